What follows belongs to an exercise in optimizing a design on an open flow for a short achievable clock period and few clock cycles; a production flow would make more cautious choices. The RTL was checked by simulation tests, not by an equivalence proof against the original design. Order is by start time. A run may have started before the one above it ended, and the first run may already hold edits. Some runs may be left out. An edit can pass the tests and still lose a function that they never use. Power and IR drop assume default switching activity.

<file path="config.mk">
export PLATFORM = sky130hd
export DESIGN_NAME = cpu_top
export DESIGN_NICKNAME = cpu_top
export VERILOG_FILES = /design/flow/design.v
export SDC_FILE = /design/flow/constraint.sdc
export NUM_CORES = 4
export LEC_CHECK = 0
export CAP_MARGIN = 20
export CORE_MARGIN = 2
export CORE_UTILIZATION = 40
export SLEW_MARGIN = 20
</file>
<file path="constraint.sdc">
create_clock -name core_clock -period 9.0 [get_ports {clk}]
set_input_delay 1.8000 -clock core_clock [delete_from_list [all_inputs] [get_ports {clk}]]
set_output_delay 1.8000 -clock core_clock [all_outputs]
set_load 0.01 [all_outputs]
</file>
<file path="design.v">
`default_nettype none
package isa_pkg;
        typedef logic [15:0] word_t;
        typedef logic [3:0] reg_idx_t;
        typedef enum logic [3:0] {
                op_add  = 4'd0,
                op_addi = 4'd1,
                op_sub  = 4'd2,
                op_sw   = 4'd5,
                op_lw   = 4'd6,
                op_nand = 4'd8,
                op_beq  = 4'd14,
                op_jump = 4'd15
        } opcode_t;
        localparam int field_width = 4;
        localparam int opcode_lsb = 12;
        localparam int field_c_lsb = 8;
        localparam int field_b_lsb = 4;
        localparam int field_a_lsb = 0;
        localparam int jump_offset_width = 12;
        localparam int reg_count = 16;
endpackage
`default_nettype wire
`default_nettype none
package core_pkg;
        typedef enum logic [4:0] {
                st_add    = 5'd0,
                st_addi   = 5'd1,
                st_sub    = 5'd2,
                st_sw     = 5'd5,
                st_lw     = 5'd6,
                st_nand   = 5'd8,
                st_beq    = 5'd14,
                st_jump   = 5'd15,
                st_fetch  = 5'd16,
                st_beq2   = 5'd19,
                st_sw2    = 5'd20,
                st_decode = 5'd21,
                st_lw2    = 5'd22,
                st_lw3    = 5'd23,
                st_sw3    = 5'd24,
                st_sw4    = 5'd25,
                st_jump2  = 5'd26,
                st_nop    = 5'd28
        } state_t;
        typedef enum logic [2:0] {
                alu_add  = 3'd0,
                alu_sub  = 3'd1,
                alu_nand = 3'd3
        } alu_op_t;
        localparam logic [15:0] idle_store_data = '1;
endpackage
`default_nettype wire
`timescale 1ns/1ps
`default_nettype none
module instr_decode (
        input  logic              clk,
        input  logic              reset,
        input  logic              run_n,
        input  core_pkg::state_t  state,
        input  isa_pkg::word_t    sram_d,
        output logic [3:0]        opcode,
        output isa_pkg::word_t    jump_offset,
        output isa_pkg::reg_idx_t rd_a,
        output isa_pkg::reg_idx_t rd_b,
        output isa_pkg::reg_idx_t wr_c,
        output isa_pkg::word_t    imm,
        output logic              imm_en,
        output logic              reg_we,
        output core_pkg::alu_op_t alu_op
);
        isa_pkg::word_t    instr;
        isa_pkg::reg_idx_t field_a;
        isa_pkg::reg_idx_t field_b;
        isa_pkg::reg_idx_t field_c;
        always_ff @(posedge clk or negedge reset) begin
                if (!reset) begin
                        instr <= {isa_pkg::op_jump, {isa_pkg::jump_offset_width{1'b0}}};
                end else if (!run_n && state == core_pkg::st_fetch) begin
                        instr <= sram_d;
                end
        end
        assign opcode  = instr[isa_pkg::opcode_lsb +: isa_pkg::field_width];
        assign field_c = instr[isa_pkg::field_c_lsb +: isa_pkg::field_width];
        assign field_b = instr[isa_pkg::field_b_lsb +: isa_pkg::field_width];
        assign field_a = instr[isa_pkg::field_a_lsb +: isa_pkg::field_width];
        assign imm = {{(16 - isa_pkg::field_width){1'b0}}, field_a};
        assign jump_offset = {{(16 - isa_pkg::jump_offset_width){instr[isa_pkg::jump_offset_width - 1]}},
                              instr[isa_pkg::jump_offset_width - 1:0]};
        always_comb begin
                rd_a   = 4'hf;
                rd_b   = 4'hf;
                wr_c   = 4'hf;
                imm_en = 1'b0;
                reg_we = 1'b0;
                alu_op = core_pkg::alu_add;
                case (state)
                        core_pkg::st_add, core_pkg::st_sub, core_pkg::st_nand: begin
                                rd_a   = field_a;
                                rd_b   = field_b;
                                wr_c   = field_c;
                                reg_we = 1'b1;
                                if (state == core_pkg::st_sub)
                                        alu_op = core_pkg::alu_sub;
                                else if (state == core_pkg::st_nand)
                                        alu_op = core_pkg::alu_nand;
                        end
                        core_pkg::st_addi: begin
                                rd_b   = field_b;
                                wr_c   = field_c;
                                imm_en = 1'b1;
                                reg_we = 1'b1;
                        end
                        core_pkg::st_sw, core_pkg::st_sw2, core_pkg::st_sw3, core_pkg::st_sw4: begin
                                rd_a   = field_c;
                                rd_b   = field_b;
                                imm_en = 1'b1;
                        end
                        core_pkg::st_lw, core_pkg::st_lw2, core_pkg::st_lw3: begin
                                rd_b   = field_b;
                                wr_c   = field_c;
                                imm_en = 1'b1;
                                reg_we = (state == core_pkg::st_lw3);
                        end
                        core_pkg::st_beq, core_pkg::st_beq2: begin
                                rd_a   = field_c;
                                rd_b   = field_b;
                                alu_op = core_pkg::alu_sub;
                        end
                        default: ;
                endcase
        end
endmodule
`default_nettype wire
`timescale 1ns/1ps
`default_nettype none
module sequencer #(
        parameter isa_pkg::word_t reset_pc = '0
) (
        input  logic              clk,
        input  logic              reset,
        input  logic              run_n,
        input  logic [3:0]        opcode,
        input  isa_pkg::word_t    jump_offset,
        input  logic              zero,
        output core_pkg::state_t  state,
        output isa_pkg::word_t    pc,
        output isa_pkg::word_t    next_fetch
);
        core_pkg::state_t state_next;
        isa_pkg::word_t  pc_next;
        isa_pkg::word_t  branch_disp;
        assign branch_disp = {{(16 - isa_pkg::field_width){1'b0}},
                              jump_offset[isa_pkg::field_a_lsb +: isa_pkg::field_width]};
        always_ff @(posedge clk or negedge reset) begin
                if (!reset) begin
                        state <= core_pkg::st_fetch;
                        pc    <= reset_pc;
                end else if (!run_n) begin
                        state <= state_next;
                        pc    <= pc_next;
                end
        end
        always_comb begin
                state_next = core_pkg::st_fetch;
                case (state)
                        core_pkg::st_fetch:
                                state_next = core_pkg::st_decode;
                        core_pkg::st_decode: begin
                                case (opcode)
                                        isa_pkg::op_add:  state_next = core_pkg::st_add;
                                        isa_pkg::op_addi: state_next = core_pkg::st_addi;
                                        isa_pkg::op_sub:  state_next = core_pkg::st_sub;
                                        isa_pkg::op_nand: state_next = core_pkg::st_nand;
                                        isa_pkg::op_sw:   state_next = core_pkg::st_sw;
                                        isa_pkg::op_lw:   state_next = core_pkg::st_lw;
                                        isa_pkg::op_beq:  state_next = core_pkg::st_beq;
                                        isa_pkg::op_jump: state_next = core_pkg::st_jump;
                                        default: state_next = core_pkg::st_nop;
                                endcase
                        end
                        core_pkg::st_sw:
                                state_next = core_pkg::st_sw2;
                        core_pkg::st_sw2:
                                state_next = core_pkg::st_sw3;
                        core_pkg::st_sw3:
                                state_next = core_pkg::st_sw4;
                        core_pkg::st_lw:
                                state_next = core_pkg::st_lw2;
                        core_pkg::st_lw2:
                                state_next = core_pkg::st_lw3;
                        core_pkg::st_beq:
                                state_next = core_pkg::st_beq2;
                        core_pkg::st_jump:
                                state_next = core_pkg::st_jump2;
                        default:
                                state_next = core_pkg::st_fetch;
                endcase
        end
        always_comb begin
                pc_next = pc;
                case (state)
                        core_pkg::st_add, core_pkg::st_addi, core_pkg::st_sub, core_pkg::st_nand, core_pkg::st_nop, core_pkg::st_lw3, core_pkg::st_sw4:
                                pc_next = pc + 16'd1;
                        core_pkg::st_beq2: begin
                                if (zero)
                                        pc_next = pc + branch_disp;
                                else
                                        pc_next = pc + 16'd1;
                        end
                        core_pkg::st_jump:
                                pc_next = pc + jump_offset - 16'd1;
                        core_pkg::st_jump2:
                                pc_next = pc + 16'd1;
                        default: ;
                endcase
        end
        assign next_fetch = (state == core_pkg::st_jump) ? pc + jump_offset : pc_next;
endmodule
`default_nettype wire
`timescale 1ns/1ps
`default_nettype none
module datapath (
        input  logic              clk,
        input  logic              reset,
        input  logic              run_n,
        input  isa_pkg::reg_idx_t rd_a,
        input  isa_pkg::reg_idx_t rd_b,
        input  isa_pkg::reg_idx_t wr_c,
        input  isa_pkg::word_t    imm,
        input  logic              imm_en,
        input  logic              reg_we,
        input  core_pkg::alu_op_t alu_op,
        input  core_pkg::state_t  state,
        input  isa_pkg::word_t    sram_d,
        output isa_pkg::word_t    alu_out,
        output isa_pkg::word_t    store_data,
        output logic              zero
);
        isa_pkg::word_t regs [isa_pkg::reg_count];
        isa_pkg::word_t reg_a;
        isa_pkg::word_t reg_b;
        isa_pkg::word_t op_a;
        isa_pkg::word_t wr_data;
        logic  ram_to_reg;
        assign reg_a = regs[rd_a];
        assign reg_b = regs[rd_b];
        assign store_data = reg_a;
        assign op_a = imm_en ? imm : reg_a;
        always_comb begin
                case (alu_op)
                        core_pkg::alu_add:  alu_out = op_a + reg_b;
                        core_pkg::alu_sub:  alu_out = op_a - reg_b;
                        core_pkg::alu_nand: alu_out = ~(op_a & reg_b);
                        default:  alu_out = op_a + reg_b;
                endcase
        end
        assign zero = (alu_out == '0);
        assign ram_to_reg = (state == core_pkg::st_lw) || (state == core_pkg::st_lw2) || (state == core_pkg::st_lw3);
        assign wr_data    = ram_to_reg ? sram_d : alu_out;
        always_ff @(posedge clk or negedge reset) begin
                if (!reset) begin
                        for (int i = 0; i < isa_pkg::reg_count; i++) begin
                                regs[i] <= '0;
                        end
                end else if (!run_n && reg_we) begin
                        regs[wr_c] <= wr_data;
                end
        end
endmodule
`default_nettype wire
`timescale 1ns/1ps
`default_nettype none
module mem_port #(
        parameter isa_pkg::word_t reset_pc = '0
) (
        input  logic             clk,
        input  logic             reset,
        input  logic             run_n,
        input  core_pkg::state_t state,
        input  isa_pkg::word_t   pc,
        input  isa_pkg::word_t   next_fetch,
        input  isa_pkg::word_t   alu_out,
        input  isa_pkg::word_t   store_data,
        output isa_pkg::word_t   sram_addr,
        output isa_pkg::word_t   sram_q,
        output logic             sram_we_n
);
        logic we_n_q;
        always_ff @(posedge clk or negedge reset) begin
                if (!reset) begin
                        sram_addr <= reset_pc;
                        sram_q    <= core_pkg::idle_store_data;
                        we_n_q    <= 1'b1;
                end else if (!run_n) begin
                        sram_q <= core_pkg::idle_store_data;
                        we_n_q <= 1'b1;
                        case (state)
                                core_pkg::st_fetch:
                                        sram_addr <= pc;
                                core_pkg::st_sw, core_pkg::st_sw2, core_pkg::st_sw3: begin
                                        sram_addr <= alu_out;
                                        sram_q    <= store_data;
                                        we_n_q    <= (state != core_pkg::st_sw2);
                                end
                                core_pkg::st_lw, core_pkg::st_lw2:
                                        sram_addr <= alu_out;
                                core_pkg::st_add, core_pkg::st_addi, core_pkg::st_sub, core_pkg::st_nand, core_pkg::st_nop, core_pkg::st_beq2,
                                core_pkg::st_jump, core_pkg::st_jump2, core_pkg::st_lw3, core_pkg::st_sw4:
                                        sram_addr <= next_fetch;
                                default: ;
                        endcase
                end
        end
        assign sram_we_n = we_n_q | run_n;
endmodule
`default_nettype wire
`timescale 1ns/1ps
`default_nettype none
module cpu_top #(
        parameter isa_pkg::word_t reset_pc = '0
) (
        input  logic           clk,
        input  logic           reset,
        input  logic           run_n,
        input  isa_pkg::word_t sram_d,
        output isa_pkg::word_t sram_addr,
        output isa_pkg::word_t sram_q,
        output logic           sram_we_n
);
        core_pkg::state_t   state;
        logic [3:0]        opcode;
        core_pkg::alu_op_t  alu_op;
        isa_pkg::word_t    pc;
        isa_pkg::word_t    next_fetch;
        isa_pkg::word_t    jump_offset;
        isa_pkg::word_t    imm;
        isa_pkg::word_t    alu_out;
        isa_pkg::word_t    store_data;
        isa_pkg::reg_idx_t rd_a;
        isa_pkg::reg_idx_t rd_b;
        isa_pkg::reg_idx_t wr_c;
        logic     imm_en;
        logic     reg_we;
        logic     zero;
        instr_decode decode_i (
                .clk(clk), .reset(reset), .run_n(run_n), .state(state), .sram_d(sram_d),
                .opcode(opcode), .jump_offset(jump_offset), .rd_a(rd_a), .rd_b(rd_b),
                .wr_c(wr_c), .imm(imm), .imm_en(imm_en), .reg_we(reg_we), .alu_op(alu_op)
        );
        sequencer #(.reset_pc(reset_pc)) seq_i (
                .clk(clk), .reset(reset), .run_n(run_n), .opcode(opcode),
                .jump_offset(jump_offset), .zero(zero), .state(state), .pc(pc),
                .next_fetch(next_fetch)
        );
        datapath dp_i (
                .clk(clk), .reset(reset), .run_n(run_n), .rd_a(rd_a), .rd_b(rd_b),
                .wr_c(wr_c), .imm(imm), .imm_en(imm_en), .reg_we(reg_we), .alu_op(alu_op),
                .state(state), .sram_d(sram_d), .alu_out(alu_out), .store_data(store_data),
                .zero(zero)
        );
        mem_port #(.reset_pc(reset_pc)) port_i (
                .clk(clk), .reset(reset), .run_n(run_n), .state(state), .pc(pc),
                .next_fetch(next_fetch), .alu_out(alu_out), .store_data(store_data),
                .sram_addr(sram_addr), .sram_q(sram_q), .sram_we_n(sram_we_n)
        );
endmodule
`default_nettype wire
</file>
<file path="run.sh">
#!/bin/bash
# synth_recipe.tcl (not shown) runs the flow's synth.tcl, then flattens the netlist and writes it again
# the make line also repeats each setting of config.mk as NAME=value (left out here)
make -C /OpenROAD-flow-scripts/flow DESIGN_CONFIG=/design/flow/config.mk WORK_HOME=/design/flow/orfs CLKGATE_MAP_FILE= SYNTH_SCRIPT=/design/flow/synth_recipe.tcl finish
</file>
==> impl_results.md, run 1 <==
- Routed length per instance: 30.9 um
- Area leader, netlist: dfrtp_1
- Worst Hold Launch: port_i.sram_q[10]
- Drt pass-1 iters: 8
- Detailed placement HPWL: 71.8 mm
- Starting density of the core: 0.403
- Fraction of layout cells with a size suffix above 1: 0.119
- Core area: 0.0536 mm2
- WP data arrival: 8790 ps
- Worst EP required: 9450 ps
- Synth cell count leaders: 304 x dfrtp_1, 285 x nor2_1, 237 x nand2_1
- Total I/O pin count: 52
- Top-count cell post-synth: dfrtp_1
- Fin crit period: 8350 ps
- Hold worst-path end: port_i.sram_q[10]
- Met2 WL: 42.8 mm
- Final GP Congestion: 1.06
- Vias/cell: 6.75
- Global route overflow: 0
- Final Max Slew Viols: 0
- Post_cts resized: 0
- Ys flop type: dfrtp_1
- Total wire length: 101 mm
- Critical Path End Type: flip-flop
- Crit path cell chain: nand4bb_1 > a31oi_1 > o22ai_1 > and2_1 > a22o_1 > a2111oi_0 > a31oi_1 > mux2i_1 > inv_1 > ha_1 > nor2b_1 > o2111ai_1 > a31oi_1 > o311a_1 > o21ai_0 > a21oi_1 > a211oi_1 > xnor3_2 > o311ai_4 > buf_4 > and3_1 > o21ai_1 > nor3b_1 > o41ai_1
- Distinct cell type count after synthesis: 110
- IO buf count: 51
- Post-synth ARST share: 1.00
- Period utilisation layout: 0.927
- Worst Setup Start Kind: flip-flop
- #FFs+latches synth: 326
- Worst Tran Pin Value: 1350 ps
- YS warnings: 5
- Pin count of the biggest net entering global routing: 165
- Clk buf depth: 3
- Vias in the first global route: 21000
- Syn nets: 2616
- Initial antenna violation count: 4
- Clock transition at path regs: 60 ps
- FF-to-FF path depth: 24
- Crit Path Category: flip-flop to flip-flop
- Cell Rows: 85
- Chip width: 237 um
- Hold Path Stages: 2
- Num CTS Buffers: 39
- Area growth from synthesis to layout: 12.6%
- H-tree lvl count: 2
- Average cell area after synthesis: 8.46 um2
- Clock Skew: 23.4 ps
- CP Max Fanout: 24
- Die Area: 0.0559 mm2
- Synth top area share: 0.352
- Wire length on met1: 40.5 mm
- Final ANT Viol Nets: 0
- Nets: 2612
- FF-to-FF setup slack: 650 ps
- Top Layer Used: met5
- Metal3 WL: 12.1 mm
- CTS tree: built
- Die H: 237 um
- Slew Limit Headroom: 0.0972
- Insertion delay to the later sink of the worst-skew pair: 580 ps
- Min-Delay Path Class: flip-flop to flip-flop
- Root Driver: clkbuf_16
- Slowest-stage cell, CP: dfrtp_1
- Mapped cell area: 0.0216 mm2
- Synth top area cells: dfrtp_1 35%, o21ai_0 5.4%, a21oi_1 5.3%
- Number of flops mapped to enable cells by yosys: 0
- Drt drc: 0
- Total of max-cap violations: 0
- Via count: 22200
- Post-synthesis sequential area ratio: 0.378
- Worst r2r src: seq_i.state[3]
- CP dominant cell by count: a31oi_1
- FF-to-FF End: seq_i.pc[7]
- Post-CTS Setup Bufs: 0
- Status: complete, no violations
- Clock sink total: 326
- First-pass GRT wire length: 147 mm
- Mapped Cells: 2557
- Setup TNS Final: 0 ps
- RSZ-0062 raised after global routing: false
- Total track usage: 0.356
- Fmax: 120 MHz
- CTS Hold Buffers Added: 0
- Final setup violation count: 0
- Final hold vios: 0
- Initial drt markers: 3122
- Max incr delay on CP: 680 ps
-- layout make-up --
type | instances | area (um2)
diodes | 4 | 10.0
inverters | 49 | 184
clock buffers | 47 | 1090
flip-flops and latches | 326 | 8190
fillers | 5270 | 29300
multi-input cells | 1981 | 12400
well taps | 696 | 871
repair buffers | 156 | 1320
clock inverters | 22 | 248
-- through the flow --
step / setup slack (ps) / hold WS, ps / area (um2) / cells / util
after floorplan: 2420 / 450 / 21600 / 2557 / -
after global placement: 1010 / 454 / 23000 / 3208 / 0.429
after detailed placement: 913 / 467 / 23000 / 3208 / 0.429
after CTS: 849 / 477 / 24300 / 3277 / 0.454
after global routing: 145 / 490 / 24300 / 3277 / 0.454
final: 654 / 471 / 24300 / 3281 / 0.454
-- placed cells by master (no fill, tap or decap), types with 18 or more instances in the layout --
cell type / n
clkbuf_16: 41
nor2_1: 275
nor2b_1: 31
dfrtp_1: 300
o21ai_0: 235
nand4_1: 21
mux2_2: 39
inv_1: 46
and3_1: 23
nor3_1: 39
dfstp_2: 22
o21a_1: 22
a21o_1: 18
o211ai_1: 18
o22ai_1: 19
ha_1: 38
nand2b_1: 21
a221oi_1: 26
mux2i_1: 51
o22a_1: 22
xnor2_1: 36
a31oi_1: 43
nand3_1: 81
a21oi_1: 229
clkdlybuf4s50_1: 50
xor2_1: 23
a22o_1: 33
nand2_1: 236
a22oi_1: 48
buf_4: 104
-- worst max-delay path: cells and delay by family (launching register included) --
family,cells,cell delay [ps]
AOI/OAI and AO/OA,14,4470
and+or+nand+nor,5,1590
adders and majority gates,1,280
buffers and inverters,2,320
muxes,1,370
xor gates and xnor gates,1,500
DFF,1,680
-- cells by family (layout without fill, tap and decap cells) --
kind of cell,after synthesis,after routing,synth area share
buf+inv,250,274,0.0489
fa+ha+maj,40,40,0.0238
xor+xnor,60,60,0.0250
mux,96,96,0.0496
compound gates,930,930,0.288
other cells,0,4,0
flops,326,326,0.378
simple gates,855,855,0.186
-- layer usage --
layer | global-route usage | vias up
met1 | 0.476 | 10800
met4 | 0.177 | 2
met3 | 0.103 | 399
met2 | 0.526 | 1495
met5 | 0 | -
li1 | - | 9495
-- how the worst max path moves through the flow --
| stage | slack [ps] | start | endpoint |
|---|---|---|---|
| floorplan | 2420 | seq_i.state[0] | seq_i.pc[15] |
| global placement | 1010 | seq_i.state[3] | seq_i.pc[15] |
| detailed placement | 910 | seq_i.state[3] | seq_i.pc[7] |
| CTS | 850 | seq_i.state[3] | seq_i.pc[7] |
| global route | 140 | seq_i.state[3] | seq_i.pc[7] |
| finish | 650 | seq_i.state[3] | seq_i.pc[7] |
-- flip-flops by register name, indices dropped and copies added, names as in the netlist --
| signal | count |
|---|---|
| seq_i.pc | 16 |
| decode_i.instr | 16 |
| dp_i.regs | 256 |
| seq_i.state | 5 |
| port_i.we_n_q | 1 |
| port_i.sram_addr | 16 |
| port_i.sram_q | 16 |
Testbench counts, summed over its fixed seeds: cycles 96,485.
Power of run 1 is left out: the tool's default activity adds up to more than one toggle a clock period on the data nets, which glitch-free logic cannot reach.
==> run 2: changes to the inputs <==
==> design.v (replaced) <==
`default_nettype none
package isa_pkg;
        typedef logic [15:0] word_t;
        typedef logic [3:0] reg_idx_t;
        typedef enum logic [3:0] {
                op_add  = 4'd0,
                op_addi = 4'd1,
                op_sub  = 4'd2,
                op_sw   = 4'd5,
                op_lw   = 4'd6,
                op_nand = 4'd8,
                op_beq  = 4'd14,
                op_jump = 4'd15
        } opcode_t;
        localparam int field_width = 4;
        localparam int opcode_lsb = 12;
        localparam int field_c_lsb = 8;
        localparam int field_b_lsb = 4;
        localparam int field_a_lsb = 0;
        localparam int jump_offset_width = 12;
        localparam int reg_count = 16;
endpackage
`default_nettype wire
`timescale 1ns/1ps
`default_nettype none
module cpu_top #(
        parameter logic [15:0] reset_pc = '0
) (
        input  logic        clk,
        input  logic        reset,
        input  logic        run_n,
        input  logic [15:0] sram_d,
        output logic [15:0] sram_addr,
        output logic [15:0] sram_q,
        output logic        sram_we_n
);
        localparam int CI = 4;           
        localparam int CN = 1 << CI;     
        localparam int TW = 16 - CI;     
        logic [15:0] addr_q;
        logic [15:0] q_q;
        logic        we_n_q;
        logic        bus_fetch;
        logic        bus_load;
        logic [3:0]  ld_c;
        logic [15:0] fpc;
        logic [15:0] ir;
        logic [15:0] ir_pc;
        logic        ir_v;
        logic [3:0]  ir_s1;
        logic        d_add, d_addi, d_sub, d_nand, d_sw, d_lw, d_beq, d_j;
        logic [15:0] regs [16];
        logic          c_v   [CN];
        logic [TW-1:0] c_tag [CN];
        logic [15:0]   c_dat [CN];
        logic          c_pt  [CN];
        logic [15:0]   c_tgt [CN];
        logic [3:0]  fa, fb, fc;
        logic [15:0] r1, rb;
        logic [15:0] ea, sum, diff, alu;
        logic        eq, taken, mispredict;
        logic [15:0] seq, tgt, actual_next;
        logic        smc, smc_f, ld_haz, e_fire, redirect, e_mem, alu_we;
        assign fa = ir[3:0];
        assign fb = ir[7:4];
        assign fc = ir[11:8];
        assign r1 = regs[ir_s1];
        assign rb = regs[fb];
        assign ea   = {12'h000, fa} + rb;
        assign sum  = r1 + rb;
        assign diff = r1 - rb;
        always_comb begin
                if (d_addi)      alu = ea;
                else if (d_sub)  alu = diff;
                else if (d_nand) alu = ~(r1 & rb);
                else             alu = sum;
        end
        assign eq    = (r1 == rb);
        assign taken = d_j | (d_beq & eq);
        assign seq   = ir_pc + 16'd1;
        assign tgt   = ir_pc + (d_j ? {{4{ir[11]}}, ir[11:0]} : {12'h000, fa});
        assign actual_next = taken ? tgt : seq;
        assign mispredict = taken ? (fpc != tgt) : (fpc != seq);
        assign smc   = ~we_n_q & ir_v & (addr_q == ir_pc);
        assign smc_f = ~we_n_q & (addr_q == fpc);
        assign ld_haz = bus_load & (
                ((d_add | d_addi | d_sub | d_nand | d_sw | d_lw | d_beq) & (fb == ld_c)) |
                ((d_add | d_sub | d_nand) & (fa == ld_c)) |
                ((d_add | d_addi | d_sub | d_nand | d_sw | d_beq) & (fc == ld_c)));
        assign e_fire   = ir_v & ~ld_haz & ~smc;
        assign redirect = e_fire & mispredict;
        assign e_mem    = e_fire & (d_lw | d_sw);
        assign alu_we   = e_fire & (d_add | d_addi | d_sub | d_nand);
        logic [CI-1:0] idx;
        logic          hit, avail, ir_free, deliver, pt_in;
        logic [15:0]   instr_in, pnext, fpc_next, addr_next;
        logic [3:0]    op_in;
        assign idx      = fpc[CI-1:0];
        assign hit      = c_v[idx] & (c_tag[idx] == fpc[15:CI]) & ~smc_f;
        assign avail    = hit | bus_fetch;
        assign ir_free  = ~ir_v | e_fire;
        assign deliver  = avail & ir_free & ~redirect & ~smc;
        assign instr_in = bus_fetch ? sram_d : c_dat[idx];
        assign op_in    = instr_in[15:12];
        assign pt_in    = hit & c_pt[idx];
        assign pnext    = pt_in ? c_tgt[idx] : fpc + 16'd1;
        always_comb begin
                if (smc)           fpc_next = ir_pc;
                else if (redirect) fpc_next = actual_next;
                else if (deliver)  fpc_next = pnext;
                else               fpc_next = fpc;
        end
        assign addr_next = e_mem ? ea : fpc_next;
        always_ff @(posedge clk or negedge reset) begin
                if (!reset) begin
                        addr_q    <= reset_pc;
                        q_q       <= '0;
                        we_n_q    <= 1'b1;
                        bus_fetch <= 1'b1;
                        bus_load  <= 1'b0;
                        ld_c      <= '0;
                        fpc       <= reset_pc;
                        ir        <= '0;
                        ir_pc     <= '0;
                        ir_v      <= 1'b0;
                        ir_s1     <= '0;
                        d_add     <= 1'b0;
                        d_addi    <= 1'b0;
                        d_sub     <= 1'b0;
                        d_nand    <= 1'b0;
                        d_sw      <= 1'b0;
                        d_lw      <= 1'b0;
                        d_beq     <= 1'b0;
                        d_j       <= 1'b0;
                end else if (!run_n) begin
                        addr_q    <= addr_next;
                        q_q       <= r1;
                        we_n_q    <= ~(e_fire & d_sw);
                        bus_fetch <= ~e_mem;
                        bus_load  <= e_fire & d_lw;
                        ld_c      <= fc;
                        fpc       <= fpc_next;
                        if (deliver) begin
                                ir     <= instr_in;
                                ir_pc  <= fpc;
                                ir_v   <= 1'b1;
                                ir_s1  <= (op_in == 4'd5 || op_in == 4'd14) ? instr_in[11:8] : instr_in[3:0];
                                d_add  <= (op_in == 4'd0);
                                d_addi <= (op_in == 4'd1);
                                d_sub  <= (op_in == 4'd2);
                                d_nand <= (op_in == 4'd8);
                                d_sw   <= (op_in == 4'd5);
                                d_lw   <= (op_in == 4'd6);
                                d_beq  <= (op_in == 4'd14);
                                d_j    <= (op_in == 4'd15);
                        end else if (e_fire || smc) begin
                                ir_v   <= 1'b0;
                        end
                end
        end
        always_ff @(posedge clk or negedge reset) begin
                if (!reset) begin
                        for (int i = 0; i < 16; i++) begin
                                regs[i] <= '0;
                        end
                end else if (!run_n) begin
                        for (int i = 0; i < 16; i++) begin
                                if (alu_we && fc == i[3:0])
                                        regs[i] <= alu;
                                else if (bus_load && ld_c == i[3:0])
                                        regs[i] <= sram_d;
                        end
                end
        end
        logic [CI-1:0] eidx;
        logic          e_upd;
        assign eidx  = ir_pc[CI-1:0];
        assign e_upd = e_fire & c_v[eidx] & (c_tag[eidx] == ir_pc[15:CI]);
        always_ff @(posedge clk or negedge reset) begin
                if (!reset) begin
                        for (int i = 0; i < CN; i++) begin
                                c_v[i] <= 1'b0;
                        end
                end else if (!run_n) begin
                        for (int i = 0; i < CN; i++) begin
                                if (~we_n_q && addr_q[CI-1:0] == i[CI-1:0] && c_tag[i] == addr_q[15:CI])
                                        c_v[i] <= 1'b0;
                                else if (bus_fetch && !hit && idx == i[CI-1:0])
                                        c_v[i] <= 1'b1;
                        end
                end
        end
        always_ff @(posedge clk) begin
                if (!run_n) begin
                        for (int i = 0; i < CN; i++) begin
                                if (bus_fetch && !hit && idx == i[CI-1:0]) begin
                                        c_tag[i] <= fpc[15:CI];
                                        c_dat[i] <= sram_d;
                                end
                                if (e_upd && eidx == i[CI-1:0]) begin
                                        c_pt[i]  <= taken;
                                        c_tgt[i] <= tgt;
                                end else if (bus_fetch && !hit && idx == i[CI-1:0]) begin
                                        c_pt[i]  <= 1'b0;
                                end
                        end
                end
        end
        assign sram_addr = addr_q;
        assign sram_q    = q_q;
        assign sram_we_n = we_n_q | run_n;
endmodule
`default_nettype wire
==> impl_results.md, run 2 <==
- Max incr delay on CP: 920 ps
- Clk buf depth: 3
- CP Max Fanout: 67
- Mapped Cells: 5367
- Grt met2 use: 0.509
- Critical Path End Type: flip-flop
- Final ANT Viol Nets: 0
- Setup crit start: ir[6]
- Final GP Congestion: 1.06
- Crit path cell chain: buf_4 > nand2_1 > nor3_1 > buf_4 > a32o_1 > a211oi_1 > a31oi_1 > ha_1 > or2_2 > nor4_4 > a21o_1 > a21o_1 > o32a_1 > nand4b_1 > or4_4 > o21ai_4 > nand3_2 > buf_4 > o41ai_1
- Min-Delay Path Class: flip-flop to flip-flop
- CP dominant cell by count: buf_4
- Adder-cell share of the synthesized area: 0.0142
- #FFs+latches synth: 1088
- Chip width: 381 um
- Hold worst-path end: q_q[0]
- IO buf count: 51
- Finished Cell Area: 0.0641 mm2
- H-tree lvl count: 3
- Synth top area share: 0.380
- Clock transition at path regs: 70 ps
- Synth cell count leaders: 720 x edfxtp_1, 578 x nand2_1, 405 x nor2_1
- Drt drc: 0
- Die Area: 0.145 mm2
- Post_cts resized: 0
- Vias/cell: 6.82
- Via count: 49800
- Main combinational cell family by area after synthesis: compound AO/OA/AOI/OAI gates
- Ys flop type: edfxtp_1
- Top delay family on crit path: compound AO/OA/AOI/OAI gates
- FF-to-FF End: d_add
- Commonest non-fill, non-tap cells in the layout: 720 x edfxtp_1, 575 x nand2_1, 359 x nor2_1, 359 x dfrtp_1, 311 x a21oi_1
- Total track usage: 0.365
- Fraction of layout cells with a size suffix above 1: 0.113
- Final Max Slew Viols: 0
- CTS tree: built
- Slew Limit Headroom: 0.0983
- Drt pass-1 iters: 7
- Top-count cell post-synth: edfxtp_1
- Final setup violation count: 0
- Clock Skew: 82.3 ps
- Number of flops mapped to enable cells by yosys: 720
- Post-synthesis compound-gate area fraction: 0.199
- Pre-CTS WS: 1590 ps
- Detailed placement HPWL: 178 mm
- Fin crit period: 7530 ps
- Root Driver: clkbuf_16
- FF-to-FF path depth: 19
- Global route overflow: 0
- Setup TNS Final: 0 ps
- Worst Setup Start Kind: flip-flop
- Vias in the first global route: 46200
- GR Util met1: 0.511
- Most common cell after layout, fill and taps aside: edfxtp_1
- Syn nets: 5448
- Starting density of the core: 0.403
- GR peak layer: met1
- XOR/XNOR Fraction of Synth Area: 0.0503
- Largest registers: c_dat: 256 flops, c_tgt: 256 flops, regs: 256 flops
- Area leader, netlist: edfxtp_1
- Met3 usage: 0.126
- Area growth from synthesis to layout: 12.6%
- Initial antenna violation count: 10
- Post-synth ARST share: 0.338
- CTS Hold Buffers Added: 0
- Post-DP Area: 0.0601 mm2
- Fmax: 133 MHz
- Worst Hold Launch: q_q[0]
- Total of max-cap violations: 0
- YS warnings: 7
- Distinct cell type count after synthesis: 104
- Final hold vios: 0
- WP data arrival: 8230 ps
- First-pass GRT wire length: 377 mm
- Post-CTS Setup Bufs: 0
- Post-synthesis simple-gate area fraction: 0.128
- Pin count of the biggest net entering global routing: 150
- Slowest-stage cell, CP: dfrtp_2
- Cell Rows: 138
- Clock sink total: 1088
- Status: complete, no violations
- Num CTS Buffers: 118
- Synth top area cells: edfxtp_1 38%, dfrtp_1 16%, nand2_1 3.8%
- Total I/O pin count: 52
- Nets: 5388
- Worst Tran Pin Value: 1350 ps
- Crit Path Category: flip-flop to flip-flop
- Hold Path Stages: 2
- RSZ-0062 raised after global routing: false
- FF-to-FF setup slack: 1470 ps
- Setup WS post-layout: 1470 ps
- Insertion delay to the later sink of the worst-skew pair: 810 ps
- Die H: 381 um
- Routed length per instance: 37.2 um
- Worst EP required: 9700 ps
- Proportion of synthesized area in mux cells: 0.0297
- Buf+Inv Stages, Crit Path: 3
- Worst r2r src: ir[6]
- Core area: 0.141 mm2
- Initial drt markers: 9161
- Period utilisation layout: 0.837
- Total wire length: 272 mm
- Post-synthesis sequential area ratio: 0.542
- Mapped cell area: 0.0569 mm2
- Average cell area after synthesis: 10.6 um2
-- run 2: changes by cell type in the layout (fill, tap and decap cells not counted), moves of 78 or more --
| cell | delta |
|---|---|
| edfxtp_1 | +720 |
| nand2_1 | +339 |
| a22oi_1 | +232 |
| xnor2_1 | +169 |
| buf_4 | +113 |
| nand3_1 | +100 |
| xor2_1 | +86 |
| nor2_1 | +84 |
| a21oi_1 | +82 |
| a221oi_1 | +80 |
| a22o_1 | +78 |
-- run 2: final cells by class --
cell class | count | area [um2]
inverters | 72 | 270
well taps | 1890 | 2360
clock inverters | 71 | 795
fillers | 13100 | 77300
clock buffers | 149 | 3140
flip-flops and latches | 1088 | 30800
repair buffers | 276 | 2290
multi-input cells | 3751 | 24400
diodes | 5 | 12.5
-- run 2: routing by layer --
layer	wire [um]	share of wire
met2	111000	0.41
met5	76	0.00028
met4	13700	0.050
met3	38300	0.14
met1	109000	0.40
-- run 2: worst min-delay path: cells and delay by family, from the launching register on --
family / cells / cell delay, ps
DFF: 1 / 350
and+or+nand+nor: 1 / 50
AOI/OAI and AO/OA: 1 / 60
-- run 2: worst max path at each step --
| stage | endpoint | slack [ps] | depth (start not counted) |
|---|---|---|---|
| 2_1_floorplan | fpc[7] | 3160 | 21 |
| 3_3_place_gp | d_add | 1680 | 19 |
| 3_5_place_dp | d_nand | 1590 | 19 |
| 4_1_cts | d_nand | 1660 | 19 |
| 5_1_grt | d_nand | 1140 | 19 |
| 6_report | d_add | 1470 | 19 |
-- run 2: cell families after synthesis --
logic type,Yosys count
compound gates,1636
xor+xnor,319
fa+ha+maj,62
buf+inv,528
flops,1088
mux,156
simple gates,1578
-- run 2: metrics by stage --
stage,hold WS (ps),utilization,instances
6_report,491,0.453,7302
5_1_grt,529,0.453,7298
4_1_cts,490,0.453,7296
3_5_place_dp,475,0.425,7076
3_3_place_gp,467,0.425,7076
2_1_floorplan,455,-,5367
Testbench counts for the RTL of run 2, summed over its fixed seeds: cycles 28,076.
Power of run 2 is not shown: the default activity estimate is doubtful for this run.
==> run 3: changes to the inputs <==
--- a/design.v
+++ b/design.v
@@ -92,14 +92,15 @@
         assign e_mem    = e_fire & (d_lw | d_sw);
         assign alu_we   = e_fire & (d_add | d_addi | d_sub | d_nand);
         logic [CI-1:0] idx;
-        logic          hit, avail, ir_free, deliver, pt_in;
+        logic          hit, avail, ir_free, deliver, ir_load, pt_in;
         logic [15:0]   instr_in, pnext, fpc_next, addr_next;
         logic [3:0]    op_in;
         assign idx      = fpc[CI-1:0];
         assign hit      = c_v[idx] & (c_tag[idx] == fpc[15:CI]) & ~smc_f;
         assign avail    = hit | bus_fetch;
         assign ir_free  = ~ir_v | e_fire;
-        assign deliver  = avail & ir_free & ~redirect & ~smc;
+        assign ir_load  = avail & ir_free & ~smc;
+        assign deliver  = ir_load & ~redirect;
         assign instr_in = bus_fetch ? sram_d : c_dat[idx];
         assign op_in    = instr_in[15:12];
         assign pt_in    = hit & c_pt[idx];
@@ -140,10 +141,10 @@
                         bus_load  <= e_fire & d_lw;
                         ld_c      <= fc;
                         fpc       <= fpc_next;
-                        if (deliver) begin
+                        ir_v   <= deliver | (ir_v & ~e_fire & ~smc);
+                        if (ir_load) begin
                                 ir     <= instr_in;
                                 ir_pc  <= fpc;
-                                ir_v   <= 1'b1;
                                 ir_s1  <= (op_in == 4'd5 || op_in == 4'd14) ? instr_in[11:8] : instr_in[3:0];
                                 d_add  <= (op_in == 4'd0);
                                 d_addi <= (op_in == 4'd1);
@@ -153,8 +154,6 @@
                                 d_lw   <= (op_in == 4'd6);
                                 d_beq  <= (op_in == 4'd14);
                                 d_j    <= (op_in == 4'd15);
-                        end else if (e_fire || smc) begin
-                                ir_v   <= 1'b0;
                         end
                 end
         end
--- a/config.mk
+++ b/config.mk
@@ -5,7 +5,9 @@
 export SDC_FILE = /design/flow/constraint.sdc
 export NUM_CORES = 4
 export LEC_CHECK = 0
+export ABC_CLOCK_PERIOD_IN_PS = 3500
 export CAP_MARGIN = 20
 export CORE_MARGIN = 2
 export CORE_UTILIZATION = 40
+export SETUP_SLACK_MARGIN = 5
 export SLEW_MARGIN = 20
==> impl_results.md, run 3 <==
- Status: complete, no violations
- Total of max-cap violations: 0
- CTS tree: built
- Clock sink total: 1088
- Average cell area after synthesis: 10.6 um2
- Mapped Cells: 5360
- Critical Path End Type: flip-flop
- Fraction of layout cells with a size suffix above 1: 0.241
- Final Max Slew Viols: 0
- Final setup violation count: 0
- Synth cell count leaders: 720 x edfxtp_1, 550 x nand2_1, 378 x nor2_1
- Period utilisation layout: 0.615
- Worst Hold Launch: q_q[1]
- Die Area: 0.146 mm2
- Leak: 26.7 nW
- Fmax: 181 MHz
- Worst Tran Pin Value: 1250 ps
- Die H: 382 um
- Top-count cell post-synth: edfxtp_1
- YS warnings: 7
- Drt pass-1 iters: 11
- Worst Setup Start Kind: flip-flop
- CP Max Fanout: 16
- Final GP Congestion: 1.05
- Mapped cell area: 0.0571 mm2
- Clock transition at path regs: 60 ps
- Nets: 5803
- Pin count of the biggest net entering global routing: 132
- First-pass GRT wire length: 386 mm
- WP data arrival: 6230 ps
- IO buf count: 51
- Initial antenna violation count: 13
- Distinct cell type count after synthesis: 97
- Hold Path Stages: 2
- Total wire length: 287 mm
- Peak VDD IR: 0.332 mV
- Min-Delay Path Class: flip-flop to flip-flop
- Core area: 0.142 mm2
- Hold worst-path end: q_q[1]
- Insertion delay to the later sink of the worst-skew pair: 800 ps
- Chip width: 382 um
- Final hold vios: 0
- Worst EP required: 9690 ps
- Area growth from synthesis to layout: 28.5%
- Cell Rows: 138
- Synth top area share: 0.379
- Vias in the first global route: 48200
- Final ANT Viol Nets: 0
- Ys flop type: edfxtp_1
- Crit Path Category: flip-flop to flip-flop
- Root Driver: clkbuf_16
- Commonest non-fill, non-tap cells in the layout: 720 x edfxtp_1, 503 x nand2_1, 348 x dfrtp_1
- Most common cell after layout, fill and taps aside: edfxtp_1
- Initial drt markers: 9978
- Num CTS Buffers: 116
- Synth top area cells: edfxtp_1 38%, dfrtp_1 16%, a22oi_1 4.5%
- Post-DP Area: 0.0604 mm2
- Syn nets: 5441
- Post-synthesis sequential area ratio: 0.540
- Drt drc: 0
- Cell area power density: 386 mW/mm2
- Post-synth ARST share: 0.338
- Total I/O pin count: 52
- Setup TNS Final: 0 ps
- Largest registers: c_dat: 256 flops, c_tgt: 256 flops, regs: 256 flops
- Clk buf depth: 3
- RSZ-0062 raised after global routing: true
- Vias/cell: 6.88
- Total track usage: 0.373
- Routed length per instance: 37.1 um
- FF-to-FF End: fpc[8]
- Number of flops mapped to enable cells by yosys: 720
- Detailed placement HPWL: 173 mm
- Slew Limit Headroom: 0.165
- Global route overflow: 0
- Worst r2r src: ir_s1[3]
- Starting density of the core: 0.403
- #FFs+latches synth: 1088
- H-tree lvl count: 3
- Via count: 53100
- FF-to-FF setup slack: 3460 ps
- Fin crit period: 5540 ps
- Area leader, netlist: edfxtp_1
- Clock Skew: 85.1 ps
- Finished Cell Area: 0.0733 mm2
- FF-to-FF path depth: 22
-- run 3: cell types whose count changed in the layout (fill, tap and decap cells not counted), sizes merged, moves of 23 or more --
cell	change
nor2	-26
o21ai	+43
buf	+396
a221oi	-27
a21oi	-23
a22oi	+63
nand2	-26
a22o	-36
xor2	-23
mux2i	+46
o22ai	-23
-- run 3: final cells by class --
cell class              instances  area, um2
inverters                      73        305
diodes                          6       15.0
flip-flops and latches       1088      30900
clock inverters                77        671
clock buffers                 142       3040
well taps                    1890       2360
repair buffers                695       8810
multi-input cells            3748      27200
fillers                     12300      68300
-- run 3: critical path, cell delays in order, from the launching register on --
cell and delay (ps):
dfrtp_2 480, buf_4 170, nor4_2 360, buf_6 320, a21oi_1 70, nand4_1 310, o22a_2 270, ha_4 230
or4_4 570, or2_4 290, o2111ai_2 190, o211ai_1 170, a2111oi_4 430, nand4b_1 130, a2111o_1 350, buf_6 140
a21oi_4 260, buf_6 170, buf_4 110, buf_6 90, o21ai_2 50, a21oi_2 160, a2bb2oi_2 140
-- run 3: per-layer routing --
| layer | routed length (um) | vias to the layer above | track usage | share of wire |
|---|---|---|---|---|
| li1 | - | 21100 | - | - |
| met3 | 46200 | 1101 | 0.151 | 0.16 |
| met5 | 252 | - | 0.000992 | 0.00088 |
| met2 | 114000 | 4671 | 0.513 | 0.40 |
| met4 | 18600 | 20 | 0.184 | 0.065 |
| met1 | 107000 | 26200 | 0.504 | 0.37 |
-- run 3: worst max path at each step --
stage	from	to	cells after the start
2_1_floorplan	ir[4]	addr_q[1]	24
3_3_place_gp	ir[6]	addr_q[9]	18
3_5_place_dp	ir[6]	addr_q[9]	18
4_1_cts	ir[6]	addr_q[1]	21
5_1_grt	ir[7]	addr_q[5]	17
6_report	ir_s1[3]	fpc[8]	22
-- run 3: kinds of logic (layout without fill, tap and decap cells) --
group,count (synthesis),in the layout,share of synthesized area
mux,197,197,0.0377
buf+inv,529,987,0.0366
xor+xnor,319,319,0.0509
other cells,0,6,0
simple gates,1558,1561,0.127
flops,1088,1088,0.540
fa+ha+maj,62,62,0.0141
compound gates,1607,1609,0.193
-- run 3: through the flow --
stage	setup slack [ps]	util	instances	total power, mW	hold WS [ps]
2_1_floorplan	3970	-	5360	14.1	459
3_3_place_gp	1920	0.427	7046	18.6	479
3_5_place_dp	1740	0.427	7046	18.7	484
4_1_cts	3570	0.500	7584	25.8	498
5_1_grt	3410	0.518	7715	28.7	530
6_report	3460	0.518	7719	28.3	491
-- run 3: repair_timing --
action | in CTS | in global routing
cloned | 49 | 19
hold buffers | 0 | 0
resized for setup | 621 | 319
setup endpoints to repair | 1169 | 1091
pin swaps | 116 | 130
endpoints found under the hold margin | 0 | 0
setup buffers | 270 | 110
-- run 3: power by group --
group / total [mW] / switching, mW / leakage, nW / internal [mW]
sequential: 8.00 / 1.41 / 11.3 / 6.59
clock: 4.77 / 2.18 / 1.81 / 2.59
combinational: 15.5 / 9.61 / 13.6 / 5.93
total: 28.3 / 13.2 / 26.7 / 15.1
Testbench counts for the RTL of run 3, summed over its fixed seeds: cycles 28,076.
==> run 4: changes to the inputs <==
--- a/design.v
+++ b/design.v
@@ -44,10 +44,13 @@
         logic        bus_load;
         logic [3:0]  ld_c;
         logic [15:0] fpc;
+        logic        rd_pend;
+        logic [15:0] rd_tgt;
         logic [15:0] ir;
         logic [15:0] ir_pc;
         logic        ir_v;
-        logic [3:0]  ir_s1;
+        logic [15:0] oh_s1;      
+        logic [15:0] oh_b;
         logic        d_add, d_addi, d_sub, d_nand, d_sw, d_lw, d_beq, d_j;
         logic [15:0] regs [16];
         logic          c_v   [CN];
@@ -59,13 +62,19 @@
         logic [15:0] r1, rb;
         logic [15:0] ea, sum, diff, alu;
         logic        eq, taken, mispredict;
-        logic [15:0] seq, tgt, actual_next;
-        logic        smc, smc_f, ld_haz, e_fire, redirect, e_mem, alu_we;
+        logic [15:0] seq, tgt;
+        logic        smc, ld_haz, e_fire, e_mem, alu_we;
         assign fa = ir[3:0];
         assign fb = ir[7:4];
         assign fc = ir[11:8];
-        assign r1 = regs[ir_s1];
-        assign rb = regs[fb];
+        always_comb begin
+                r1 = '0;
+                rb = '0;
+                for (int i = 0; i < 16; i++) begin
+                        r1 = r1 | (regs[i] & {16{oh_s1[i]}});
+                        rb = rb | (regs[i] & {16{oh_b[i]}});
+                end
+        end
         assign ea   = {12'h000, fa} + rb;
         assign sum  = r1 + rb;
         assign diff = r1 - rb;
@@ -79,37 +88,45 @@
         assign taken = d_j | (d_beq & eq);
         assign seq   = ir_pc + 16'd1;
         assign tgt   = ir_pc + (d_j ? {{4{ir[11]}}, ir[11:0]} : {12'h000, fa});
-        assign actual_next = taken ? tgt : seq;
         assign mispredict = taken ? (fpc != tgt) : (fpc != seq);
-        assign smc   = ~we_n_q & ir_v & (addr_q == ir_pc);
-        assign smc_f = ~we_n_q & (addr_q == fpc);
+        assign smc = ~we_n_q & ir_v & ~rd_pend & (addr_q == ir_pc);
         assign ld_haz = bus_load & (
                 ((d_add | d_addi | d_sub | d_nand | d_sw | d_lw | d_beq) & (fb == ld_c)) |
                 ((d_add | d_sub | d_nand) & (fa == ld_c)) |
                 ((d_add | d_addi | d_sub | d_nand | d_sw | d_beq) & (fc == ld_c)));
-        assign e_fire   = ir_v & ~ld_haz & ~smc;
-        assign redirect = e_fire & mispredict;
-        assign e_mem    = e_fire & (d_lw | d_sw);
-        assign alu_we   = e_fire & (d_add | d_addi | d_sub | d_nand);
+        assign e_fire = ir_v & ~rd_pend & ~ld_haz & ~smc;
+        assign e_mem  = e_fire & (d_lw | d_sw);
+        assign alu_we = e_fire & (d_add | d_addi | d_sub | d_nand);
+        logic [15:0]   cur;
         logic [CI-1:0] idx;
-        logic          hit, avail, ir_free, deliver, ir_load, pt_in;
-        logic [15:0]   instr_in, pnext, fpc_next, addr_next;
-        logic [3:0]    op_in;
-        assign idx      = fpc[CI-1:0];
-        assign hit      = c_v[idx] & (c_tag[idx] == fpc[15:CI]) & ~smc_f;
-        assign avail    = hit | bus_fetch;
-        assign ir_free  = ~ir_v | e_fire;
-        assign ir_load  = avail & ir_free & ~smc;
-        assign deliver  = ir_load & ~redirect;
-        assign instr_in = bus_fetch ? sram_d : c_dat[idx];
-        assign op_in    = instr_in[15:12];
-        assign pt_in    = hit & c_pt[idx];
-        assign pnext    = pt_in ? c_tgt[idx] : fpc + 16'd1;
-        always_comb begin
-                if (smc)           fpc_next = ir_pc;
-                else if (redirect) fpc_next = actual_next;
-                else if (deliver)  fpc_next = pnext;
-                else               fpc_next = fpc;
+        logic [CN-1:0] cmatch, amatch;
+        logic          hit, smc_f, avail, ir_free, deliver, pt_in;
+        logic [15:0]   instr_in, c_out, pnext, fpc_next, addr_next;
+        logic [3:0]    op_in, s1_in, b_in;
+        assign cur = rd_pend ? rd_tgt : fpc;
+        assign idx = cur[CI-1:0];
+        always_comb begin
+                for (int i = 0; i < CN; i++) begin
+                        cmatch[i] = c_v[i] & (c_tag[i] == cur[15:CI]) & (idx == i[CI-1:0]);
+                        amatch[i] = c_v[i] & (c_tag[i] == addr_q[15:CI]) & (addr_q[CI-1:0] == i[CI-1:0]);
+                end
+        end
+        assign smc_f   = ~we_n_q & (addr_q == cur);
+        assign hit     = (|cmatch) & ~smc_f;
+        assign avail   = hit | (bus_fetch & ~rd_pend);
+        assign ir_free = ~ir_v | e_fire | rd_pend;
+        assign deliver = avail & ir_free & ~smc;
+        assign c_out   = c_dat[idx];
+        assign instr_in = (bus_fetch & ~rd_pend) ? sram_d : c_out;
+        assign op_in   = instr_in[15:12];
+        assign s1_in   = (op_in == 4'd5 || op_in == 4'd14) ? instr_in[11:8] : instr_in[3:0];
+        assign b_in    = instr_in[7:4];
+        assign pt_in   = c_pt[idx];
+        assign pnext   = pt_in ? c_tgt[idx] : cur + 16'd1;
+        always_comb begin
+                if (deliver)  fpc_next = pnext;
+                else if (smc) fpc_next = ir_pc;
+                else          fpc_next = cur;
         end
         assign addr_next = e_mem ? ea : fpc_next;
         always_ff @(posedge clk or negedge reset) begin
@@ -121,10 +138,13 @@
                         bus_load  <= 1'b0;
                         ld_c      <= '0;
                         fpc       <= reset_pc;
+                        rd_pend   <= 1'b0;
+                        rd_tgt    <= '0;
                         ir        <= '0;
                         ir_pc     <= '0;
                         ir_v      <= 1'b0;
-                        ir_s1     <= '0;
+                        oh_s1     <= '0;
+                        oh_b      <= '0;
                         d_add     <= 1'b0;
                         d_addi    <= 1'b0;
                         d_sub     <= 1'b0;
@@ -141,11 +161,14 @@
                         bus_load  <= e_fire & d_lw;
                         ld_c      <= fc;
                         fpc       <= fpc_next;
-                        ir_v   <= deliver | (ir_v & ~e_fire & ~smc);
-                        if (ir_load) begin
+                        rd_pend   <= e_fire & mispredict;
+                        rd_tgt    <= taken ? tgt : seq;
+                        ir_v      <= deliver | (ir_v & ~e_fire & ~smc & ~rd_pend);
+                        if (deliver) begin
                                 ir     <= instr_in;
-                                ir_pc  <= fpc;
-                                ir_s1  <= (op_in == 4'd5 || op_in == 4'd14) ? instr_in[11:8] : instr_in[3:0];
+                                ir_pc  <= cur;
+                                oh_s1  <= 16'd1 << s1_in;
+                                oh_b   <= 16'd1 << b_in;
                                 d_add  <= (op_in == 4'd0);
                                 d_addi <= (op_in == 4'd1);
                                 d_sub  <= (op_in == 4'd2);
@@ -178,30 +201,35 @@
         always_ff @(posedge clk or negedge reset) begin
                 if (!reset) begin
                         for (int i = 0; i < CN; i++) begin
-                                c_v[i] <= 1'b0;
+                                c_v[i]  <= 1'b0;
+                                c_pt[i] <= 1'b0;
                         end
                 end else if (!run_n) begin
                         for (int i = 0; i < CN; i++) begin
-                                if (~we_n_q && addr_q[CI-1:0] == i[CI-1:0] && c_tag[i] == addr_q[15:CI])
-                                        c_v[i] <= 1'b0;
-                                else if (bus_fetch && !hit && idx == i[CI-1:0])
-                                        c_v[i] <= 1'b1;
+                                if (~we_n_q && amatch[i]) begin
+                                        c_v[i]  <= 1'b0;
+                                        c_pt[i] <= 1'b0;
+                                end else if (e_upd && eidx == i[CI-1:0]) begin
+                                        c_pt[i] <= taken;
+                                        if (bus_fetch && addr_q[CI-1:0] == i[CI-1:0])
+                                                c_v[i] <= 1'b1;
+                                end else if (bus_fetch && addr_q[CI-1:0] == i[CI-1:0]) begin
+                                        c_v[i]  <= 1'b1;
+                                        if (!amatch[i])
+                                                c_pt[i] <= 1'b0;
+                                end
                         end
                 end
         end
         always_ff @(posedge clk) begin
                 if (!run_n) begin
                         for (int i = 0; i < CN; i++) begin
-                                if (bus_fetch && !hit && idx == i[CI-1:0]) begin
-                                        c_tag[i] <= fpc[15:CI];
+                                if (bus_fetch && addr_q[CI-1:0] == i[CI-1:0]) begin
+                                        c_tag[i] <= addr_q[15:CI];
                                         c_dat[i] <= sram_d;
                                 end
-                                if (e_upd && eidx == i[CI-1:0]) begin
-                                        c_pt[i]  <= taken;
+                                if (e_upd && eidx == i[CI-1:0])
                                         c_tgt[i] <= tgt;
-                                end else if (bus_fetch && !hit && idx == i[CI-1:0]) begin
-                                        c_pt[i]  <= 1'b0;
-                                end
                         end
                 end
         end
==> impl_results.md, run 4 <==
- Initial drt markers: 9881
- Drt pass-1 iters: 10
- Pin count of the biggest net entering global routing: 134
- Hold worst-path end: oh_s1[4]
- Worst Hold Launch: oh_s1[4]
- CTS tree: built
- FF-to-FF End: rd_pend
- First-pass GRT wire length: 372 mm
- Number of flops mapped to enable cells by yosys: 704
- Status: complete, no violations
- Starting density of the core: 0.403
- Core area: 0.148 mm2
- H-tree lvl count: 4
- Total I/O pin count: 52
- Final setup violation count: 0
- Worst EP required: 9600 ps
- Finished Cell Area: 0.0706 mm2
- Min-Delay Path Class: flip-flop to flip-flop
- Area growth from synthesis to layout: 18.6%
- Clk buf depth: 3
- Cells after DPL: 7243
- Total track usage: 0.342
- Commonest non-fill, non-tap cells in the layout: 704 x edfxtp_1, 614 x nand2_1, 398 x dfrtp_1
- Top-count cell post-synth: edfxtp_1
- Final Max Slew Viols: 0
- Global route overflow: 0
- GR Util met1: 0.464
- Synth top area share: 0.355
- Fmax: 203 MHz
- Clock transition at path regs: 60 ps
- Root Driver: clkbuf_16
- FF-to-FF path depth: 14
- Syn nets: 5606
- Final hold vios: 0
- YS warnings: 7
- Clock Skew: 39.3 ps
- Post-DP Area: 0.0626 mm2
- #FFs+latches synth: 1133
- Mapped cell area: 0.0595 mm2
- Worst Tran Pin Value: 1270 ps
- Total of max-cap violations: 0
- Grt met2 use: 0.463
- GR peak layer: met1
- Final ANT Viol Nets: 0
- Largest registers: c_dat: 256 flops, c_tgt: 256 flops, regs: 256 flops
- Most common cell after layout, fill and taps aside: edfxtp_1
- Via count: 52400
- FF-to-FF setup slack: 4080 ps
- Chip width: 390 um
- IO buf count: 51
- Worst Setup Start Kind: flip-flop
- Nets: 5705
- Drt drc: 0
- CTS Hold Buffers Added: 0
- Post-synthesis sequential area ratio: 0.536
- Setup TNS Final: 0 ps
- Period utilisation layout: 0.546
- Average cell area after synthesis: 10.8 um2
- Mapped Cells: 5525
- Die Area: 0.152 mm2
- Distinct cell type count after synthesis: 101
- Area leader, netlist: edfxtp_1
- Insertion delay to the later sink of the worst-skew pair: 790 ps
- Slew Limit Headroom: 0.152
- RSZ-0062 raised after global routing: true
- Fin crit period: 4920 ps
- Fraction of layout cells with a size suffix above 1: 0.171
- Detailed placement HPWL: 164 mm
- Clock sink total: 1133
- WP data arrival: 5520 ps
- Hold Path Stages: 2
- Vias in the first global route: 49000
- Cell Rows: 141
- Ys flop type: edfxtp_1
- CP Max Fanout: 16
- Routed length per instance: 34.9 um
- Total wire length: 267 mm
- Crit Path Category: flip-flop to flip-flop
- Vias/cell: 6.85
- Final GP Congestion: 1.08
- Die H: 390 um
- Fin cells: 7654
- Critical Path End Type: flip-flop
- Met3 usage: 0.135
- Num CTS Buffers: 130
- Worst r2r src: oh_s1[3]
- Synth cell count leaders: 704 x edfxtp_1, 618 x nand2_1, 427 x dfrtp_1
- Synth top area cells: edfxtp_1 36%, dfrtp_1 18%, xnor2_1 4.0%
- Post-synth ARST share: 0.379
- Initial antenna violation count: 9
[run 4: metal layers]
metal / routed length [um] / vias to the layer above
met4: 18300 / 10
li1: - / 21000
met5: 110 / -
met2: 106000 / 4453
met3: 40800 / 1115
met1: 102000 / 25800
[run 4: cell families after synthesis]
kind of cell    after synthesis  synth area share
compound gates             1509             0.180
buf+inv                     553            0.0404
mux                         117            0.0219
xor+xnor                    535            0.0795
fa+ha+maj                    62            0.0135
simple gates               1616             0.129
flops                      1133             0.536
[run 4: repair_timing]
item / in CTS / in global routing
gates cloned: 13 / 4
resized for setup: 277 / 171
setup buffers: 124 / 38
setup endpoints to repair: 628 / 603
pin swaps: 60 / 39
[run 4: worst max path at each step]
stage,from,depth (start not counted),to
4_1_cts,oh_b[13],18,rd_pend
5_1_grt,oh_b[13],18,rd_pend
3_5_place_dp,rd_pend,13,oh_s1[14]
6_report,oh_s1[3],14,rd_pend
2_1_floorplan,ir_pc[1],16,c_tgt[0][0]
3_3_place_gp,rd_pend,13,oh_s1[14]
[run 4: layout make-up]
cell class              instances  area [um2]
diodes                          2        5.00
well taps                    1930        2410
clock buffers                 174        3640
multi-input cells            3845       27200
repair buffers                442        4390
inverters                      71         282
flip-flops and latches       1133       31900
fillers                     13200       77100
repair inverters                1        6.26
clock inverters                56         648
[run 4: worst max-delay path, stage by stage (launching register included)]
cell and delay, ps:
dfrtp_1 390, buf_4 300, a22o_1 270, a221oi_1 280
nand4_1 590, ha_4 600, nor3b_4 70, a31o_4 270
buf_12 150, o311a_1 360, a2111oi_2 330, nand4_1 180
a2111o_1 470, a2111oi_4 250, a31oi_2 220
[run 4: stage by stage]
step	utilization	hold slack, ps	worst slack [ps]
after floorplan	-	438	4300
after global placement	0.423	457	2910
after detailed placement	0.424	472	2750
after CTS	0.469	507	4300
after global routing	0.478	524	4000
final	0.478	501	4080
Testbench counts for the RTL of run 4, summed over its fixed seeds: cycles 28,419.
Power of run 4 is not shown: the default activity estimate is doubtful for this run.
==> run 5: changes to the inputs <==
==> design.v (replaced) <==
`default_nettype none
package isa_pkg;
        typedef logic [15:0] word_t;
        typedef logic [3:0] reg_idx_t;
        typedef enum logic [3:0] {
                op_add  = 4'd0,
                op_addi = 4'd1,
                op_sub  = 4'd2,
                op_sw   = 4'd5,
                op_lw   = 4'd6,
                op_nand = 4'd8,
                op_beq  = 4'd14,
                op_jump = 4'd15
        } opcode_t;
        localparam int field_width = 4;
        localparam int opcode_lsb = 12;
        localparam int field_c_lsb = 8;
        localparam int field_b_lsb = 4;
        localparam int field_a_lsb = 0;
        localparam int jump_offset_width = 12;
        localparam int reg_count = 16;
endpackage
`default_nettype wire
`timescale 1ns/1ps
`default_nettype none
module cpu_top #(
        parameter logic [15:0] reset_pc = '0
) (
        input  logic        clk,
        input  logic        reset,
        input  logic        run_n,
        input  logic [15:0] sram_d,
        output logic [15:0] sram_addr,
        output logic [15:0] sram_q,
        output logic        sram_we_n
);
        localparam int CI = 4;           
        localparam int CN = 1 << CI;     
        localparam int TW = 16 - CI;     
        logic [15:0] addr_q;
        logic [15:0] q_q;
        logic        we_n_q;
        logic        bus_fetch;
        logic        bus_load;
        logic [3:0]  ld_c;
        logic [15:0] fpc;
        logic [15:0] ir;
        logic [15:0] d_pc;
        logic [15:0] d_pn;
        logic        d_v;
        logic [15:0] oh_s1;      
        logic [15:0] oh_b;
        logic [3:0]  d_s1;
        logic        d_add, d_addi, d_sub, d_nand, d_sw, d_lw, d_beq, d_j;
        logic        x_v;
        logic [15:0] x_pc;
        logic [15:0] x_tgt;
        logic [15:0] x_seq;
        logic        x_ne_t, x_ne_s;
        logic [15:0] opa, opb;
        logic [3:0]  x_imm;
        logic [3:0]  x_c;
        logic        x_add, x_addi, x_sub, x_nand, x_sw, x_lw, x_beq, x_j;
        logic [15:0] regs [16];
        logic          c_v   [CN];
        logic [TW-1:0] c_tag [CN];
        logic [15:0]   c_dat [CN];
        logic          c_pt  [CN];
        logic [15:0]   c_tgt [CN];
        logic st_w, smc_x, smc_d, smc_f;
        assign st_w  = ~we_n_q;
        assign smc_x = st_w & x_v & (addr_q == x_pc);
        assign smc_d = st_w & d_v & (addr_q == d_pc);
        assign smc_f = st_w & (addr_q == fpc);
        logic [15:0] ea, sum, diff, alu;
        logic        eq, taken, mispredict, x_fire, redirect, x_mem, x_we;
        assign ea   = {12'h000, x_imm} + opb;
        assign sum  = opa + opb;
        assign diff = opa - opb;
        always_comb begin
                if (x_addi)      alu = ea;
                else if (x_sub)  alu = diff;
                else if (x_nand) alu = ~(opa & opb);
                else             alu = sum;
        end
        assign eq         = (opa == opb);
        assign taken      = x_j | (x_beq & eq);
        assign mispredict = taken ? x_ne_t : x_ne_s;
        assign x_fire   = x_v & ~smc_x;
        assign redirect = x_fire & mispredict;
        assign x_mem    = x_fire & (x_lw | x_sw);
        assign x_we     = x_fire & (x_add | x_addi | x_sub | x_nand);
        logic [3:0]  fa, fb, fc;
        logic [15:0] r1, rb, fwd1, fwdb, d_tgt, d_seq;
        logic        ld_haz, d_kill, d_adv;
        assign fa = ir[3:0];
        assign fb = ir[7:4];
        assign fc = ir[11:8];
        always_comb begin
                r1 = '0;
                rb = '0;
                for (int i = 0; i < 16; i++) begin
                        r1 = r1 | (regs[i] & {16{oh_s1[i]}});
                        rb = rb | (regs[i] & {16{oh_b[i]}});
                end
        end
        always_comb begin
                if (x_we && x_c == d_s1)             fwd1 = alu;
                else if (bus_load && ld_c == d_s1)   fwd1 = sram_d;
                else                                 fwd1 = r1;
                if (x_we && x_c == fb)               fwdb = alu;
                else if (bus_load && ld_c == fb)     fwdb = sram_d;
                else                                 fwdb = rb;
        end
        assign d_seq = d_pc + 16'd1;
        assign d_tgt = d_pc + (d_j ? {{4{ir[11]}}, ir[11:0]} : {12'h000, fa});
        assign ld_haz = x_fire & x_lw & (
                ((d_add | d_addi | d_sub | d_nand | d_sw | d_lw | d_beq) & (fb == x_c)) |
                ((d_add | d_sub | d_nand | d_sw | d_beq) & (d_s1 == x_c)));
        assign d_kill = redirect | smc_x | smc_d;
        assign d_adv  = d_v & ~ld_haz & ~d_kill;
        logic [CI-1:0] idx;
        logic [CN-1:0] cmatch, amatch;
        logic          hit, avail, d_free, ir_load, deliver, pt_in;
        logic [15:0]   instr_in, pnext, fpc_next, addr_next;
        logic [3:0]    op_in, s1_in;
        assign idx = fpc[CI-1:0];
        always_comb begin
                for (int i = 0; i < CN; i++) begin
                        cmatch[i] = c_v[i] & (c_tag[i] == fpc[15:CI]) & (idx == i[CI-1:0]);
                        amatch[i] = c_v[i] & (c_tag[i] == addr_q[15:CI]) & (addr_q[CI-1:0] == i[CI-1:0]);
                end
        end
        assign hit      = (|cmatch) & ~smc_f;
        assign avail    = hit | bus_fetch;
        assign d_free   = ~d_v | d_adv;
        assign ir_load  = avail & d_free & ~smc_x & ~smc_d;
        assign deliver  = ir_load & ~redirect;
        assign instr_in = bus_fetch ? sram_d : c_dat[idx];
        assign op_in    = instr_in[15:12];
        assign s1_in    = (op_in == 4'd5 || op_in == 4'd14) ? instr_in[11:8] : instr_in[3:0];
        assign pt_in    = c_pt[idx];
        assign pnext    = pt_in ? c_tgt[idx] : fpc + 16'd1;
        always_comb begin
                if (smc_x)         fpc_next = x_pc;
                else if (redirect) fpc_next = taken ? x_tgt : x_seq;
                else if (smc_d)    fpc_next = d_pc;
                else if (deliver)  fpc_next = pnext;
                else               fpc_next = fpc;
        end
        assign addr_next = x_mem ? ea : fpc_next;
        always_ff @(posedge clk or negedge reset) begin
                if (!reset) begin
                        addr_q    <= reset_pc;
                        q_q       <= '0;
                        we_n_q    <= 1'b1;
                        bus_fetch <= 1'b1;
                        bus_load  <= 1'b0;
                        ld_c      <= '0;
                        fpc       <= reset_pc;
                        ir        <= '0;
                        d_pc      <= '0;
                        d_pn      <= '0;
                        d_v       <= 1'b0;
                        oh_s1     <= '0;
                        oh_b      <= '0;
                        d_s1      <= '0;
                        d_add     <= 1'b0;
                        d_addi    <= 1'b0;
                        d_sub     <= 1'b0;
                        d_nand    <= 1'b0;
                        d_sw      <= 1'b0;
                        d_lw      <= 1'b0;
                        d_beq     <= 1'b0;
                        d_j       <= 1'b0;
                        x_v       <= 1'b0;
                        x_pc      <= '0;
                        x_tgt     <= '0;
                        x_seq     <= '0;
                        x_ne_t    <= 1'b0;
                        x_ne_s    <= 1'b0;
                        opa       <= '0;
                        opb       <= '0;
                        x_imm     <= '0;
                        x_c       <= '0;
                        x_add     <= 1'b0;
                        x_addi    <= 1'b0;
                        x_sub     <= 1'b0;
                        x_nand    <= 1'b0;
                        x_sw      <= 1'b0;
                        x_lw      <= 1'b0;
                        x_beq     <= 1'b0;
                        x_j       <= 1'b0;
                end else if (!run_n) begin
                        addr_q    <= addr_next;
                        q_q       <= opa;
                        we_n_q    <= ~(x_fire & x_sw);
                        bus_fetch <= ~x_mem;
                        bus_load  <= x_fire & x_lw;
                        ld_c      <= x_c;
                        fpc       <= fpc_next;
                        d_v <= deliver | (d_v & ~d_adv & ~d_kill);
                        if (ir_load) begin
                                ir    <= instr_in;
                                d_pc  <= fpc;
                                d_pn  <= pnext;
                                oh_s1 <= 16'd1 << s1_in;
                                oh_b  <= 16'd1 << instr_in[7:4];
                                d_s1  <= s1_in;
                                d_add  <= (op_in == 4'd0);
                                d_addi <= (op_in == 4'd1);
                                d_sub  <= (op_in == 4'd2);
                                d_nand <= (op_in == 4'd8);
                                d_sw   <= (op_in == 4'd5);
                                d_lw   <= (op_in == 4'd6);
                                d_beq  <= (op_in == 4'd14);
                                d_j    <= (op_in == 4'd15);
                        end
                        x_v <= d_adv;
                        if (d_adv) begin
                                x_pc   <= d_pc;
                                x_tgt  <= d_tgt;
                                x_seq  <= d_seq;
                                x_ne_t <= (d_pn != d_tgt);
                                x_ne_s <= (d_pn != d_seq);
                                opa    <= fwd1;
                                opb    <= fwdb;
                                x_imm  <= fa;
                                x_c    <= fc;
                                x_add  <= d_add;
                                x_addi <= d_addi;
                                x_sub  <= d_sub;
                                x_nand <= d_nand;
                                x_sw   <= d_sw;
                                x_lw   <= d_lw;
                                x_beq  <= d_beq;
                                x_j    <= d_j;
                        end
                end
        end
        always_ff @(posedge clk or negedge reset) begin
                if (!reset) begin
                        for (int i = 0; i < 16; i++) begin
                                regs[i] <= '0;
                        end
                end else if (!run_n) begin
                        for (int i = 0; i < 16; i++) begin
                                if (x_we && x_c == i[3:0])
                                        regs[i] <= alu;
                                else if (bus_load && ld_c == i[3:0])
                                        regs[i] <= sram_d;
                        end
                end
        end
        logic [CI-1:0] eidx;
        logic          e_upd;
        assign eidx  = x_pc[CI-1:0];
        assign e_upd = x_fire & c_v[eidx] & (c_tag[eidx] == x_pc[15:CI]);
        always_ff @(posedge clk or negedge reset) begin
                if (!reset) begin
                        for (int i = 0; i < CN; i++) begin
                                c_v[i]  <= 1'b0;
                                c_pt[i] <= 1'b0;
                        end
                end else if (!run_n) begin
                        for (int i = 0; i < CN; i++) begin
                                if (st_w && amatch[i]) begin
                                        c_v[i]  <= 1'b0;
                                        c_pt[i] <= 1'b0;
                                end else if (e_upd && eidx == i[CI-1:0]) begin
                                        c_pt[i] <= taken;
                                        if (bus_fetch && addr_q[CI-1:0] == i[CI-1:0])
                                                c_v[i] <= 1'b1;
                                end else if (bus_fetch && addr_q[CI-1:0] == i[CI-1:0]) begin
                                        c_v[i]  <= 1'b1;
                                        if (!amatch[i])
                                                c_pt[i] <= 1'b0;
                                end
                        end
                end
        end
        always_ff @(posedge clk) begin
                if (!run_n) begin
                        for (int i = 0; i < CN; i++) begin
                                if (bus_fetch && addr_q[CI-1:0] == i[CI-1:0]) begin
                                        c_tag[i] <= addr_q[15:CI];
                                        c_dat[i] <= sram_d;
                                end
                                if (e_upd && eidx == i[CI-1:0])
                                        c_tgt[i] <= x_tgt;
                        end
                end
        end
        assign sram_addr = addr_q;
        assign sram_q    = q_q;
        assign sram_we_n = we_n_q | run_n;
endmodule
`default_nettype wire
==> impl_results.md, run 5 <==
- Drt pass-1 iters: 8
- Ys flop type: edfxtp_1
- Final setup violation count: 0
- Total of max-cap violations: 0
- Reg area: 0.0345 mm2
- Total chip power: 26.9 mW
- Average cell area after synthesis: 10.7 um2
- Critical Path End Type: flip-flop
- Final hold vios: 0
- Most common cell after layout, fill and taps aside: edfxtp_1
- Insertion delay to the later sink of the worst-skew pair: 800 ps
- Post-synthesis sequential area ratio: 0.543
- Synth cell count leaders: 704 x edfxtp_1, 594 x nand2_1, 529 x dfrtp_1
- Cells after DPL: 7744
- Vias/cell: 6.52
- Fill cell count: 14400
- YS warnings: 7
- Setup WS post-layout: 4940 ps
- Mapped Cells: 5916
- Initial antenna violation count: 9
- Nets: 5997
- Pre-CTS WS: 3130 ps
- Global route overflow: 0
- Commonest non-fill, non-tap cells in the layout: 704 x edfxtp_1, 584 x nand2_1, 502 x dfrtp_1
- Clock transition at path regs: 60 ps
- Chip width: 402 um
- Crit Path Category: flip-flop to flip-flop
- CTS tree: built
- Num CTS Buffers: 139
- CTS Hold Buffers Added: 0
- H-tree lvl count: 4
- Worst r2r src: fpc[6]
- Top-count cell post-synth: edfxtp_1
- Status: complete, no violations
- Worst Tran Pin Value: 1370 ps
- Largest registers: c_dat: 256 flops, c_tgt: 256 flops, regs: 256 flops
- Routed length per instance: 33.3 um
- Total track usage: 0.324
- IO buf count: 51
- Synth top area share: 0.334
- WP data arrival: 4730 ps
- Pin count of the biggest net entering global routing: 150
- Core area: 0.158 mm2
- Min-Delay Path Class: flip-flop to flip-flop
- Period utilisation layout: 0.451
- Crit path cell chain: buf_4 > xnor2_1 > nand4_1 > nor4_2 > buf_4 > a31oi_1 > nand4_1 > nor4_4 > a211oi_4 > buf_12 > nand2_8 > bufbuf_16 > o41ai_2
- Hold Path Stages: 2
- Leak: 26.9 nW
- FF-to-FF End: d_j
- Clk buf depth: 3
- RSZ-0062 raised after global routing: true
- Peak VDD IR: 0.239 mV
- Fmax: 247 MHz
- Post-synth ARST share: 0.430
- Final Max Slew Viols: 0
- Root Driver: clkbuf_16
- FF-to-FF path depth: 13
- Detailed placement HPWL: 173 mm
- First-pass GRT wire length: 377 mm
- Vias in the first global route: 49300
- Slew Limit Headroom: 0.0843
- Starting density of the core: 0.401
- Mapped cell area: 0.0634 mm2
- Distinct cell type count after synthesis: 84
- Cell Rows: 146
- Area of the multi-input gates: 0.0276 mm2
- Synth top area cells: edfxtp_1 33%, dfrtp_1 21%, xnor2_1 6.5%
- Total wire length: 270 mm
- Final GP Congestion: 1.05
- Cell area power density: 367 mW/mm2
- Via count: 52900
- Drt drc: 0
- Max incr delay on CP: 630 ps
- Area growth from synthesis to layout: 15.6%
- #FFs+latches synth: 1235
- CP Max Fanout: 50
- Setup TNS Final: 0 ps
- Clock sink total: 1235
- Final ANT Viol Nets: 0
- Fin cells: 8101
- Slowest-stage cell, CP: dfrtp_2
- Worst EP required: 9670 ps
- Number of flops mapped to enable cells by yosys: 704
- Total I/O pin count: 52
- Fin crit period: 4060 ps
- Hold worst-path end: x_seq[3]
- Worst Hold Launch: x_seq[3]
- Fraction of layout cells with a size suffix above 1: 0.137
- FF-to-FF setup slack: 4940 ps
- Area leader, netlist: edfxtp_1
- Clock Skew: 44.5 ps
- Die H: 402 um
- Die Area: 0.162 mm2
- Initial drt markers: 8238
- Syn nets: 5994
- Worst Setup Start Kind: flip-flop
-- run 5: cell count changes after synthesis, sizes merged, moves of 39 or more --
cell    previous run  this run
o21ai            227       485
xnor2            270       468
xor2             262        90
clkbuf           220       366
buf              262       133
mux2              32       135
dfrtp            427       529
o211ai            98        14
a21oi            259       329
a31oi             92        28
nor2             311       375
mux2i             84       123
-- run 5: how the worst max path moves through the flow --
stage,from,end,slack [ps],depth (start not counted)
3_5_place_dp,x_pc[2],c_pt[10],3130,11
6_report,fpc[6],d_j,4940,13
4_1_cts,fpc[0],fpc[8],4920,13
3_3_place_gp,x_pc[2],c_pt[8],3100,12
2_1_floorplan,run_n,c_pt[2],4760,8
5_1_grt,fpc[0],d_j,4950,15
-- run 5: area by class of cell --
type	instances	share of cell area
well taps	2072	0.0354
clock buffers	201	0.0559
repair buffers	356	0.0505
diodes	6	0.000205
clock inverters	44	0.00593
repair inverters	2	0.000239
multi-input cells	4104	0.376
flip-flops and latches	1235	0.471
inverters	81	0.00456
-- run 5: kinds of logic (layout without fill, tap and decap cells) --
kind of cell	after synthesis	count (layout)	synth area share
AOI/OAI and AO/OA	1650	1652	0.171
xor gates and xnor gates	558	558	0.0771
adders and majority gates	59	59	0.0121
buffers and inverters	580	684	0.0360
DFF	1235	1235	0.543
muxes	261	261	0.0445
other	0	6	0
and+or+nand+nor	1573	1574	0.116
-- run 5: metal layers --
layer | share of wire | vias to the layer above | GRT usage
met4 | 0.070 | 2 | 0.191
met2 | 0.44 | 3793 | 0.492
met5 | 0.00010 | - | 0
met1 | 0.38 | 26100 | 0.422
met3 | 0.11 | 1021 | 0.0770
li1 | - | 21900 | -
-- run 5: report_power, final --
part           leakage (nW)  internal, mW  total, mW  switching [mW]
registers              13.3          7.26       8.91            1.66
clock network          2.22          3.33       5.74            2.41
logic                  11.4          4.23       12.2            8.01
-- run 5: critical path: cells and delay by family, from the launching register on --
family                    cells  cell delay (ps)
and+or+nand+nor               5             1130
xor gates and xnor gates      1              170
AOI/OAI and AO/OA             3              760
buffers and inverters         4             1210
DFF                           1              630
-- run 5: stage by stage --
stage | utilization | instance area [um2] | hold WS [ps]
after floorplan | - | 63500 | 428
after global placement | 0.421 | 66400 | 462
after detailed placement | 0.421 | 66400 | 470
after CTS | 0.460 | 72600 | 485
after global routing | 0.464 | 73200 | 497
final | 0.464 | 73200 | 487
-- run 5: what timing repair did --
item / 4_1_cts / 5_1_grt
setup buffers: 66 / 26
endpoints found under the setup margin: 602 / 545
pin swaps: 20 / 11
cloned: 8 / 6
resized for setup: 202 / 78
Testbench counts for the RTL of run 5, summed over its fixed seeds: cycles 29,150.
==> run 6: changes to the inputs <==
--- a/config.mk
+++ b/config.mk
@@ -5,9 +5,9 @@
 export SDC_FILE = /design/flow/constraint.sdc
 export NUM_CORES = 4
 export LEC_CHECK = 0
-export ABC_CLOCK_PERIOD_IN_PS = 3500
+export ABC_CLOCK_PERIOD_IN_PS = 2500
 export CAP_MARGIN = 20
 export CORE_MARGIN = 2
-export CORE_UTILIZATION = 40
+export CORE_UTILIZATION = 60
 export SETUP_SLACK_MARGIN = 5
 export SLEW_MARGIN = 20
==> impl_results.md, run 6 <==
- Peak VDD IR: 0.282 mV
- Min-Delay Path Class: flip-flop to flip-flop
- Commonest non-fill, non-tap cells in the layout: 704 x edfxtp_1, 582 x nand2_1, 498 x dfrtp_1
- Synth top area share: 0.334
- Hold Path Stages: 2
- Routed length per instance: 35.1 um
- Fraction of layout cells with a size suffix above 1: 0.133
- Worst r2r src: fpc[0]
- Drt drc: 0
- Final setup violation count: 0
- Worst Hold Launch: x_seq[4]
- Synth cell count leaders: 704 x edfxtp_1, 594 x nand2_1, 529 x dfrtp_1
- CTS tree: built
- Fin crit period: 4040 ps
- FF-to-FF setup slack: 4960 ps
- Post-synth ARST share: 0.430
- Worst Setup Start Kind: flip-flop
- Post-synthesis sequential area ratio: 0.543
- Area growth from synthesis to layout: 13.1%
- Final Max Slew Viols: 0
- Via count: 53900
- Largest registers: c_dat: 256 flops, c_tgt: 256 flops, regs: 256 flops
- Mapped Cells: 5916
- Fmax: 248 MHz
- Mapped cell area: 0.0634 mm2
- Die H: 329 um
- Status: complete, no violations
- Adder-cell share of the synthesized area: 0.0121
- Final core occ: 0.683
- Proportion of synthesized area in mux cells: 0.0445
- IO buf count: 51
- YS warnings: 7
- Starting density of the core: 0.604
- Worst EP required: 9660 ps
- Chip width: 329 um
- First-pass GRT wire length: 364 mm
- Pin count of the biggest net entering global routing: 163
- FF-to-FF End: addr_q[1]
- Initial antenna violation count: 21
- Root Driver: clkbuf_16
- Syn nets: 5994
- Slew Limit Headroom: 0.0576
- Fill cell count: 7814
- Number of flops mapped to enable cells by yosys: 704
- H-tree lvl count: 4
- CTS Hold Buffers Added: 0
- Total wire length: 259 mm
- Finished Cell Area: 0.0717 mm2
- Final GP Congestion: 1.05
- Worst Tran Pin Value: 1410 ps
- Critical Path End Type: flip-flop
- Vias/cell: 7.30
- Clock sink total: 1235
- Top-count cell post-synth: edfxtp_1
- Initial drt markers: 9958
- Cell area power density: 371 mW/mm2
- Setup TNS Final: 0 ps
- Clock Skew: 47.4 ps
- Average cell area after synthesis: 10.7 um2
- Post-synthesis simple-gate area fraction: 0.116
- Total chip power: 26.6 mW
- Detailed placement HPWL: 166 mm
- Post-DP Area: 0.0654 mm2
- XOR/XNOR Fraction of Synth Area: 0.0771
- Core area: 0.105 mm2
- Clock transition at path regs: 60 ps
- RSZ-0062 raised after global routing: true
- Most common cell after layout, fill and taps aside: edfxtp_1
- Nets: 5955
- Die Area: 0.108 mm2
- Cell Rows: 119
- Final hold vios: 0
- Leak: 26.6 nW
- Synth top area cells: edfxtp_1 33%, dfrtp_1 21%, xnor2_1 6.5%
- FF-to-FF path depth: 15
- Global route overflow: 0
- Final ANT Viol Nets: 0
- CP Max Fanout: 26
- Post-synthesis compound-gate area fraction: 0.171
- Main combinational cell family by area after synthesis: compound AO/OA/AOI/OAI gates
- Drt pass-1 iters: 10
- Distinct cell type count after synthesis: 84
- Ys flop type: edfxtp_1
- Clk buf depth: 3
- #FFs+latches synth: 1235
- Total track usage: 0.473
- Hold worst-path end: x_seq[4]
- Total I/O pin count: 52
- Vias in the first global route: 49700
- Area leader, netlist: edfxtp_1
- Crit Path Category: flip-flop to flip-flop
- Worst hold slack: 483 ps
- Total of max-cap violations: 0
- Insertion delay to the later sink of the worst-skew pair: 800 ps
- WP data arrival: 4700 ps
- Period utilisation layout: 0.448
- Num CTS Buffers: 132
==> run 6: cell counts after synthesis <==
No cell type changed its count.
==> run 6: area by class of cell <==
class	instances	area (um2)	area share
timing repair inverter	2	17.5	0.000244
timing repair buffer	322	3170	0.0442
clock inverter	58	722	0.0101
tap	1391	1740	0.0243
inverter	81	335	0.00468
multi-input combinational	4103	27600	0.385
clock buffer	181	3620	0.0505
sequential	1235	34500	0.481
antenna	7	17.5	0.000244
==> run 6: how the worst max path moves through the flow <==
stage	from	end	cells after the start
floorplan	run_n	c_pt[2]	8
global route	addr_q[14]	opa[15]	13
global placement	x_pc[3]	c_pt[8]	12
detailed placement	x_pc[2]	c_pt[10]	11
CTS	fpc[1]	addr_q[1]	16
finish	fpc[0]	addr_q[1]	15
==> run 6: repair_timing <==
item | in CTS | in global routing
pin swaps | 18 | 11
setup endpoints to repair | 761 | 479
gates cloned | 7 | 3
setup buffers | 53 | 29
gates resized for setup | 176 | 84
==> run 6: cell families after synthesis <==
| family | count (synthesis) |
|---|---|
| AOI/OAI and AO/OA | 1650 |
| xor gates and xnor gates | 558 |
| muxes | 261 |
| DFF | 1235 |
| buffers and inverters | 580 |
| and+or+nand+nor | 1573 |
| adders and majority gates | 59 |
==> run 6: power by group <==
group	switching (mW)	leakage, nW	internal [mW]
clock network	2.41	2.10	3.09
logic	8.03	11.2	4.10
registers	1.67	13.3	7.26
total	12.1	26.6	14.5
==> run 6: routing by layer <==
layer,GRT usage,wire length [um],vias to the layer above,part of all wire
met5,0.00217,188,-,0.00073
met4,0.262,17500,20,0.067
met3,0.181,40600,1183,0.16
met2,0.670,108000,4733,0.42
met1,0.625,92600,26100,0.36
li1,-,-,21800,-
==> run 6: per-stage QoR <==
stage          instances  worst slack [ps]
4_1_cts             7341              5000
2_1_floorplan       5916              4760
5_1_grt             7373              4980
3_5_place_dp        7042              3110
3_3_place_gp        7040              3100
6_report            7380              4960
==> run 6: critical path, stage by stage (launching register included) <==
cell      delay [ps]
dfrtp_2          360
buf_4            170
ha_4             230
and3_1           250
clkbuf_8         390
nand4_1          180
nor3_2           360
a31oi_1          190
nand4_1          240
nor4_4           100
a211oi_4         270
buf_12           230
mux2i_1          220
a21oi_1          150
a211o_1          350
a22o_1           200
==> run 7: changes to the inputs <==
--- a/design.v
+++ b/design.v
@@ -51,6 +51,7 @@
         logic [15:0] oh_s1;      
         logic [15:0] oh_b;
         logic [3:0]  d_s1;
+        logic        d_pt;       
         logic        d_add, d_addi, d_sub, d_nand, d_sw, d_lw, d_beq, d_j;
         logic        x_v;
         logic [15:0] x_pc;
@@ -92,7 +93,7 @@
         assign x_we     = x_fire & (x_add | x_addi | x_sub | x_nand);
         logic [3:0]  fa, fb, fc;
         logic [15:0] r1, rb, fwd1, fwdb, d_tgt, d_seq;
-        logic        ld_haz, d_kill, d_adv;
+        logic        ld_haz, d_kill, d_adv, early;
         assign fa = ir[3:0];
         assign fb = ir[7:4];
         assign fc = ir[11:8];
@@ -119,6 +120,7 @@
                 ((d_add | d_sub | d_nand | d_sw | d_beq) & (d_s1 == x_c)));
         assign d_kill = redirect | smc_x | smc_d;
         assign d_adv  = d_v & ~ld_haz & ~d_kill;
+        assign early = d_v & ~d_kill & ~d_pt & (d_j | (d_beq & (fc == fb)));
         logic [CI-1:0] idx;
         logic [CN-1:0] cmatch, amatch;
         logic          hit, avail, d_free, ir_load, deliver, pt_in;
@@ -135,7 +137,7 @@
         assign avail    = hit | bus_fetch;
         assign d_free   = ~d_v | d_adv;
         assign ir_load  = avail & d_free & ~smc_x & ~smc_d;
-        assign deliver  = ir_load & ~redirect;
+        assign deliver  = ir_load & ~redirect & ~early;
         assign instr_in = bus_fetch ? sram_d : c_dat[idx];
         assign op_in    = instr_in[15:12];
         assign s1_in    = (op_in == 4'd5 || op_in == 4'd14) ? instr_in[11:8] : instr_in[3:0];
@@ -145,6 +147,7 @@
                 if (smc_x)         fpc_next = x_pc;
                 else if (redirect) fpc_next = taken ? x_tgt : x_seq;
                 else if (smc_d)    fpc_next = d_pc;
+                else if (early)    fpc_next = d_tgt;
                 else if (deliver)  fpc_next = pnext;
                 else               fpc_next = fpc;
         end
@@ -165,6 +168,7 @@
                         oh_s1     <= '0;
                         oh_b      <= '0;
                         d_s1      <= '0;
+                        d_pt      <= 1'b0;
                         d_add     <= 1'b0;
                         d_addi    <= 1'b0;
                         d_sub     <= 1'b0;
@@ -200,10 +204,11 @@
                         ld_c      <= x_c;
                         fpc       <= fpc_next;
                         d_v <= deliver | (d_v & ~d_adv & ~d_kill);
-                        if (ir_load) begin
+                        if (ir_load & ~early) begin
                                 ir    <= instr_in;
                                 d_pc  <= fpc;
                                 d_pn  <= pnext;
+                                d_pt  <= pt_in;
                                 oh_s1 <= 16'd1 << s1_in;
                                 oh_b  <= 16'd1 << instr_in[7:4];
                                 d_s1  <= s1_in;
@@ -216,13 +221,17 @@
                                 d_beq  <= (op_in == 4'd14);
                                 d_j    <= (op_in == 4'd15);
                         end
+                        if (early) begin
+                                d_pn <= d_tgt;
+                                d_pt <= 1'b1;
+                        end
                         x_v <= d_adv;
                         if (d_adv) begin
                                 x_pc   <= d_pc;
                                 x_tgt  <= d_tgt;
                                 x_seq  <= d_seq;
-                                x_ne_t <= (d_pn != d_tgt);
-                                x_ne_s <= (d_pn != d_seq);
+                                x_ne_t <= ~early & (d_pn != d_tgt);
+                                x_ne_s <= early | (d_pn != d_seq);
                                 opa    <= fwd1;
                                 opb    <= fwdb;
                                 x_imm  <= fa;
--- a/config.mk
+++ b/config.mk
@@ -5,9 +5,9 @@
 export SDC_FILE = /design/flow/constraint.sdc
 export NUM_CORES = 4
 export LEC_CHECK = 0
-export ABC_CLOCK_PERIOD_IN_PS = 2500
+export ABC_CLOCK_PERIOD_IN_PS = 3500
 export CAP_MARGIN = 20
 export CORE_MARGIN = 2
-export CORE_UTILIZATION = 60
+export CORE_UTILIZATION = 40
 export SETUP_SLACK_MARGIN = 5
 export SLEW_MARGIN = 20
==> impl_results.md, run 7 <==
- Critical Path End Type: output port
- Area leader, netlist: edfxtp_1
- FF-to-FF setup slack: 4980 ps
- Fraction of layout cells with a size suffix above 1: 0.138
- Starting density of the core: 0.402
- Fmax: 247 MHz
- Vias/cell: 6.55
- Comb pwr share: 0.479
- Met3 usage: 0.0830
- Cell Rows: 147
- Initial drt markers: 8159
- Proportion of synthesized area in mux cells: 0.0405
- Worst Setup Start Kind: input port
- Drt drc: 0
- Detailed placement HPWL: 180 mm
- Min-Delay Path Class: flip-flop to flip-flop
- Post-synth ARST share: 0.430
- CTS tree: built
- Leak: 27.5 nW
- GR Util met1: 0.418
- Distinct cell type count after synthesis: 93
- Clock transition at path regs: 60 ps
- Seq pwr share: 0.314
- Peak VDD IR: 0.239 mV
- Final setup violation count: 0
- Synth cell count leaders: 713 x nand2_1, 704 x edfxtp_1, 530 x dfrtp_1
- WP data arrival: 2250 ps
- Total I/O pin count: 52
- Crit Path Category: input port to output port
- Final hold vios: 0
- Worst hold slack: 486 ps
- Setup crit start: run_n
- Main combinational cell family by area after synthesis: compound AO/OA/AOI/OAI gates
- Clk network pwr share: 0.206
- Cells after DPL: 7994
- Pin count of the biggest net entering global routing: 149
- Syn nets: 6129
- Root Driver: clkbuf_16
- GR peak layer: met2
- P_sw: 13.5 mW
- Top-count cell post-synth: nand2_1
- Chip width: 405 um
- Number of flops mapped to enable cells by yosys: 704
- Sw Ratio: 0.463
- XOR/XNOR Fraction of Synth Area: 0.0763
- Core area: 0.160 mm2
- Fin cells: 8331
- #FFs+latches synth: 1236
- Fin crit period: 4050 ps
- Mapped Cells: 6051
- Total track usage: 0.333
- Largest registers: c_dat: 256 flops, c_tgt: 256 flops, regs: 256 flops
- Drt pass-1 iters: 26
- Total of max-cap violations: 0
- Final Max Slew Viols: 0
- Clock Skew: 30.0 ps
- Slew Limit Headroom: 0.0979
- Internal power: 15.7 mW
- Cell area power density: 392 mW/mm2
- Most common cell after layout, fill and taps aside: edfxtp_1
- Via count: 54600
- FF-to-FF path depth: 12
- Ys flop type: edfxtp_1
- RSZ-0062 raised after global routing: true
- Post-synthesis compound-gate area fraction: 0.175
- IO buf count: 51
- Area growth from synthesis to layout: 16.0%
- Worst r2r src: x_pc[1]
- Nets: 6130
- Period utilisation layout: 0.450
- Num CTS Buffers: 139
- Die Area: 0.164 mm2
- Final ANT Viol Nets: 0
- Synth top area share: 0.328
- YS warnings: 7
- Clock sink total: 1236
- Vias in the first global route: 51400
- Post-synthesis simple-gate area fraction: 0.127
- Adder-cell share of the synthesized area: 0.0119
- Status: complete, no violations
- Global route overflow: 0
- Die H: 405 um
- Total wire length: 280 mm
- Routed length per instance: 33.6 um
- Mapped cell area: 0.0644 mm2
- Commonest non-fill, non-tap cells in the layout: 704 x edfxtp_1, 700 x nand2_1, 503 x dfrtp_1
- Insertion delay to the later sink of the worst-skew pair: 810 ps
- CP endpoint: sram_we_n
- Average cell area after synthesis: 10.6 um2
- Setup TNS Final: 0 ps
- First-pass GRT wire length: 391 mm
- CP Max Fanout: 3
- Clk buf depth: 3
- Initial antenna violation count: 9
- Final GP Congestion: 1.08
- Grt met2 use: 0.511
- FF-to-FF End: c_pt[9]
- Worst EP required: 7200 ps
- Post-synthesis sequential area ratio: 0.535
- Synth top area cells: edfxtp_1 33%, dfrtp_1 21%, xnor2_1 6.7%
- H-tree lvl count: 4
- Worst Tran Pin Value: 1350 ps
## run 7: cell count changes after synthesis, moves of 25 or more
cell	previous run	this run
a21oi_1	329	281
a31oi_1	28	72
mux2_2	130	92
nand2_1	594	713
nand3_1	127	165
o211ai_1	14	66
o21a_1	15	54
o21ai_0	474	356
xnor2_1	468	496
xor2_1	90	65
## run 7: metrics by stage
| step | instance area, um2 | util | setup WS [ps] | power [mW] |
|---|---|---|---|---|
| 2_1_floorplan | 64500 | - | 4550 | 16.2 |
| 3_3_place_gp | 67700 | 0.423 | 3770 | 21.6 |
| 3_5_place_dp | 67800 | 0.423 | 3880 | 21.7 |
| 4_1_cts | 73800 | 0.461 | 4960 | 28.3 |
| 5_1_grt | 74700 | 0.466 | 4930 | 30.1 |
| 6_report | 74700 | 0.466 | 4950 | 29.2 |
## run 7: final cells by class
| cell class | instances | area, um2 |
|---|---|---|
| fill | 14700 | 85500 |
| clock inverter | 91 | 1130 |
| multi-input combinational | 4262 | 28900 |
| antenna | 4 | 10.0 |
| tap | 2160 | 2700 |
| timing repair buffer | 353 | 3580 |
| inverter | 60 | 239 |
| sequential | 1236 | 34500 |
| clock buffer | 165 | 3660 |
## run 7: critical path, cell delays in order
cell and delay [ps]:
buf_16 130, nor2_4 120, inv_4 70, buf_6 130
## run 7: cells by family (layout without fill, tap and decap cells)
family / Yosys count / after routing
other: 0 / 4
flip-flops: 1236 / 1236
buffers and inverters: 553 / 669
adder cells (fa/ha/maj): 59 / 59
XOR/XNOR: 561 / 561
AO/OA/AOI/OAI: 1642 / 1642
multiplexers: 243 / 243
AND/OR/NAND/NOR: 1757 / 1757
## run 7: how the worst min path moves through the flow
stage / start / to / slack, ps / cells past startpoint
after global placement: x_seq[0] / x_seq[0] / 460 / 2
after global routing: x_seq[10] / x_seq[10] / 500 / 2
final: x_seq[0] / x_seq[0] / 490 / 2
after floorplan: x_sw / we_n_q / 430 / 1
after detailed placement: x_seq[0] / x_seq[0] / 470 / 2
after CTS: x_seq[0] / x_seq[0] / 480 / 2
## run 7: metal layers
| layer | vias to the layer above | share of wire |
|---|---|---|
| li1 | 22600 | - |
| met1 | 27000 | 0.37 |
| met2 | 3779 | 0.44 |
| met3 | 1170 | 0.11 |
| met4 | 12 | 0.081 |
| met5 | - | 0.00024 |
## run 7: repair_timing
action | 4_1_cts | 5_1_grt
setup endpoints to repair | 687 | 359
setup buffers | 40 | 28
hold endpoints to repair | 0 | 0
cloned | 4 | 4
pin swaps | 9 | 12
gates resized for setup | 204 | 119
hold buffers | 0 | 0
## run 7: power by group through the flow
stage	Sequential [mW]	Combinational (mW)	Clock (mW)
6_report	9.19	14.0	6.04
5_1_grt	9.24	14.6	6.29
4_1_cts	9.07	13.2	6.07
3_5_place_dp	9.30	12.4	0
3_3_place_gp	9.27	12.4	0
2_1_floorplan	8.32	7.91	0
Testbench counts for the RTL of run 7, summed over its fixed seeds: cycles 28,863.
==> run 8: changes to the inputs <==
==> design.v (replaced) <==
`default_nettype none
package isa_pkg;
        typedef logic [15:0] word_t;
        typedef logic [3:0] reg_idx_t;
        typedef enum logic [3:0] {
                op_add  = 4'd0,
                op_addi = 4'd1,
                op_sub  = 4'd2,
                op_sw   = 4'd5,
                op_lw   = 4'd6,
                op_nand = 4'd8,
                op_beq  = 4'd14,
                op_jump = 4'd15
        } opcode_t;
        localparam int field_width = 4;
        localparam int opcode_lsb = 12;
        localparam int field_c_lsb = 8;
        localparam int field_b_lsb = 4;
        localparam int field_a_lsb = 0;
        localparam int jump_offset_width = 12;
        localparam int reg_count = 16;
endpackage
`default_nettype wire
`timescale 1ns/1ps
`default_nettype none
module cpu_top #(
        parameter logic [15:0] reset_pc = '0
) (
        input  logic        clk,
        input  logic        reset,
        input  logic        run_n,
        input  logic [15:0] sram_d,
        output logic [15:0] sram_addr,
        output logic [15:0] sram_q,
        output logic        sram_we_n
);
        localparam int CI = 4;           
        localparam int CN = 1 << CI;     
        localparam int TW = 16 - CI;     
        localparam int F_ADD  = 0;
        localparam int F_ADDI = 1;
        localparam int F_SUB  = 2;
        localparam int F_NAND = 3;
        localparam int F_SW   = 4;
        localparam int F_LW   = 5;
        localparam int F_BEQ  = 6;
        localparam int F_J    = 7;
        function automatic logic [7:0] dec(input logic [15:0] w);
                logic [7:0] f;
                f = '0;
                case (w[15:12])
                        4'd0:    f[F_ADD]  = 1'b1;
                        4'd1:    f[F_ADDI] = 1'b1;
                        4'd2:    f[F_SUB]  = 1'b1;
                        4'd8:    f[F_NAND] = 1'b1;
                        4'd5:    f[F_SW]   = 1'b1;
                        4'd6:    f[F_LW]   = 1'b1;
                        4'd14:   f[F_BEQ]  = 1'b1;
                        4'd15:   f[F_J]    = 1'b1;
                        default: ;
                endcase
                dec = f;
        endfunction
        function automatic logic [3:0] s1f(input logic [15:0] w);
                s1f = (w[15:12] == 4'd5 || w[15:12] == 4'd14) ? w[11:8] : w[3:0];
        endfunction
        function automatic logic reads(input logic [7:0] f, input logic [15:0] w, input logic [3:0] r);
                reads = ((f[F_ADD] | f[F_ADDI] | f[F_SUB] | f[F_NAND] | f[F_SW] | f[F_LW] | f[F_BEQ]) & (w[7:4] == r)) |
                       ((f[F_ADD] | f[F_SUB] | f[F_NAND] | f[F_SW] | f[F_BEQ]) & (s1f(w) == r));
        endfunction
        function automatic logic writes(input logic [7:0] f);
                writes = f[F_ADD] | f[F_ADDI] | f[F_SUB] | f[F_NAND] | f[F_LW];
        endfunction
        function automatic logic pairable(input logic [15:0] w0, input logic [15:0] w1);
                logic [7:0] f0, f1;
                f0 = dec(w0);
                f1 = dec(w1);
                pairable = ~(f0[F_BEQ] & (w0[11:8] == w0[7:4])) & ~f0[F_J] & ~f0[F_SW] &
                           ~(f0[F_LW] & (f1[F_LW] | f1[F_SW])) &
                           ~(writes(f0) & (reads(f1, w1, w0[11:8]) | (writes(f1) & (w1[11:8] == w0[11:8]))));
        endfunction
        function automatic logic is_alu(input logic [7:0] f);
                is_alu = f[F_ADD] | f[F_ADDI] | f[F_SUB] | f[F_NAND];
        endfunction
        logic [15:0] addr_q;
        logic [15:0] q_q;
        logic        we_n_q;
        logic        bus_fetch;
        logic        bus_load;
        logic [3:0]  ld_c;
        logic [15:0] fpc;
        logic        d_v, d1_v;
        logic [15:0] d_w   [2];
        logic [15:0] d_pc  [2];
        logic [7:0]  d_f   [2];
        logic [15:0] oh_s1 [2];
        logic [15:0] oh_b  [2];
        logic [3:0]  d_s1  [2];
        logic [15:0] d_pn;
        logic        d_pt;
        logic        x_v, x1_v;
        logic [15:0] x_pc  [2];
        logic [7:0]  x_f   [2];
        logic [3:0]  x_c   [2];
        logic [3:0]  x_imm [2];
        logic [15:0] opa   [2];
        logic [15:0] opb   [2];
        logic [15:0] x_lpc;
        logic [15:0] x_tgt0;     
        logic [15:0] x_tgt;
        logic [15:0] x_seq;
        logic        x_ne_t, x_ne_s;
        logic [15:0] regs [16];
        logic          c_v   [CN];
        logic [TW-1:0] c_tag [CN];
        logic [15:0]   c_dat [CN];
        logic          c_pt  [CN];
        logic [15:0]   c_tgt [CN];
        logic st_w, smc_x0, smc_x1, smc_d;
        assign st_w   = ~we_n_q;
        assign smc_x0 = st_w & x_v & (addr_q == x_pc[0]);
        assign smc_x1 = st_w & x1_v & (addr_q == x_pc[1]);
        assign smc_d  = st_w & d_v & ((addr_q == d_pc[0]) | (d1_v & (addr_q == d_pc[1])));
        logic [15:0] ea [2];
        logic [15:0] alu [2];
        logic        eqv [2];
        logic        x_fire [2];
        logic        x_we [2];
        logic        m0, m1, x_mem, x_sw, x_lw, l_fire, taken, mispredict, redirect, mis0;
        always_comb begin
                for (int k = 0; k < 2; k++) begin
                        ea[k] = {12'h000, x_imm[k]} + opb[k];
                        if (x_f[k][F_ADDI])      alu[k] = ea[k];
                        else if (x_f[k][F_SUB])  alu[k] = opa[k] - opb[k];
                        else if (x_f[k][F_NAND]) alu[k] = ~(opa[k] & opb[k]);
                        else                     alu[k] = opa[k] + opb[k];
                        eqv[k] = (opa[k] == opb[k]);
                end
        end
        assign x_fire[0] = x_v & ~smc_x0;
        assign mis0      = x_fire[0] & x1_v & x_f[0][F_BEQ] & eqv[0] & (x_imm[0] != 4'd1);
        assign x_fire[1] = x1_v & ~smc_x0 & ~smc_x1 & ~mis0;
        assign x_we[0]   = x_fire[0] & is_alu(x_f[0]);
        assign x_we[1]   = x_fire[1] & is_alu(x_f[1]);
        assign l_fire = x1_v ? x_fire[1] : x_fire[0];
        assign taken  = x1_v ? (x_f[1][F_J] | (x_f[1][F_BEQ] & eqv[1]))
                             : (x_f[0][F_J] | (x_f[0][F_BEQ] & eqv[0]));
        assign mispredict = taken ? x_ne_t : x_ne_s;
        assign redirect   = mis0 | (l_fire & mispredict);
        assign m0    = x_fire[0] & (x_f[0][F_LW] | x_f[0][F_SW]);
        assign m1    = x_fire[1] & (x_f[1][F_LW] | x_f[1][F_SW]);
        assign x_mem = m0 | m1;
        assign x_sw  = (x_fire[0] & x_f[0][F_SW]) | (x_fire[1] & x_f[1][F_SW]);
        assign x_lw  = (x_fire[0] & x_f[0][F_LW]) | (x_fire[1] & x_f[1][F_LW]);
        logic [15:0] r1 [2];
        logic [15:0] rb [2];
        logic [15:0] fwd1 [2];
        logic [15:0] fwdb [2];
        logic [15:0] l_w, l_pc, d_tgt, d_seq;
        logic [7:0]  l_f;
        logic        ld_haz, d_kill, d_adv, early;
        function automatic logic [15:0] fwd(input logic [3:0] r, input logic [15:0] raw,
                                            input logic we1, input logic [3:0] c1, input logic [15:0] v1,
                                            input logic we0, input logic [3:0] c0, input logic [15:0] v0,
                                            input logic wl, input logic [3:0] cl, input logic [15:0] vl);
                if (we1 && c1 == r)      fwd = v1;
                else if (we0 && c0 == r) fwd = v0;
                else if (wl && cl == r)  fwd = vl;
                else                     fwd = raw;
        endfunction
        always_comb begin
                for (int k = 0; k < 2; k++) begin
                        r1[k] = '0;
                        rb[k] = '0;
                        for (int i = 0; i < 16; i++) begin
                                r1[k] = r1[k] | (regs[i] & {16{oh_s1[k][i]}});
                                rb[k] = rb[k] | (regs[i] & {16{oh_b[k][i]}});
                        end
                        fwd1[k] = fwd(d_s1[k], r1[k], x_we[1], x_c[1], alu[1], x_we[0], x_c[0], alu[0],
                                      bus_load, ld_c, sram_d);
                        fwdb[k] = fwd(d_w[k][7:4], rb[k], x_we[1], x_c[1], alu[1], x_we[0], x_c[0], alu[0],
                                      bus_load, ld_c, sram_d);
                end
        end
        assign l_w   = d1_v ? d_w[1] : d_w[0];
        assign l_pc  = d1_v ? d_pc[1] : d_pc[0];
        assign l_f   = d1_v ? d_f[1] : d_f[0];
        logic [15:0] s_seq [2];
        logic [15:0] s_tgt [2];
        logic        s_ne_t [2];
        logic        s_ne_s [2];
        always_comb begin
                for (int k = 0; k < 2; k++) begin
                        s_seq[k]  = d_pc[k] + 16'd1;
                        s_tgt[k]  = d_pc[k] + (d_f[k][F_J] ? {{4{d_w[k][11]}}, d_w[k][11:0]} : {12'h000, d_w[k][3:0]});
                        s_ne_t[k] = (d_pn != s_tgt[k]);
                        s_ne_s[k] = (d_pn != s_seq[k]);
                end
        end
        assign d_seq = d1_v ? s_seq[1] : s_seq[0];
        assign d_tgt = d1_v ? s_tgt[1] : s_tgt[0];
        always_comb begin
                ld_haz = 1'b0;
                for (int k = 0; k < 2; k++) begin
                        if (x_fire[k] && x_f[k][F_LW] &&
                            (reads(d_f[0], d_w[0], x_c[k]) || (d1_v && reads(d_f[1], d_w[1], x_c[k]))))
                                ld_haz = 1'b1;
                end
        end
        assign d_kill = redirect | smc_x0 | smc_x1 | smc_d;
        assign d_adv  = d_v & ~ld_haz & ~d_kill;
        assign early = d_v & ~d_kill & ~d_pt & (l_f[F_J] | (l_f[F_BEQ] & (l_w[11:8] == l_w[7:4])));
        logic [CI-1:0] idx;
        logic [CN-1:0] pmask;
        logic [15:0]   c_dnx [CN];
        logic [15:0]   c_tnx [CN];
        logic [CN-1:0] c_pnx;
        logic [CN-1:0] tmatch, amatch;
        logic          hit0, smc_f0, avail, d_free, ir_load, deliver, pair;
        logic [15:0]   w0, w0c, w1c, pnext, fpc_next, addr_next;
        logic [7:0]    f1c;
        assign idx  = fpc[CI-1:0];
        always_comb begin
                for (int i = 0; i < CN; i++) begin
                        tmatch[i] = c_v[i] & (c_tag[i] == fpc[15:CI]);
                        amatch[i] = c_v[i] & (c_tag[i] == addr_q[15:CI]) & (addr_q[CI-1:0] == i[CI-1:0]);
                end
        end
        assign smc_f0 = st_w & (addr_q == fpc);
        assign hit0   = tmatch[idx] & ~smc_f0;
        assign w0c = c_dat[idx];
        assign w1c = c_dnx[idx];
        assign f1c = dec(w1c);
        always_comb begin
                for (int i = 0; i < CN; i++) begin
                        if (i < CN - 1) begin
                                pmask[i] = tmatch[i] & tmatch[i + 1] & ~c_pt[i] & pairable(c_dat[i], c_dat[i + 1]);
                                c_dnx[i] = c_dat[i + 1];
                                c_tnx[i] = c_tgt[i + 1];
                                c_pnx[i] = c_pt[i + 1];
                        end else begin
                                pmask[i] = 1'b0;
                                c_dnx[i] = c_dat[0];
                                c_tnx[i] = c_tgt[0];
                                c_pnx[i] = c_pt[0];
                        end
                end
        end
        assign pair = pmask[idx] & ~smc_f0 & ~(st_w & (addr_q == fpc + 16'd1));
        assign avail   = hit0 | bus_fetch;
        assign w0      = hit0 ? w0c : sram_d;
        assign d_free  = ~d_v | d_adv;
        assign ir_load = avail & d_free & ~smc_x0 & ~smc_x1 & ~smc_d & ~early;
        assign deliver = ir_load & ~redirect;
        assign pnext   = pair ? (c_pnx[idx] ? c_tnx[idx] : fpc + 16'd2)
                              : (c_pt[idx] ? c_tgt[idx] : fpc + 16'd1);
        always_comb begin
                if (smc_x0)        fpc_next = x_pc[0];
                else if (smc_x1)   fpc_next = x_pc[1];
                else if (mis0)     fpc_next = x_tgt0;
                else if (redirect) fpc_next = taken ? x_tgt : x_seq;
                else if (smc_d)    fpc_next = d_pc[0];
                else if (early)    fpc_next = d_tgt;
                else if (deliver)  fpc_next = pnext;
                else               fpc_next = fpc;
        end
        assign addr_next = x_mem ? (m1 ? ea[1] : ea[0]) : fpc_next;
        always_ff @(posedge clk or negedge reset) begin
                if (!reset) begin
                        addr_q    <= reset_pc;
                        q_q       <= '0;
                        we_n_q    <= 1'b1;
                        bus_fetch <= 1'b1;
                        bus_load  <= 1'b0;
                        ld_c      <= '0;
                        fpc       <= reset_pc;
                        d_v       <= 1'b0;
                        d1_v      <= 1'b0;
                        d_pn      <= '0;
                        d_pt      <= 1'b0;
                        x_v       <= 1'b0;
                        x1_v      <= 1'b0;
                        x_lpc     <= '0;
                        x_tgt0    <= '0;
                        x_tgt     <= '0;
                        x_seq     <= '0;
                        x_ne_t    <= 1'b0;
                        x_ne_s    <= 1'b0;
                        for (int k = 0; k < 2; k++) begin
                                d_w[k]   <= '0;
                                d_pc[k]  <= '0;
                                d_f[k]   <= '0;
                                oh_s1[k] <= '0;
                                oh_b[k]  <= '0;
                                d_s1[k]  <= '0;
                                x_pc[k]  <= '0;
                                x_f[k]   <= '0;
                                x_c[k]   <= '0;
                                x_imm[k] <= '0;
                                opa[k]   <= '0;
                                opb[k]   <= '0;
                        end
                end else if (!run_n) begin
                        addr_q    <= addr_next;
                        q_q       <= m1 ? opa[1] : opa[0];
                        we_n_q    <= ~x_sw;
                        bus_fetch <= ~x_mem;
                        bus_load  <= x_lw;
                        ld_c      <= m1 ? x_c[1] : x_c[0];
                        fpc       <= fpc_next;
                        d_v <= deliver | (d_v & ~d_adv & ~d_kill);
                        if (ir_load) begin
                                d1_v     <= pair;
                                d_pn     <= pnext;
                                d_pt     <= pair ? c_pnx[idx] : c_pt[idx];
                                d_w[0]   <= w0;
                                d_pc[0]  <= fpc;
                                d_f[0]   <= dec(w0);
                                oh_s1[0] <= 16'd1 << s1f(w0);
                                oh_b[0]  <= 16'd1 << w0[7:4];
                                d_s1[0]  <= s1f(w0);
                                d_w[1]   <= w1c;
                                d_pc[1]  <= fpc + 16'd1;
                                d_f[1]   <= f1c;
                                oh_s1[1] <= 16'd1 << s1f(w1c);
                                oh_b[1]  <= 16'd1 << w1c[7:4];
                                d_s1[1]  <= s1f(w1c);
                        end else if (early) begin
                                d_pn <= d_tgt;
                                d_pt <= 1'b1;
                        end
                        x_v  <= d_adv;
                        x1_v <= d_adv & d1_v;
                        if (d_adv) begin
                                x_lpc  <= l_pc;
                                x_tgt0 <= s_tgt[0];
                                x_tgt  <= d_tgt;
                                x_seq  <= d_seq;
                                x_ne_t <= ~early & (d1_v ? s_ne_t[1] : s_ne_t[0]);
                                x_ne_s <= early | (d1_v ? s_ne_s[1] : s_ne_s[0]);
                                for (int k = 0; k < 2; k++) begin
                                        x_pc[k]  <= d_pc[k];
                                        x_f[k]   <= d_f[k];
                                        x_c[k]   <= d_w[k][11:8];
                                        x_imm[k] <= d_w[k][3:0];
                                        opa[k]   <= fwd1[k];
                                        opb[k]   <= fwdb[k];
                                end
                        end
                end
        end
        always_ff @(posedge clk or negedge reset) begin
                if (!reset) begin
                        for (int i = 0; i < 16; i++) begin
                                regs[i] <= '0;
                        end
                end else if (!run_n) begin
                        for (int i = 0; i < 16; i++) begin
                                if (x_we[1] && x_c[1] == i[3:0])
                                        regs[i] <= alu[1];
                                else if (x_we[0] && x_c[0] == i[3:0])
                                        regs[i] <= alu[0];
                                else if (bus_load && ld_c == i[3:0])
                                        regs[i] <= sram_d;
                        end
                end
        end
        logic          u_v, u_taken;
        logic [15:0]   u_pc, u_tgt;
        logic [CI-1:0] eidx;
        logic          e_upd, etaken;
        logic [15:0]   etgt;
        assign eidx   = u_pc[CI-1:0];
        assign e_upd  = u_v & c_v[eidx] & (c_tag[eidx] == u_pc[15:CI]);
        assign etaken = u_taken;
        assign etgt   = u_tgt;
        always_ff @(posedge clk or negedge reset) begin
                if (!reset) begin
                        u_v     <= 1'b0;
                        u_taken <= 1'b0;
                        u_pc    <= '0;
                        u_tgt   <= '0;
                end else if (!run_n) begin
                        u_v     <= mis0 | l_fire;
                        u_taken <= mis0 | taken;
                        u_pc    <= mis0 ? x_pc[0] : x_lpc;
                        u_tgt   <= mis0 ? x_tgt0 : x_tgt;
                end
        end
        always_ff @(posedge clk or negedge reset) begin
                if (!reset) begin
                        for (int i = 0; i < CN; i++) begin
                                c_v[i]  <= 1'b0;
                                c_pt[i] <= 1'b0;
                        end
                end else if (!run_n) begin
                        for (int i = 0; i < CN; i++) begin
                                if (st_w && amatch[i]) begin
                                        c_v[i]  <= 1'b0;
                                        c_pt[i] <= 1'b0;
                                end else if (e_upd && eidx == i[CI-1:0]) begin
                                        c_pt[i] <= etaken;
                                        if (bus_fetch && addr_q[CI-1:0] == i[CI-1:0])
                                                c_v[i] <= 1'b1;
                                end else if (bus_fetch && addr_q[CI-1:0] == i[CI-1:0]) begin
                                        c_v[i]  <= 1'b1;
                                        if (!amatch[i])
                                                c_pt[i] <= 1'b0;
                                end
                        end
                end
        end
        always_ff @(posedge clk) begin
                if (!run_n) begin
                        for (int i = 0; i < CN; i++) begin
                                if (bus_fetch && addr_q[CI-1:0] == i[CI-1:0]) begin
                                        c_tag[i] <= addr_q[15:CI];
                                        c_dat[i] <= sram_d;
                                end
                                if (e_upd && eidx == i[CI-1:0])
                                        c_tgt[i] <= etgt;
                        end
                end
        end
        assign sram_addr = addr_q;
        assign sram_q    = q_q;
        assign sram_we_n = we_n_q | run_n;
endmodule
`default_nettype wire
==> impl_results.md, run 8 <==
- Fin cells: 14200
- XOR/XNOR Fraction of Synth Area: 0.0862
- Min-Delay Path Class: flip-flop to flip-flop
- Fin crit period: 4590 ps
- Slowest-stage cell, CP: o211ai_1
- Synth top area cells: edfxtp_1 22%, dfrtp_1 19%, xnor2_1 5.9%
- Pre-CTS WS: 2360 ps
- Mapped cell area: 0.0968 mm2
- Starting density of the core: 0.402
- Vias in the first global route: 92800
- Adder-cell share of the synthesized area: 0.0154
- Final Max Slew Viols: 0
- WP data arrival: 5340 ps
- Total wire length: 584 mm
- Vias/cell: 7.07
- CTS Hold Buffers Added: 0
- Buf+Inv Stages, Crit Path: 2
- Clock Skew: 43.3 ps
- Sw Ratio: 0.511
- Post-synth ARST share: 0.472
- Initial antenna violation count: 37
- Clk network pwr share: 0.169
- IO buf count: 51
- Distinct cell type count after synthesis: 101
- Via count: 101000
- CP Max Fanout: 6
- Drt pass-1 iters: 9
- Fmax: 218 MHz
- Syn nets: 10700
- Total of max-cap violations: 0
- Final setup violation count: 0
- Mapped Cells: 10600
- Num CTS Buffers: 190
- Synth top area share: 0.218
- Cells after DPL: 13200
- Final hold vios: 0
- Total I/O pin count: 52
- Post-synthesis sequential area ratio: 0.437
- Top delay family on crit path: compound AO/OA/AOI/OAI gates
- Setup WS post-layout: 4410 ps
- Comb pwr share: 0.566
- Period utilisation layout: 0.510
- Commonest non-fill, non-tap cells in the layout: 1319 x nand2_1, 784 x o21ai_0, 704 x edfxtp_1
- Worst hold slack: 488 ps
- Area growth from synthesis to layout: 24.3%
- Post-synthesis simple-gate area fraction: 0.158
- Number of flops mapped to enable cells by yosys: 704
- Die H: 496 um
- Average cell area after synthesis: 9.14 um2
- Peak VDD IR: 0.339 mV
- Synth cell count leaders: 1407 x nand2_1, 847 x o21ai_0, 785 x clkbuf_1
- Seq pwr share: 0.266
- Ys flop type: dfrtp_1
- P_sw: 24.9 mW
- Clk buf depth: 3
- Root Driver: clkbuf_16
- Area leader, netlist: edfxtp_1
- Routed length per instance: 41.1 um
- Total chip power: 48.7 mW
- Internal power: 23.8 mW
- Finished Cell Area: 0.120 mm2
- Fraction of layout cells with a size suffix above 1: 0.205
- Setup TNS Final: 0 ps
- Final GP Congestion: 1.04
- Die Area: 0.246 mm2
- Clock transition at path regs: 60 ps
- Post-DP Area: 0.101 mm2
- CTS tree: built
- Initial drt markers: 17600
- Pin count of the biggest net entering global routing: 146
- H-tree lvl count: 4
- Most common cell after layout, fill and taps aside: nand2_1
- Nets: 11000
- Detailed placement HPWL: 373 mm
- Max incr delay on CP: 660 ps
- Worst Tran Pin Value: 1320 ps
- Post-synthesis compound-gate area fraction: 0.219
- Global route overflow: 0
- Crit Path Category: flip-flop to flip-flop
- Final core occ: 0.500
- Worst EP required: 9740 ps
- Core area: 0.241 mm2
- Clock sink total: 1575
- Critical Path End Type: flip-flop
- Worst Setup Start Kind: flip-flop
- First-pass GRT wire length: 777 mm
- Cell Rows: 180
- Insertion delay to the later sink of the worst-skew pair: 910 ps
- Cell area power density: 405 mW/mm2
- Total track usage: 0.452
- Final ANT Viol Nets: 0
- Chip width: 496 um
- Slew Limit Headroom: 0.113
- Leak: 45.3 nW
- #FFs+latches synth: 1575
- Drt drc: 0
- Crit path cell chain: xnor2_1 > nand4_1 > nor2_1 > o211ai_1 > nand4_1 > a31o_2 > nand4_1 > and4b_4 > buf_8 > buf_12 > mux2i_4 > o211ai_1 > o211ai_1 > a21o_1 > o21ai_1
- Top-count cell post-synth: nand2_1
- Status: complete, no violations
- YS warnings: 34
- Largest registers: c_dat: 256 flops, c_tgt: 256 flops, regs: 256 flops
- RSZ-0062 raised after global routing: true
- Proportion of synthesized area in mux cells: 0.0396
- Main combinational cell family by area after synthesis: compound AO/OA/AOI/OAI gates
[run 8: logic make-up after synthesis]
kind of cell / Yosys count
AO/OA/AOI/OAI: 3173
XOR/XNOR: 953
adder cells (fa/ha/maj): 114
buffers and inverters: 1093
flip-flops: 1575
multiplexers: 362
AND/OR/NAND/NOR: 3325
[run 8: worst min-delay path, cell delays in order (launching register included)]
cell and delay (ps):
dfrtp_1 350, nand2_1 50, o21ai_0 50
[run 8: power by group through the flow]
| stage | combinational [mW] | clock [mW] | sequential [mW] |
|---|---|---|---|
| 2_1_floorplan | 12.2 | 0 | 10.5 |
| 3_3_place_gp | 19.7 | 0 | 12.7 |
| 3_5_place_dp | 19.8 | 0 | 12.7 |
| 4_1_cts | 23.7 | 8.21 | 12.5 |
| 5_1_grt | 28.1 | 8.48 | 12.8 |
| 6_report | 27.5 | 8.22 | 12.9 |
[run 8: area by class of cell]
type	instances	area [um2]
multi-input combinational	7947	55900
clock inverter	89	1130
clock buffer	268	5380
sequential	1575	42500
timing repair buffer	980	10700
antenna	21	52.6
inverter	155	692
tap	3185	3990
fill	22100	120000
timing repair inverter	4	28.8
[run 8: final timing paths]
check / start / to / slack [ps] / depth (start not counted)
min in group asynchronous: reset / opa[1][12] / 920 / 1
setup / recovery: c_dat[14][8] / fpc[10] / 4410 / 15
max in group asynchronous: reset / regs[3][10] / 5930 / 3
setup reg to reg: c_dat[14][8] / fpc[10] / 4410 / 15
hold reg to reg: q_q[10] / q_q[10] / 490 / 2
hold / removal: q_q[10] / q_q[10] / 490 / 2
[run 8: repair_timing]
action                                  in CTS  in global routing
cloned                                      43                 41
endpoints found under the hold margin        0                  0
resized for setup                          860                612
setup buffers                              331                202
pin swaps                                  145                222
endpoints found under the setup margin    1030                728
[run 8: metal layers]
metal,part of all wire,vias up,global-route usage
met5,0.00056,-,0.00193
met4,0.10,37,0.341
met3,0.14,2449,0.155
met2,0.40,8768,0.639
met1,0.36,49500,0.566
li1,-,39800,-
Testbench counts for the RTL of run 8, summed over its fixed seeds: cycles 23,641.
==> run 9: changes to the inputs <==
--- a/design.v
+++ b/design.v
@@ -34,7 +34,7 @@
         output logic [15:0] sram_q,
         output logic        sram_we_n
 );
-        localparam int CI = 4;           
+        localparam int CI = 5;           
         localparam int CN = 1 << CI;     
         localparam int TW = 16 - CI;     
         localparam int F_ADD  = 0;
@@ -85,10 +85,12 @@
         logic [15:0] addr_q;
         logic [15:0] q_q;
         logic        we_n_q;
-        logic        bus_fetch;
+        logic        bus_fetch;      
+        logic        bus_dem;        
         logic        bus_load;
         logic [3:0]  ld_c;
         logic [15:0] fpc;
+        logic [15:0] pfa;
         logic        d_v, d1_v;
         logic [15:0] d_w   [2];
         logic [15:0] d_pc  [2];
@@ -212,6 +214,7 @@
         assign early = d_v & ~d_kill & ~d_pt & (l_f[F_J] | (l_f[F_BEQ] & (l_w[11:8] == l_w[7:4])));
         logic [CI-1:0] idx;
         logic [CN-1:0] pmask;
+        logic [CN-2:0] pok_q, pokf_q;
         logic [15:0]   c_dnx [CN];
         logic [15:0]   c_tnx [CN];
         logic [CN-1:0] c_pnx;
@@ -234,7 +237,7 @@
         always_comb begin
                 for (int i = 0; i < CN; i++) begin
                         if (i < CN - 1) begin
-                                pmask[i] = tmatch[i] & tmatch[i + 1] & ~c_pt[i] & pairable(c_dat[i], c_dat[i + 1]);
+                                pmask[i] = tmatch[i] & tmatch[i + 1] & ~c_pt[i] & pok_q[i] & pokf_q[i];
                                 c_dnx[i] = c_dat[i + 1];
                                 c_tnx[i] = c_tgt[i + 1];
                                 c_pnx[i] = c_pt[i + 1];
@@ -247,8 +250,8 @@
                 end
         end
         assign pair = pmask[idx] & ~smc_f0 & ~(st_w & (addr_q == fpc + 16'd1));
-        assign avail   = hit0 | bus_fetch;
-        assign w0      = hit0 ? w0c : sram_d;
+        assign avail   = hit0 | bus_dem;
+        assign w0      = bus_dem ? sram_d : w0c;
         assign d_free  = ~d_v | d_adv;
         assign ir_load = avail & d_free & ~smc_x0 & ~smc_x1 & ~smc_d & ~early;
         assign deliver = ir_load & ~redirect;
@@ -264,53 +267,45 @@
                 else if (deliver)  fpc_next = pnext;
                 else               fpc_next = fpc;
         end
-        assign addr_next = x_mem ? (m1 ? ea[1] : ea[0]) : fpc_next;
+        logic [15:0] pf_dist, pf_addr;
+        assign pf_addr = (bus_fetch & ~bus_dem) ? addr_q + 16'd1 : pfa;
+        logic        use_pf;
+        assign pf_dist = pf_addr - fpc;
+        assign use_pf  = ~x_mem & hit0 & ~redirect & ~early & (pf_dist[15:5] == '0) & ~(pf_dist[4] & pf_dist[3]);
+        assign addr_next = x_mem ? (m1 ? ea[1] : ea[0]) : use_pf ? pf_addr : fpc_next;
         always_ff @(posedge clk or negedge reset) begin
                 if (!reset) begin
                         addr_q    <= reset_pc;
-                        q_q       <= '0;
                         we_n_q    <= 1'b1;
                         bus_fetch <= 1'b1;
+                        bus_dem   <= 1'b1;
+                        pfa       <= reset_pc;
                         bus_load  <= 1'b0;
-                        ld_c      <= '0;
                         fpc       <= reset_pc;
                         d_v       <= 1'b0;
                         d1_v      <= 1'b0;
-                        d_pn      <= '0;
-                        d_pt      <= 1'b0;
                         x_v       <= 1'b0;
                         x1_v      <= 1'b0;
-                        x_lpc     <= '0;
-                        x_tgt0    <= '0;
-                        x_tgt     <= '0;
-                        x_seq     <= '0;
-                        x_ne_t    <= 1'b0;
-                        x_ne_s    <= 1'b0;
-                        for (int k = 0; k < 2; k++) begin
-                                d_w[k]   <= '0;
-                                d_pc[k]  <= '0;
-                                d_f[k]   <= '0;
-                                oh_s1[k] <= '0;
-                                oh_b[k]  <= '0;
-                                d_s1[k]  <= '0;
-                                x_pc[k]  <= '0;
-                                x_f[k]   <= '0;
-                                x_c[k]   <= '0;
-                                x_imm[k] <= '0;
-                                opa[k]   <= '0;
-                                opb[k]   <= '0;
-                        end
                 end else if (!run_n) begin
                         addr_q    <= addr_next;
-                        q_q       <= m1 ? opa[1] : opa[0];
                         we_n_q    <= ~x_sw;
                         bus_fetch <= ~x_mem;
+                        bus_dem   <= ~x_mem & ~use_pf;
+                        pfa       <= (bus_dem & ~hit0) ? addr_q + 16'd1 : pf_addr;
                         bus_load  <= x_lw;
-                        ld_c      <= m1 ? x_c[1] : x_c[0];
                         fpc       <= fpc_next;
-                        d_v <= deliver | (d_v & ~d_adv & ~d_kill);
+                        d_v       <= deliver | (d_v & ~d_adv & ~d_kill);
+                        if (ir_load)
+                                d1_v <= pair;
+                        x_v       <= d_adv;
+                        x1_v      <= d_adv & d1_v;
+                end
+        end
+        always_ff @(posedge clk) begin
+                if (!run_n) begin
+                        q_q  <= m1 ? opa[1] : opa[0];
+                        ld_c <= m1 ? x_c[1] : x_c[0];
                         if (ir_load) begin
-                                d1_v     <= pair;
                                 d_pn     <= pnext;
                                 d_pt     <= pair ? c_pnx[idx] : c_pt[idx];
                                 d_w[0]   <= w0;
@@ -329,8 +324,6 @@
                                 d_pn <= d_tgt;
                                 d_pt <= 1'b1;
                         end
-                        x_v  <= d_adv;
-                        x1_v <= d_adv & d1_v;
                         if (d_adv) begin
                                 x_lpc  <= l_pc;
                                 x_tgt0 <= s_tgt[0];
@@ -365,44 +358,58 @@
                         end
                 end
         end
-        logic          u_v, u_taken;
+        logic          u_v, u_taken, u_hit;
+        logic          hit_x0, hit_xl;
         logic [15:0]   u_pc, u_tgt;
         logic [CI-1:0] eidx;
         logic          e_upd, etaken;
         logic [15:0]   etgt;
         assign eidx   = u_pc[CI-1:0];
-        assign e_upd  = u_v & c_v[eidx] & (c_tag[eidx] == u_pc[15:CI]);
+        assign e_upd  = u_v & u_hit;
+        assign hit_x0 = c_v[x_pc[0][CI-1:0]] & (c_tag[x_pc[0][CI-1:0]] == x_pc[0][15:CI]);
+        assign hit_xl = c_v[x_lpc[CI-1:0]] & (c_tag[x_lpc[CI-1:0]] == x_lpc[15:CI]);
         assign etaken = u_taken;
         assign etgt   = u_tgt;
         always_ff @(posedge clk or negedge reset) begin
-                if (!reset) begin
-                        u_v     <= 1'b0;
-                        u_taken <= 1'b0;
-                        u_pc    <= '0;
-                        u_tgt   <= '0;
-                end else if (!run_n) begin
-                        u_v     <= mis0 | l_fire;
+                if (!reset)
+                        u_v <= 1'b0;
+                else if (!run_n)
+                        u_v <= mis0 | l_fire;
+        end
+        always_ff @(posedge clk) begin
+                if (!run_n) begin
                         u_taken <= mis0 | taken;
                         u_pc    <= mis0 ? x_pc[0] : x_lpc;
+                        u_hit   <= mis0 ? hit_x0 : hit_xl;
                         u_tgt   <= mis0 ? x_tgt0 : x_tgt;
                 end
         end
+        logic [CN-1:0] fill_we;
+        always_comb begin
+                for (int i = 0; i < CN; i++)
+                        fill_we[i] = bus_fetch & (addr_q[CI-1:0] == i[CI-1:0]);
+        end
         always_ff @(posedge clk or negedge reset) begin
                 if (!reset) begin
                         for (int i = 0; i < CN; i++) begin
                                 c_v[i]  <= 1'b0;
                                 c_pt[i] <= 1'b0;
                         end
-                end else if (!run_n) begin
+                end else if (run_n) begin
+                        for (int i = 0; i < CN; i++) begin
+                                if (fill_we[i])
+                                        c_v[i] <= 1'b0;
+                        end
+                end else begin
                         for (int i = 0; i < CN; i++) begin
                                 if (st_w && amatch[i]) begin
                                         c_v[i]  <= 1'b0;
                                         c_pt[i] <= 1'b0;
                                 end else if (e_upd && eidx == i[CI-1:0]) begin
                                         c_pt[i] <= etaken;
-                                        if (bus_fetch && addr_q[CI-1:0] == i[CI-1:0])
+                                        if (fill_we[i])
                                                 c_v[i] <= 1'b1;
-                                end else if (bus_fetch && addr_q[CI-1:0] == i[CI-1:0]) begin
+                                end else if (fill_we[i]) begin
                                         c_v[i]  <= 1'b1;
                                         if (!amatch[i])
                                                 c_pt[i] <= 1'b0;
@@ -411,15 +418,19 @@
                 end
         end
         always_ff @(posedge clk) begin
-                if (!run_n) begin
-                        for (int i = 0; i < CN; i++) begin
-                                if (bus_fetch && addr_q[CI-1:0] == i[CI-1:0]) begin
-                                        c_tag[i] <= addr_q[15:CI];
-                                        c_dat[i] <= sram_d;
-                                end
-                                if (e_upd && eidx == i[CI-1:0])
-                                        c_tgt[i] <= etgt;
+                for (int i = 0; i < CN; i++) begin
+                        if (fill_we[i]) begin
+                                c_tag[i] <= addr_q[15:CI];
+                                c_dat[i] <= sram_d;
                         end
+                        if (e_upd && eidx == i[CI-1:0])
+                                c_tgt[i] <= etgt;
+                end
+        end
+        always_ff @(posedge clk) begin
+                for (int i = 0; i < CN - 1; i++) begin
+                        pok_q[i]  <= pairable(c_dat[i], c_dat[i + 1]);
+                        pokf_q[i] <= ~(fill_we[i] | fill_we[i + 1]);
                 end
         end
         assign sram_addr = addr_q;
==> impl_results.md, run 9 <==
- Buf+Inv Stages, Crit Path: 6
- Total wire length: 1040 mm
- Ys flop type: edfxtp_1
- Final ANT Viol Nets: 0
- Root Driver: clkbuf_16
- Insertion delay to the later sink of the worst-skew pair: 1050 ps
- Mapped cell area: 0.143 mm2
- Worst EP required: 9910 ps
- Routed length per instance: 52.6 um
- H-tree lvl count: 5
- Cell area power density: 433 mW/mm2
- Synth top area cells: edfxtp_1 38%, dfrtp_1 6.6%, xnor2_1 6.2%
- Leak: 60.9 nW
- Final hold vios: 0
- Clk buf depth: 4
- Most common cell after layout, fill and taps aside: edfxtp_1
- Die Area: 0.361 mm2
- Peak VDD IR: 0.298 mV
- Global route overflow: 0
- IO buf count: 51
- Total I/O pin count: 52
- Crit path cell chain: buf_8 > xor2_1 > nor4_4 > buf_4 > nand4_1 > and3_1 > o21ai_1 > o2111ai_2 > o21ai_4 > buf_4 > buf_4 > nand4_1 > nor4_4 > buf_6 > buf_6 > and3b_1 > o31ai_1
- CP dominant cell by count: buf_4
- RSZ-0062 raised after global routing: true
- Average cell area after synthesis: 10.1 um2
- Synth top area share: 0.376
- Syn nets: 14300
- YS warnings: 34
- Vias/cell: 7.67
- Top delay family on crit path: simple AND/OR/NAND/NOR gates
- Cell Rows: 219
- First-pass GRT wire length: 1320 mm
- Mapped Cells: 14200
- Number of flops mapped to enable cells by yosys: 1782
- Post-synthesis sequential area ratio: 0.486
- Final setup violation count: 0
- Detailed placement HPWL: 698 mm
- Fin crit period: 4700 ps
- Core area: 0.355 mm2
- Fmax: 213 MHz
- Post-synth ARST share: 0.152
- Initial antenna violation count: 157
- Clock transition at path regs: 70 ps
- Max incr delay on CP: 620 ps
- Critical Path End Type: flip-flop
- Total chip power: 75.6 mW
- Drt pass-1 iters: 12
- Nets: 14800
- Crit Path Category: flip-flop to flip-flop
- Distinct cell type count after synthesis: 121
- Synth cell count leaders: 1782 x edfxtp_1, 1198 x nor2_1, 1014 x nand2_1
- Final Max Slew Viols: 14
- Die H: 601 um
- CTS tree: built
- Setup TNS Final: 0 ps
- Slowest-stage cell, CP: dfrtp_2
- Final GP Congestion: 1.13
- Violated checks: capacitance limit, slew limit
- Period utilisation layout: 0.523
- Commonest non-fill, non-tap cells in the layout: 1782 x edfxtp_1, 1001 x nor2_1, 982 x nand2_1
- CP Max Fanout: 16
- Slew Limit Headroom: -0.158
- Clock sink total: 2476
- Fill cell count: 32500
- Min-Delay Path Class: flip-flop to flip-flop
- Status: finished with violations
- Clock Skew: 108 ps
- Pin count of the biggest net entering global routing: 153
- Num CTS Buffers: 297
- Fraction of layout cells with a size suffix above 1: 0.189
- #FFs+latches synth: 2476
- Via count: 152000
- Worst Setup Start Kind: flip-flop
- Chip width: 601 um
- Vias in the first global route: 132000
- WP data arrival: 5610 ps
- Worst Tran Pin Value: 1730 ps
- Total of max-cap violations: 3
- Initial drt markers: 33400
- Total track usage: 0.547
- Area growth from synthesis to layout: 22.6%
- Area leader, netlist: edfxtp_1
- Top-count cell post-synth: edfxtp_1
- Drt drc: 0
- Starting density of the core: 0.401
-- run 9: cell count changes in the layout (fill, tap and decap cells not counted), sizes merged, moves of 275 or more --
| cell | previous run | this run |
|---|---|---|
| edfxtp | 704 | 1782 |
| nor2 | 701 | 1205 |
| nand2 | 1410 | 1020 |
| buf | 898 | 1278 |
| dfrtp | 742 | 374 |
| xnor2 | 657 | 1002 |
| a22oi | 598 | 875 |
| a221oi | 207 | 482 |
-- run 9: cell type report --
type	count	area (um2)	area share
clock buffer	373	8000	0.0458
inverter	224	911	0.00521
sequential	2476	69400	0.397
antenna	165	413	0.00236
multi-input combinational	10300	73600	0.421
tap	4751	5940	0.0340
clock inverter	170	2340	0.0134
timing repair buffer	1346	14100	0.0809
-- run 9: kinds of logic after synthesis --
kind of cell | Yosys count | share of synthesized area
compound gates | 4172 | 0.206
xor+xnor | 1548 | 0.0951
fa+ha+maj | 136 | 0.0124
buf+inv | 1446 | 0.0404
flops | 2476 | 0.486
mux | 264 | 0.0202
simple gates | 4111 | 0.139
-- run 9: where the power goes --
| group | switching (mW) | leakage (nW) | internal, mW |
|---|---|---|---|
| Combinational | 28.4 | 32.5 | 14.7 |
| Clock | 5.69 | 5.00 | 7.55 |
| Sequential | 3.91 | 23.4 | 15.4 |
| Total | 38.0 | 60.9 | 37.6 |
-- run 9: worst paths after layout --
kind / cells after the start / to / from / slack [ps]
max: 17 / addr_q[2] / fpc[6] / 4300
min: 2 / pok_q[13] / flip-flop / 460
max in group asynchronous: 3 / regs[8][5] / reset / 6410
min reg2reg: 2 / pok_q[13] / flip-flop / 460
max reg2reg: 17 / addr_q[2] / fpc[6] / 4300
min in group asynchronous: 1 / regs[2][12] / reset / 720
-- run 9: worst reg2reg max path, stage by stage, from the launching register on --
cell	delay (ps)
dfrtp_2	620
buf_8	330
xor2_1	180
nor4_4	260
buf_4	200
nand4_1	500
and3_1	400
o21ai_1	180
o2111ai_2	170
o21ai_4	200
buf_4	200
buf_4	110
nand4_1	130
nor4_4	390
buf_6	200
buf_6	120
and3b_1	170
o31ai_1	250
-- run 9: metrics by stage --
stage	instance area [um2]	setup slack [ps]	hold slack, ps	std cells	util
finish	175000	4300	457	19800	0.492
global route	174000	4470	477	19600	0.491
floorplan	143000	2130	417	14200	-
CTS	171000	4740	474	19400	0.481
global placement	151000	2790	455	18400	0.424
detailed placement	151000	2800	454	18400	0.424
-- run 9: what timing repair did --
item	4_1_cts	5_1_grt
cloned	66	23
gates resized for setup	937	381
pin swaps	191	152
hold buffers	0	0
setup endpoints to repair	1092	764
setup buffers	412	157
-- run 9: layer usage --
layer	part of all wire	global-route usage	wire, um	vias to the layer above
li1	-	-	-	55200
met1	0.36	0.677	377000	75000
met2	0.36	0.688	376000	16900
met3	0.19	0.355	196000	4362
met4	0.083	0.326	86000	112
met5	0.0048	0.0721	4940	-
Testbench counts for the RTL of run 9, summed over its fixed seeds: cycles 22,260.
==> run 10: changes to the inputs <==
--- a/design.v
+++ b/design.v
@@ -201,16 +201,21 @@
         end
         assign d_seq = d1_v ? s_seq[1] : s_seq[0];
         assign d_tgt = d1_v ? s_tgt[1] : s_tgt[0];
+        logic x_in [2];
+        assign x_in[0] = x_v;
+        assign x_in[1] = x1_v;
         always_comb begin
                 ld_haz = 1'b0;
                 for (int k = 0; k < 2; k++) begin
-                        if (x_fire[k] && x_f[k][F_LW] &&
+                        if (x_in[k] && x_f[k][F_LW] &&
                             (reads(d_f[0], d_w[0], x_c[k]) || (d1_v && reads(d_f[1], d_w[1], x_c[k]))))
                                 ld_haz = 1'b1;
                 end
         end
         assign d_kill = redirect | smc_x0 | smc_x1 | smc_d;
         assign d_adv  = d_v & ~ld_haz & ~d_kill;
+        logic d_ld;
+        assign d_ld = ~d_v | ~ld_haz;
         assign early = d_v & ~d_kill & ~d_pt & (l_f[F_J] | (l_f[F_BEQ] & (l_w[11:8] == l_w[7:4])));
         logic [CI-1:0] idx;
         logic [CN-1:0] pmask;
@@ -271,7 +276,8 @@
         assign pf_addr = (bus_fetch & ~bus_dem) ? addr_q + 16'd1 : pfa;
         logic        use_pf;
         assign pf_dist = pf_addr - fpc;
-        assign use_pf  = ~x_mem & hit0 & ~redirect & ~early & (pf_dist[15:5] == '0) & ~(pf_dist[4] & pf_dist[3]);
+        logic        pf_ok;
+        assign use_pf  = ~x_mem & hit0 & ~redirect & ~early & pf_ok;
         assign addr_next = x_mem ? (m1 ? ea[1] : ea[0]) : use_pf ? pf_addr : fpc_next;
         always_ff @(posedge clk or negedge reset) begin
                 if (!reset) begin
@@ -280,6 +286,7 @@
                         bus_fetch <= 1'b1;
                         bus_dem   <= 1'b1;
                         pfa       <= reset_pc;
+                        pf_ok     <= 1'b0;
                         bus_load  <= 1'b0;
                         fpc       <= reset_pc;
                         d_v       <= 1'b0;
@@ -292,10 +299,11 @@
                         bus_fetch <= ~x_mem;
                         bus_dem   <= ~x_mem & ~use_pf;
                         pfa       <= (bus_dem & ~hit0) ? addr_q + 16'd1 : pf_addr;
+                        pf_ok     <= (pf_dist[15:5] == '0) & ~(pf_dist[4] & pf_dist[3]);
                         bus_load  <= x_lw;
                         fpc       <= fpc_next;
                         d_v       <= deliver | (d_v & ~d_adv & ~d_kill);
-                        if (ir_load)
+                        if (d_ld)
                                 d1_v <= pair;
                         x_v       <= d_adv;
                         x1_v      <= d_adv & d1_v;
@@ -305,7 +313,7 @@
                 if (!run_n) begin
                         q_q  <= m1 ? opa[1] : opa[0];
                         ld_c <= m1 ? x_c[1] : x_c[0];
-                        if (ir_load) begin
+                        if (d_ld) begin
                                 d_pn     <= pnext;
                                 d_pt     <= pair ? c_pnx[idx] : c_pt[idx];
                                 d_w[0]   <= w0;
@@ -324,7 +332,7 @@
                                 d_pn <= d_tgt;
                                 d_pt <= 1'b1;
                         end
-                        if (d_adv) begin
+                        begin
                                 x_lpc  <= l_pc;
                                 x_tgt0 <= s_tgt[0];
                                 x_tgt  <= d_tgt;
==> impl_results.md, run 10 <==
- Vias/cell: 7.52
- FF-to-FF End: oh_s1[0][7]
- Sw Ratio: 0.492
- FF-to-FF setup slack: 4320 ps
- Fmax: 214 MHz
- Synth cell count leaders: 1782 x edfxtp_1, 1118 x nand2_1, 1114 x nor2_1
- Total I/O pin count: 52
- Initial antenna violation count: 113
- Via count: 147000
- Comb pwr share: 0.546
- #FFs+latches synth: 2477
- Average cell area after synthesis: 10.1 um2
- Final core occ: 0.485
- H-tree lvl count: 5
- FF-to-FF path depth: 15
- Peak VDD IR: 0.272 mV
- Syn nets: 14200
- Initial drt markers: 31600
- Die H: 600 um
- Final ANT Viol Nets: 0
- Pin count of the biggest net entering global routing: 131
- Starting density of the core: 0.402
- Post-synthesis sequential area ratio: 0.488
- Die Area: 0.360 mm2
- Clock transition at path regs: 60 ps
- Seq pwr share: 0.270
- Total of max-cap violations: 0
- Nets: 14600
- Worst EP required: 9800 ps
- Area leader, netlist: edfxtp_1
- Detailed placement HPWL: 660 mm
- Fin crit period: 4680 ps
- Clock sink total: 2477
- Ys flop type: edfxtp_1
- Slew Limit Headroom: 0.156
- Worst Setup Start Kind: flip-flop
- Critical Path End Type: flip-flop
- Mapped Cells: 14100
- Top-count cell post-synth: edfxtp_1
- Worst Tran Pin Value: 1260 ps
- Cell area power density: 403 mW/mm2
- Crit Path Category: flip-flop to flip-flop
- Min-Delay Path Class: flip-flop to flip-flop
- Num CTS Buffers: 292
- CTS tree: built
- WP data arrival: 5490 ps
- Commonest non-fill, non-tap cells in the layout: 1782 x edfxtp_1, 1065 x nand2_1, 968 x nor2_1
- Distinct cell type count after synthesis: 112
- Root Driver: clkbuf_16
- Fraction of layout cells with a size suffix above 1: 0.181
- CP Max Fanout: 10
- Drt drc: 0
- Cell Rows: 218
- P_sw: 33.9 mW
- Synth top area share: 0.376
- Area growth from synthesis to layout: 20.5%
- Routed length per instance: 50.7 um
- First-pass GRT wire length: 1270 mm
- Setup crit start: fpc[1]
- Insertion delay to the later sink of the worst-skew pair: 1070 ps
- Period utilisation layout: 0.520
- Chip width: 600 um
- Vias in the first global route: 130000
- Worst r2r src: fpc[1]
- Post-synth ARST share: 0.153
- RSZ-0062 raised after global routing: true
- Setup TNS Final: 0 ps
- Clock Skew: 117 ps
- Drt pass-1 iters: 15
- Number of flops mapped to enable cells by yosys: 1782
- Total track usage: 0.528
- Final GP Congestion: 1.11
- Global route overflow: 0
- Mapped cell area: 0.142 mm2
- Final setup violation count: 0
- Final Max Slew Viols: 0
- Internal power: 35.0 mW
- Status: complete, no violations
- Clk network pwr share: 0.184
- YS warnings: 35
- IO buf count: 51
- CP endpoint: oh_s1[0][7]
- Total wire length: 987 mm
- Final hold vios: 0
- Core area: 0.353 mm2
- Synth top area cells: edfxtp_1 38%, dfrtp_1 6.6%, xnor2_1 5.8%
- Most common cell after layout, fill and taps aside: edfxtp_1
- Leak: 60.2 nW
- Total chip power: 68.9 mW
- Clk buf depth: 4
- CTS Hold Buffers Added: 0
[run 10: cell types whose count changed in the layout (fill, tap and decap cells not counted), moves of 44 or more]
cell      delta
nor2_4      -70
o22ai_1     +44
a22oi_1    -170
diode_2     -83
buf_4       -52
a22o_1      +61
a221oi_1    +67
xor2_1      +59
nand2_1     +83
nor3_1      +62
[run 10: routing by layer]
metal | up-vias | wire (um) | global-route usage
li1 | 54600 | - | -
met1 | 72200 | 351000 | 0.643
met2 | 15300 | 373000 | 0.699
met3 | 4383 | 167000 | 0.283
met4 | 97 | 94800 | 0.376
met5 | - | 1720 | 0.0253
[run 10: cell families after synthesis]
family | after synthesis | synth area share
muxes | 264 | 0.0205
buffers and inverters | 1426 | 0.0407
and+or+nand+nor | 4156 | 0.142
adders and majority gates | 136 | 0.0124
xor gates and xnor gates | 1552 | 0.0956
AOI/OAI and AO/OA | 4076 | 0.201
DFF | 2477 | 0.488
[run 10: layout make-up]
cell class | instances | area [um2]
Fill cell | 32300 | 182000
Sequential cell | 2477 | 69400
Clock inverter | 167 | 1860
Inverter | 205 | 837
Multi-Input combinational cell | 10200 | 72200
Tap cell | 4730 | 5920
Antenna cell | 82 | 205
Clock buffer | 369 | 7980
Timing Repair Buffer | 1253 | 12800
[run 10: metrics by stage]
step | setup WS, ps | hold slack [ps] | cell area, um2 | instances
final | 4320 | 442 | 171000 | 19500
after global routing | 4320 | 493 | 171000 | 19400
after CTS | 4620 | 463 | 168000 | 19300
after detailed placement | 2580 | 450 | 150000 | 18300
after global placement | 2420 | 454 | 150000 | 18300
after floorplan | 3830 | 417 | 142000 | 14100
[run 10: what timing repair did]
action,CTS,global route
endpoints found under the setup margin,772,335
setup buffers,387,120
resized for setup,803,366
pin swaps,166,158
cloned,46,11
[run 10: power by group through the flow]
stage / Sequential, mW / Combinational [mW] / Clock [mW]
3_5_place_dp: 19.0 / 27.5 / 0
4_1_cts: 18.3 / 33.1 / 12.5
5_1_grt: 18.5 / 37.5 / 13.0
6_report: 18.6 / 37.6 / 12.7
2_1_floorplan: 16.7 / 16.1 / 0
3_3_place_gp: 19.0 / 27.6 / 0
[run 10: worst max-delay path: stages, from the launching register on]
cell and delay, ps:
dfrtp_4 550, ha_4 230, and3_4 180, ha_4 180, buf_16 140, buf_16 130
a222oi_1 710, nand4_1 470, a2111oi_4 660, a21oi_4 60, mux2i_2 260, nand2_4 170
mux2i_4 250, inv_4 190, nand2_2 120, nor3_2 160
[run 10: how the worst min path moves through the flow]
stage / from / endpoint / slack [ps] / cells after the start
after floorplan: d_f[1][4] / x_f[1][4] / 420 / 0
after global placement: d_f[1][1] / x_f[1][1] / 450 / 0
after detailed placement: d_f[1][1] / x_f[1][1] / 450 / 0
after CTS: d_f[1][1] / x_f[1][1] / 460 / 0
after global routing: d_f[1][1] / x_f[1][1] / 490 / 0
final: flip-flop / pok_q[6] / 440 / 3
Testbench counts for the RTL of run 10, summed over its fixed seeds: cycles 22,240.
==> run 11: changes to the inputs <==
--- a/config.mk
+++ b/config.mk
@@ -6,8 +6,8 @@
 export NUM_CORES = 4
 export LEC_CHECK = 0
 export ABC_CLOCK_PERIOD_IN_PS = 3500
-export CAP_MARGIN = 20
+export CAP_MARGIN = 40
 export CORE_MARGIN = 2
-export CORE_UTILIZATION = 40
+export CORE_UTILIZATION = 30
 export SETUP_SLACK_MARGIN = 5
-export SLEW_MARGIN = 20
+export SLEW_MARGIN = 40
==> impl_results.md, run 11 <==
- Pre-CTS WS: 2670 ps
- Status: complete, no violations
- Initial antenna violation count: 110
- Final Max Slew Viols: 0
- CTS Hold Buffers Added: 0
- Setup WS post-layout: 4450 ps
- Fraction of layout cells with a size suffix above 1: 0.170
- Leak: 59.4 nW
- #FFs+latches synth: 2477
- Clock sink total: 2477
- Fin crit period: 4550 ps
- Top-count cell post-synth: edfxtp_1
- Mapped cell area: 0.142 mm2
- Global route overflow: 0
- Area growth from synthesis to layout: 20.8%
- Critical Path End Type: flip-flop
- H-tree lvl count: 5
- Synth top area cells: edfxtp_1 38%, dfrtp_1 6.6%, xnor2_1 5.8%
- Synth top area share: 0.376
- Insertion delay to the later sink of the worst-skew pair: 1060 ps
- Final hold vios: 0
- Setup TNS Final: 0 ps
- CTS tree: built
- Clock Skew: 106 ps
- Worst EP required: 9810 ps
- Most common cell after layout, fill and taps aside: edfxtp_1
- Distinct cell type count after synthesis: 112
- Post-synth ARST share: 0.153
- Average cell area after synthesis: 10.1 um2
- Period utilisation layout: 0.505
- Total chip power: 66.8 mW
- Synth cell count leaders: 1782 x edfxtp_1, 1118 x nand2_1, 1114 x nor2_1
- RSZ-0062 raised after global routing: true
- Starting density of the core: 0.302
- Slew Limit Headroom: 0.305
- Root Driver: clkbuf_16
- IO buf count: 51
- Total track usage: 0.363
- CP dominant cell by count: buf_12
- FF-to-FF setup slack: 4450 ps
- Die Area: 0.479 mm2
- Post-synthesis sequential area ratio: 0.488
- Fmax: 220 MHz
- Total wire length: 917 mm
- First-pass GRT wire length: 1190 mm
- Chip width: 692 um
- Detailed placement HPWL: 615 mm
- Num CTS Buffers: 292
- Fill cell count: 46000
- Final GP Congestion: 1.14
- Routed length per instance: 44.0 um
- Syn nets: 14200
- Max incr delay on CP: 710 ps
- Pin count of the biggest net entering global routing: 128
- Crit path cell chain: buf_12 > buf_12 > buf_12 > nand4b_1 > nor4_4 > o211a_1 > a311o_1 > o2111ai_4 > a21oi_4 > buf_6 > buf_6 > buf_12 > buf_12 > buf_4 > a31oi_4 > a221oi_2 > a21oi_2 > a21oi_2 > o21ai_1
- Peak VDD IR: 0.357 mV
- Worst hold slack: 480 ps
- Clk buf depth: 4
- Drt drc: 0
- Clock transition at path regs: 60 ps
- Vias in the first global route: 129000
- Drt pass-1 iters: 15
- Cell area power density: 389 mW/mm2
- Total I/O pin count: 52
- Min-Delay Path Class: flip-flop to flip-flop
- Number of flops mapped to enable cells by yosys: 1782
- Initial drt markers: 30800
- Commonest non-fill, non-tap cells in the layout: 1782 x edfxtp_1, 1076 x nand2_1, 978 x nor2_1
- Total of max-cap violations: 0
- Crit Path Category: flip-flop to flip-flop
- Worst Setup Start Kind: flip-flop
- Ys flop type: edfxtp_1
- Final ANT Viol Nets: 0
- WP data arrival: 5360 ps
- CP Max Fanout: 7
- Die H: 692 um
- Via count: 145000
- Nets: 14500
- Vias/cell: 6.94
- Fin cells: 20900
- Worst Tran Pin Value: 1040 ps
- Area leader, netlist: edfxtp_1
- Mapped Cells: 14100
- Slowest-stage cell, CP: nor4_4
- Buf+Inv Stages, Crit Path: 8
- Final setup violation count: 0
- Top delay family on crit path: compound AO/OA/AOI/OAI gates
- Core area: 0.471 mm2
- Cells after DPL: 19800
- Cell Rows: 252
- YS warnings: 35
run 11: changes by cell type in the layout (fill, tap and decap cells not counted), sizes merged, moves of 2 or more:
cell / before / now
o21ai: 791 / 788
bufbuf: 29 / 32
diode: 82 / 86
buf: 1187 / 1067
inv: 216 / 213
clkbuf: 374 / 396
clkinv: 100 / 91
clkinvlp: 30 / 19
nand2: 1126 / 1123
o211a: 4 / 6
bufinv: 26 / 22
run 11: layout make-up:
type	instances	area [um2]	share of cell area
diodes	86	215	0.00125
flip-flops and latches	2477	69400	0.404
repair buffers	1133	11900	0.0691
well taps	6223	7790	0.0454
clock inverters	139	1600	0.00934
multi-input cells	10200	71700	0.418
inverters	205	852	0.00496
repair inverters	1	6.26	0.0000364
clock buffers	394	8230	0.0480
run 11: routing by layer:
| layer | vias up | track usage | part of all wire |
|---|---|---|---|
| li1 | 54300 | - | - |
| met5 | - | 0.0208 | 0.0017 |
| met4 | 112 | 0.246 | 0.091 |
| met3 | 4482 | 0.207 | 0.18 |
| met1 | 70600 | 0.442 | 0.36 |
| met2 | 15200 | 0.477 | 0.37 |
run 11: path summary, 6_finish.rpt:
path / from / endpoint / cells past startpoint
worst max-delay path: fpc[0] / addr_q[10] / 19
worst min-delay path: d_f[0][1] / x_f[0][1] / 0
worst max register to register: fpc[0] / addr_q[10] / 19
worst min register to register: d_f[0][1] / x_f[0][1] / 0
max in group asynchronous: reset / c_pt[11] / 3
min in group asynchronous: reset / pfa[10] / 1
run 11: per-stage QoR:
| stage | util | cell area [um2] |
|---|---|---|
| 2_1_floorplan | - | 142000 |
| 6_report | 0.364 | 172000 |
| 3_3_place_gp | 0.320 | 151000 |
| 5_1_grt | 0.364 | 172000 |
| 4_1_cts | 0.359 | 169000 |
| 3_5_place_dp | 0.322 | 152000 |
run 11: what timing repair did:
item,in CTS,in global routing
pin swaps,140,112
hold endpoints to repair,0,0
gates cloned,42,2
endpoints found under the setup margin,672,422
setup buffers,328,95
resized for setup,672,278
run 11: power by group:
part	switching, mW	total, mW	leakage (nW)	internal (mW)
Combinational	23.6	35.8	31.0	12.2
Clock	5.45	12.6	4.78	7.12
Sequential	3.37	18.4	23.6	15.1
Total	32.4	66.8	59.4	34.4
run 11: cell families after synthesis:
kind of cell	Yosys count	synth area share
simple gates	4156	0.142
buf+inv	1426	0.0407
flops	2477	0.488
xor+xnor	1552	0.0956
fa+ha+maj	136	0.0124
mux	264	0.0205
compound gates	4076	0.201
run 11: worst register-to-register path, stage by stage (launching register included):
cell and delay [ps]:
dfrtp_4 420, buf_12 160, buf_12 130, buf_12 90, nand4b_1 540, nor4_4 720
o211a_1 230, a311o_1 150, o2111ai_4 160, a21oi_4 300, buf_6 200, buf_6 110
buf_12 100, buf_12 120, buf_4 130, a31oi_4 160, a221oi_2 300, a21oi_2 120
a21oi_2 130, o21ai_1 80

## separate check: timing with driven ports
Ports are ideal in the flow. The routed layouts listed here were re-timed in OpenROAD.
Step 1 sets driving cells, clkbuf_16 on the clock port and buf_2 on the other inputs (assumed; they add their load-dependent delay and slew).
Step 2, shift: input delay + t, output delay - t, t = (earliest + latest rising clock arrival at the registers) / 2. This alone moves slack from input paths to output paths.
a / b / c = no drivers / after step 1 / after step 2; a / b = the first two.
run | t, ns | setup WS [ns] | worst data-port slew with drivers (ns) | cell pins on the clock port's net
run 1 | 0.627 | 0.654 / 0.654 / 0.654 | 0.05 | 1
run 2 | 0.852 | 1.470 / 1.470 / 1.470 | 0.05 | 1
run 3 | 0.844 | 3.463 / 3.463 / 3.463 | 0.37 | 1
run 4 | 0.849 | 4.083 / 4.083 / 4.083 | 0.28 | 1
run 5 | 0.859 | 4.944 / 4.854 / 4.470 | 0.18 | 1
run 6 | 0.848 | 4.965 / 4.885 / 4.287 | 0.16 | 1
run 7 | 0.875 | 4.952 / 4.740 / 4.144 | 0.29 | 1
run 8 | 0.992 | 4.406 / 4.406 / 3.648 | 0.12 | 1
run 9 | 1.118 | 4.296 / 4.296 / 3.797 | 0.29 | 1
run 10 | 1.132 | 4.317 / 4.317 / 3.955 | 0.27 | 1
run 11 | 1.133 | 4.453 / 4.453 / 3.844 | 0.12 | 1
For run 7, which loses most, drivers alone change the setup slack by -0.212 ns; drivers and shift together by -0.808 ns.
